Background: an optimization exercise with open tools, aiming at small area, a short achievable clock period and few clock cycles per item. Do not read the settings as production practice. RTL that was checked went through simulation tests only; none was proved equivalent to the original. The runs stand in the order in which they began. Some may have run side by side, so a run need not build on the results above it, and the first need not be the original design. Not every run is shown, and edits may drop behaviour that the tests do not exercise. Function not checked in runs 3 to 10, 26, 28 and 30: the RTL went through the layout flow alone. Power and IR drop assume default switching activity.

**config.mk**
```make
export PLATFORM = sky130hd
export DESIGN_NAME = memWrDma
export DESIGN_NICKNAME = memWrDma
export VERILOG_FILES = /design/flow/design.v
export SDC_FILE = /design/flow/constraint.sdc
export NUM_CORES = 4
export LEC_CHECK = 0
export CAP_MARGIN = 20
export CORE_MARGIN = 2
export CORE_UTILIZATION = 40
export SLEW_MARGIN = 20
```
**constraint.sdc**
```tcl
create_clock -name core_clock -period 8.0 [get_ports {i_CfgClk}]
set_input_delay 1.6000 -clock core_clock [delete_from_list [all_inputs] [get_ports {i_CfgClk}]]
set_output_delay 1.6000 -clock core_clock [all_outputs]
set_load 0.01 [all_outputs]
```
**design.v**
```verilog
`default_nettype none
package memWrDma_pkg;
	typedef logic [64-1:0] hostAddr_t;
	typedef logic [32-1:0]  lclAddr_t;
	typedef logic [64-1:0]  line_t;
	typedef logic [31:0]             cfgData_t;
	typedef logic [31:0]             byteCnt_t;
	typedef logic [12-1:0]   pload_t;
	typedef logic [10-1:0]   dwLen_t;
	typedef logic [7:0]              tag_t;
	typedef logic [15:0]             reqId_t;
	typedef struct packed {
		hostAddr_t hostBase;
		lclAddr_t  lclBase;
		byteCnt_t  byteCnt;
	} xferCfg_t;
	typedef struct packed {
		hostAddr_t hostAddr;
		lclAddr_t  lclAddr;
		pload_t    pload;    
		dwLen_t    dwLen;
		tag_t      tag;
	} pktDesc_t;
	typedef enum logic [1:0] {SEG_IDLE, SEG_ISSUE, SEG_WAIT} segState_t;
	typedef enum logic [1:0] {FRM_IDLE, FRM_HDR0, FRM_HDR1, FRM_DATA} frmState_t;
endpackage
`default_nettype wire
`default_nettype none
module dmaCfgRegs
(
	input  wire                           i_CfgClk,
	input  wire                           i_ARst,
	input  wire                           i_CfgCyc,
	input  wire                           i_CfgStb,
	input  wire                           i_CfgWnR,
	input  wire [3:0]                     i_CfgAddr,
	input  wire memWrDma_pkg::cfgData_t   i_CfgWrData,
	input  wire                           i_Busy,
	input  wire                           i_Done,
	input  wire memWrDma_pkg::byteCnt_t   i_Remain,
	output logic                          o_CfgAck,
	output memWrDma_pkg::cfgData_t        o_CfgRdData,
	output memWrDma_pkg::xferCfg_t        o_XferCfg,
	output logic                          o_Start
);
	memWrDma_pkg::cfgData_t ctrlReg;    
	logic wrEn;
	logic xferWrEn;
	assign wrEn     = i_CfgCyc & i_CfgStb & i_CfgWnR & ~o_CfgAck;    
	assign xferWrEn = wrEn & ~i_Busy;
	always_ff @(posedge i_CfgClk or posedge i_ARst)
	begin
		if (i_ARst)
		begin
			o_CfgAck  <= 1'b0;
			o_Start   <= 1'b0;
			ctrlReg   <= '0;
			o_XferCfg <= '0;
		end
		else
		begin
			o_CfgAck <= i_CfgCyc & i_CfgStb & ~o_CfgAck;
			o_Start  <= xferWrEn && (i_CfgAddr == 4'h7) && ctrlReg[0];
			if (wrEn && (i_CfgAddr == 4'h0))
				ctrlReg <= i_CfgWrData;
			if (xferWrEn)
			begin
				case (i_CfgAddr)
					4'h4: o_XferCfg.hostBase[31:0]  <= i_CfgWrData;
					4'h5: o_XferCfg.hostBase[63:32] <= i_CfgWrData;
					4'h6:    o_XferCfg.lclBase         <= i_CfgWrData;
					4'h7:      o_XferCfg.byteCnt         <= i_CfgWrData;
					default:           ;
				endcase
			end
		end
	end
	always_comb
	begin
		case (i_CfgAddr)
			4'h0:     o_CfgRdData = ctrlReg;
			4'h1:     o_CfgRdData = {30'd0, i_Done, i_Busy};
			4'h4: o_CfgRdData = o_XferCfg.hostBase[31:0];
			4'h5: o_CfgRdData = o_XferCfg.hostBase[63:32];
			4'h6:    o_CfgRdData = o_XferCfg.lclBase;
			4'h7:      o_CfgRdData = i_Remain;    
			default:           o_CfgRdData = '0;
		endcase
	end
endmodule
`default_nettype wire
`default_nettype none
module pktSegmenter
(
	input  wire                           i_CfgClk,
	input  wire                           i_ARst,
	input  wire memWrDma_pkg::xferCfg_t   i_XferCfg,
	input  wire                           i_Start,
	input  wire memWrDma_pkg::pload_t     i_MaxPload,
	input  wire                           i_FrmBusy,
	output logic                          o_DescStb,
	output memWrDma_pkg::pktDesc_t        o_Desc,
	output logic                          o_Busy,
	output logic                          o_Done,
	output memWrDma_pkg::byteCnt_t        o_Remain
);
	localparam int BndryBits = $clog2(128);
	memWrDma_pkg::segState_t state;
	memWrDma_pkg::hostAddr_t hostAddr;
	memWrDma_pkg::lclAddr_t  lclAddr;
	memWrDma_pkg::tag_t      tagCnt;
	memWrDma_pkg::pload_t    bndDist;
	memWrDma_pkg::pload_t    remCap;
	memWrDma_pkg::pload_t    pktSize;
	memWrDma_pkg::byteCnt_t  pktBytes;
	logic loadNow;
	logic issueNow;
	logic advanceNow;
	assign loadNow    = (state == memWrDma_pkg::SEG_IDLE) && i_Start;
	assign issueNow   = (state == memWrDma_pkg::SEG_ISSUE) && !i_FrmBusy;
	assign advanceNow = (state == memWrDma_pkg::SEG_WAIT) && !i_FrmBusy;
	assign pktBytes   = memWrDma_pkg::byteCnt_t'(o_Desc.pload);
	always_comb
	begin
		bndDist = memWrDma_pkg::pload_t'(128)
			- memWrDma_pkg::pload_t'(hostAddr[BndryBits-1:0]);
		if (o_Remain > memWrDma_pkg::byteCnt_t'(i_MaxPload))
			remCap = i_MaxPload;
		else
			remCap = o_Remain[12-1:0];
		pktSize = (bndDist < remCap) ? bndDist : remCap;
	end
	always_ff @(posedge i_CfgClk or posedge i_ARst)
	begin
		if (i_ARst)
		begin
			state     <= memWrDma_pkg::SEG_IDLE;
			o_DescStb <= 1'b0;
			o_Remain  <= '0;
			tagCnt    <= '0;
		end
		else
		begin
			o_DescStb <= issueNow;
			if (issueNow)
				tagCnt <= tagCnt + 1'b1;    
			case (state)
				memWrDma_pkg::SEG_IDLE:
					if (i_Start)
					begin
						o_Remain <= i_XferCfg.byteCnt;
						if (i_XferCfg.byteCnt != '0)    
							state <= memWrDma_pkg::SEG_ISSUE;
					end
				memWrDma_pkg::SEG_ISSUE:
					if (issueNow)
						state <= memWrDma_pkg::SEG_WAIT;
				memWrDma_pkg::SEG_WAIT:
					if (advanceNow)
					begin
						o_Remain <= o_Remain - pktBytes;
						if (o_Remain == pktBytes)
							state <= memWrDma_pkg::SEG_IDLE;
						else
							state <= memWrDma_pkg::SEG_ISSUE;
					end
				default:
					state <= memWrDma_pkg::SEG_IDLE;
			endcase
		end
	end
	always_ff @(posedge i_CfgClk)
	begin
		if (loadNow)
		begin
			hostAddr <= i_XferCfg.hostBase;
			lclAddr  <= i_XferCfg.lclBase;
		end
		else if (advanceNow)
		begin
			hostAddr <= hostAddr + memWrDma_pkg::hostAddr_t'(o_Desc.pload);
			lclAddr  <= lclAddr + memWrDma_pkg::lclAddr_t'(o_Desc.pload);
		end
		if (issueNow)
		begin
			o_Desc.hostAddr <= hostAddr;
			o_Desc.lclAddr  <= lclAddr;
			o_Desc.pload    <= pktSize;
			o_Desc.dwLen    <= pktSize[12-1:2];
			o_Desc.tag      <= tagCnt;
		end
	end
	assign o_Busy = (state != memWrDma_pkg::SEG_IDLE);
	assign o_Done = (state == memWrDma_pkg::SEG_IDLE) && (o_Remain == '0);
endmodule
`default_nettype wire
`default_nettype none
module memBurstReader
(
	input  wire                           i_CfgClk,
	input  wire                           i_ARst,
	input  wire                           i_DescStb,
	input  wire memWrDma_pkg::pktDesc_t   i_Desc,
	input  wire                           i_MemReady,
	output logic                          o_MemRd,
	output memWrDma_pkg::lclAddr_t        o_MemRdAddr
);
	localparam int LineBytes = 64 / 8;
	localparam int ByteBits  = $clog2(LineBytes);
	localparam int CntW      = 12 - ByteBits;
	logic [CntW-1:0] linesLeft;
	logic            rdAccept;
	assign rdAccept = o_MemRd & i_MemReady;
	always_ff @(posedge i_CfgClk or posedge i_ARst)
	begin
		if (i_ARst)
		begin
			o_MemRd   <= 1'b0;
			linesLeft <= '0;
		end
		else if (i_DescStb)
		begin
			linesLeft <= i_Desc.pload[12-1:ByteBits];
			o_MemRd   <= (i_Desc.pload[12-1:ByteBits] != '0);
		end
		else if (rdAccept)
		begin
			linesLeft <= linesLeft - 1'b1;
			if (linesLeft == CntW'(1))    
				o_MemRd <= 1'b0;
		end
	end
	always_ff @(posedge i_CfgClk)
	begin
		if (i_DescStb)
			o_MemRdAddr <= i_Desc.lclAddr;
		else if (rdAccept)
			o_MemRdAddr <= o_MemRdAddr + memWrDma_pkg::lclAddr_t'(LineBytes);
	end
endmodule
`default_nettype wire
`default_nettype none
module lineFifo
#(
	parameter int DEPTH = 16
)
(
	input  wire                         i_CfgClk,
	input  wire                         i_ARst,
	input  wire                         i_Wr,
	input  wire memWrDma_pkg::line_t    i_Din,
	input  wire                         i_Rd,
	output memWrDma_pkg::line_t         o_Dout,
	output logic                        o_Empty
);
	localparam int AddrW = $clog2(DEPTH);
	memWrDma_pkg::line_t mem [DEPTH];
	logic [AddrW-1:0] wrPtr;
	logic [AddrW-1:0] rdPtr;
	logic [AddrW:0]   count;
	logic             doWr;
	logic             doRd;
	assign doWr    = i_Wr && (count != (AddrW+1)'(DEPTH));    
	assign doRd    = i_Rd && !o_Empty;
	assign o_Empty = (count == '0);
	assign o_Dout  = mem[rdPtr];
	always_ff @(posedge i_CfgClk or posedge i_ARst)
	begin
		if (i_ARst)
		begin
			wrPtr <= '0;
			rdPtr <= '0;
			count <= '0;
		end
		else
		begin
			if (doWr)
				wrPtr <= wrPtr + 1'b1;
			if (doRd)
				rdPtr <= rdPtr + 1'b1;
			case ({doWr, doRd})
				2'b10:   count <= count + 1'b1;
				2'b01:   count <= count - 1'b1;
				default: ;
			endcase
		end
	end
	always_ff @(posedge i_CfgClk)
	begin
		if (doWr)
			mem[wrPtr] <= i_Din;
	end
endmodule
`default_nettype wire
`default_nettype none
module tlpFramer
(
	input  wire                           i_CfgClk,
	input  wire                           i_ARst,
	input  wire                           i_DescStb,
	input  wire memWrDma_pkg::pktDesc_t   i_Desc,
	input  wire memWrDma_pkg::reqId_t     i_ReqId,
	input  wire memWrDma_pkg::line_t      i_FifoData,
	input  wire                           i_FifoEmpty,
	input  wire                           i_AstTxReady,
	output logic                          o_FifoRd,
	output logic                          o_FrmBusy,
	output logic                          o_AstTxDv,
	output logic                          o_AstTxSop,
	output logic                          o_AstTxEop,
	output memWrDma_pkg::line_t           o_AstTxData
);
	localparam int CntW = 12 - 3;    
	memWrDma_pkg::frmState_t state;
	logic [CntW-1:0] dataLeft;
	logic [31:0]     heldDw;      
	logic [31:0]     dw0;
	logic [31:0]     dw1;
	logic [31:0]     addrLo;
	logic            is4Dw;
	logic            lastLine;
	logic            needFifo;
	logic            accept;
	assign is4Dw  = |i_Desc.hostAddr[63:32];
	assign addrLo = i_Desc.hostAddr[31:0];
	assign dw0 = {1'b0, 1'b1, is4Dw, 5'd0, 8'd0, 6'd0, i_Desc.dwLen};
	assign dw1 = {i_ReqId, i_Desc.tag, 4'hF, 4'hF};
	assign lastLine = (state == memWrDma_pkg::FRM_DATA) && (dataLeft == CntW'(1));
	always_comb
	begin
		needFifo    = 1'b0;
		o_AstTxData = i_FifoData;
		case (state)
			memWrDma_pkg::FRM_HDR0:
				o_AstTxData = {dw1, dw0};
			memWrDma_pkg::FRM_HDR1:
				if (is4Dw)
					o_AstTxData = {addrLo, i_Desc.hostAddr[63:32]};
				else
				begin
					needFifo    = 1'b1;
					o_AstTxData = {i_FifoData[31:0], addrLo};
				end
			memWrDma_pkg::FRM_DATA:
				if (is4Dw)
					needFifo = 1'b1;
				else if (lastLine)
					o_AstTxData = {32'd0, heldDw};    
				else
				begin
					needFifo    = 1'b1;
					o_AstTxData = {i_FifoData[31:0], heldDw};
				end
			default: ;
		endcase
	end
	assign o_AstTxDv  = (state != memWrDma_pkg::FRM_IDLE) && !(needFifo && i_FifoEmpty);
	assign o_AstTxSop = (state == memWrDma_pkg::FRM_HDR0);
	assign o_AstTxEop = lastLine && o_AstTxDv;
	assign accept     = o_AstTxDv && i_AstTxReady;
	assign o_FifoRd   = accept && needFifo;
	assign o_FrmBusy  = i_DescStb || (state != memWrDma_pkg::FRM_IDLE);
	always_ff @(posedge i_CfgClk or posedge i_ARst)
	begin
		if (i_ARst)
		begin
			state    <= memWrDma_pkg::FRM_IDLE;
			dataLeft <= '0;
		end
		else
		begin
			case (state)
				memWrDma_pkg::FRM_IDLE:
					if (i_DescStb)
					begin
						state    <= memWrDma_pkg::FRM_HDR0;
						dataLeft <= i_Desc.pload[12-1:3];
					end
				memWrDma_pkg::FRM_HDR0:
					if (accept)
						state <= memWrDma_pkg::FRM_HDR1;
				memWrDma_pkg::FRM_HDR1:
					if (accept)
						state <= memWrDma_pkg::FRM_DATA;
				memWrDma_pkg::FRM_DATA:
					if (accept)
					begin
						dataLeft <= dataLeft - 1'b1;
						if (lastLine)
							state <= memWrDma_pkg::FRM_IDLE;
					end
				default:
					state <= memWrDma_pkg::FRM_IDLE;
			endcase
		end
	end
	always_ff @(posedge i_CfgClk)
	begin
		if (o_FifoRd)
			heldDw <= i_FifoData[63:32];
	end
endmodule
`default_nettype wire
`default_nettype none
module memWrDma
(
	input  wire                           i_CfgClk,
	input  wire                           i_ARst,
	input  wire                           i_CfgCyc,
	input  wire                           i_CfgStb,
	input  wire                           i_CfgWnR,
	input  wire [3:0]                     i_CfgAddr,
	input  wire memWrDma_pkg::cfgData_t   i_CfgWrData,
	output wire                           o_CfgAck,
	output memWrDma_pkg::cfgData_t        o_CfgRdData,
	input  wire memWrDma_pkg::pload_t     i_MaxPload,
	input  wire memWrDma_pkg::reqId_t     i_RequesterId,
	output wire                           o_MemRd,
	output memWrDma_pkg::lclAddr_t        o_MemRdAddr,
	input  wire                           i_MemReady,
	input  wire                           i_MemDv,
	input  wire memWrDma_pkg::line_t      i_MemRdData,
	output wire                           o_AstTxDv,
	output wire                           o_AstTxSop,
	output wire                           o_AstTxEop,
	output memWrDma_pkg::line_t           o_AstTxData,
	input  wire                           i_AstTxReady
);
	memWrDma_pkg::xferCfg_t xferCfg;
	memWrDma_pkg::byteCnt_t remain;
	memWrDma_pkg::pktDesc_t desc;
	memWrDma_pkg::line_t    fifoData;
	logic start;
	logic busy;
	logic done;
	logic descStb;
	logic frmBusy;
	logic fifoEmpty;
	logic fifoRd;
	dmaCfgRegs u_cfgRegs
	(
		.i_CfgClk    (i_CfgClk),
		.i_ARst      (i_ARst),
		.i_CfgCyc    (i_CfgCyc),
		.i_CfgStb    (i_CfgStb),
		.i_CfgWnR    (i_CfgWnR),
		.i_CfgAddr   (i_CfgAddr),
		.i_CfgWrData (i_CfgWrData),
		.i_Busy      (busy),
		.i_Done      (done),
		.i_Remain    (remain),
		.o_CfgAck    (o_CfgAck),
		.o_CfgRdData (o_CfgRdData),
		.o_XferCfg   (xferCfg),
		.o_Start     (start)
	);
	pktSegmenter u_segmenter
	(
		.i_CfgClk   (i_CfgClk),
		.i_ARst     (i_ARst),
		.i_XferCfg  (xferCfg),
		.i_Start    (start),
		.i_MaxPload (i_MaxPload),
		.i_FrmBusy  (frmBusy),
		.o_DescStb  (descStb),
		.o_Desc     (desc),
		.o_Busy     (busy),
		.o_Done     (done),
		.o_Remain   (remain)
	);
	memBurstReader u_reader
	(
		.i_CfgClk    (i_CfgClk),
		.i_ARst      (i_ARst),
		.i_DescStb   (descStb),
		.i_Desc      (desc),
		.i_MemReady  (i_MemReady),
		.o_MemRd     (o_MemRd),
		.o_MemRdAddr (o_MemRdAddr)
	);
	lineFifo #(.DEPTH(64)) u_lineFifo
	(
		.i_CfgClk (i_CfgClk),
		.i_ARst   (i_ARst),
		.i_Wr     (i_MemDv),
		.i_Din    (i_MemRdData),
		.i_Rd     (fifoRd),
		.o_Dout   (fifoData),
		.o_Empty  (fifoEmpty)
	);
	tlpFramer u_framer
	(
		.i_CfgClk     (i_CfgClk),
		.i_ARst       (i_ARst),
		.i_DescStb    (descStb),
		.i_Desc       (desc),
		.i_ReqId      (i_RequesterId),
		.i_FifoData   (fifoData),
		.i_FifoEmpty  (fifoEmpty),
		.i_AstTxReady (i_AstTxReady),
		.o_FifoRd     (fifoRd),
		.o_FrmBusy    (frmBusy),
		.o_AstTxDv    (o_AstTxDv),
		.o_AstTxSop   (o_AstTxSop),
		.o_AstTxEop   (o_AstTxEop),
		.o_AstTxData  (o_AstTxData)
	);
endmodule
`default_nettype wire
```
**run.sh**
```bash
#!/bin/bash
# synth_recipe.tcl (not shown) runs the flow's synth.tcl, then flattens the netlist and writes it again
# the make line also repeats each setting of config.mk as NAME=value (left out here)
make -C /OpenROAD-flow-scripts/flow DESIGN_CONFIG=/design/flow/config.mk WORK_HOME=/design/flow/orfs CLKGATE_MAP_FILE= SYNTH_SCRIPT=/design/flow/synth_recipe.tcl finish
```
==> results.ini, run 1 <==
[power]
intPower_w = 0.0493
leakagePower_nw = 66.3
switching_share_pct = 32.2
peakVddDrop_mv = 0.268
power_density_nw_per_um2 = 346
p_clk_share_pct = 29.4
p_seq_share_pct = 39.8
p_switching_w = 0.0234
power.total_w = 0.0727
combPwrFrac_pct = 30.8

[worst_setup_path]
critPathBufInv = 3
worst_r2r_path_depth = 17
crit_chain = buf_4 > buf_4 > mux4_2 > mux4_2 > a222oi_1 > a31oi_1 > a221o_1 > clkdlybuf4s50_1
worstSetupPathType = reg2out
path_max_fanout = 39
critPathTopFamily = buffers and inverters
cp-start-kind = flop
cp.arrival_ps = 5690
critPathSlowestCell = dfrtp_4
crit_cells = 8
max_stage_delay_ps = 1050
setup.worst_path.end_class = primary output
cp_data_required_time_ps = 6400

[logic_synthesis]
synthTopCellsByArea = edfxtp_1 72%, mux4_2 15%, dfrtp_1 3.3%
synth_common_cells = 4372 x edfxtp_1, 1208 x mux4_2, 362 x nand2_1
syn_inst = 8775
yosysWarnings = 5
syn_avg_cell_area_um2 = 20.9
synth_top_cell_area_share_pct = 71.7
synthArstFlopShare_pct = 5.31
synth-edff-count = 4372
yosysTopAreaCell = edfxtp_1
yosys_most_used_dff = edfxtp_1
ys_types = 84
seq_area_frac_synth_pct = 75.0
netlist_area_um2 = 183000
yosysMostFrequentCell = edfxtp_1
ys_ff_latch = 4617

[clock_network]
cts_buffers = 462
cts_hold_buf = 0
root_buffer = clkbuf_16
post_cts_resized = 0
clockBufferDepth = 4
clkTransAtPathRegs_ps = 60
ctsHtreeMaxLevel = 5
cts_sinks = 4617
post_cts_buffers = 0
cts_tree = done
clk-insertion-delay-late_ps = 1050

[place]
port_buffers = 268
routabilityCongestion = 0.906
dpl.hpwl_um = 326000
postPlaceCellArea_um2 = 195000
dp_worst_setup_slack_ps = 1740

[route]
drc = 0
vias = 96500
via_per_inst = 6.14
avgRoutedWirePerCell_um = 35.7
first_pass_iters = 8
ant_nets = 0
wl_um = 561000
drtIter0Drc = 13400

[sta]
post-route-min-period_ps = 7290
slew_headroom_pct = 22.7
tns_ps = 0
period_share_pct = 91.2
slew_violations = 0
fin_worst_skew_ps = 95.3
hold_viol_final = 0
worstMarginPinSlew_ps = 1160
rsz0062_at_grt = no
layout_setup_ws_ps = 707
clock.fmax_mhz = 137
finalSetupViolations = 0

[final_layout]
register_area_um2 = 137000
multi_input_area_um2 = 44000
fillers = 37700
design_area_um2 = 210000
drive_above_1_share_pct = 25.8
syn2layout_area_growth_pct = 14.5
fin_nets = 9531

[floorplan]
initial_core_util_pct = 40.2
die-area_um2 = 463000
core_um2 = 456000
die_x_um = 681
io_pins = 269
die_h_um = 681
std_cell_rows = 248

[global_routing]
overflow = 0
grt_max_degree = 136
grt_pass1_wl_um = 771000
grt_use_total_pct = 23.7
antenna_found_initial = 62
grt_pass1_vias = 95200

[worst_hold_path]
hp-class = reg2reg
hold_depth = 0

[job]
maxCapViolCount = 0

[run_status]
status = no timing/DRC/antenna violations

-- flip-flops by register name, summed over array words and instances (netlist names), 2 cells and up --
register,count
u_lineFifo.mem,4096
u_cfgRegs.o_XferCfg,128
u_segmenter.o_Desc,116
u_segmenter.hostAddr,64
u_cfgRegs.ctrlReg,32
u_framer.heldDw,32
u_reader.o_MemRdAddr,32
u_segmenter.lclAddr,32
u_segmenter.o_Remain,32
u_framer.dataLeft,9
u_reader.linesLeft,9
u_segmenter.tagCnt,8
u_lineFifo.count,7
u_lineFifo.rdPtr,6
u_lineFifo.wrPtr,6
u_framer.state,2
u_segmenter.state,2
-- per-layer routing --
layer | part of all wire (%) | GRT usage, %
met2 | 48 | 38.2
met1 | 39 | 32.0
met3 | 9.1 | 4.79
met4 | 4.3 | 9.09
met5 | 0.029 | 0
-- per-stage QoR --
step	util, %	hold slack (ps)	instances
after CTS	45.9	452	15700
final	46.0	452	15700
after global routing	46.0	468	15700
after detailed placement	42.7	439	14800
after global placement	42.7	437	14800
after floorplan	-	426	8778
-- power by group through the flow --
| stage | clock network (W) | registers [W] | logic, W |
|---|---|---|---|
| floorplan | 0 | 0.0290 | 0.0136 |
| global placement | 0 | 0.0294 | 0.0221 |
| detailed placement | 0 | 0.0294 | 0.0223 |
| CTS | 0.0217 | 0.0289 | 0.0224 |
| global route | 0.0226 | 0.0290 | 0.0234 |
| finish | 0.0214 | 0.0290 | 0.0224 |
-- placed cells by master, fill, tap and decap left out, types with 32 or more instances in the layout --
master and count:
edfxtp_1 4372, mux4_2 1208, clkbuf_16 464, nand2_1 360, dfrtp_1 238, buf_4 222
clkdlybuf4s50_1 204, o21ai_0 195, mux2i_1 195, a21oi_1 175, mux2_2 166, nor2_1 150
clkinv_1 114, a22oi_1 103, clkinv_2 100, nand3_1 98, xnor2_1 93, inv_1 84
clkbuf_1 78, buf_12 77, ha_1 73, nor2_4 68, xor2_1 59, nor3_1 52
bufinv_16 41, a31oi_1 39, buf_2 39, o211ai_1 37, diode_2 32
-- path summary, 6_finish.rpt --
check	startpoint	endpoint	slack [ps]
max	u_lineFifo.rdPtr[1]	o_AstTxData[57]	710
max in group asynchronous	i_ARst	u_lineFifo.rdPtr[5]	5420
min in group asynchronous	i_ARst	u_cfgRegs.ctrlReg[1]	1150
max reg2reg	u_segmenter.o_Desc[95]	u_lineFifo.count[6]	2640
min	u_segmenter.lclAddr[18]	u_segmenter.o_Desc[48]	450
min reg2reg	u_segmenter.lclAddr[18]	u_segmenter.o_Desc[48]	450
-- cell families after synthesis --
kind of cell | share of synthesized area, %
fa+ha+maj | 0.556
mux | 16.9
simple gates | 2.39
xor+xnor | 0.727
flops | 75.0
other cells | 0.00205
buf+inv | 1.31
compound gates | 3.07
-- cell type report --
cell class	instances	share of cell area [%]
diodes	32	0.0382
well taps	6000	3.58
clock buffers	545	5.69
inverters	87	0.159
multi-input cells	3599	21.0
clock inverters	304	1.40
repair buffers	549	2.66
flip-flops and latches	4617	65.5
Testbench counts, summed over its fixed seeds: cycles 51,902, bytes 198,928.
==> inputs of run 2 (changes only) <==
==> design.v (replaced) <==
`default_nettype none
package memWrDma_pkg;
	typedef logic [64-1:0] hostAddr_t;
	typedef logic [32-1:0]  lclAddr_t;
	typedef logic [64-1:0]  line_t;
	typedef logic [31:0]             cfgData_t;
	typedef logic [31:0]             byteCnt_t;
	typedef logic [12-1:0]   pload_t;
	typedef logic [10-1:0]   dwLen_t;
	typedef logic [7:0]              tag_t;
	typedef logic [15:0]             reqId_t;
	typedef struct packed {
		hostAddr_t hostBase;
		lclAddr_t  lclBase;
		byteCnt_t  byteCnt;
	} xferCfg_t;
	typedef struct packed {
		hostAddr_t hostAddr;
		lclAddr_t  lclAddr;
		pload_t    pload;    
		dwLen_t    dwLen;
		tag_t      tag;
	} pktDesc_t;
	typedef enum logic [1:0] {SEG_IDLE, SEG_ISSUE, SEG_WAIT} segState_t;
	typedef enum logic [1:0] {FRM_IDLE, FRM_HDR0, FRM_HDR1, FRM_DATA} frmState_t;
endpackage
`default_nettype wire
`default_nettype none
module memWrDma
#(
	parameter int DEPTH = 4
)
(
	input  wire                           i_CfgClk,
	input  wire                           i_ARst,
	input  wire                           i_CfgCyc,
	input  wire                           i_CfgStb,
	input  wire                           i_CfgWnR,
	input  wire [3:0]                     i_CfgAddr,
	input  wire memWrDma_pkg::cfgData_t   i_CfgWrData,
	output logic                          o_CfgAck,
	output memWrDma_pkg::cfgData_t        o_CfgRdData,
	input  wire memWrDma_pkg::pload_t     i_MaxPload,
	input  wire memWrDma_pkg::reqId_t     i_RequesterId,
	output logic                          o_MemRd,
	output memWrDma_pkg::lclAddr_t        o_MemRdAddr,
	input  wire                           i_MemReady,
	input  wire                           i_MemDv,
	input  wire memWrDma_pkg::line_t      i_MemRdData,
	output logic                          o_AstTxDv,
	output logic                          o_AstTxSop,
	output logic                          o_AstTxEop,
	output memWrDma_pkg::line_t           o_AstTxData,
	input  wire                           i_AstTxReady
);
	localparam int PW = $clog2(DEPTH);
	typedef enum logic [2:0] {S_IDLE, S_HDR0, S_HDR1, S_DATA, S_TAIL} frmState_t;
	logic [31:0] ctrlReg;
	logic [63:0] hostBase;
	logic [31:0] lclBase;
	logic        busy;
	logic        busyNext;
	logic        cfgWr;
	logic        xferWr;
	logic        start;
	assign cfgWr  = i_CfgCyc & i_CfgStb & i_CfgWnR & ~o_CfgAck;
	assign xferWr = cfgWr & ~busy;
	assign start  = xferWr && (i_CfgAddr == 4'h7) && ctrlReg[0] && (i_CfgWrData[31:3] != '0);
	always_ff @(posedge i_CfgClk or posedge i_ARst)
	begin
		if (i_ARst)
		begin
			o_CfgAck <= 1'b0;
			ctrlReg  <= '0;
			hostBase <= '0;
			lclBase  <= '0;
		end
		else
		begin
			o_CfgAck <= i_CfgCyc & i_CfgStb & ~o_CfgAck;
			if (cfgWr && (i_CfgAddr == 4'h0))
				ctrlReg <= i_CfgWrData;
			if (xferWr && (i_CfgAddr == 4'h4))
				hostBase[31:0] <= i_CfgWrData;
			if (xferWr && (i_CfgAddr == 4'h5))
				hostBase[63:32] <= i_CfgWrData;
			if (xferWr && (i_CfgAddr == 4'h6))
				lclBase <= i_CfgWrData;
		end
	end
	frmState_t   state;
	logic [28:0] remLines;     
	logic [3:0]  lineOff;      
	logic [24:0] hostMid;      
	logic        crossed;      
	logic [7:0]  tagCnt;
	logic [31:0] hostHi;
	logic        is4Dw;
	logic        remOne;
	logic        lastInPkt;
	logic [4:0]  pktLines;
	logic [4:0]  bndLines;
	assign hostHi    = hostBase[63:32] + {31'd0, crossed};
	assign is4Dw     = |hostHi;
	assign remOne    = (remLines == 29'd1);
	assign lastInPkt = (lineOff == 4'hF) || remOne;
	assign bndLines  = 5'd16 - {1'b0, lineOff};
	assign pktLines  = ((remLines[28:5] == '0) && (remLines[4:0] < bndLines)) ? remLines[4:0] : bndLines;
	memWrDma_pkg::line_t fifoMem [DEPTH];
	logic [PW:0] wrPtr;
	logic [PW:0] rdPtr;
	logic        fifoEmpty;
	memWrDma_pkg::line_t head;
	assign fifoEmpty = (wrPtr == rdPtr);
	assign head      = fifoMem[rdPtr[PW-1:0]];
	always_ff @(posedge i_CfgClk)
	begin
		if (i_MemDv)
			fifoMem[wrPtr[PW-1:0]] <= i_MemRdData;
	end
	logic        load;
	logic        beatOk;
	logic        pop;
	logic        nbSop;
	logic        nbEop;
	logic [63:0] nbData;
	frmState_t   nbState;
	logic [31:0] heldDw;
	assign load = ~o_AstTxDv | i_AstTxReady;
	always_comb
	begin
		beatOk  = 1'b0;
		pop     = 1'b0;
		nbSop   = 1'b0;
		nbEop   = 1'b0;
		nbData  = head;
		nbState = state;
		case (state)
			S_HDR0:
			begin
				beatOk  = 1'b1;
				nbSop   = 1'b1;
				nbData  = {i_RequesterId, tagCnt, 8'hFF,
					3'b010 | {2'b00, is4Dw}, 5'd0, 8'd0, 6'd0, 4'd0, pktLines, 1'b0};
				nbState = S_HDR1;
			end
			S_HDR1:
				if (is4Dw)
				begin
					beatOk  = 1'b1;
					nbData  = {hostMid, lineOff, hostBase[2:0], hostHi};
					nbState = S_DATA;
				end
				else
				begin
					beatOk  = ~fifoEmpty;
					pop     = 1'b1;
					nbData  = {head[31:0], hostMid, lineOff, hostBase[2:0]};
					nbState = lastInPkt ? S_TAIL : S_DATA;
				end
			S_DATA:
				if (is4Dw)
				begin
					beatOk  = ~fifoEmpty;
					pop     = 1'b1;
					nbEop   = lastInPkt;
					nbData  = head;
					nbState = lastInPkt ? (remOne ? S_IDLE : S_HDR0) : S_DATA;
				end
				else
				begin
					beatOk  = ~fifoEmpty;
					pop     = 1'b1;
					nbData  = {head[31:0], heldDw};
					nbState = lastInPkt ? S_TAIL : S_DATA;
				end
			S_TAIL:
			begin
				beatOk  = 1'b1;
				nbEop   = 1'b1;
				nbData  = {32'd0, heldDw};
				nbState = (remLines == '0) ? S_IDLE : S_HDR0;
			end
			default: ;
		endcase
	end
	logic doLoad;
	logic doPop;
	assign doLoad = load & beatOk;
	assign doPop  = doLoad & pop;
	assign busyNext = start | (busy & ~((state == S_IDLE) & load));
	always_ff @(posedge i_CfgClk or posedge i_ARst)
	begin
		if (i_ARst)
		begin
			state     <= S_IDLE;
			busy      <= 1'b0;
			o_AstTxDv <= 1'b0;
			tagCnt    <= '0;
			rdPtr     <= '0;
			wrPtr     <= '0;
		end
		else
		begin
			busy <= busyNext;
			if (i_MemDv)
				wrPtr <= wrPtr + 1'b1;
			if (start)
				state <= S_HDR0;
			else if (doLoad)
				state <= nbState;
			if (load)
				o_AstTxDv <= beatOk;
			if (doLoad && (state == S_HDR0))
				tagCnt <= tagCnt + 1'b1;
			if (doPop)
				rdPtr <= rdPtr + 1'b1;
		end
	end
	always_ff @(posedge i_CfgClk)
	begin
		if (doLoad)
		begin
			o_AstTxData <= nbData;
			o_AstTxSop  <= nbSop;
			o_AstTxEop  <= nbEop;
		end
		if (doPop)
			heldDw <= head[63:32];
		if (start)
		begin
			remLines <= i_CfgWrData[31:3];
			lineOff  <= hostBase[6:3];
			hostMid  <= hostBase[31:7];
			crossed  <= 1'b0;
		end
		else if (doPop)
		begin
			remLines <= remLines - 1'b1;
			lineOff  <= lineOff + 1'b1;
			if (lineOff == 4'hF)
			begin
				hostMid <= hostMid + 1'b1;
				if (&hostMid)
					crossed <= 1'b1;
			end
		end
	end
	logic [PW:0]  pend;      
	logic [28:0]  rdAddr;
	logic         memAcc;
	logic         moreAfter;
	logic         roomAfter;
	assign memAcc = o_MemRd & i_MemReady;
	assign moreAfter = memAcc ? ({1'b0, remLines} > 30'(pend) + 30'd1)
	                          : ({1'b0, remLines} > 30'(pend));
	assign roomAfter = (memAcc && !doPop) ? (pend < (PW+1)'(DEPTH - 1))
	                 : (!memAcc && doPop) ? 1'b1
	                 : (pend < (PW+1)'(DEPTH));
	assign o_MemRdAddr = {rdAddr, lclBase[2:0]};
	always_ff @(posedge i_CfgClk or posedge i_ARst)
	begin
		if (i_ARst)
		begin
			o_MemRd <= 1'b0;
			pend    <= '0;
		end
		else
		begin
			if (start)
				o_MemRd <= 1'b1;
			else
				o_MemRd <= busy & moreAfter & roomAfter;
			case ({memAcc, doPop})
				2'b10:   pend <= pend + 1'b1;
				2'b01:   pend <= pend - 1'b1;
				default: ;
			endcase
		end
	end
	always_ff @(posedge i_CfgClk)
	begin
		if (start)
			rdAddr <= lclBase[31:3];
		else if (memAcc)
			rdAddr <= rdAddr + 1'b1;
	end
	always_ff @(posedge i_CfgClk)
	begin
		case (i_CfgAddr)
			4'h0:     o_CfgRdData <= ctrlReg;
			4'h1:     o_CfgRdData <= {30'd0, ~busyNext, busyNext};
			4'h4: o_CfgRdData <= hostBase[31:0];
			4'h5: o_CfgRdData <= hostBase[63:32];
			4'h6:    o_CfgRdData <= lclBase;
			4'h7:      o_CfgRdData <= busyNext ? {remLines, 3'd0} : '0;
			default:           o_CfgRdData <= '0;
		endcase
	end
endmodule
`default_nettype wire
==> results.ini, run 2 <==
[route]
vias = 18600
drc = 0
first_pass_iters = 6
ant_nets = 0
avgRoutedWirePerCell_um = 24.5
via_per_inst = 5.67
drtIter0Drc = 2201
wl_um = 80300

[logic_synthesis]
syn_avg_cell_area_um2 = 13.6
ys_ff_latch = 626
synth-edff-count = 441
yosysMostFrequentCell = edfxtp_1
yosysTopAreaCell = edfxtp_1
yosys_most_used_dff = edfxtp_1
yosysWarnings = 1
synthArstFlopShare_pct = 24.3
ys_types = 75
syn_inst = 2065
synth_common_cells = 441 x edfxtp_1, 152 x dfrtp_1, 147 x nor2_1
seq_area_frac_synth_pct = 62.9
netlist_area_um2 = 28100
synth_top_cell_area_share_pct = 47.1
synthTopCellsByArea = edfxtp_1 47%, dfrtp_1 14%, mux2_2 5.4%

[sta]
clock.fmax_mhz = 204
period_share_pct = 61.3
hold_viol_final = 0
worstMarginPinSlew_ps = 1050
layout_setup_ws_ps = 3090
fin_worst_hold_slack_ps = 470
post-route-min-period_ps = 4910
tns_ps = 0
finalSetupViolations = 0
rsz0062_at_grt = no
slew_headroom_pct = 30.3
slew_violations = 0
fin_worst_skew_ps = 25.5

[floorplan]
die-area_um2 = 72500
die_x_um = 269
initial_core_util_pct = 40.3
io_pins = 269
core_um2 = 69900
die_h_um = 269
std_cell_rows = 97

[clock_network]
clockBufferDepth = 3
clk-insertion-delay-late_ps = 620
ctsHtreeMaxLevel = 3
root_buffer = clkbuf_16
cts_buffers = 68
cts_tree = done
clkTransAtPathRegs_ps = 60
post_cts_buffers = 0
post_cts_resized = 0
cts_sinks = 626
cts_hold_buf = 0

[global_routing]
overflow = 0
met3_usage_pct = 3.67
busiest_layer = met2
grt_use_met1_pct = 31.3
grt_use_total_pct = 21.8
grtUsageMet2_pct = 34.5
grt_max_degree = 101
grt_pass1_wl_um = 120000
antenna_found_initial = 8
grt_pass1_vias = 18500

[power]
peakVddDrop_mv = 0.226
leakagePower_nw = 12.1
power_density_nw_per_um2 = 331

[worst_setup_path]
cp-start-kind = flop
max_stage_delay_ps = 670
critPathSlowestCell = buf_4
critPathTopFamily = simple AND/OR/NAND/NOR gates
worstSetupPathType = reg2reg
crit_chain = ha_1 > ha_1 > nand4_2 > nor4_4 > nand4_1 > xor2_1 > nand4_1 > nor3_4 > buf_4 > buf_4 > or3b_2 > a21oi_1 > a221o_1
path_max_fanout = 62
critPathBufInv = 2
cp_data_required_time_ps = 8350
cp.arrival_ps = 5260
setup.worst_path.end_class = flop

[final_layout]
utilization_pct = 48.3
multi_input_area_um2 = 9820
register_area_um2 = 17700
drive_above_1_share_pct = 16.3
design_area_um2 = 33800
mostFrequentLayoutCell = edfxtp_1
fillers = 6179
fin_nets = 2449
largest_reg_flops = 256
syn2layout_area_growth_pct = 20.0
final_cell_mix = 441 x edfxtp_1, 256 x clkdlybuf4s50_1, 150 x dfrtp_1

[place]
routabilityCongestion = 0.888
postPlaceCellArea_um2 = 31600
dpl.hpwl_um = 54400
dp_worst_setup_slack_ps = 2590
port_buffers = 256

[worst_hold_path]
hp-class = reg2reg

[job]
maxCapViolCount = 0

[run_status]
status = no timing/DRC/antenna violations

==> run 2: path summary, 6_finish.rpt <==
| kind | start | to | slack [ps] | cells after the start |
|---|---|---|---|---|
| max | hostBase[32] | o_AstTxData[53] | 3090 | 13 |
| min | o_CfgAck | o_CfgAck | 470 | 1 |
| max reg2reg | hostBase[32] | o_AstTxData[53] | 3090 | 13 |
| min reg2reg | o_CfgAck | o_CfgAck | 470 | 1 |
| max in group asynchronous | i_ARst | hostBase[55] | 4930 | 3 |
| min in group asynchronous | i_ARst | lclBase[1] | 1550 | 2 |
==> run 2: cells by family (layout without fill, tap and decap cells) <==
kind of cell,Yosys count,count (layout),synth area share (%)
DFF,626,626,62.9
adders and majority gates,30,30,1.36
xor gates and xnor gates,130,130,4.05
muxes,207,207,10.8
buffers and inverters,164,436,2.46
and+or+nand+nor,538,538,9.58
AOI/OAI and AO/OA,370,370,8.83
other,0,4,0
==> run 2: final cells by class <==
type                       count  share of cell area (%)
sequential                   626                    52.4
multi-input combinational   1275                    29.1
timing repair buffer         285                    8.23
clock buffer                  95                    5.70
tap                          940                    3.48
clock inverter                29                   0.755
inverter                      27                   0.315
antenna                        4                  0.0296
==> run 2: power breakdown <==
| group | leakage [nW] | switching, W | internal [W] |
|---|---|---|---|
| Sequential | 6.36 | 0.000600 | 0.00446 |
| Clock | 1.07 | 0.00130 | 0.00179 |
| Combinational | 4.67 | 0.00167 | 0.00135 |
| Total | 12.1 | 0.00357 | 0.00760 |
==> run 2: through the flow <==
| step | std cells | total power [W] |
|---|---|---|
| 2_1_floorplan | 2065 | 0.00677 |
| 3_3_place_gp | 3153 | 0.00808 |
| 3_5_place_dp | 3153 | 0.00814 |
| 4_1_cts | 3277 | 0.0113 |
| 5_1_grt | 3279 | 0.0117 |
| 6_report | 3281 | 0.0112 |
==> run 2: worst reg2reg max path, cell delays in order (launching register included) <==
cell     delay [ps]
dfrtp_1         420
ha_1            310
ha_1            360
nand4_2         290
nor4_4          620
nand4_1         170
xor2_1          360
nand4_1         220
nor3_4          150
buf_4           440
buf_4           680
or3b_2          280
a21oi_1          90
a221o_1         290
==> run 2: per-layer routing <==
metal / share of wire, % / wire length [um]
met5: 0.075 / 60
met3: 7.4 / 5980
met2: 47 / 37900
met4: 1.8 / 1450
met1: 44 / 35000
Testbench counts for the RTL of run 2, summed over its fixed seeds: cycles 50,172, bytes 198,928.
==> inputs of run 3 (changes only) <==
--- a/design.v
+++ b/design.v
@@ -28,7 +28,7 @@
 `default_nettype none
 module memWrDma
 #(
-	parameter int DEPTH = 4
+	parameter int DEPTH = 5
 )
 (
 	input  wire                           i_CfgClk,
@@ -62,10 +62,12 @@
 	logic        busyNext;
 	logic        cfgWr;
 	logic        xferWr;
+	logic        lenWr;
 	logic        start;
 	assign cfgWr  = i_CfgCyc & i_CfgStb & i_CfgWnR & ~o_CfgAck;
 	assign xferWr = cfgWr & ~busy;
-	assign start  = xferWr && (i_CfgAddr == 4'h7) && ctrlReg[0] && (i_CfgWrData[31:3] != '0);
+	assign lenWr  = xferWr && (i_CfgAddr == 4'h7);
+	assign start  = lenWr && ctrlReg[0] && (i_CfgWrData[31:3] != '0);
 	always_ff @(posedge i_CfgClk or posedge i_ARst)
 	begin
 		if (i_ARst)
@@ -93,30 +95,33 @@
 	logic [3:0]  lineOff;      
 	logic [24:0] hostMid;      
 	logic        crossed;      
+	logic        is4Dw;        
 	logic [7:0]  tagCnt;
 	logic [31:0] hostHi;
-	logic        is4Dw;
 	logic        remOne;
 	logic        lastInPkt;
 	logic [4:0]  pktLines;
 	logic [4:0]  bndLines;
 	assign hostHi    = hostBase[63:32] + {31'd0, crossed};
-	assign is4Dw     = |hostHi;
 	assign remOne    = (remLines == 29'd1);
 	assign lastInPkt = (lineOff == 4'hF) || remOne;
 	assign bndLines  = 5'd16 - {1'b0, lineOff};
 	assign pktLines  = ((remLines[28:5] == '0) && (remLines[4:0] < bndLines)) ? remLines[4:0] : bndLines;
 	memWrDma_pkg::line_t fifoMem [DEPTH];
-	logic [PW:0] wrPtr;
-	logic [PW:0] rdPtr;
-	logic        fifoEmpty;
+	logic [PW-1:0] wrIdx;
+	logic [PW-1:0] rdIdx;
+	logic          wrPh;
+	logic          rdPh;
+	logic          fifoEmpty;
+	logic          headOk;
 	memWrDma_pkg::line_t head;
-	assign fifoEmpty = (wrPtr == rdPtr);
-	assign head      = fifoMem[rdPtr[PW-1:0]];
+	assign fifoEmpty = (wrIdx == rdIdx) && (wrPh == rdPh);
+	assign headOk    = ~fifoEmpty | i_MemDv;
+	assign head      = fifoEmpty ? i_MemRdData : fifoMem[rdIdx];
 	always_ff @(posedge i_CfgClk)
 	begin
 		if (i_MemDv)
-			fifoMem[wrPtr[PW-1:0]] <= i_MemRdData;
+			fifoMem[wrIdx] <= i_MemRdData;
 	end
 	logic        load;
 	logic        beatOk;
@@ -153,7 +158,7 @@
 				end
 				else
 				begin
-					beatOk  = ~fifoEmpty;
+					beatOk  = headOk;
 					pop     = 1'b1;
 					nbData  = {head[31:0], hostMid, lineOff, hostBase[2:0]};
 					nbState = lastInPkt ? S_TAIL : S_DATA;
@@ -161,7 +166,7 @@
 			S_DATA:
 				if (is4Dw)
 				begin
-					beatOk  = ~fifoEmpty;
+					beatOk  = headOk;
 					pop     = 1'b1;
 					nbEop   = lastInPkt;
 					nbData  = head;
@@ -169,7 +174,7 @@
 				end
 				else
 				begin
-					beatOk  = ~fifoEmpty;
+					beatOk  = headOk;
 					pop     = 1'b1;
 					nbData  = {head[31:0], heldDw};
 					nbState = lastInPkt ? S_TAIL : S_DATA;
@@ -197,14 +202,20 @@
 			busy      <= 1'b0;
 			o_AstTxDv <= 1'b0;
 			tagCnt    <= '0;
-			rdPtr     <= '0;
-			wrPtr     <= '0;
+			rdIdx     <= '0;
+			wrIdx     <= '0;
+			rdPh      <= 1'b0;
+			wrPh      <= 1'b0;
 		end
 		else
 		begin
 			busy <= busyNext;
 			if (i_MemDv)
-				wrPtr <= wrPtr + 1'b1;
+			begin
+				wrIdx <= (wrIdx == PW'(DEPTH - 1)) ? '0 : wrIdx + 1'b1;
+				if (wrIdx == PW'(DEPTH - 1))
+					wrPh <= ~wrPh;
+			end
 			if (start)
 				state <= S_HDR0;
 			else if (doLoad)
@@ -214,7 +225,11 @@
 			if (doLoad && (state == S_HDR0))
 				tagCnt <= tagCnt + 1'b1;
 			if (doPop)
-				rdPtr <= rdPtr + 1'b1;
+			begin
+				rdIdx <= (rdIdx == PW'(DEPTH - 1)) ? '0 : rdIdx + 1'b1;
+				if (rdIdx == PW'(DEPTH - 1))
+					rdPh <= ~rdPh;
+			end
 		end
 	end
 	always_ff @(posedge i_CfgClk)
@@ -227,12 +242,13 @@
 		end
 		if (doPop)
 			heldDw <= head[63:32];
-		if (start)
+		if (lenWr)
 		begin
 			remLines <= i_CfgWrData[31:3];
 			lineOff  <= hostBase[6:3];
 			hostMid  <= hostBase[31:7];
 			crossed  <= 1'b0;
+			is4Dw    <= |hostBase[63:32];
 		end
 		else if (doPop)
 		begin
@@ -242,7 +258,10 @@
 			begin
 				hostMid <= hostMid + 1'b1;
 				if (&hostMid)
+				begin
 					crossed <= 1'b1;
+					is4Dw   <= ~&hostBase[63:32];
+				end
 			end
 		end
 	end
@@ -280,7 +299,7 @@
 	end
 	always_ff @(posedge i_CfgClk)
 	begin
-		if (start)
+		if (lenWr)
 			rdAddr <= lclBase[31:3];
 		else if (memAcc)
 			rdAddr <= rdAddr + 1'b1;
--- a/config.mk
+++ b/config.mk
@@ -5,7 +5,9 @@
 export SDC_FILE = /design/flow/constraint.sdc
 export NUM_CORES = 4
 export LEC_CHECK = 0
+export ABC_CLOCK_PERIOD_IN_PS = 3000
 export CAP_MARGIN = 20
 export CORE_MARGIN = 2
 export CORE_UTILIZATION = 40
+export SETUP_SLACK_MARGIN = 5
 export SLEW_MARGIN = 20
==> results.ini, run 3 <==
[sta]
post-route-min-period_ps = 3020
rsz0062_at_grt = yes
period_share_pct = 37.8
slew_headroom_pct = 27.0
fin_worst_skew_ps = 26.7
worstMarginPinSlew_ps = 1090
slew_violations = 0
clock.fmax_mhz = 331
tns_ps = 0
hold_viol_final = 0
finalSetupViolations = 0

[worst_setup_path]
critPathSlowestCell = nor4_4
critPathTopFamily = simple AND/OR/NAND/NOR gates
cp-start-kind = input port
worst-r2r-setup-slack_ps = 5050
worstSetupPathType = in2reg
critPathBufInv = 2
cp_data_required_time_ps = 8510
setup.worst_path.end_class = flop
r2r-start = state[0]
startpoint = i_MemDv
max_stage_delay_ps = 400
path_max_fanout = 9
cp.arrival_ps = 3530
crit_chain = buf_2 > nor4_4 > a21oi_4 > nand3_4 > inv_16 > ha_4 > ha_4 > a21o_1 > a21oi_2 > xnor2_1 > nor2_1 > xnor2_1

[floorplan]
std_cell_rows = 101
io_pins = 269
die_x_um = 282
core_um2 = 76100
die_h_um = 282
initial_core_util_pct = 40.5
die-area_um2 = 79300

[power]
power_density_nw_per_um2 = 356
leakagePower_nw = 14.0
p_switching_w = 0.00483
peakVddDrop_mv = 0.285
switching_share_pct = 35.4
combPwrFrac_pct = 33.7
intPower_w = 0.00883
p_seq_share_pct = 40.4
p_clk_share_pct = 25.8

[place]
port_buffers = 256
dpl.hpwl_um = 60300
dp.cells = 3447
routabilityCongestion = 0.901

[clock_network]
cts_tree = done
root_buffer = clkbuf_16
clkTransAtPathRegs_ps = 60
clockBufferDepth = 3
cts_sinks = 694
cts_buffers = 76
ctsHtreeMaxLevel = 3
cts_hold_buf = 0
clk-insertion-delay-late_ps = 640

[logic_synthesis]
netlist_area_um2 = 30800
seq_area_frac_synth_pct = 64.0
synthArstFlopShare_pct = 22.3
yosysTopAreaCell = edfxtp_1
synth_common_cells = 506 x edfxtp_1, 288 x nand2_1, 164 x o21ai_0
synth-edff-count = 506
syn_inst = 2262
synth_top_cell_area_share_pct = 49.3
ys_types = 75
yosysWarnings = 1
yosys_most_used_dff = edfxtp_1
yosysMostFrequentCell = edfxtp_1
syn_avg_cell_area_um2 = 13.6
ys_ff_latch = 694
synthTopCellsByArea = edfxtp_1 49%, dfrtp_1 13%, mux2_2 4.7%

[global_routing]
grt_use_total_pct = 23.9
antenna_found_initial = 18
grt_pass1_vias = 20800
grt_pass1_wl_um = 139000
overflow = 0
grt_max_degree = 156

[route]
avgRoutedWirePerCell_um = 26.1
drc = 0
wl_um = 95700
via_per_inst = 5.78
first_pass_iters = 11
drtIter0Drc = 2751
vias = 21200
ant_nets = 0

[worst_hold_path]
hp-class = reg2reg
hold_start = crossed

[job]
maxCapViolCount = 0

[final_layout]
final_cells = 3669
largest_reg_flops = 320
final_cell_mix = 506 x edfxtp_1, 282 x nand2_1, 157 x o21ai_0
fin_nets = 2743
mostFrequentLayoutCell = edfxtp_1
drive_above_1_share_pct = 19.0
syn2layout_area_growth_pct = 24.5

[run_status]
status = no timing/DRC/antenna violations

==> run 3: changes by cell type after synthesis, moves of 26 or more <==
cell      previous run  this run
mux2i_1              9        63
o21ai_0             31       164
a22oi_1             87         1
a21oi_1            132        61
nor2_1             147        84
clkbuf_1            73        99
nand2_1            134       288
a222oi_1             4        68
edfxtp_1           441       506
==> run 3: kinds of logic (layout without fill, tap and decap cells) <==
family,count (synthesis),after routing,share of synthesized area [%]
buffers and inverters,170,540,2.24
AO/OA/AOI/OAI,359,360,7.67
flip-flops,694,694,64.0
adder cells (fa/ha/maj),34,34,1.40
multiplexers,261,261,11.6
XOR/XNOR,128,128,3.64
other,0,5,0
AND/OR/NAND/NOR,616,617,9.41
==> run 3: area by class of cell <==
| class | count | area, um2 |
|---|---|---|
| tap | 1030 | 1290 |
| clock inverter | 39 | 408 |
| fill | 6555 | 37700 |
| multi-input combinational | 1400 | 10800 |
| antenna | 5 | 12.5 |
| timing repair inverter | 2 | 17.5 |
| sequential | 694 | 19700 |
| clock buffer | 100 | 2090 |
| timing repair buffer | 364 | 3840 |
| inverter | 35 | 168 |
==> run 3: final timing paths <==
kind	cells past startpoint	end
worst max-delay path	12	pend[3]
worst min-delay path	2	crossed
worst max register to register	13	pend[3]
worst min register to register	2	crossed
max in group asynchronous	3	rdIdx[2]
min in group asynchronous	3	pend[1]
==> run 3: worst register-to-register path, stage by stage (launching register included) <==
cell,delay (ps)
dfrtp_2,410
buf_4,200
nor3b_1,590
nor4_4,110
a21oi_4,260
nand3_4,190
inv_16,110
ha_4,150
ha_4,190
a21o_1,160
a21oi_2,120
xnor2_1,130
nor2_1,70
xnor2_1,120
==> run 3: power by group through the flow <==
stage               combinational [W]  clock, W  sequential [W]
floorplan                     0.00263         0         0.00540
detailed placement            0.00424         0         0.00568
CTS                           0.00453   0.00359         0.00554
global placement              0.00418         0         0.00565
finish                        0.00461   0.00353         0.00553
global route                  0.00497   0.00373         0.00559
==> run 3: repair_timing <==
action                                 in CTS  in global routing
cloned                                     12                  4
setup endpoints to repair                 969                450
gates resized for setup                   271                 56
pin swaps                                  17                 10
endpoints found under the hold margin       0                  0
setup buffers                              47                 15
==> run 3: routing by layer <==
| layer | global-route usage [%] | wire length, um |
|---|---|---|
| met1 | 33.0 | 38900 |
| met2 | 37.3 | 44600 |
| met3 | 5.60 | 8710 |
| met4 | 7.95 | 3330 |
| met5 | 0 | 121 |
==> run 3: through the flow <==
| step | util (%) | cell area [um2] | worst slack (ps) | hold WS, ps | power, W |
|---|---|---|---|---|---|
| finish | 50.4 | 38400 | 4980 | 457 | 0.0137 |
| global route | 50.4 | 38400 | 4830 | 490 | 0.0143 |
| CTS | 50.0 | 38000 | 4870 | 455 | 0.0137 |
| detailed placement | 45.5 | 34600 | 2540 | 446 | 0.00992 |
| global placement | 45.5 | 34600 | 2630 | 444 | 0.00982 |
| floorplan | - | 31100 | 3080 | 434 | 0.00803 |
==> inputs of run 4 (changes only) <==
--- a/config.mk
+++ b/config.mk
@@ -5,9 +5,7 @@
 export SDC_FILE = /design/flow/constraint.sdc
 export NUM_CORES = 4
 export LEC_CHECK = 0
-export ABC_CLOCK_PERIOD_IN_PS = 3000
 export CAP_MARGIN = 20
 export CORE_MARGIN = 2
 export CORE_UTILIZATION = 40
-export SETUP_SLACK_MARGIN = 5
 export SLEW_MARGIN = 20
==> results.ini, run 4 <==
[run_status]
status = no timing/DRC/antenna violations

[floorplan]
std_cell_rows = 101
io_pins = 269
initial_core_util_pct = 40.5
die_x_um = 282
die-area_um2 = 79300
core_um2 = 76100
die_h_um = 282

[global_routing]
grt_pass1_vias = 20300
antenna_found_initial = 11
grt_use_total_pct = 22.6
overflow = 0
grt_max_degree = 107
grt_pass1_wl_um = 133000

[final_layout]
syn2layout_area_growth_pct = 19.9
fin_nets = 2669
drive_above_1_share_pct = 14.8
final_cell_mix = 506 x edfxtp_1, 286 x nand2_1, 256 x clkdlybuf4s50_1
multi_input_area_um2 = 10500
largest_reg_flops = 320
fillers = 6751
utilization_pct = 48.6
register_area_um2 = 19700
mostFrequentLayoutCell = edfxtp_1
design_area_um2 = 36900

[route]
wl_um = 90100
ant_nets = 0
drtIter0Drc = 2250
first_pass_iters = 9
via_per_inst = 5.70
drc = 0
vias = 20500
avgRoutedWirePerCell_um = 25.1

[sta]
fin_worst_hold_slack_ps = 462
post-route-min-period_ps = 4670
worstMarginPinSlew_ps = 1140
slew_violations = 0
fin_worst_skew_ps = 32.6
slew_headroom_pct = 23.9
rsz0062_at_grt = no
tns_ps = 0
hold_viol_final = 0
finalSetupViolations = 0
period_share_pct = 58.4
clock.fmax_mhz = 214

[logic_synthesis]
yosys_most_used_dff = edfxtp_1
yosysTopAreaCell = edfxtp_1
netlist_area_um2 = 30800
synthTopCellsByArea = edfxtp_1 49%, dfrtp_1 13%, mux2_2 4.7%
ys_types = 75
synthArstFlopShare_pct = 22.3
seq_area_frac_synth_pct = 64.0
syn_inst = 2262
synth_common_cells = 506 x edfxtp_1, 288 x nand2_1, 164 x o21ai_0
synth_top_cell_area_share_pct = 49.3
ys_ff_latch = 694
synth-edff-count = 506
syn_avg_cell_area_um2 = 13.6
yosysWarnings = 1
yosysMostFrequentCell = edfxtp_1

[clock_network]
clockBufferDepth = 3
clkTransAtPathRegs_ps = 60
root_buffer = clkbuf_16
post_cts_resized = 0
clk-insertion-delay-late_ps = 650
ctsHtreeMaxLevel = 3
cts_buffers = 76
cts_tree = done
post_cts_buffers = 0
cts_sinks = 694
cts_hold_buf = 0

[worst_setup_path]
worstSetupPathType = reg2reg
critPathTopFamily = buffers and inverters
cp_data_required_time_ps = 8530
max_stage_delay_ps = 710
startpoint = state[0]
path_max_fanout = 40
crit_chain = or3b_1 > inv_2 > nor4_1 > a21oi_4 > nand3_1 > inv_2 > buf_4 > ha_1 > ha_1 > a21o_1 > a21oi_1 > xnor2_1 > nor2_1 > xnor2_1
r2r-start = state[0]
setup.worst_path.end_class = flop
critPathSlowestCell = dfrtp_1
cp-start-kind = flop
critPathBufInv = 3
cp.arrival_ps = 5200

[worst_hold_path]
hp-class = reg2reg
hold_start = o_CfgAck

[job]
maxCapViolCount = 0

[place]
postPlaceCellArea_um2 = 34500
dpl.hpwl_um = 60600
routabilityCongestion = 0.858
port_buffers = 256

[power]
leakagePower_nw = 12.9
peakVddDrop_mv = 0.264
power_density_nw_per_um2 = 358

## run 4: cell types whose count changed in the layout (fill, tap and decap cells not counted), moves of 6 or more
cell             change
clkdlybuf4s50_1    +171
dlygate4sd2_1      -133
buf_4               -28
buf_12              -18
dlymetal6s2s_1      -17
clkdlybuf4s15_1     -14
clkinv_1             +9
buf_16               -7
nor4_1               +7
bufbuf_16            -6
clkbuf_16            -6
o21ai_0              +6
o21ai_1              -6
## run 4: path summary, 6_finish.rpt
path / to / slack [ps] / cells after the start
min reg2reg: o_CfgAck / 460 / 1
max reg2reg: pend[3] / 3330 / 14
min in group asynchronous: pend[3] / 1530 / 2
max: pend[3] / 3330 / 14
min: o_CfgAck / 460 / 1
max in group asynchronous: ctrlReg[31] / 5060 / 3
## run 4: routing by layer
layer / GRT usage [%] / vias up / wire (um)
met5: 0 / - / 76
met4: 6.11 / 12 / 1970
met3: 3.94 / 112 / 7370
met2: 35.8 / 865 / 42500
met1: 32.0 / 10400 / 38200
li1: - / 9130 / -
## run 4: where the power goes
part	total (W)	internal, W	switching [W]
Clock	0.00341	0.00191	0.00150
Sequential	0.00561	0.00496	0.000651
Combinational	0.00420	0.00167	0.00252
Total	0.0132	0.00855	0.00467
## run 4: area by class of cell
type,count,area share [%]
diodes,2,0.0135
clock buffers,96,5.57
clock inverters,43,1.01
inverters,35,0.369
multi-input cells,1398,28.4
flip-flops and latches,694,53.4
well taps,1030,3.49
repair buffers,294,7.71
## run 4: cell families after synthesis
family                   synth area share [%]
XOR/XNOR                                 3.64
AND/OR/NAND/NOR                          9.41
adder cells (fa/ha/maj)                  1.40
flip-flops                               64.0
buffers and inverters                    2.24
multiplexers                             11.6
AO/OA/AOI/OAI                            7.67
## run 4: per-stage QoR
stage	power [W]	std cells	setup slack [ps]
3_3_place_gp	0.00978	3451	2930
4_1_cts	0.0133	3590	3310
3_5_place_dp	0.00988	3451	2970
2_1_floorplan	0.00800	2262	1200
6_report	0.0132	3592	3330
5_1_grt	0.0138	3592	3090
==> inputs of run 5 (changes only) <==
--- a/config.mk
+++ b/config.mk
@@ -5,7 +5,9 @@
 export SDC_FILE = /design/flow/constraint.sdc
 export NUM_CORES = 4
 export LEC_CHECK = 0
+export ABC_AREA = 1
 export CAP_MARGIN = 20
 export CORE_MARGIN = 2
-export CORE_UTILIZATION = 40
+export CORE_UTILIZATION = 60
+export SETUP_SLACK_MARGIN = 5
 export SLEW_MARGIN = 20
==> results.ini, run 5 <==
[logic_synthesis]
synthArstFlopShare_pct = 22.3
netlist_area_um2 = 32500
yosysWarnings = 1
ys_ff_latch = 694
synthTopCellsByArea = edfxtp_1 47%, dfrtp_1 12%, nand2_1 8.2%
yosysMostFrequentCell = nand2_1
yosysTopAreaCell = edfxtp_1
yosys_most_used_dff = edfxtp_1
synth_common_cells = 712 x nand2_1, 506 x edfxtp_1, 400 x o21ai_0
syn_avg_cell_area_um2 = 9.86
syn_inst = 3295
synth-edff-count = 506
seq_area_frac_synth_pct = 60.7
ys_types = 53
synth_top_cell_area_share_pct = 46.8

[worst_setup_path]
crit_chain = clkinv_4 > buf_12 > nand2_1 > nand2_1 > nand2_1 > nor2_4 > buf_12 > nand2_1 > nand3_4 > nor2_4 > ha_4 > ha_1 > nand2_1 > nor2_1 > a211oi_2 > nor2_1 > nor2_1 > nand2_1 > xor2_1
critPathBufInv = 3
worst-r2r-setup-slack_ps = 4950
setup.worst_path.end_class = flop
cp.arrival_ps = 3530
cp-start-kind = flop
critPathTopFamily = simple AND/OR/NAND/NOR gates
r2r-end = pend[3]
critPathSlowestCell = dfrtp_4
max_stage_delay_ps = 520
r2r-start = rdIdx[1]
worst_r2r_path_depth = 19
cpMostUsedCell = nand2_1
worstSetupPathType = reg2reg
cp_data_required_time_ps = 8480
path_max_fanout = 17

[final_layout]
mostFrequentLayoutCell = nand2_1
final_cells = 4336
drive_above_1_share_pct = 9.51
final_cell_mix = 702 x nand2_1, 506 x edfxtp_1, 396 x o21ai_0
fin_nets = 3746
largest_reg_flops = 320
syn2layout_area_growth_pct = 20.3

[clock_network]
clkTransAtPathRegs_ps = 60
cts_sinks = 694
root_buffer = clkbuf_16
ctsHtreeMaxLevel = 3
cts_tree = done
clockBufferDepth = 3
clk-insertion-delay-late_ps = 620
cts_hold_buf = 0
cts_buffers = 73

[route]
avgRoutedWirePerCell_um = 26.5
vias = 27900
wl_um = 115000
first_pass_iters = 8
drtIter0Drc = 3743
ant_nets = 0
via_per_inst = 6.43
drc = 0

[job]
maxCapViolCount = 0

[floorplan]
die_x_um = 237
io_pins = 269
die_h_um = 237
die-area_um2 = 56000
initial_core_util_pct = 60.5
core_um2 = 53700
std_cell_rows = 85

[sta]
slew_headroom_pct = 30.4
tns_ps = 0
rsz0062_at_grt = yes
finalSetupViolations = 0
worstMarginPinSlew_ps = 1040
slew_violations = 0
hold_viol_final = 0
post-route-min-period_ps = 3050
fin_worst_skew_ps = 20.2
period_share_pct = 38.1
clock.fmax_mhz = 328

[global_routing]
antenna_found_initial = 4
grt_max_degree = 156
grt_use_total_pct = 40.4
overflow = 0
grt_pass1_wl_um = 168000
grt_pass1_vias = 26200

[power]
peakVddDrop_mv = 0.308
power_density_nw_per_um2 = 357
combPwrFrac_pct = 37.5
p_seq_share_pct = 39.3
leakagePower_nw = 15.3
p_clk_share_pct = 23.2
intPower_w = 0.00841
p_switching_w = 0.00553
switching_share_pct = 39.7

[place]
routabilityCongestion = 0.982
dpl.hpwl_um = 71800
dp.cells = 4113
port_buffers = 256

[worst_hold_path]
hold_depth = 2
min_to = crossed
hold_start = crossed
hp-class = reg2reg

[run_status]
status = no timing/DRC/antenna violations

run 5: what timing repair did:
action | in CTS | in global routing
resized for setup | 234 | 35
pin swaps | 17 | 9
setup endpoints to repair | 918 | 236
endpoints found under the hold margin | 0 | 0
cloned | 17 | 2
setup buffers | 57 | 8
run 5: logic make-up after synthesis:
kind of cell             synth area share (%)
flip-flops                               60.7
buffers and inverters                    4.91
XOR/XNOR                                 2.21
adder cells (fa/ha/maj)                  1.33
AND/OR/NAND/NOR                          17.7
AO/OA/AOI/OAI                            13.1
run 5: worst max path at each step:
stage	slack, ps	start	endpoint	cells after the start
2_1_floorplan	4190	i_MemDv	fifoMem[4][0]	3
3_3_place_gp	2890	i_CfgAddr[2]	hostBase[25]	7
3_5_place_dp	2760	i_CfgAddr[2]	hostBase[30]	7
4_1_cts	5000	rdAddr[22]	o_MemRdAddr[25]	1
5_1_grt	4860	rdIdx[1]	pend[3]	19
6_report	4950	rdIdx[1]	pend[3]	19
run 5: worst min-delay path: cells and delay by family (launching register included):
kind,cells,cell delay (ps)
AO/OA/AOI/OAI,1,60
flip-flops,1,320
buffers and inverters,1,50
run 5: metal layers:
metal / global-route usage [%] / vias to the layer above / routed length, um
li1: - / 12100 / -
met3: 7.47 / 279 / 13700
met1: 55.2 / 13500 / 42600
met5: 0 / - / 13
met2: 62.8 / 2048 / 52500
met4: 20.2 / 2 / 5990
run 5: final cells by class:
type / count / area (um2)
sequential: 694 / 19700
fill: 3927 / 14600
multi-input combinational: 2218 / 11700
timing repair buffer: 363 / 3620
clock buffer: 108 / 2060
inverter: 223 / 901
tap: 696 / 871
clock inverter: 28 / 201
timing repair inverter: 3 / 30.0
antenna: 3 / 7.51
run 5: power by group through the flow:
stage	logic (W)	registers (W)	clock network, W
after detailed placement	0.00486	0.00554	0
after global placement	0.00471	0.00551	0
after floorplan	0.00293	0.00544	0
after global routing	0.00556	0.00553	0.00339
after CTS	0.00505	0.00545	0.00323
final	0.00523	0.00548	0.00323
run 5: through the flow:
stage               total power (W)  worst slack (ps)  cell area [um2]  hold slack [ps]  util (%)
detailed placement           0.0104              2760            35600              468      66.3
CTS                          0.0137              5000            38900              480      72.4
floorplan                   0.00836              4190            32700              433         -
global route                 0.0145              4860            39100              497      72.8
global placement             0.0102              2890            35600              458      66.3
finish                       0.0139              4950            39100              477      72.8
==> inputs of run 6 (changes only) <==
--- a/config.mk
+++ b/config.mk
@@ -5,9 +5,10 @@
 export SDC_FILE = /design/flow/constraint.sdc
 export NUM_CORES = 4
 export LEC_CHECK = 0
-export ABC_AREA = 1
+export ABC_CLOCK_PERIOD_IN_PS = 3000
 export CAP_MARGIN = 20
 export CORE_MARGIN = 2
-export CORE_UTILIZATION = 60
+export CORE_UTILIZATION = 40
+export CTS_BUF_LIST = sky130_fd_sc_hd__clkbuf_4 sky130_fd_sc_hd__clkbuf_8
 export SETUP_SLACK_MARGIN = 5
 export SLEW_MARGIN = 20
==> results.ini, run 6 <==
[run_status]
status = no timing/DRC/antenna violations

[worst_setup_path]
critPathTopFamily = flip-flops
critPathBufInv = 1
max_stage_delay_ps = 480
r2r-end = o_AstTxData[21]
cp.arrival_ps = 1420
cp_data_required_time_ps = 6400
r2r-start = is4Dw
setup.worst_path.end_class = primary output
worstSetupPathType = reg2out
path_max_fanout = 1
cp-start-kind = flop
worst_r2r_path_depth = 7
crit_chain = buf_2
critPathSlowestCell = edfxtp_1
worst-r2r-setup-slack_ps = 5070

[logic_synthesis]
synth_top_cell_area_share_pct = 49.3
synth-edff-count = 506
synthXorXnorAreaFrac_pct = 3.64
synth_comb_area_leader = multiplexers
muxShareOfSynthArea_pct = 11.6
netlist_area_um2 = 30800
synthTopCellsByArea = edfxtp_1 49%, dfrtp_1 13%, mux2_2 4.7%
yosysMostFrequentCell = edfxtp_1
synth_common_cells = 506 x edfxtp_1, 288 x nand2_1, 164 x o21ai_0
synthArstFlopShare_pct = 22.3
syn_inst = 2262
ys_types = 75
yosysTopAreaCell = edfxtp_1
synth_adder_area_share_pct = 1.40
yosys_most_used_dff = edfxtp_1
synth_compound_area_share_pct = 7.67
yosysWarnings = 1
syn_avg_cell_area_um2 = 13.6
ys_ff_latch = 694
seq_area_frac_synth_pct = 64.0
synthSimpleGateAreaFrac_pct = 9.41

[global_routing]
grt_pass1_wl_um = 138000
grt_use_total_pct = 23.5
antenna_found_initial = 14
grt_pass1_vias = 21100
grt_max_degree = 156
overflow = 0

[clock_network]
cts_sinks = 694
root_buffer = clkbuf_8
clk-insertion-delay-late_ps = 750
cts_hold_buf = 0
clockBufferDepth = 3
cts_tree = done
cts_buffers = 114
clkTransAtPathRegs_ps = 60
ctsHtreeMaxLevel = 3

[sta]
layout_setup_ws_ps = 4980
slew_headroom_pct = 25.8
rsz0062_at_grt = yes
period_share_pct = 37.8
tns_ps = 0
hold_viol_final = 0
worstMarginPinSlew_ps = 1110
slew_violations = 0
clock.fmax_mhz = 331
post-route-min-period_ps = 3020
fin_worst_skew_ps = 51.0
finalSetupViolations = 0

[floorplan]
die-area_um2 = 79300
die_x_um = 282
initial_core_util_pct = 40.5
std_cell_rows = 101
io_pins = 269
die_h_um = 282
core_um2 = 76100

[route]
met1Wirelength_um = 38900
via_per_inst = 5.67
first_pass_iters = 9
wl_met3_um = 8230
vias = 21200
wl_met2_um = 44300
drtIter0Drc = 2406
ant_nets = 0
top_layer_used = met5
avgRoutedWirePerCell_um = 25.2
wl_um = 94100
drc = 0

[final_layout]
fin_nets = 2779
final_cell_mix = 506 x edfxtp_1, 282 x nand2_1, 158 x o21ai_0
largest_reg_flops = 320
mostFrequentLayoutCell = edfxtp_1
syn2layout_area_growth_pct = 22.1
drive_above_1_share_pct = 24.8

[worst_hold_path]
hold_depth = 2
hold_start = crossed
min_to = crossed
hp-class = reg2reg

[power]
peakVddDrop_mv = 0.245
power_density_nw_per_um2 = 349
leakagePower_nw = 13.7

[place]
port_buffers = 256
routabilityCongestion = 0.901
dpl.hpwl_um = 60300
dp_worst_setup_slack_ps = 2540

[job]
maxCapViolCount = 0

run 6: cells by family (layout without fill, tap and decap cells):
logic type                 count (synthesis)  count (layout)
muxes                                    261             261
other                                      0               5
AOI/OAI and AO/OA                        359             360
adders and majority gates                 34              34
and+or+nand+nor                          616             616
DFF                                      694             694
xor gates and xnor gates                 128             128
buffers and inverters                    170             612
run 6: layer usage:
| metal | GRT usage, % | vias to the layer above |
|---|---|---|
| li1 | - | 9384 |
| met1 | 32.3 | 10700 |
| met2 | 37.2 | 942 |
| met3 | 5.23 | 159 |
| met4 | 7.71 | 20 |
| met5 | 0 | - |
run 6: report_power, final:
group          switching, W  internal [W]  total (W)
Clock               0.00146       0.00168    0.00314
Sequential         0.000583       0.00496    0.00554
Combinational       0.00276       0.00170    0.00446
Total               0.00480       0.00833     0.0131
run 6: worst max path at each step:
stage | from | to | slack, ps | depth (start not counted)
2_1_floorplan | i_MemDv | pend[3] | 3080 | 12
3_3_place_gp | i_MemDv | pend[3] | 2630 | 12
3_5_place_dp | i_MemDv | pend[3] | 2540 | 12
4_1_cts | i_AstTxReady | pend[3] | 4870 | 14
5_1_grt | state[1] | pend[3] | 4910 | 14
6_report | o_AstTxData[8] | o_AstTxData[8] | 4980 | 1
run 6: final cells by class:
| cell class | instances | area [um2] |
|---|---|---|
| Multi-Input combinational cell | 1399 | 10800 |
| Fill cell | 6670 | 38400 |
| Timing Repair inverter | 2 | 17.5 |
| Inverter | 35 | 178 |
| Antenna cell | 5 | 12.5 |
| Timing Repair Buffer | 363 | 3310 |
| Tap cell | 1030 | 1290 |
| Sequential cell | 694 | 19800 |
| Clock inverter | 46 | 288 |
| Clock buffer | 166 | 2040 |
run 6: through the flow:
stage	util [%]	cells	power, W	hold slack (ps)	cell area [um2]
2_1_floorplan	-	2262	0.00803	434	31100
3_3_place_gp	45.5	3447	0.00982	444	34600
3_5_place_dp	45.5	3447	0.00992	446	34600
4_1_cts	49.0	3717	0.0131	456	37300
5_1_grt	49.5	3737	0.0138	491	37600
6_report	49.5	3740	0.0131	456	37600
run 6: repair_timing:
item                                    CTS  global route
pin swaps                                14            14
gates cloned                              5             3
setup buffers                            53            15
endpoints found under the setup margin  928           234
gates resized for setup                 501            68
endpoints found under the hold margin     0             0
==> inputs of run 7 (changes only) <==
==> flow/run.sh (new file) <==
#!/bin/bash
# Standard layout, with the smallest buffer on every input and output port
set -euo pipefail
export BUFFER_PORTS_ARGS="-buffer_cell sky130_fd_sc_hd__buf_1"
bash standard.sh > flow_make.log 2>&1
==> standard.sh (new file) <==
#!/bin/bash
# synth_recipe.tcl (not shown) runs the flow's synth.tcl, then flattens the netlist and writes it again
# the make line also repeats each setting of config.mk as NAME=value (left out here)
make -C /OpenROAD-flow-scripts/flow DESIGN_CONFIG=/design/flow/config.mk WORK_HOME=/design/flow/orfs CLKGATE_MAP_FILE= SYNTH_SCRIPT=/design/flow/synth_recipe.tcl "${@:-finish}"
--- a/config.mk
+++ b/config.mk
@@ -9,6 +9,8 @@
 export CAP_MARGIN = 20
 export CORE_MARGIN = 2
 export CORE_UTILIZATION = 40
-export CTS_BUF_LIST = sky130_fd_sc_hd__clkbuf_4 sky130_fd_sc_hd__clkbuf_8
+export CTS_BUF_LIST = sky130_fd_sc_hd__clkbuf_8 sky130_fd_sc_hd__clkbuf_16
+export CTS_CLUSTER_DIAMETER = 40
+export CTS_CLUSTER_SIZE = 20
 export SETUP_SLACK_MARGIN = 5
 export SLEW_MARGIN = 20
removed: run.sh
==> results.ini, run 7 <==
[sta]
layout_setup_ws_ps = 5010
post-route-min-period_ps = 2990
rsz0062_at_grt = yes
slew_headroom_pct = 28.8
slew_violations = 0
fin_worst_skew_ps = 35.9
hold_viol_final = 0
period_share_pct = 37.3
finalSetupViolations = 0
fin_worst_hold_slack_ps = 457
worstMarginPinSlew_ps = 1070
tns_ps = 0
clock.fmax_mhz = 335

[floorplan]
initial_core_util_pct = 40.5
core_um2 = 76100
io_pins = 269
std_cell_rows = 101
die-area_um2 = 79300
die_h_um = 282
die_x_um = 282

[global_routing]
antenna_found_initial = 9
grt_max_degree = 156
grt_use_total_pct = 23.0
grt_pass1_wl_um = 135000
grt_pass1_vias = 20400
overflow = 0

[clock_network]
ctsHtreeMaxLevel = 3
root_buffer = clkbuf_16
cts_tree = done
cts_buffers = 94
clkTransAtPathRegs_ps = 50
clk-insertion-delay-late_ps = 660
cts_sinks = 694
clockBufferDepth = 3

[place]
routabilityCongestion = 0.872
dpl.hpwl_um = 59900
port_buffers = 256
dp_worst_setup_slack_ps = 3480

[worst_setup_path]
startpoint = i_AstTxReady
cp-start-kind = input port
critPathSlowestCell = a21oi_4
r2r-start = state[2]
worst-r2r-setup-slack_ps = 5050
worst_r2r_path_depth = 13
max_stage_delay_ps = 190
path_max_fanout = 10
cp_data_required_time_ps = 8520
worstSetupPathType = in2reg
setup.worst_path.end_class = flop
r2r-end = pend[3]
crit_end = pend[3]
cp.arrival_ps = 3500
crit_chain = buf_1 > nand2b_1 > nand3_1 > a21oi_4 > nand3_4 > inv_16 > ha_4 > ha_4 > a21o_1 > a21oi_2 > xnor2_1 > nor2_1 > xnor2_1

[final_layout]
syn2layout_area_growth_pct = 19.2
fin_nets = 2705
mostFrequentLayoutCell = edfxtp_1
drive_above_1_share_pct = 18.0
largest_reg_flops = 320
final_cell_mix = 506 x edfxtp_1, 283 x nand2_1, 253 x buf_1

[power]
peakVddDrop_mv = 0.230
power.total_w = 0.0139
leakagePower_nw = 12.8
power_density_nw_per_um2 = 379

[logic_synthesis]
seq_area_frac_synth_pct = 64.0
syn_avg_cell_area_um2 = 13.6
netlist_area_um2 = 30800
syn_inst = 2262
yosysTopAreaCell = edfxtp_1
synth_common_cells = 506 x edfxtp_1, 288 x nand2_1, 164 x o21ai_0
ys_types = 75
ys_ff_latch = 694
yosysMostFrequentCell = edfxtp_1
synthTopCellsByArea = edfxtp_1 49%, dfrtp_1 13%, mux2_2 4.7%
synth-edff-count = 506
yosysWarnings = 1
synth_top_cell_area_share_pct = 49.3
yosys_most_used_dff = edfxtp_1
synthArstFlopShare_pct = 22.3

[run_status]
status = no timing/DRC/antenna violations

[route]
drc = 0
avgRoutedWirePerCell_um = 25.2
wl_um = 91900
vias = 20800
drtIter0Drc = 2425
first_pass_iters = 8
ant_nets = 0
via_per_inst = 5.69

[job]
maxCapViolCount = 0

[worst_hold_path]
hp-class = reg2reg

run 7: cell count changes in the layout (fill, tap and decap cells not counted), moves of 40 or more:
cell	before	now
clkdlybuf4s50_1	97	0
clkbuf_8	128	8
clkbuf_4	40	0
buf_4	75	26
buf_2	85	1
buf_1	0	253
clkbuf_16	3	95
run 7: routing by layer:
layer	part of all wire [%]	vias to the layer above	global-route usage [%]
met3	8.9	162	5.54
met5	0.13	-	0
met4	2.6	18	6.97
li1	-	9220	-
met2	47	884	36.5
met1	41	10500	31.5
run 7: critical path, delay by kind of cell:
kind / cells / cell delay, ps
buffers and inverters: 2 / 270
xor gates and xnor gates: 2 / 250
AOI/OAI and AO/OA: 3 / 480
and+or+nand+nor: 4 / 520
adders and majority gates: 2 / 350
run 7: worst min-delay path by stage:
stage / startpoint / to / slack (ps) / cells after the start
after floorplan: crossed / crossed / 430 / 2
final: crossed / crossed / 460 / 2
after detailed placement: crossed / crossed / 450 / 2
after global routing: o_CfgAck / o_CfgAck / 480 / 1
after CTS: crossed / crossed / 460 / 2
after global placement: o_CfgAck / o_CfgAck / 440 / 1
run 7: where the power goes:
group,internal (W),switching [W]
Combinational,0.00153,0.00262
Sequential,0.00496,0.000622
Clock,0.00250,0.00170
Total,0.00899,0.00495
run 7: layout make-up:
class                   count  area [um2]
clock buffers             101        2460
clock inverters            77         779
fillers                  6737       39300
repair buffers            310        1630
repair inverters            2        17.5
inverters                  35         168
flip-flops and latches    694       19700
multi-input cells        1398       10600
diodes                      1        2.50
well taps                1030        1290
run 7: cells by family after synthesis:
group | Yosys count | share of synthesized area (%)
and+or+nand+nor | 616 | 9.41
adders and majority gates | 34 | 1.40
DFF | 694 | 64.0
xor gates and xnor gates | 128 | 3.64
buffers and inverters | 170 | 2.24
AOI/OAI and AO/OA | 359 | 7.67
muxes | 261 | 11.6
run 7: what timing repair did:
action                                 CTS  global route
setup endpoints to repair              735           271
gates cloned                             3             0
resized for setup                       51            22
pin swaps                                3             3
setup buffers                           14             6
endpoints found under the hold margin    0             0
hold buffers                             0             0
run 7: stage by stage:
stage                     instance area [um2]  instances  utilization, %
final                                   36700       3648            48.3
after global routing                    36700       3647            48.3
after global placement                  33000       3446            43.4
after detailed placement                33000       3446            43.4
after floorplan                         31100       2262               -
after CTS                               36600       3641            48.1
==> inputs of run 8 (changes only) <==
--- a/config.mk
+++ b/config.mk
@@ -9,8 +9,8 @@
 export CAP_MARGIN = 20
 export CORE_MARGIN = 2
 export CORE_UTILIZATION = 40
-export CTS_BUF_LIST = sky130_fd_sc_hd__clkbuf_8 sky130_fd_sc_hd__clkbuf_16
-export CTS_CLUSTER_DIAMETER = 40
-export CTS_CLUSTER_SIZE = 20
+export CTS_BUF_LIST = sky130_fd_sc_hd__clkbuf_4 sky130_fd_sc_hd__clkbuf_8
+export CTS_CLUSTER_DIAMETER = 50
+export CTS_CLUSTER_SIZE = 16
 export SETUP_SLACK_MARGIN = 5
 export SLEW_MARGIN = 20
==> results.ini, run 8 <==
[logic_synthesis]
synth_top_cell_area_share_pct = 49.3
netlist_area_um2 = 30800
syn_avg_cell_area_um2 = 13.6
yosysTopAreaCell = edfxtp_1
synthArstFlopShare_pct = 22.3
seq_area_frac_synth_pct = 64.0
synth_common_cells = 506 x edfxtp_1, 288 x nand2_1, 164 x o21ai_0
yosys_most_used_dff = edfxtp_1
ys_ff_latch = 694
synthTopCellsByArea = edfxtp_1 49%, dfrtp_1 13%, mux2_2 4.7%
ys_types = 75
syn_inst = 2262
synth-edff-count = 506
yosysMostFrequentCell = edfxtp_1
yosysWarnings = 1

[worst_setup_path]
critPathBufInv = 1
setup.worst_path.end_class = primary output
worst-r2r-setup-slack_ps = 5050
path_max_fanout = 1
cp_data_required_time_ps = 6400
critPathSlowestCell = edfxtp_1
worstSetupPathType = reg2out
critPathTopFamily = flip-flops
cp-start-kind = flop
max_stage_delay_ps = 510
crit_chain = buf_1
cp.arrival_ps = 1380

[final_layout]
multi_input_area_um2 = 10600
final_cell_mix = 506 x edfxtp_1, 283 x nand2_1, 253 x buf_1
register_area_um2 = 19700
drive_above_1_share_pct = 17.8
fin_nets = 2704
mostFrequentLayoutCell = edfxtp_1
fillers = 6883
syn2layout_area_growth_pct = 15.3
largest_reg_flops = 320

[sta]
rsz0062_at_grt = yes
hold_viol_final = 0
layout_setup_ws_ps = 5020
period_share_pct = 37.2
clock.fmax_mhz = 336
finalSetupViolations = 0
fin_worst_skew_ps = 46.1
post-route-min-period_ps = 2980
worstMarginPinSlew_ps = 991
tns_ps = 0
slew_headroom_pct = 33.9
slew_violations = 0

[place]
port_buffers = 256
dp_worst_setup_slack_ps = 3480
routabilityCongestion = 0.872
dpl.hpwl_um = 59900

[route]
avgRoutedWirePerCell_um = 25.2
wl_um = 91500
ant_nets = 0
first_pass_iters = 8
drc = 0
drtIter0Drc = 2175
vias = 20700
via_per_inst = 5.69

[floorplan]
io_pins = 269
std_cell_rows = 101
core_um2 = 76100
initial_core_util_pct = 40.5
die_x_um = 282
die_h_um = 282
die-area_um2 = 79300

[clock_network]
cts_tree = done
ctsHtreeMaxLevel = 3
clk-insertion-delay-late_ps = 710
cts_sinks = 694
cts_hold_buf = 0
root_buffer = clkbuf_8
cts_buffers = 78
clkTransAtPathRegs_ps = 80
clockBufferDepth = 3

[power]
leakagePower_nw = 12.3
peakVddDrop_mv = 0.285
power_density_nw_per_um2 = 357
power.total_w = 0.0127

[run_status]
status = no timing/DRC/antenna violations

[global_routing]
overflow = 0
grt_max_degree = 156
antenna_found_initial = 9
grt_use_total_pct = 22.9
grt_pass1_wl_um = 134000
grt_pass1_vias = 20200

[worst_hold_path]
hp-class = reg2reg

[job]
maxCapViolCount = 0

[run 8: cell types whose count changed in the layout (fill, tap and decap cells not counted), moves of 3 or more]
cell	delta
diode_2	+3
clkinvlp_4	-4
clkinv_8	+4
clkinv_2	-11
buf_4	+16
inv_1	-11
clkinv_16	-3
clkbuf_8	+72
clkbuf_16	-95
inv_8	+3
buf_12	-3
bufinv_16	+5
clkbuf_4	+5
[run 8: logic make-up (layout without fill, tap and decap cells)]
group	count (synthesis)	after routing	synth area share, %
AND/OR/NAND/NOR	616	616	9.41
other	0	4	0
XOR/XNOR	128	128	3.64
buffers and inverters	170	505	2.24
adder cells (fa/ha/maj)	34	34	1.40
multiplexers	261	261	11.6
flip-flops	694	694	64.0
AO/OA/AOI/OAI	359	359	7.67
[run 8: repair_timing]
item | 4_1_cts | 5_1_grt
pin swaps | 2 | 4
setup buffers | 11 | 24
resized for setup | 46 | 24
gates cloned | 2 | 1
setup endpoints to repair | 723 | 236
[run 8: final timing paths]
check                                 from               to  cells past startpoint
max                        o_AstTxData[15]  o_AstTxData[15]                      1
min                                crossed          crossed                      2
max reg2reg                       state[2]          pend[3]                     13
min reg2reg                        crossed          crossed                      2
max in group asynchronous           i_ARst         rdIdx[0]                      3
min in group asynchronous           i_ARst          pend[3]                      3
[run 8: routing by layer]
layer / track usage (%) / vias to the layer above / wire (um)
li1: - / 9195 / -
met1: 31.7 / 10500 / 38400
met2: 36.5 / 857 / 43400
met3: 4.79 / 118 / 7670
met4: 6.60 / 14 / 1920
met5: 0 / - / 92
[run 8: layout make-up]
class | instances | area share (%)
tap | 1030 | 3.63
clock buffer | 84 | 3.17
timing repair inverter | 2 | 0.0493
sequential | 694 | 55.6
clock inverter | 59 | 2.31
antenna | 4 | 0.0282
inverter | 35 | 0.472
timing repair buffer | 325 | 4.82
multi-input combinational | 1398 | 30.0
[run 8: through the flow]
stage          hold WS [ps]  instance area (um2)  std cells  util (%)
5_1_grt                 489                35500       3628      46.7
6_report                460                35500       3631      46.7
2_1_floorplan           434                31100       2262         -
3_5_place_dp            448                33000       3446      43.4
3_3_place_gp            437                33000       3446      43.4
4_1_cts                 461                35300       3602      46.4
[run 8: power breakdown]
part	internal, W	switching (W)	total, W
combinational	0.00155	0.00264	0.00419
sequential	0.00495	0.000616	0.00557
clock	0.00143	0.00148	0.00291
==> inputs of run 9 (changes only) <==
--- a/design.v
+++ b/design.v
@@ -62,12 +62,10 @@
 	logic        busyNext;
 	logic        cfgWr;
 	logic        xferWr;
-	logic        lenWr;
 	logic        start;
 	assign cfgWr  = i_CfgCyc & i_CfgStb & i_CfgWnR & ~o_CfgAck;
 	assign xferWr = cfgWr & ~busy;
-	assign lenWr  = xferWr && (i_CfgAddr == 4'h7);
-	assign start  = lenWr && ctrlReg[0] && (i_CfgWrData[31:3] != '0);
+	assign start  = xferWr && (i_CfgAddr == 4'h7) && ctrlReg[0] && (i_CfgWrData[31:3] != '0);
 	always_ff @(posedge i_CfgClk or posedge i_ARst)
 	begin
 		if (i_ARst)
@@ -242,7 +240,7 @@
 		end
 		if (doPop)
 			heldDw <= head[63:32];
-		if (lenWr)
+		if (!busy)
 		begin
 			remLines <= i_CfgWrData[31:3];
 			lineOff  <= hostBase[6:3];
@@ -299,7 +297,7 @@
 	end
 	always_ff @(posedge i_CfgClk)
 	begin
-		if (lenWr)
+		if (!busy)
 			rdAddr <= lclBase[31:3];
 		else if (memAcc)
 			rdAddr <= rdAddr + 1'b1;
==> flow/run.sh (replaced) <==
#!/bin/bash
# Standard layout, with the smallest buffer on every input and output port
# and timing repair aimed below the clock period
set -euo pipefail
export BUFFER_PORTS_ARGS="-buffer_cell sky130_fd_sc_hd__buf_1"
export SETUP_SLACK_MARGIN=5.4
bash standard.sh > flow_make.log 2>&1
--- a/config.mk
+++ b/config.mk
@@ -5,12 +5,11 @@
 export SDC_FILE = /design/flow/constraint.sdc
 export NUM_CORES = 4
 export LEC_CHECK = 0
-export ABC_CLOCK_PERIOD_IN_PS = 3000
+export ABC_CLOCK_PERIOD_IN_PS = 2500
 export CAP_MARGIN = 20
 export CORE_MARGIN = 2
 export CORE_UTILIZATION = 40
 export CTS_BUF_LIST = sky130_fd_sc_hd__clkbuf_4 sky130_fd_sc_hd__clkbuf_8
 export CTS_CLUSTER_DIAMETER = 50
 export CTS_CLUSTER_SIZE = 16
-export SETUP_SLACK_MARGIN = 5
 export SLEW_MARGIN = 20
==> results.ini, run 9 <==
[floorplan]
die_x_um = 285
initial_core_util_pct = 40.3
core_um2 = 78600
die-area_um2 = 81400
std_cell_rows = 103
die_h_um = 285
io_pins = 269

[logic_synthesis]
syn_inst = 2430
seq_area_frac_synth_pct = 62.3
synthTopCellsByArea = edfxtp_1 48%, dfrtp_1 12%, mux4_2 4.6%
yosysTopAreaCell = edfxtp_1
synth_common_cells = 506 x edfxtp_1, 207 x nand2_1, 168 x nor2_1
synth-edff-count = 506
ys_types = 65
ys_ff_latch = 694
yosysMostFrequentCell = edfxtp_1
syn_avg_cell_area_um2 = 13.0
yosys_most_used_dff = edfxtp_1
synthArstFlopShare_pct = 22.3
yosysWarnings = 1
synth_top_cell_area_share_pct = 48.0
netlist_area_um2 = 31700

[final_layout]
final_cell_mix = 506 x edfxtp_1, 194 x nand2_1, 157 x nor2_1
fillers = 6848
drive_above_1_share_pct = 29.8
mostFrequentLayoutCell = edfxtp_1
largest_reg_flops = 320
design_area_um2 = 39000
utilization_pct = 49.6
fin_nets = 2979
syn2layout_area_growth_pct = 23.2

[route]
vias = 23100
via_per_inst = 5.87
avgRoutedWirePerCell_um = 26.1
drc = 0
drtIter0Drc = 2841
first_pass_iters = 8
ant_nets = 0
wl_um = 102000

[sta]
slew_violations = 0
fin_worst_hold_slack_ps = 476
finalSetupViolations = 0
slew_headroom_pct = 36.7
rsz0062_at_grt = yes
tns_ps = 0
period_share_pct = 37.8
hold_viol_final = 0
clock.fmax_mhz = 331
fin_worst_skew_ps = 52.2
layout_setup_ws_ps = 4980
worstMarginPinSlew_ps = 949
post-route-min-period_ps = 3020

[clock_network]
clk-insertion-delay-late_ps = 740
ctsHtreeMaxLevel = 3
cts_buffers = 79
cts_tree = done
cts_sinks = 694
root_buffer = clkbuf_8
clockBufferDepth = 3
clkTransAtPathRegs_ps = 90
cts_hold_buf = 0

[global_routing]
grtUsageMet2_pct = 38.3
met3_usage_pct = 4.99
busiest_layer = met2
grt_max_degree = 156
grt_use_total_pct = 24.3
grt_use_met1_pct = 33.2
grt_pass1_wl_um = 148000
overflow = 0
antenna_found_initial = 8
grt_pass1_vias = 22400

[place]
postPlaceCellArea_um2 = 34400
port_buffers = 256
dpl.hpwl_um = 63000
dp_worst_setup_slack_ps = 3320
routabilityCongestion = 0.897

[power]
leakagePower_nw = 14.4
p_clk_share_pct = 22.7
switching_share_pct = 36.2
p_seq_share_pct = 42.9
power_density_nw_per_um2 = 314
peakVddDrop_mv = 0.176
intPower_w = 0.00783
p_switching_w = 0.00444
combPwrFrac_pct = 34.4

[worst_setup_path]
r2r-start = state[1]
critPathBufInv = 3
worstSetupPathType = in2reg
crit_chain = buf_12 > mux2i_1 > o211ai_1 > buf_4 > o2111ai_4 > bufinv_16 > ha_4 > ha_4 > a21o_1 > a21oi_2 > xnor2_1 > nor2_1 > xnor2_1
critPathTopFamily = compound AO/OA/AOI/OAI gates
startpoint = i_MemDv
path_max_fanout = 3
cp.arrival_ps = 3640
setup.worst_path.end_class = flop
cp-start-kind = input port
cp_data_required_time_ps = 8620
max_stage_delay_ps = 270
critPathSlowestCell = o2111ai_4

[worst_hold_path]
hold_start = crossed
hp-class = reg2reg

[job]
maxCapViolCount = 0

[run_status]
status = no timing/DRC/antenna violations

[run 9: worst paths after layout]
path	end	slack, ps	cells past startpoint
max in group asynchronous	busy	6100	3
max reg2reg	pend[3]	5170	13
min in group asynchronous	lclBase[22]	1090	3
min	crossed	480	2
max	pend[3]	4980	13
min reg2reg	crossed	480	2
[run 9: per-layer routing]
layer / vias up / share of wire, % / wire length (um)
li1: 10000 / - / -
met1: 11700 / 41 / 41900
met2: 1129 / 46 / 47500
met3: 214 / 8.6 / 8830
met4: 10 / 3.9 / 3980
met5: - / 0.063 / 64
[run 9: power groups by stage]
| stage | sequential [W] | combinational (W) | clock, W |
|---|---|---|---|
| 2_1_floorplan | 0.00521 | 0.00224 | 0 |
| 3_3_place_gp | 0.00535 | 0.00332 | 0 |
| 3_5_place_dp | 0.00538 | 0.00338 | 0 |
| 4_1_cts | 0.00524 | 0.00400 | 0.00283 |
| 5_1_grt | 0.00532 | 0.00446 | 0.00298 |
| 6_report | 0.00526 | 0.00422 | 0.00278 |
[run 9: final cells by class]
class	count	area, um2	area share (%)
sequential	694	19800	50.7
tap	1050	1310	3.37
clock buffer	85	1140	2.92
clock inverter	60	688	1.76
timing repair inverter	2	17.5	0.0449
timing repair buffer	444	3310	8.49
inverter	42	193	0.494
antenna	3	7.51	0.0192
multi-input combinational	1546	12500	32.2
[run 9: worst min-delay path: cells and delay by family (launching register included)]
kind | cells | cell delay, ps
flops | 1 | 330
buf+inv | 1 | 50
compound gates | 1 | 60
[run 9: per-stage QoR]
stage,instances,total power (W)
after global placement,3620,0.00867
after CTS,3882,0.0121
after global routing,3925,0.0128
final,3926,0.0123
after floorplan,2430,0.00745
after detailed placement,3620,0.00876
[run 9: kinds of logic after synthesis]
group	Yosys count	synth area share [%]
multiplexers	270	11.6
flip-flops	694	62.3
AO/OA/AOI/OAI	490	9.75
buffers and inverters	197	2.39
adder cells (fa/ha/maj)	34	1.37
AND/OR/NAND/NOR	621	9.14
XOR/XNOR	124	3.43
[run 9: timing repair]
action	CTS	global route
pin swaps	38	39
setup endpoints to repair	752	466
gates cloned	15	1
gates resized for setup	226	195
setup buffers	102	40
==> inputs of run 10 (changes only) <==
==> flow/run.sh (replaced) <==
#!/bin/bash
# Standard layout, with the smallest buffer on every input and output port
set -euo pipefail
export BUFFER_PORTS_ARGS="-buffer_cell sky130_fd_sc_hd__buf_1"
bash standard.sh > flow_make.log 2>&1
--- a/config.mk
+++ b/config.mk
@@ -5,11 +5,12 @@
 export SDC_FILE = /design/flow/constraint.sdc
 export NUM_CORES = 4
 export LEC_CHECK = 0
-export ABC_CLOCK_PERIOD_IN_PS = 2500
+export ABC_CLOCK_PERIOD_IN_PS = 3000
 export CAP_MARGIN = 20
 export CORE_MARGIN = 2
 export CORE_UTILIZATION = 40
 export CTS_BUF_LIST = sky130_fd_sc_hd__clkbuf_4 sky130_fd_sc_hd__clkbuf_8
 export CTS_CLUSTER_DIAMETER = 50
 export CTS_CLUSTER_SIZE = 16
+export SETUP_SLACK_MARGIN = 5
 export SLEW_MARGIN = 20
==> results.ini, run 10 <==
[global_routing]
grt_pass1_wl_um = 142000
grt_use_total_pct = 23.3
grt_max_degree = 156
overflow = 0
grt_pass1_vias = 21600
antenna_found_initial = 9

[route]
drtIter0Drc = 2638
wl_met2_um = 44300
vias = 22300
wl_met3_um = 8950
ant_nets = 0
met1Wirelength_um = 39700
top_layer_used = met5
via_per_inst = 5.88
first_pass_iters = 9
avgRoutedWirePerCell_um = 25.6
drc = 0
wl_um = 96800

[clock_network]
clk-insertion-delay-late_ps = 700
clkTransAtPathRegs_ps = 70
cts_sinks = 694
cts_tree = done
ctsHtreeMaxLevel = 3
clockBufferDepth = 3
cts_buffers = 82
root_buffer = clkbuf_8

[logic_synthesis]
synth_common_cells = 506 x edfxtp_1, 207 x nand2_1, 168 x nor2_1
ys_ff_latch = 694
ys_types = 65
synth-edff-count = 506
yosysTopAreaCell = edfxtp_1
syn_avg_cell_area_um2 = 13.0
synthArstFlopShare_pct = 22.3
seq_area_frac_synth_pct = 62.3
synth_top_cell_area_share_pct = 48.0
synthTopCellsByArea = edfxtp_1 48%, dfrtp_1 12%, mux4_2 4.6%
yosys_most_used_dff = edfxtp_1
syn_inst = 2430
yosysWarnings = 1
netlist_area_um2 = 31700
yosysMostFrequentCell = edfxtp_1

[sta]
rsz0062_at_grt = yes
hold_viol_final = 0
worstMarginPinSlew_ps = 1060
slew_violations = 0
post-route-min-period_ps = 3160
clock.fmax_mhz = 316
tns_ps = 0
period_share_pct = 39.5
finalSetupViolations = 0
slew_headroom_pct = 29.4
fin_worst_skew_ps = 42.9

[run_status]
status = no timing/DRC/antenna violations

[job]
maxCapViolCount = 0

[floorplan]
die_h_um = 285
core_um2 = 78600
initial_core_util_pct = 40.3
die_x_um = 285
io_pins = 269
die-area_um2 = 81400
std_cell_rows = 103

[worst_setup_path]
startpoint = i_MemDv
crit_chain = buf_2 > mux2i_1 > o211ai_1 > buf_4 > o2111ai_4 > bufinv_16 > ha_4 > ha_4 > a21o_1 > a21oi_2 > xnor2_1 > nor2_1 > xnor2_1
cp_data_required_time_ps = 8560
r2r-end = pend[3]
path_max_fanout = 8
r2r-start = state[1]
max_stage_delay_ps = 260
worstSetupPathType = in2reg
worst-r2r-setup-slack_ps = 4950
setup.worst_path.end_class = flop
critPathSlowestCell = o2111ai_4
cp-start-kind = input port
cp.arrival_ps = 3720
worst_r2r_path_depth = 13
crit_end = pend[3]

[power]
power_density_nw_per_um2 = 322
combPwrFrac_pct = 30.0
switching_share_pct = 35.7
intPower_w = 0.00749
leakagePower_nw = 12.8
p_switching_w = 0.00417
peakVddDrop_mv = 0.215
p_seq_share_pct = 45.5
p_clk_share_pct = 24.5

[final_layout]
syn2layout_area_growth_pct = 14.3
fin_nets = 2838
final_cells = 3788
final_cell_mix = 506 x edfxtp_1, 252 x buf_1, 202 x nand2_1
fillers = 7094
utilization_pct = 46.0
mostFrequentLayoutCell = edfxtp_1
largest_reg_flops = 320
drive_above_1_share_pct = 14.3

[place]
dpl.hpwl_um = 63300
port_buffers = 256
routabilityCongestion = 0.891
dp.cells = 3614

[worst_hold_path]
hp-class = reg2reg

[run 10: cell count changes in the layout (fill, tap and decap cells not counted), sizes merged, moves of 2 or more]
cell      before  now
clkbuf       177   93
buf          350  301
clkinv        18   22
clkinvlp       9    6
inv           71   68
bufbuf         2    0
bufinv         6    8
nor2         171  169
[run 10: final cells by class]
| type | instances | area, um2 | area share [%] |
|---|---|---|---|
| Clock inverter | 60 | 667 | 1.84 |
| Multi-Input combinational cell | 1542 | 11600 | 31.9 |
| Timing Repair inverter | 2 | 17.5 | 0.0484 |
| Inverter | 42 | 188 | 0.519 |
| Tap cell | 1050 | 1310 | 3.63 |
| Timing Repair Buffer | 304 | 1460 | 4.04 |
| Clock buffer | 90 | 1220 | 3.37 |
| Antenna cell | 4 | 10.0 | 0.0277 |
| Sequential cell | 694 | 19700 | 54.6 |
[run 10: how the worst min path moves through the flow]
stage	start	slack (ps)	depth (start not counted)	end
detailed placement	o_CfgAck	440	1	o_CfgAck
floorplan	crossed	430	2	crossed
CTS	o_CfgAck	450	1	o_CfgAck
global placement	o_CfgAck	430	1	o_CfgAck
global route	o_CfgAck	480	1	o_CfgAck
finish	o_CfgAck	450	1	o_CfgAck
[run 10: repair_timing]
action / CTS / global route
cloned: 5 / 0
endpoints found under the setup margin: 445 / 250
gates resized for setup: 31 / 30
setup buffers: 6 / 9
hold buffers: 0 / 0
pin swaps: 4 / 4
[run 10: power by group through the flow]
stage	sequential [W]	clock, W	combinational (W)
floorplan	0.00521	0	0.00217
global placement	0.00538	0	0.00324
detailed placement	0.00541	0	0.00331
CTS	0.00531	0.00292	0.00345
global route	0.00536	0.00306	0.00377
finish	0.00530	0.00286	0.00350
[run 10: critical path, delay by kind of cell]
| family | cells | cell delay [ps] |
|---|---|---|
| AOI/OAI and AO/OA | 4 | 650 |
| muxes | 1 | 170 |
| xor gates and xnor gates | 2 | 260 |
| buffers and inverters | 3 | 570 |
| adders and majority gates | 2 | 380 |
| and+or+nand+nor | 1 | 80 |
[run 10: logic make-up (layout without fill, tap and decap cells)]
group	after synthesis	after routing	share of synthesized area [%]
flip-flops	694	694	62.3
AND/OR/NAND/NOR	621	621	9.14
AO/OA/AOI/OAI	490	493	9.75
multiplexers	270	270	11.6
buffers and inverters	197	498	2.39
XOR/XNOR	124	124	3.43
adder cells (fa/ha/maj)	34	34	1.37
other	0	4	0
[run 10: metrics by stage]
stage,worst slack (ps),total power (W),area [um2],hold WS (ps)
2_1_floorplan,4250,0.00737,31900,428
3_3_place_gp,3510,0.00861,33800,427
3_5_place_dp,3510,0.00871,33800,435
4_1_cts,4830,0.0117,36000,454
5_1_grt,4830,0.0122,36200,477
6_report,4840,0.0117,36200,447
[run 10: per-layer routing]
metal / up-vias / global-route usage (%)
met2: 1171 / 35.8
li1: 9752 / -
met1: 11100 / 32.4
met3: 213 / 4.51
met5: - / 0
met4: 14 / 9.53
==> inputs of run 11 (changes only) <==
--- a/design.v
+++ b/design.v
@@ -263,24 +263,33 @@
 			end
 		end
 	end
-	logic [PW:0]  pend;      
+	logic [DEPTH-1:0] pendT;
+	logic [15:0]  pendX;
 	logic [28:0]  rdAddr;
 	logic         memAcc;
+	logic         remBig;
+	logic [3:0]   remLo;
+	logic         more0;     
+	logic         more1;     
 	logic         moreAfter;
 	logic         roomAfter;
 	assign memAcc = o_MemRd & i_MemReady;
-	assign moreAfter = memAcc ? ({1'b0, remLines} > 30'(pend) + 30'd1)
-	                          : ({1'b0, remLines} > 30'(pend));
-	assign roomAfter = (memAcc && !doPop) ? (pend < (PW+1)'(DEPTH - 1))
+	assign pendX  = 16'(pendT);
+	assign remBig = |remLines[28:4];
+	assign remLo  = remLines[3:0];
+	assign more0  = remBig | ((remLo != 4'd0) && !pendX[remLo - 4'd1]);
+	assign more1  = remBig | ((remLo > 4'd1) && !pendX[remLo - 4'd2]);
+	assign moreAfter = memAcc ? more1 : more0;
+	assign roomAfter = (memAcc && !doPop) ? !pendT[DEPTH-2]
 	                 : (!memAcc && doPop) ? 1'b1
-	                 : (pend < (PW+1)'(DEPTH));
+	                 : !pendT[DEPTH-1];
 	assign o_MemRdAddr = {rdAddr, lclBase[2:0]};
 	always_ff @(posedge i_CfgClk or posedge i_ARst)
 	begin
 		if (i_ARst)
 		begin
 			o_MemRd <= 1'b0;
-			pend    <= '0;
+			pendT   <= '0;
 		end
 		else
 		begin
@@ -289,8 +298,8 @@
 			else
 				o_MemRd <= busy & moreAfter & roomAfter;
 			case ({memAcc, doPop})
-				2'b10:   pend <= pend + 1'b1;
-				2'b01:   pend <= pend - 1'b1;
+				2'b10:   pendT <= {pendT[DEPTH-2:0], 1'b1};
+				2'b01:   pendT <= {1'b0, pendT[DEPTH-1:1]};
 				default: ;
 			endcase
 		end
--- a/config.mk
+++ b/config.mk
@@ -8,7 +8,7 @@
 export ABC_CLOCK_PERIOD_IN_PS = 3000
 export CAP_MARGIN = 20
 export CORE_MARGIN = 2
-export CORE_UTILIZATION = 40
+export CORE_UTILIZATION = 55
 export CTS_BUF_LIST = sky130_fd_sc_hd__clkbuf_4 sky130_fd_sc_hd__clkbuf_8
 export CTS_CLUSTER_DIAMETER = 50
 export CTS_CLUSTER_SIZE = 16
==> results.ini, run 11 <==
[power]
peakVddDrop_mv = 0.282
p_switching_w = 0.00388
p_seq_share_pct = 47.2
power.total_w = 0.0112
switching_share_pct = 34.8
combPwrFrac_pct = 30.1
leakagePower_nw = 12.8
intPower_w = 0.00728
power_density_nw_per_um2 = 313
p_clk_share_pct = 22.7

[sta]
clock.fmax_mhz = 333
slew_violations = 0
worstMarginPinSlew_ps = 1070
tns_ps = 0
period_share_pct = 37.6
fin_worst_skew_ps = 31.6
rsz0062_at_grt = yes
post-route-min-period_ps = 3000
fin_worst_hold_slack_ps = 454
hold_viol_final = 0
slew_headroom_pct = 27.8
finalSetupViolations = 0

[logic_synthesis]
syn_inst = 2379
yosysWarnings = 1
synth_common_cells = 506 x edfxtp_1, 174 x nor2_1, 160 x mux2_2
yosysMostFrequentCell = edfxtp_1
synthArstFlopShare_pct = 22.4
synthTopCellsByArea = edfxtp_1 48%, dfrtp_1 12%, mux2_2 5.7%
synth_top_cell_area_share_pct = 47.7
yosysTopAreaCell = edfxtp_1
netlist_area_um2 = 31800
ys_ff_latch = 695
syn_avg_cell_area_um2 = 13.4
seq_area_frac_synth_pct = 62.1
yosys_most_used_dff = edfxtp_1
synth-edff-count = 506
ys_types = 88

[worst_setup_path]
cp.arrival_ps = 3370
path_max_fanout = 26
startpoint = rdIdx[1]
cp_data_required_time_ps = 8370
cp-start-kind = flop
r2r-start = rdIdx[1]
worstSetupPathType = reg2reg
setup.worst_path.end_class = flop

[global_routing]
grt_use_total_pct = 30.8
overflow = 0
grt_pass1_vias = 21000
antenna_found_initial = 3
grt_max_degree = 88
grt_pass1_wl_um = 138000

[clock_network]
cts_tree = done
root_buffer = clkbuf_8
cts_hold_buf = 0
clockBufferDepth = 3
ctsHtreeMaxLevel = 3
cts_buffers = 73
cts_sinks = 695
clk-insertion-delay-late_ps = 680
clkTransAtPathRegs_ps = 90

[route]
avgRoutedWirePerCell_um = 27.0
drtIter0Drc = 2493
wl_um = 92700
first_pass_iters = 8
vias = 22000
drc = 0
via_per_inst = 6.40
ant_nets = 0

[final_layout]
syn2layout_area_growth_pct = 11.9
drive_above_1_share_pct = 18.2
fin_nets = 2764
mostFrequentLayoutCell = edfxtp_1
largest_reg_flops = 320
final_cell_mix = 506 x edfxtp_1, 255 x buf_1, 170 x nor2_1
final_cells = 3431

[floorplan]
std_cell_rows = 88
die_x_um = 245
io_pins = 269
initial_core_util_pct = 55.4
die-area_um2 = 59800
core_um2 = 57500
die_h_um = 245

[worst_hold_path]
hp-class = reg2reg
hold_start = o_CfgAck

[place]
dp.cells = 3277
dpl.hpwl_um = 61700
port_buffers = 256
routabilityCongestion = 0.898

[run_status]
status = no timing/DRC/antenna violations

[job]
maxCapViolCount = 0

## run 11: worst max-delay path, cell delays in order, from the launching register on
cell	delay, ps
dfrtp_4	510
buf_8	280
buf_12	250
mux4_2	320
mux2_2	270
mux2_4	310
a221oi_2	460
o211ai_1	250
## run 11: final timing paths
kind	end	slack, ps	cells after the start
setup reg to reg	o_AstTxData[5]	5000	7
min in group asynchronous	o_MemRd	1110	2
hold reg to reg	o_CfgAck	450	1
setup / recovery	o_AstTxData[5]	5000	7
max in group asynchronous	ctrlReg[19]	5370	3
hold / removal	o_CfgAck	450	1
## run 11: power by group through the flow
stage	logic [W]	clock network (W)	registers (W)
final	0.00336	0.00253	0.00527
after global placement	0.00317	0	0.00534
after detailed placement	0.00320	0	0.00537
after CTS	0.00335	0.00258	0.00526
after floorplan	0.00212	0	0.00523
after global routing	0.00360	0.00271	0.00533
## run 11: final cells by class
type / instances / area [um2]
fill: 4580 / 21900
sequential: 695 / 19800
multi-input combinational: 1449 / 11500
timing repair buffer: 312 / 1490
clock buffer: 81 / 1100
tap: 765 / 957
clock inverter: 52 / 509
inverter: 73 / 303
timing repair inverter: 2 / 12.5
antenna: 2 / 5.00
## run 11: logic make-up after synthesis
group	Yosys count	share of synthesized area (%)
AOI/OAI and AO/OA	471	10.4
xor gates and xnor gates	113	3.11
adders and majority gates	22	0.865
buffers and inverters	236	3.06
DFF	695	62.1
muxes	265	11.5
and+or+nand+nor	577	9.01
## run 11: through the flow
stage	setup slack, ps	utilization, %	instance area, um2
finish	5000	62.0	35600
global route	4930	62.0	35600
CTS	5000	61.8	35500
detailed placement	3550	58.5	33600
global placement	3650	58.5	33600
floorplan	4250	-	32100
## run 11: layer usage
metal | track usage, % | vias to the layer above | part of all wire, %
li1 | - | 9683 | -
met1 | 45.5 | 11100 | 43
met2 | 48.7 | 1077 | 47
met3 | 3.94 | 125 | 8.0
met4 | 8.12 | 2 | 2.2
met5 | 0 | - | 0.014
## run 11: timing repair
item	4_1_cts	5_1_grt
pin swaps	6	4
cloned	3	0
resized for setup	51	11
endpoints found under the setup margin	398	134
setup buffers	13	3
Testbench counts for the RTL of run 11, summed over its fixed seeds: cycles 40,842, bytes 198,928.
==> inputs of run 12 (changes only) <==
--- a/config.mk
+++ b/config.mk
@@ -8,7 +8,7 @@
 export ABC_CLOCK_PERIOD_IN_PS = 3000
 export CAP_MARGIN = 20
 export CORE_MARGIN = 2
-export CORE_UTILIZATION = 55
+export CORE_UTILIZATION = 40
 export CTS_BUF_LIST = sky130_fd_sc_hd__clkbuf_4 sky130_fd_sc_hd__clkbuf_8
 export CTS_CLUSTER_DIAMETER = 50
 export CTS_CLUSTER_SIZE = 16
==> results.ini, run 12 <==
[global_routing]
overflow = 0
grt_pass1_wl_um = 143000
antenna_found_initial = 10
grt_max_degree = 100
grt_use_total_pct = 23.3
grt_pass1_vias = 21700

[final_layout]
final_cell_mix = 506 x edfxtp_1, 250 x buf_1, 170 x nor2_1
design_area_um2 = 36600
largest_reg_flops = 320
drive_above_1_share_pct = 19.9
syn2layout_area_growth_pct = 14.9
fillers = 7115
mostFrequentLayoutCell = edfxtp_1
fin_nets = 2806

[sta]
rsz0062_at_grt = yes
period_share_pct = 37.6
finalSetupViolations = 0
fin_worst_hold_slack_ps = 454
post-route-min-period_ps = 3010
tns_ps = 0
fin_worst_skew_ps = 42.2
hold_viol_final = 0
slew_headroom_pct = 34.1
layout_setup_ws_ps = 4990
clock.fmax_mhz = 332
slew_violations = 0
worstMarginPinSlew_ps = 988

[worst_setup_path]
cp_data_required_time_ps = 6400
cp-start-kind = flop
max_stage_delay_ps = 510
critPathTopFamily = flip-flops
critPathBufInv = 1
setup.worst_path.end_class = primary output
crit_chain = buf_6
worstSetupPathType = reg2out
critPathSlowestCell = edfxtp_1
cp.arrival_ps = 1410
path_max_fanout = 1

[logic_synthesis]
ys_types = 88
seq_area_frac_synth_pct = 62.1
synth-edff-count = 506
syn_inst = 2379
ys_ff_latch = 695
yosysMostFrequentCell = edfxtp_1
synthArstFlopShare_pct = 22.4
netlist_area_um2 = 31800
synth_common_cells = 506 x edfxtp_1, 174 x nor2_1, 160 x mux2_2
yosysTopAreaCell = edfxtp_1
yosysWarnings = 1
synthTopCellsByArea = edfxtp_1 48%, dfrtp_1 12%, mux2_2 5.7%
synth_top_cell_area_share_pct = 47.7
yosys_most_used_dff = edfxtp_1
syn_avg_cell_area_um2 = 13.4

[route]
drc = 0
first_pass_iters = 8
via_per_inst = 5.94
drtIter0Drc = 2741
wl_um = 97700
avgRoutedWirePerCell_um = 25.9
ant_nets = 0
vias = 22400

[floorplan]
io_pins = 269
die-area_um2 = 81800
die_x_um = 286
std_cell_rows = 103
initial_core_util_pct = 40.4
die_h_um = 286
core_um2 = 78900

[power]
p_clk_share_pct = 24.9
combPwrFrac_pct = 29.8
power.total_w = 0.0116
leakagePower_nw = 13.2
power_density_nw_per_um2 = 318
peakVddDrop_mv = 0.252
switching_share_pct = 35.3
p_switching_w = 0.00410
intPower_w = 0.00752
p_seq_share_pct = 45.3

[clock_network]
cts_hold_buf = 0
ctsHtreeMaxLevel = 3
cts_buffers = 84
root_buffer = clkbuf_8
cts_sinks = 695
clkTransAtPathRegs_ps = 100
cts_tree = done
clockBufferDepth = 3
clk-insertion-delay-late_ps = 730

[worst_hold_path]
hp-class = reg2reg

[place]
port_buffers = 256
routabilityCongestion = 0.897
postPlaceCellArea_um2 = 34000
dpl.hpwl_um = 65100
dp_worst_setup_slack_ps = 3650

[run_status]
status = no timing/DRC/antenna violations

[job]
maxCapViolCount = 0

## run 12: cell counts after synthesis
No cell type changed its count.
## run 12: repair_timing
action / 4_1_cts / 5_1_grt
setup buffers: 26 / 20
resized for setup: 43 / 17
setup endpoints to repair: 406 / 235
pin swaps: 4 / 4
cloned: 2 / 2
## run 12: cell type report
class,count,area (um2),area share [%]
repair buffers,342,1770,4.85
well taps,1050,1310,3.59
repair inverters,1,5.00,0.0137
clock inverters,65,761,2.08
inverters,73,298,0.814
flip-flops and latches,695,19800,54.1
clock buffers,91,1220,3.34
multi-input cells,1451,11400,31.2
diodes,6,15.0,0.0410
## run 12: worst paths after layout
kind / cells after the start / from / to / slack [ps]
min in group asynchronous: 2 / i_ARst / lclBase[2] / 880
max in group asynchronous: 4 / i_ARst / hostBase[40] / 5600
max reg2reg: 6 / rdIdx[1] / o_AstTxData[5] / 5040
max: 1 / o_AstTxData[31] / o_AstTxData[31] / 4990
min: 1 / o_CfgAck / o_CfgAck / 450
min reg2reg: 1 / o_CfgAck / o_CfgAck / 450
## run 12: metrics by stage
step                      instances  utilization, %
after global placement         3561            43.0
after floorplan                2379               -
after CTS                      3745            46.0
after global routing           3773            46.4
final                          3774            46.4
after detailed placement       3561            43.0
## run 12: worst register-to-register path, cell delays in order, from the launching register on
cell and delay [ps]:
dfrtp_4 700, buf_12 340, mux4_2 410, mux2_2 290
mux2_4 310, a221oi_2 410, o211ai_1 190
## run 12: power by group through the flow
stage | clock network, W | logic (W) | registers, W
floorplan | 0 | 0.00212 | 0.00523
global placement | 0 | 0.00318 | 0.00537
detailed placement | 0 | 0.00323 | 0.00540
CTS | 0.00296 | 0.00343 | 0.00526
global route | 0.00309 | 0.00371 | 0.00533
finish | 0.00289 | 0.00346 | 0.00526
## run 12: logic make-up (layout without fill, tap and decap cells)
logic type	count (synthesis)	count (layout)	share of synthesized area, %
mux	265	265	11.5
other cells	0	6	0
simple gates	577	579	9.01
fa+ha+maj	22	22	0.865
buf+inv	236	572	3.06
flops	695	695	62.1
compound gates	471	472	10.4
xor+xnor	113	113	3.11
## run 12: per-layer routing
metal | track usage (%) | part of all wire (%)
met1 | 32.3 | 42
met4 | 7.00 | 2.7
met3 | 4.51 | 8.3
met5 | 0 | 0.045
met2 | 37.2 | 47
==> inputs of run 13 (changes only) <==
--- a/design.v
+++ b/design.v
@@ -28,7 +28,7 @@
 `default_nettype none
 module memWrDma
 #(
-	parameter int DEPTH = 5
+	parameter int DEPTH = 6
 )
 (
 	input  wire                           i_CfgClk,
==> results.ini, run 13 <==
[sta]
hold_viol_final = 0
fin_worst_skew_ps = 61.4
rsz0062_at_grt = yes
slew_headroom_pct = 14.1
layout_setup_ws_ps = 4980
period_share_pct = 37.8
slew_violations = 0
tns_ps = 0
worstMarginPinSlew_ps = 1280
clock.fmax_mhz = 331
post-route-min-period_ps = 3020
fin_worst_hold_slack_ps = 461
finalSetupViolations = 0

[power]
leakagePower_nw = 13.4
power_density_nw_per_um2 = 332
switching_share_pct = 37.5
intPower_w = 0.00790
peakVddDrop_mv = 0.196
p_seq_share_pct = 45.3
p_switching_w = 0.00475
p_clk_share_pct = 21.8
combPwrFrac_pct = 32.8

[worst_setup_path]
cp_data_required_time_ps = 6400
r2r-start = rdIdx[2]
startpoint = o_AstTxData[0]
cp.arrival_ps = 1420
crit_chain = buf_1
max_stage_delay_ps = 510
critPathSlowestCell = edfxtp_1
path_max_fanout = 1
critPathTopFamily = flip-flops
cp-start-kind = flop
worstSetupPathType = reg2out
critPathBufInv = 1
setup.worst_path.end_class = primary output

[logic_synthesis]
yosysWarnings = 1
synthArstFlopShare_pct = 20.7
yosys_most_used_dff = edfxtp_1
synthTopCellsByArea = edfxtp_1 51%, dfrtp_1 12%, mux4_2 4.4%
ys_types = 73
seq_area_frac_synth_pct = 64.9
syn_avg_cell_area_um2 = 13.7
synth-edff-count = 570
yosysMostFrequentCell = edfxtp_1
synth_top_cell_area_share_pct = 51.2
syn_inst = 2444
ys_ff_latch = 760
synth_common_cells = 570 x edfxtp_1, 216 x nand2_1, 172 x nor2_1
netlist_area_um2 = 33400
yosysTopAreaCell = edfxtp_1

[route]
drtIter0Drc = 2755
first_pass_iters = 9
ant_nets = 0
wl_um = 99100
drc = 0
via_per_inst = 5.81
vias = 22500
avgRoutedWirePerCell_um = 25.6

[final_layout]
utilization_pct = 45.8
fin_nets = 2870
mostFrequentLayoutCell = edfxtp_1
syn2layout_area_growth_pct = 14.0
drive_above_1_share_pct = 18.1
fillers = 7492
final_cell_mix = 570 x edfxtp_1, 251 x buf_1, 214 x nand2_1
largest_reg_flops = 384
final_cells = 3866

[global_routing]
overflow = 0
grt_use_total_pct = 22.6
grt_pass1_wl_um = 144000
antenna_found_initial = 6
grt_pass1_vias = 21700
grt_max_degree = 158

[floorplan]
io_pins = 269
die-area_um2 = 86000
die_h_um = 293
core_um2 = 83300
std_cell_rows = 106
initial_core_util_pct = 40.2
die_x_um = 293

[worst_hold_path]
hp-class = reg2reg
hold_start = o_CfgAck

[place]
dpl.hpwl_um = 64300
routabilityCongestion = 0.893
dp.cells = 3663
port_buffers = 256
dp_worst_setup_slack_ps = 3790

[clock_network]
cts_tree = done
clockBufferDepth = 3
cts_sinks = 760
cts_hold_buf = 0
ctsHtreeMaxLevel = 3
clk-insertion-delay-late_ps = 750
root_buffer = clkbuf_8
clkTransAtPathRegs_ps = 100
cts_buffers = 81

[run_status]
status = no timing/DRC/antenna violations

[job]
maxCapViolCount = 0

## run 13: cells by family (layout without fill, tap and decap cells)
group | count (synthesis) | in the layout | synth area share [%]
flops | 760 | 760 | 64.9
simple gates | 613 | 613 | 8.51
compound gates | 473 | 475 | 9.25
mux | 277 | 277 | 11.3
buf+inv | 180 | 515 | 2.20
xor+xnor | 123 | 123 | 3.22
fa+ha+maj | 18 | 18 | 0.673
other cells | 0 | 5 | 0
## run 13: final timing paths
check	end	slack, ps	cells after the start
max in group asynchronous	rdIdx[0]	6060	3
worst min-delay path	o_CfgAck	460	1
min in group asynchronous	lclBase[4]	1160	3
worst max-delay path	o_AstTxData[0]	4980	1
worst min register to register	o_CfgAck	460	1
worst max register to register	pendT[5]	5030	8
## run 13: routing by layer
layer / track usage (%) / up-vias / share of wire [%]
met3: 3.52 / 158 / 8.0
met5: 0 / - / 0.038
met1: 32.1 / 11400 / 42
met2: 35.2 / 1023 / 47
li1: - / 9901 / -
met4: 8.56 / 4 / 3.5
## run 13: layout make-up
class,count,area [um2],area share (%)
inverter,27,108,0.282
multi-input combinational,1506,11400,29.9
tap,1080,1350,3.54
clock buffer,89,1190,3.11
antenna,5,12.5,0.0328
timing repair buffer,340,1780,4.68
sequential,760,21700,57.0
clock inverter,59,577,1.51
## run 13: per-stage QoR
stage          power [W]  area [um2]
2_1_floorplan    0.00805       33600
3_3_place_gp     0.00956       35600
3_5_place_dp     0.00966       35600
4_1_cts           0.0126       37900
5_1_grt           0.0131       38100
6_report          0.0126       38100
## run 13: power groups by stage
stage	logic (W)	registers (W)	clock network [W]
global route	0.00438	0.00580	0.00296
detailed placement	0.00370	0.00595	0
global placement	0.00365	0.00591	0
finish	0.00415	0.00573	0.00276
floorplan	0.00234	0.00571	0
CTS	0.00405	0.00575	0.00281
## run 13: repair_timing
item                       in CTS  in global routing
gates cloned                    3                  0
setup endpoints to repair     525                223
gates resized for setup        27                 28
pin swaps                       6                  7
setup buffers                  34                 13
Testbench counts for the RTL of run 13, summed over its fixed seeds: cycles 38,242, bytes 198,928.
==> inputs of run 14 (changes only) <==
--- a/design.v
+++ b/design.v
@@ -28,7 +28,7 @@
 `default_nettype none
 module memWrDma
 #(
-	parameter int DEPTH = 6
+	parameter int DEPTH = 5
 )
 (
 	input  wire                           i_CfgClk,
==> flow/run.sh (replaced) <==
#!/bin/bash
# Standard layout, with the smallest buffer on every input and output port
# and timing repair aimed below the clock period
set -euo pipefail
export BUFFER_PORTS_ARGS="-buffer_cell sky130_fd_sc_hd__buf_1"
export SETUP_SLACK_MARGIN=5.25
bash standard.sh > flow_make.log 2>&1
--- a/config.mk
+++ b/config.mk
@@ -12,5 +12,4 @@
 export CTS_BUF_LIST = sky130_fd_sc_hd__clkbuf_4 sky130_fd_sc_hd__clkbuf_8
 export CTS_CLUSTER_DIAMETER = 50
 export CTS_CLUSTER_SIZE = 16
-export SETUP_SLACK_MARGIN = 5
 export SLEW_MARGIN = 20
==> results.ini, run 14 <==
[logic_synthesis]
synthSimpleGateAreaFrac_pct = 9.01
synth_compound_area_share_pct = 10.4
yosysTopAreaCell = edfxtp_1
netlist_area_um2 = 31800
synthTopCellsByArea = edfxtp_1 48%, dfrtp_1 12%, mux2_2 5.7%
ys_types = 88
yosys_most_used_dff = edfxtp_1
synth_adder_area_share_pct = 0.865
muxShareOfSynthArea_pct = 11.5
synth-edff-count = 506
ys_ff_latch = 695
synthXorXnorAreaFrac_pct = 3.11
synth_top_cell_area_share_pct = 47.7
yosysMostFrequentCell = edfxtp_1
synth_common_cells = 506 x edfxtp_1, 174 x nor2_1, 160 x mux2_2
yosysWarnings = 1
syn_inst = 2379
synthArstFlopShare_pct = 22.4
synth_comb_area_leader = multiplexers
syn_avg_cell_area_um2 = 13.4
seq_area_frac_synth_pct = 62.1

[final_layout]
final_cells = 3835
drive_above_1_share_pct = 27.4
largest_reg_flops = 320
syn2layout_area_growth_pct = 20.0
final_cell_mix = 506 x edfxtp_1, 169 x nor2_1, 149 x dfrtp_1
fin_nets = 2872
mostFrequentLayoutCell = edfxtp_1
utilization_pct = 48.4

[clock_network]
clk-insertion-delay-late_ps = 740
cts_buffers = 80
clockBufferDepth = 3
cts_sinks = 695
cts_tree = done
root_buffer = clkbuf_8
clkTransAtPathRegs_ps = 90
cts_hold_buf = 0
ctsHtreeMaxLevel = 3

[route]
drc = 0
first_pass_iters = 8
avgRoutedWirePerCell_um = 27.0
vias = 22900
drtIter0Drc = 2828
wl_um = 103000
ant_nets = 0
via_per_inst = 5.98

[floorplan]
die-area_um2 = 81800
std_cell_rows = 103
initial_core_util_pct = 40.4
die_h_um = 286
die_x_um = 286
core_um2 = 78900
io_pins = 269

[worst_setup_path]
worst_r2r_path_depth = 7
r2r-start = rdIdx[0]
critPathTopFamily = flip-flops
cp-start-kind = flop
path_max_fanout = 1
worst-r2r-setup-slack_ps = 5260
setup.worst_path.end_class = primary output
max_stage_delay_ps = 530
cp.arrival_ps = 1450
cp_data_required_time_ps = 6400
critPathSlowestCell = edfxtp_1
critPathBufInv = 1
worstSetupPathType = reg2out
crit_chain = buf_1
r2r-end = o_AstTxData[26]

[worst_hold_path]
hold_depth = 1
min_to = tagCnt[7]
hp-class = reg2reg
hold_start = tagCnt[7]

[sta]
slew_headroom_pct = 27.7
clock.fmax_mhz = 328
post-route-min-period_ps = 3050
tns_ps = 0
slew_violations = 0
fin_worst_skew_ps = 54.1
period_share_pct = 38.1
layout_setup_ws_ps = 4950
worstMarginPinSlew_ps = 1080
rsz0062_at_grt = yes
hold_viol_final = 0
finalSetupViolations = 0

[place]
port_buffers = 256
dp.cells = 3555
dpl.hpwl_um = 66500
routabilityCongestion = 0.891
dp_worst_setup_slack_ps = 3940

[power]
leakagePower_nw = 14.2
peakVddDrop_mv = 0.174
power_density_nw_per_um2 = 313

[global_routing]
antenna_found_initial = 6
grt_pass1_wl_um = 149000
grt_pass1_vias = 22100
grt_use_total_pct = 24.4
overflow = 0
grt_max_degree = 157

[run_status]
status = no timing/DRC/antenna violations

[job]
maxCapViolCount = 0

run 14: power breakdown:
group          leakage, nW  switching [W]  internal, W  total [W]
logic                 6.07        0.00209      0.00163    0.00372
clock network        0.974        0.00153      0.00138    0.00291
registers             7.19       0.000511      0.00480    0.00532
total                 14.2        0.00413      0.00782     0.0120
run 14: layer usage:
layer	wire length, um	up-vias	track usage, %
met3	8770	142	4.19
met1	43200	11800	34.3
met5	27	-	0
li1	-	9916	-
met2	48600	1113	38.5
met4	2790	4	7.85
run 14: logic make-up (layout without fill, tap and decap cells):
family,after synthesis,count (layout)
buffers and inverters,236,634
and+or+nand+nor,577,579
adders and majority gates,22,22
AOI/OAI and AO/OA,471,472
other,0,5
DFF,695,695
xor gates and xnor gates,113,113
muxes,265,265
run 14: timing repair:
item	in CTS	in global routing
pin swaps	15	12
gates resized for setup	149	126
cloned	7	5
setup buffers	69	45
setup endpoints to repair	808	266
run 14: worst max path at each step:
stage	startpoint	end	cells after the start
5_1_grt	o_AstTxData[37]	o_AstTxData[37]	1
3_5_place_dp	i_MemDv	fifoMem[1][28]	5
3_3_place_gp	i_CfgAddr[2]	hostBase[22]	6
6_report	o_AstTxData[36]	o_AstTxData[36]	1
2_1_floorplan	i_MemDv	fifoMem[4][0]	2
4_1_cts	rdAddr[12]	o_MemRdAddr[15]	1
run 14: cell type report:
type / instances / area (um2)
Multi-Input combinational cell: 1451 / 11900
Timing Repair inverter: 4 / 30.0
Clock inverter: 59 / 754
Clock buffer: 89 / 1170
Tap cell: 1050 / 1310
Antenna cell: 5 / 12.5
Fill cell: 6907 / 40700
Timing Repair Buffer: 409 / 2820
Inverter: 73 / 309
Sequential cell: 695 / 19800
run 14: through the flow:
stage	power, W	hold WS (ps)	area [um2]
floorplan	0.00739	441	32700
global placement	0.00853	431	34400
detailed placement	0.00860	461	34400
CTS	0.0118	473	37400
global route	0.0124	507	38200
finish	0.0120	489	38200
Testbench counts for the RTL of run 14, summed over its fixed seeds: cycles 40,842, bytes 198,928.
==> inputs of run 15 (changes only) <==
--- a/design.v
+++ b/design.v
@@ -28,7 +28,7 @@
 `default_nettype none
 module memWrDma
 #(
-	parameter int DEPTH = 5
+	parameter int DEPTH = 6
 )
 (
 	input  wire                           i_CfgClk,
==> flow/run.sh (replaced) <==
#!/bin/bash
# Standard layout, with the smallest buffer on every input and output port
set -euo pipefail
export BUFFER_PORTS_ARGS="-buffer_cell sky130_fd_sc_hd__buf_1"
bash standard.sh > flow_make.log 2>&1
--- a/config.mk
+++ b/config.mk
@@ -8,8 +8,10 @@
 export ABC_CLOCK_PERIOD_IN_PS = 3000
 export CAP_MARGIN = 20
 export CORE_MARGIN = 2
-export CORE_UTILIZATION = 40
+export CORE_UTILIZATION = 50
 export CTS_BUF_LIST = sky130_fd_sc_hd__clkbuf_4 sky130_fd_sc_hd__clkbuf_8
 export CTS_CLUSTER_DIAMETER = 50
 export CTS_CLUSTER_SIZE = 16
+export PLACE_DENSITY = 0.75
+export SETUP_SLACK_MARGIN = 5
 export SLEW_MARGIN = 20
==> results.ini, run 15 <==
[run_status]
status = no timing/DRC/antenna violations

[route]
avgRoutedWirePerCell_um = 26.2
drc = 0
via_per_inst = 6.34
drtIter0Drc = 3125
first_pass_iters = 9
ant_nets = 0
vias = 22900
wl_um = 94900

[worst_setup_path]
critPathSlowestCell = nor4_2
cp_data_required_time_ps = 8550
cp-start-kind = input port
cp.arrival_ps = 3570
worstSetupPathType = in2reg
max_stage_delay_ps = 530
setup.worst_path.end_class = flop
worst-r2r-setup-slack_ps = 5010
path_max_fanout = 29
crit_chain = buf_1 > nor4_2 > nand4_1 > o2111ai_4 > a21boi_2 > buf_4 > nand2_1 > nand3_1

[power]
power.total_w = 0.0124
p_seq_share_pct = 46.3
intPower_w = 0.00786
power_density_nw_per_um2 = 331
switching_share_pct = 36.7
peakVddDrop_mv = 0.228
p_switching_w = 0.00456
leakagePower_nw = 13.3
combPwrFrac_pct = 32.5
p_clk_share_pct = 21.2

[clock_network]
cts_buffers = 72
clk-insertion-delay-late_ps = 730
cts_hold_buf = 0
ctsHtreeMaxLevel = 3
clockBufferDepth = 3
root_buffer = clkbuf_8
clkTransAtPathRegs_ps = 100
cts_sinks = 760
cts_tree = done

[sta]
clock.fmax_mhz = 331
fin_worst_skew_ps = 50.9
rsz0062_at_grt = yes
worstMarginPinSlew_ps = 1250
post-route-min-period_ps = 3020
slew_violations = 0
slew_headroom_pct = 16.1
tns_ps = 0
finalSetupViolations = 0
period_share_pct = 37.8
hold_viol_final = 0
layout_setup_ws_ps = 4980

[logic_synthesis]
synthTopCellsByArea = edfxtp_1 51%, dfrtp_1 12%, mux4_2 4.4%
yosysTopAreaCell = edfxtp_1
synth_common_cells = 570 x edfxtp_1, 216 x nand2_1, 172 x nor2_1
yosysMostFrequentCell = edfxtp_1
netlist_area_um2 = 33400
yosysWarnings = 1
ys_types = 73
synth-edff-count = 570
syn_avg_cell_area_um2 = 13.7
syn_inst = 2444
synth_top_cell_area_share_pct = 51.2
ys_ff_latch = 760
synthArstFlopShare_pct = 20.7
yosys_most_used_dff = edfxtp_1
seq_area_frac_synth_pct = 64.9

[floorplan]
die-area_um2 = 69000
core_um2 = 66000
initial_core_util_pct = 50.7
die_x_um = 263
die_h_um = 263
io_pins = 269
std_cell_rows = 94

[final_layout]
final_cell_mix = 570 x edfxtp_1, 254 x buf_1, 214 x nand2_1
utilization_pct = 56.9
drive_above_1_share_pct = 16.8
fillers = 5179
largest_reg_flops = 384
design_area_um2 = 37500
register_area_um2 = 21700
multi_input_area_um2 = 11400
syn2layout_area_growth_pct = 12.2
fin_nets = 2850
mostFrequentLayoutCell = edfxtp_1

[worst_hold_path]
hp-class = reg2reg

[place]
dpl.hpwl_um = 61800
port_buffers = 256
dp_worst_setup_slack_ps = 3650
routabilityCongestion = 0.936
postPlaceCellArea_um2 = 35400

[global_routing]
grt_pass1_vias = 22100
grt_max_degree = 100
antenna_found_initial = 10
overflow = 0
grt_pass1_wl_um = 140000
grt_use_total_pct = 26.9

[job]
maxCapViolCount = 0

-- run 15: cell types whose count changed after synthesis, moves of 14 or more --
cell / previous run / this run
a21oi_1: 140 / 122
a221o_1: 46 / 18
a222oi_1: 52 / 35
a22oi_1: 8 / 63
a31oi_1: 18 / 4
edfxtp_1: 506 / 570
inv_1: 71 / 25
mux2_2: 160 / 130
mux2i_1: 39 / 79
nand2_1: 121 / 216
nor4_1: 51 / 26
o21ai_0: 76 / 138
xnor2_1: 78 / 64
xor2_1: 35 / 59
-- run 15: path summary, 6_finish.rpt --
| path | startpoint | endpoint | depth (start not counted) |
|---|---|---|---|
| min in group asynchronous | i_ARst | pendT[3] | 2 |
| max in group asynchronous | i_ARst | lclBase[29] | 3 |
| hold / removal | o_CfgAck | o_CfgAck | 1 |
| setup reg to reg | rdIdx[2] | pendT[5] | 8 |
| setup / recovery | i_CfgWrData[25] | o_CfgRdData[18] | 8 |
| hold reg to reg | o_CfgAck | o_CfgAck | 1 |
-- run 15: power groups by stage --
stage               Clock [W]  Sequential, W  Combinational [W]
floorplan                   0        0.00571            0.00234
global placement            0        0.00592            0.00350
detailed placement          0        0.00597            0.00360
CTS                   0.00266        0.00573            0.00393
global route          0.00280        0.00581            0.00423
finish                0.00263        0.00575            0.00404
-- run 15: metal layers --
layer | up-vias | wire [um] | global-route usage (%)
li1 | 9840 | - | -
met5 | - | 49 | 0
met4 | 8 | 4670 | 12.3
met3 | 230 | 10000 | 5.08
met2 | 1452 | 44300 | 42.1
met1 | 11400 | 35900 | 36.8
-- run 15: critical path: cells and delay by family --
| kind | cells | cell delay [ps] |
|---|---|---|
| and+or+nand+nor | 4 | 1000 |
| buffers and inverters | 2 | 470 |
| AOI/OAI and AO/OA | 2 | 490 |
-- run 15: layout make-up --
cell class / instances / share of cell area, %
diodes: 7 / 0.0467
repair buffers: 329 / 4.36
inverters: 27 / 0.287
clock inverters: 43 / 1.34
clock buffers: 82 / 2.91
well taps: 864 / 2.88
flip-flops and latches: 760 / 57.9
multi-input cells: 1506 / 30.3
-- run 15: logic make-up (layout without fill, tap and decap cells) --
group,count (synthesis),count (layout),synth area share (%)
and+or+nand+nor,613,613,8.51
muxes,277,277,11.3
other,0,7,0
adders and majority gates,18,18,0.673
DFF,760,760,64.9
AOI/OAI and AO/OA,473,475,9.25
xor gates and xnor gates,123,123,3.22
buffers and inverters,180,481,2.20
-- run 15: what timing repair did --
item	in CTS	in global routing
setup buffers	22	13
resized for setup	25	21
hold endpoints to repair	0	0
pin swaps	6	3
endpoints found under the setup margin	601	258
cloned	2	0
-- run 15: per-stage QoR --
step / instances / hold WS [ps]
after global routing: 3617 / 492
final: 3618 / 463
after detailed placement: 3448 / 449
after CTS: 3597 / 462
after floorplan: 2444 / 432
after global placement: 3447 / 429
Testbench counts for the RTL of run 15, summed over its fixed seeds: cycles 38,242, bytes 198,928.
==> inputs of run 16 (changes only) <==
==> config.mk (replaced) <==
export PLATFORM = sky130hd
export DESIGN_NAME = memWrDma
export DESIGN_NICKNAME = memWrDma
export VERILOG_FILES = /design/flow/design.v
export SDC_FILE = /design/flow/constraint.sdc
export NUM_CORES = 4
export LEC_CHECK = 0
export ABC_CLOCK_PERIOD_IN_PS = 3000
export CAP_MARGIN = 20
export CORE_MARGIN = 2
export CORE_UTILIZATION = 40
export CTS_BUF_LIST = sky130_fd_sc_hd__clkbuf_16
export CTS_CLUSTER_DIAMETER = 100
export CTS_CLUSTER_SIZE = 30
export SETUP_SLACK_MARGIN = 5
export SLEW_MARGIN = 20
==> results.ini, run 16 <==
[run_status]
status = no timing/DRC/antenna violations

[clock_network]
cts_tree = done
cts_hold_buf = 0
clockBufferDepth = 3
cts_sinks = 760
cts_buffers = 31
clkTransAtPathRegs_ps = 120
clk-insertion-delay-late_ps = 660
ctsHtreeMaxLevel = 1
root_buffer = clkbuf_16

[logic_synthesis]
synth-edff-count = 570
yosysTopAreaCell = edfxtp_1
yosysWarnings = 1
synthTopCellsByArea = edfxtp_1 51%, dfrtp_1 12%, mux4_2 4.4%
ys_types = 73
synthArstFlopShare_pct = 20.7
seq_area_frac_synth_pct = 64.9
syn_avg_cell_area_um2 = 13.7
yosysMostFrequentCell = edfxtp_1
synth_top_cell_area_share_pct = 51.2
netlist_area_um2 = 33400
synth_common_cells = 570 x edfxtp_1, 216 x nand2_1, 172 x nor2_1
yosys_most_used_dff = edfxtp_1
syn_inst = 2444
ys_ff_latch = 760

[sta]
slew_violations = 0
fin_worst_skew_ps = 30.6
finalSetupViolations = 0
rsz0062_at_grt = no
post-route-min-period_ps = 3010
layout_setup_ws_ps = 4990
period_share_pct = 37.7
hold_viol_final = 0
slew_headroom_pct = 14.4
clock.fmax_mhz = 332
worstMarginPinSlew_ps = 1270
tns_ps = 0

[final_layout]
fin_nets = 2806
multi_input_area_um2 = 11400
register_area_um2 = 21700
mostFrequentLayoutCell = edfxtp_1
final_cell_mix = 570 x edfxtp_1, 254 x buf_1, 214 x nand2_1
fillers = 7556
largest_reg_flops = 384
syn2layout_area_growth_pct = 11.3
drive_above_1_share_pct = 14.3
design_area_um2 = 37200

[global_routing]
antenna_found_initial = 5
grt_use_total_pct = 22.1
overflow = 0
grt_pass1_vias = 21100
grt_max_degree = 158
grt_pass1_wl_um = 142000

[place]
dp_worst_setup_slack_ps = 3790
dpl.hpwl_um = 64300
port_buffers = 256
routabilityCongestion = 0.893
postPlaceCellArea_um2 = 35600

[power]
leakagePower_nw = 13.0
power_density_nw_per_um2 = 318
power.total_w = 0.0118
peakVddDrop_mv = 0.191

[floorplan]
die_h_um = 293
die_x_um = 293
io_pins = 269
die-area_um2 = 86000
core_um2 = 83300
initial_core_util_pct = 40.2
std_cell_rows = 106

[worst_setup_path]
path_max_fanout = 45
critPathBufInv = 2
cp.arrival_ps = 3520
cp_data_required_time_ps = 8510
r2r-end = o_AstTxData[59]
worstSetupPathType = reg2reg
max_stage_delay_ps = 980
cp-start-kind = flop
critPathTopFamily = compound AO/OA/AOI/OAI gates
worst-r2r-setup-slack_ps = 4990
startpoint = rdIdx[1]
setup.worst_path.end_class = flop
crit_end = o_AstTxData[59]
r2r-start = rdIdx[1]
critPathSlowestCell = o21ai_0
crit_chain = buf_4 > buf_4 > mux4_2 > o21ai_0 > o21ai_0 > a21o_1
worst_r2r_path_depth = 6
crit_cells = 6

[worst_hold_path]
hold_depth = 1
hp-class = reg2reg

[route]
avgRoutedWirePerCell_um = 26.0
ant_nets = 0
drtIter0Drc = 2694
vias = 21900
wl_um = 97800
via_per_inst = 5.83
first_pass_iters = 7
drc = 0

[job]
maxCapViolCount = 0

-- run 16: cell counts after synthesis --
Identical to the previous run, type by type.
-- run 16: worst min path at each step --
stage               end     start
2_1_floorplan   crossed   crossed
3_3_place_gp   o_CfgAck  o_CfgAck
3_5_place_dp   o_CfgAck  o_CfgAck
4_1_cts        o_CfgAck  o_CfgAck
5_1_grt        o_CfgAck  o_CfgAck
6_report       o_CfgAck  o_CfgAck
-- run 16: power breakdown --
part           internal (W)  switching (W)  total, W  leakage [nW]
clock network      0.000772        0.00124   0.00202         0.541
logic               0.00141        0.00267   0.00408          4.67
registers           0.00527       0.000476   0.00575          7.78
-- run 16: kinds of logic (layout without fill, tap and decap cells) --
| family | Yosys count | in the layout | synth area share (%) |
|---|---|---|---|
| mux | 277 | 277 | 11.3 |
| flops | 760 | 760 | 64.9 |
| other cells | 0 | 3 | 0 |
| buf+inv | 180 | 410 | 2.20 |
| fa+ha+maj | 18 | 18 | 0.673 |
| compound gates | 473 | 475 | 9.25 |
| simple gates | 613 | 613 | 8.51 |
| xor+xnor | 123 | 123 | 3.22 |
-- run 16: layout make-up --
cell class                      count  share of cell area, %
Sequential cell                   760                   58.4
Multi-Input combinational cell   1506                   30.7
Timing Repair Buffer              326                   4.41
Tap cell                         1080                   3.63
Clock buffer                       32                   2.15
Clock inverter                     25                  0.474
Inverter                           27                  0.289
Antenna cell                        3                 0.0202
-- run 16: layer usage --
metal,GRT usage [%],up-vias,wire (um)
met2,34.9,951,45800
met4,6.92,4,3410
met5,0,-,33
met1,31.8,11100,41600
li1,-,9719,-
met3,2.80,135,6940
-- run 16: per-stage QoR --
| stage | hold slack, ps | util, % | std cells |
|---|---|---|---|
| finish | 465 | 44.7 | 3759 |
| global route | 498 | 44.7 | 3758 |
| CTS | 462 | 44.4 | 3745 |
| detailed placement | 437 | 42.8 | 3663 |
| global placement | 428 | 42.8 | 3662 |
| floorplan | 432 | - | 2444 |
-- run 16: what timing repair did --
item / in CTS / in global routing
setup buffers: 23 / 10
cloned: 2 / 1
pin swaps: 6 / 8
resized for setup: 26 / 25
endpoints found under the setup margin: 620 / 140
hold endpoints to repair: 0 / 0
==> inputs of run 17 (changes only) <==
--- a/config.mk
+++ b/config.mk
@@ -10,7 +10,7 @@
 export CORE_MARGIN = 2
 export CORE_UTILIZATION = 40
 export CTS_BUF_LIST = sky130_fd_sc_hd__clkbuf_16
-export CTS_CLUSTER_DIAMETER = 100
-export CTS_CLUSTER_SIZE = 30
+export CTS_CLUSTER_DIAMETER = 80
+export CTS_CLUSTER_SIZE = 24
 export SETUP_SLACK_MARGIN = 5
 export SLEW_MARGIN = 20
==> results.ini, run 17 <==
[worst_setup_path]
worst-r2r-setup-slack_ps = 4980
r2r-end = o_AstTxData[5]
worst_r2r_path_depth = 8
cp.arrival_ps = 3360
path_max_fanout = 3
cp_data_required_time_ps = 8350
cp-start-kind = flop
r2r-start = remLines[21]
setup.worst_path.end_class = flop
worstSetupPathType = reg2reg

[clock_network]
clk-insertion-delay-late_ps = 610
cts_sinks = 760
clkTransAtPathRegs_ps = 100
cts_tree = done
clockBufferDepth = 3
cts_hold_buf = 0
root_buffer = clkbuf_16
cts_buffers = 41
ctsHtreeMaxLevel = 2

[place]
postPlaceCellArea_um2 = 35600
dp_worst_setup_slack_ps = 3790
port_buffers = 256
dpl.hpwl_um = 64300
routabilityCongestion = 0.893

[sta]
period_share_pct = 37.7
finalSetupViolations = 0
clock.fmax_mhz = 331
layout_setup_ws_ps = 4980
fin_worst_skew_ps = 41.3
tns_ps = 0
rsz0062_at_grt = yes
slew_violations = 0
post-route-min-period_ps = 3020
hold_viol_final = 0
slew_headroom_pct = 13.9
worstMarginPinSlew_ps = 1280

[final_layout]
syn2layout_area_growth_pct = 12.5
largest_reg_flops = 384
final_cell_mix = 570 x edfxtp_1, 254 x buf_1, 214 x nand2_1
fin_nets = 2815
design_area_um2 = 37600
fillers = 7505
utilization_pct = 45.2
register_area_um2 = 21700
drive_above_1_share_pct = 14.8
multi_input_area_um2 = 11400
mostFrequentLayoutCell = edfxtp_1

[route]
first_pass_iters = 6
wl_um = 98000
ant_nets = 0
vias = 22100
via_per_inst = 5.84
avgRoutedWirePerCell_um = 26.0
drc = 0
drtIter0Drc = 2549

[global_routing]
grt_max_degree = 158
overflow = 0
grt_pass1_vias = 21100
grt_use_total_pct = 22.2
grt_pass1_wl_um = 142000
antenna_found_initial = 4

[logic_synthesis]
seq_area_frac_synth_pct = 64.9
syn_avg_cell_area_um2 = 13.7
synthArstFlopShare_pct = 20.7
synth_top_cell_area_share_pct = 51.2
synth_common_cells = 570 x edfxtp_1, 216 x nand2_1, 172 x nor2_1
synthTopCellsByArea = edfxtp_1 51%, dfrtp_1 12%, mux4_2 4.4%
yosys_most_used_dff = edfxtp_1
yosysMostFrequentCell = edfxtp_1
yosysWarnings = 1
syn_inst = 2444
ys_ff_latch = 760
synth-edff-count = 570
netlist_area_um2 = 33400
ys_types = 73
yosysTopAreaCell = edfxtp_1

[power]
p_switching_w = 0.00450
peakVddDrop_mv = 0.184
power.total_w = 0.0123
p_seq_share_pct = 46.7
leakagePower_nw = 13.2
combPwrFrac_pct = 33.3
power_density_nw_per_um2 = 327
p_clk_share_pct = 20.0
switching_share_pct = 36.6
intPower_w = 0.00780

[floorplan]
io_pins = 269
die_x_um = 293
std_cell_rows = 106
initial_core_util_pct = 40.2
die_h_um = 293
die-area_um2 = 86000
core_um2 = 83300

[worst_hold_path]
hold_start = o_CfgAck
min_to = o_CfgAck
hold_depth = 1
hp-class = reg2reg

[job]
maxCapViolCount = 0

[run_status]
status = no timing/DRC/antenna violations

## run 17: cell counts after synthesis
No cell type changed its count.
## run 17: cells by family (layout without fill, tap and decap cells)
kind of cell	after synthesis	in the layout	share of synthesized area, %
fa+ha+maj	18	18	0.673
compound gates	473	475	9.25
simple gates	613	613	8.51
mux	277	277	11.3
other cells	0	2	0
xor+xnor	123	123	3.22
buf+inv	180	428	2.20
flops	760	760	64.9
## run 17: timing repair
item                                    4_1_cts  5_1_grt
pin swaps                                     7        6
setup buffers                                25        7
cloned                                        2        1
endpoints found under the setup margin      634      153
gates resized for setup                      35       21
## run 17: critical path, cell delays in order (launching register included)
cell and delay [ps]:
edfxtp_1 420, or4_4 580, nor4_4 220, buf_4 180
nand4_4 160, a211oi_4 270, buf_4 160, mux2_4 330
o211ai_1 420
## run 17: stage by stage
step           instances  hold slack, ps
2_1_floorplan       2444             432
4_1_cts             3766             459
5_1_grt             3775             494
6_report            3776             457
3_3_place_gp        3662             428
3_5_place_dp        3663             437
## run 17: worst max path at each step
stage | end | start | slack, ps
finish | o_AstTxData[5] | remLines[21] | 4980
global route | o_AstTxData[5] | lineOff[1] | 4950
CTS | o_AstTxData[5] | lineOff[0] | 5000
detailed placement | hostMid[16] | i_MemDv | 3790
global placement | hostMid[15] | i_MemDv | 3790
floorplan | hostMid[0] | i_AstTxReady | 4260
## run 17: area by class of cell
cell class | count | share of cell area (%)
timing repair buffer | 325 | 4.42
sequential | 760 | 57.7
tap | 1080 | 3.59
clock buffer | 44 | 2.93
antenna | 2 | 0.0133
multi-input combinational | 1506 | 30.3
inverter | 27 | 0.286
clock inverter | 32 | 0.735
## run 17: power groups by stage
| stage | registers, W | clock network (W) | logic, W |
|---|---|---|---|
| 6_report | 0.00575 | 0.00246 | 0.00409 |
| 5_1_grt | 0.00582 | 0.00264 | 0.00432 |
| 4_1_cts | 0.00573 | 0.00250 | 0.00404 |
| 3_5_place_dp | 0.00595 | 0 | 0.00370 |
| 3_3_place_gp | 0.00591 | 0 | 0.00365 |
| 2_1_floorplan | 0.00571 | 0 | 0.00234 |
## run 17: per-layer routing
metal  global-route usage (%)  share of wire (%)
met4                     7.80                3.7
met5                        0              0.025
met1                     31.8                 42
met3                     3.40                8.1
met2                     34.6                 46
==> inputs of run 18 (changes only) <==
==> flow/run.sh (replaced) <==
#!/bin/bash
# Standard layout, with the smallest buffer on every input and output port
# and timing repair aimed below the clock period
set -euo pipefail
export BUFFER_PORTS_ARGS="-buffer_cell sky130_fd_sc_hd__buf_1"
export SETUP_SLACK_MARGIN=5.3
bash standard.sh > flow_make.log 2>&1
--- a/config.mk
+++ b/config.mk
@@ -12,5 +12,4 @@
 export CTS_BUF_LIST = sky130_fd_sc_hd__clkbuf_16
 export CTS_CLUSTER_DIAMETER = 80
 export CTS_CLUSTER_SIZE = 24
-export SETUP_SLACK_MARGIN = 5
 export SLEW_MARGIN = 20
==> results.ini, run 18 <==
[worst_setup_path]
critPathBufInv = 1
cp.arrival_ps = 1270
crit_chain = clkbuf_2
setup.worst_path.end_class = primary output
critPathTopFamily = flip-flops
worstSetupPathType = reg2out
critPathSlowestCell = edfxtp_1
path_max_fanout = 1
cp-start-kind = flop
cp_data_required_time_ps = 6400
max_stage_delay_ps = 470

[place]
postPlaceCellArea_um2 = 36200
dp.cells = 3661
dpl.hpwl_um = 64400
port_buffers = 256
dp_worst_setup_slack_ps = 2820
routabilityCongestion = 0.872

[sta]
worstMarginPinSlew_ps = 895
clock.fmax_mhz = 349
period_share_pct = 35.8
finalSetupViolations = 0
post-route-min-period_ps = 2870
fin_worst_skew_ps = 36.0
layout_setup_ws_ps = 5130
rsz0062_at_grt = yes
hold_viol_final = 0
slew_violations = 0
tns_ps = 0
slew_headroom_pct = 40.3

[logic_synthesis]
synth_top_cell_area_share_pct = 51.2
synth_common_cells = 570 x edfxtp_1, 216 x nand2_1, 172 x nor2_1
synthArstFlopShare_pct = 20.7
yosysWarnings = 1
synthXorXnorAreaFrac_pct = 3.22
syn_avg_cell_area_um2 = 13.7
synthTopCellsByArea = edfxtp_1 51%, dfrtp_1 12%, mux4_2 4.4%
muxShareOfSynthArea_pct = 11.3
syn_inst = 2444
synth_comb_area_leader = multiplexers
synth-edff-count = 570
synth_compound_area_share_pct = 9.25
synthSimpleGateAreaFrac_pct = 8.51
netlist_area_um2 = 33400
ys_types = 73
synth_adder_area_share_pct = 0.673
yosysTopAreaCell = edfxtp_1
seq_area_frac_synth_pct = 64.9
ys_ff_latch = 760
yosys_most_used_dff = edfxtp_1
yosysMostFrequentCell = edfxtp_1

[final_layout]
syn2layout_area_growth_pct = 20.5
fin_nets = 2924
final_cell_mix = 570 x edfxtp_1, 183 x nand2_1, 159 x nor2_1
fillers = 7142
largest_reg_flops = 384
design_area_um2 = 40300
utilization_pct = 48.4
drive_above_1_share_pct = 27.1
final_cells = 3884
mostFrequentLayoutCell = edfxtp_1
register_area_um2 = 21800
multi_input_area_um2 = 12700

[global_routing]
overflow = 0
grt_max_degree = 158
antenna_found_initial = 8
grt_use_total_pct = 23.5
grt_pass1_vias = 22200
grt_pass1_wl_um = 151000

[clock_network]
cts_sinks = 760
ctsHtreeMaxLevel = 2
root_buffer = clkbuf_16
cts_buffers = 41
cts_tree = done
cts_hold_buf = 0
clockBufferDepth = 3
clk-insertion-delay-late_ps = 630
clkTransAtPathRegs_ps = 100

[route]
avgRoutedWirePerCell_um = 26.9
drc = 0
via_per_inst = 5.89
wl_um = 104000
ant_nets = 0
drtIter0Drc = 2838
vias = 22900
first_pass_iters = 8

[floorplan]
die_h_um = 293
die-area_um2 = 86000
initial_core_util_pct = 40.2
core_um2 = 83300
std_cell_rows = 106
io_pins = 269
die_x_um = 293

[run_status]
status = no timing/DRC/antenna violations

[worst_hold_path]
hp-class = reg2reg

[power]
power_density_nw_per_um2 = 313
peakVddDrop_mv = 0.210
leakagePower_nw = 15.0

[job]
maxCapViolCount = 0

## run 18: timing repair
| item | CTS | global route |
|---|---|---|
| setup buffers | 90 | 36 |
| pin swaps | 33 | 25 |
| cloned | 14 | 6 |
| setup endpoints to repair | 824 | 439 |
| resized for setup | 193 | 257 |
## run 18: layout make-up
| cell class | instances | area share, % |
|---|---|---|
| flip-flops and latches | 760 | 54.0 |
| multi-input cells | 1514 | 31.5 |
| repair buffers | 426 | 7.75 |
| well taps | 1080 | 3.35 |
| clock buffers | 42 | 2.61 |
| clock inverters | 29 | 0.531 |
| inverters | 27 | 0.279 |
| diodes | 6 | 0.0372 |
## run 18: power by group
| group | internal, W | total (W) | switching [W] |
|---|---|---|---|
| clock network | 0.000996 | 0.00234 | 0.00135 |
| logic | 0.00178 | 0.00453 | 0.00275 |
| registers | 0.00527 | 0.00576 | 0.000490 |
## run 18: through the flow
stage / total power, W / hold WS, ps
after floorplan: 0.00809 / 432
after global placement: 0.00949 / 426
after detailed placement: 0.00958 / 436
after CTS: 0.0124 / 482
after global routing: 0.0131 / 501
final: 0.0126 / 480
## run 18: kinds of logic after synthesis
kind of cell / Yosys count
DFF: 760
and+or+nand+nor: 613
AOI/OAI and AO/OA: 473
muxes: 277
buffers and inverters: 180
xor gates and xnor gates: 123
adders and majority gates: 18
## run 18: metal layers
metal / vias up / wire [um] / global-route usage (%)
met5: - / 23 / 0
met4: 4 / 3140 / 6.62
met3: 153 / 8120 / 3.21
met2: 1138 / 49300 / 37.8
met1: 11600 / 43900 / 33.6
li1: 9985 / - / -
## run 18: final timing paths
check / cells past startpoint / endpoint / slack, ps / startpoint
min in group asynchronous: 3 / ctrlReg[3] / 1260 / i_ARst
max reg2reg: 10 / pendT[1] / 5200 / rdIdx[0]
max in group asynchronous: 3 / rdIdx[1] / 6010 / i_ARst
max: 1 / o_AstTxData[45] / 5130 / o_AstTxData[45]
min: 1 / tagCnt[7] / 480 / tagCnt[7]
min reg2reg: 1 / tagCnt[7] / 480 / tagCnt[7]
==> inputs of run 19 (changes only) <==
==> flow/run.sh (replaced) <==
#!/bin/bash
# Standard layout, with the smallest buffer on every input and output port
set -euo pipefail
export BUFFER_PORTS_ARGS="-buffer_cell sky130_fd_sc_hd__buf_1"
bash standard.sh > flow_make.log 2>&1
==> config.mk (replaced) <==
export PLATFORM = sky130hd
export DESIGN_NAME = memWrDma
export DESIGN_NICKNAME = memWrDma
export VERILOG_FILES = /design/flow/design.v
export SDC_FILE = /design/flow/constraint.sdc
export NUM_CORES = 4
export LEC_CHECK = 0
export ABC_AREA = 1
export CAP_MARGIN = 20
export CORE_MARGIN = 2
export CORE_UTILIZATION = 40
export CTS_BUF_LIST = sky130_fd_sc_hd__clkbuf_16
export CTS_CLUSTER_DIAMETER = 90
export CTS_CLUSTER_SIZE = 28
export SETUP_SLACK_MARGIN = 5
export SLEW_MARGIN = 20
==> results.ini, run 19 <==
[route]
drc = 0
wl_um = 111000
via_per_inst = 5.45
drtIter0Drc = 3153
vias = 27400
avgRoutedWirePerCell_um = 22.1
ant_nets = 0
first_pass_iters = 8

[logic_synthesis]
synth_common_cells = 817 x nand2_1, 570 x edfxtp_1, 482 x nor2_1
synthArstFlopShare_pct = 20.7
syn_avg_cell_area_um2 = 9.68
yosys_most_used_dff = edfxtp_1
synthTopCellsByArea = edfxtp_1 48%, dfrtp_1 11%, nand2_1 8.7%
yosysMostFrequentCell = nand2_1
syn_inst = 3654
synth-edff-count = 570
seq_area_frac_synth_pct = 61.4
ys_ff_latch = 760
yosysTopAreaCell = edfxtp_1
synth_top_cell_area_share_pct = 48.4
yosysWarnings = 1
netlist_area_um2 = 35400
ys_types = 51

[floorplan]
die_h_um = 301
std_cell_rows = 109
core_um2 = 88000
io_pins = 269
initial_core_util_pct = 40.2
die-area_um2 = 90800
die_x_um = 301

[run_status]
status = no timing/DRC/antenna violations

[worst_setup_path]
max_stage_delay_ps = 290
path_max_fanout = 32
setup.worst_path.end_class = flop
cp-start-kind = input port
cp_data_required_time_ps = 8500
worstSetupPathType = in2reg
crit_chain = buf_1 > inv_1 > nor2_4 > inv_2 > nor3_2 > buf_12 > nand3_1 > nor2_4 > nor2_2 > buf_4 > o21ai_1
critPathSlowestCell = o21ai_1
cpMostUsedCell = nor2_4
cp.arrival_ps = 3490

[global_routing]
grt_max_degree = 158
overflow = 0
grt_use_total_pct = 23.8
grt_pass1_wl_um = 163000
antenna_found_initial = 10
grt_pass1_vias = 25100

[final_layout]
register_area_um2 = 21700
design_area_um2 = 39100
utilization_pct = 44.4
mostFrequentLayoutCell = nand2_1
drive_above_1_share_pct = 5.81
largest_reg_flops = 384
fin_nets = 3981
fillers = 8572
final_cell_mix = 810 x nand2_1, 570 x edfxtp_1, 472 x nor2_1
multi_input_area_um2 = 12100
syn2layout_area_growth_pct = 10.4

[place]
dpl.hpwl_um = 74000
routabilityCongestion = 0.912
port_buffers = 256
postPlaceCellArea_um2 = 37400

[clock_network]
clkTransAtPathRegs_ps = 100
root_buffer = clkbuf_16
clockBufferDepth = 3
cts_tree = done
cts_buffers = 38
cts_hold_buf = 0
ctsHtreeMaxLevel = 2
clk-insertion-delay-late_ps = 630
cts_sinks = 760

[sta]
fin_worst_skew_ps = 40.9
finalSetupViolations = 0
post-route-min-period_ps = 2990
tns_ps = 0
hold_viol_final = 0
rsz0062_at_grt = yes
period_share_pct = 37.4
clock.fmax_mhz = 334
worstMarginPinSlew_ps = 1010
slew_headroom_pct = 33.0
slew_violations = 0

[worst_hold_path]
hp-class = reg2reg

[power]
power_density_nw_per_um2 = 313
leakagePower_nw = 14.4
peakVddDrop_mv = 0.223

[job]
maxCapViolCount = 0

-- run 19: cell types whose count changed after synthesis, moves of 79 or more --
cell and change:
nor2_1 +310, o21ai_0 +336, inv_1 +208, mux2_2 -130, mux2i_1 -79, nand2_1 +601, nand3_1 +120
-- run 19: power by group --
part           internal, W  switching (W)
logic              0.00121        0.00299
registers          0.00520       0.000448
clock network     0.000971        0.00138
-- run 19: worst paths after layout --
check                              from               to  slack [ps]  cells after the start
setup / recovery           i_CfgAddr[2]  o_CfgRdData[23]        5010                     11
hold / removal                 o_CfgAck         o_CfgAck         460                      1
setup reg to reg               rdIdx[0]   o_AstTxData[6]        5190                      7
hold reg to reg                o_CfgAck         o_CfgAck         460                      1
max in group asynchronous        i_ARst         rdIdx[0]        5940                      3
min in group asynchronous        i_ARst         pendT[0]        1250                      3
-- run 19: cells by family (layout without fill, tap and decap cells) --
family	Yosys count	after routing	share of synthesized area [%]
flops	760	760	61.4
buf+inv	426	627	5.06
other cells	0	3	0
fa+ha+maj	18	18	0.637
xor+xnor	73	73	1.81
compound gates	738	739	11.8
simple gates	1639	1640	19.3
-- run 19: timing repair --
action	CTS	global route
setup endpoints to repair	490	120
setup buffers	7	6
pin swaps	3	3
gates resized for setup	28	26
cloned	4	2
-- run 19: layout make-up --
cell class	instances	share of cell area (%)
timing repair buffer	308	3.90
clock inverter	30	0.650
clock buffer	40	2.56
multi-input combinational	2470	31.0
antenna	3	0.0192
tap	1165	3.73
sequential	760	55.6
timing repair inverter	2	0.0320
inverter	247	2.52
-- run 19: per-layer routing --
layer / global-route usage [%] / share of wire (%) / up-vias
met5: 0 / 0.069 / -
met3: 3.23 / 7.9 / 137
met1: 34.3 / 43 / 13300
met2: 37.9 / 46 / 1092
met4: 6.31 / 2.6 / 12
li1: - / - / 12800
-- run 19: worst max-delay path: cells and delay by family --
kind | cells | cell delay [ps]
buf+inv | 5 | 780
simple gates | 5 | 780
compound gates | 1 | 290
-- run 19: through the flow --
| step | instances | worst slack (ps) | total power (W) | hold slack (ps) |
|---|---|---|---|---|
| after global placement | 4933 | 3420 | 0.00966 | 439 |
| after CTS | 5014 | 4970 | 0.0122 | 458 |
| final | 5025 | 5010 | 0.0122 | 462 |
| after floorplan | 3654 | 4360 | 0.00825 | 434 |
| after global routing | 5025 | 4950 | 0.0128 | 481 |
| after detailed placement | 4933 | 3330 | 0.00971 | 443 |
==> inputs of run 20 (changes only) <==
--- a/design.v
+++ b/design.v
@@ -28,7 +28,7 @@
 `default_nettype none
 module memWrDma
 #(
-	parameter int DEPTH = 6
+	parameter int DEPTH = 5
 )
 (
 	input  wire                           i_CfgClk,
--- a/config.mk
+++ b/config.mk
@@ -5,7 +5,7 @@
 export SDC_FILE = /design/flow/constraint.sdc
 export NUM_CORES = 4
 export LEC_CHECK = 0
-export ABC_AREA = 1
+export ABC_CLOCK_PERIOD_IN_PS = 3000
 export CAP_MARGIN = 20
 export CORE_MARGIN = 2
 export CORE_UTILIZATION = 40
==> results.ini, run 20 <==
[power]
switching_share_pct = 34.6
combPwrFrac_pct = 31.3
power.total_w = 0.0109
peakVddDrop_mv = 0.196
leakagePower_nw = 12.7
p_clk_share_pct = 20.3
power_density_nw_per_um2 = 306
intPower_w = 0.00713
p_seq_share_pct = 48.4
p_switching_w = 0.00377

[worst_setup_path]
max_stage_delay_ps = 420
cp_data_required_time_ps = 8490
cp-start-kind = input port
worstSetupPathType = in2reg
crit_chain = buf_1 > nor4_4 > nand4_1 > o211ai_1 > a21boi_2 > buf_4 > a221o_1
cp.arrival_ps = 3490
critPathSlowestCell = nor4_4
setup.worst_path.end_class = flop
path_max_fanout = 29

[final_layout]
mostFrequentLayoutCell = edfxtp_1
final_cell_mix = 506 x edfxtp_1, 254 x buf_1, 169 x nor2_1
fin_nets = 2735
syn2layout_area_growth_pct = 12.1
drive_above_1_share_pct = 16.1
fillers = 7171
largest_reg_flops = 320
final_cells = 3657

[global_routing]
grt_pass1_wl_um = 141000
grt_max_degree = 100
antenna_found_initial = 8
overflow = 0
grt_pass1_vias = 21100
grt_use_total_pct = 22.9

[clock_network]
clkTransAtPathRegs_ps = 110
cts_buffers = 36
root_buffer = clkbuf_16
cts_sinks = 695
cts_tree = done
clk-insertion-delay-late_ps = 620
clockBufferDepth = 3
ctsHtreeMaxLevel = 2
cts_hold_buf = 0

[place]
port_buffers = 256
dp_worst_setup_slack_ps = 3650
routabilityCongestion = 0.897
dpl.hpwl_um = 65100
dp.cells = 3561

[logic_synthesis]
yosysMostFrequentCell = edfxtp_1
yosysWarnings = 1
netlist_area_um2 = 31800
seq_area_frac_synth_pct = 62.1
ys_types = 88
synth_common_cells = 506 x edfxtp_1, 174 x nor2_1, 160 x mux2_2
syn_inst = 2379
ys_ff_latch = 695
synth-edff-count = 506
yosysTopAreaCell = edfxtp_1
synthArstFlopShare_pct = 22.4
synthTopCellsByArea = edfxtp_1 48%, dfrtp_1 12%, mux2_2 5.7%
synth_top_cell_area_share_pct = 47.7
syn_avg_cell_area_um2 = 13.4
yosys_most_used_dff = edfxtp_1

[sta]
clock.fmax_mhz = 333
tns_ps = 0
fin_worst_skew_ps = 41.8
finalSetupViolations = 0
slew_violations = 0
fin_worst_hold_slack_ps = 456
layout_setup_ws_ps = 5000
post-route-min-period_ps = 3000
period_share_pct = 37.5
hold_viol_final = 0
worstMarginPinSlew_ps = 1010
slew_headroom_pct = 32.8
rsz0062_at_grt = no

[floorplan]
io_pins = 269
std_cell_rows = 103
core_um2 = 78900
die_x_um = 286
die_h_um = 286
die-area_um2 = 81800
initial_core_util_pct = 40.4

[route]
wl_um = 96300
drc = 0
avgRoutedWirePerCell_um = 26.3
via_per_inst = 6.02
ant_nets = 0
first_pass_iters = 8
vias = 22000
drtIter0Drc = 2734

[run_status]
status = no timing/DRC/antenna violations

[job]
maxCapViolCount = 0

[worst_hold_path]
hp-class = reg2reg

run 20: layer usage:
| layer | vias up | wire length [um] | track usage [%] |
|---|---|---|---|
| li1 | 9617 | - | - |
| met1 | 11200 | 40500 | 32.4 |
| met2 | 1074 | 45200 | 36.9 |
| met3 | 119 | 7940 | 3.35 |
| met4 | 6 | 2640 | 6.35 |
| met5 | - | 37 | 0 |
run 20: critical path: cells and delay by family:
| family | cells | cell delay, ps |
|---|---|---|
| buf+inv | 2 | 450 |
| compound gates | 3 | 740 |
| simple gates | 2 | 650 |
run 20: power by group through the flow:
stage / combinational (W) / clock, W / sequential [W]
2_1_floorplan: 0.00212 / 0 / 0.00523
3_3_place_gp: 0.00318 / 0 / 0.00537
3_5_place_dp: 0.00323 / 0 / 0.00540
4_1_cts: 0.00339 / 0.00226 / 0.00527
5_1_grt: 0.00366 / 0.00238 / 0.00534
6_report: 0.00341 / 0.00221 / 0.00528
run 20: final cells by class:
class	instances	area (um2)	share of cell area, %
multi-input combinational	1451	11400	32.1
timing repair buffer	319	1590	4.46
clock buffer	38	951	2.67
tap	1050	1310	3.68
sequential	695	19800	55.4
timing repair inverter	1	5.00	0.0140
antenna	5	12.5	0.0351
inverter	73	302	0.845
clock inverter	25	269	0.754
run 20: logic make-up after synthesis:
kind of cell	Yosys count	share of synthesized area, %
adder cells (fa/ha/maj)	22	0.865
AND/OR/NAND/NOR	577	9.01
XOR/XNOR	113	3.11
multiplexers	265	11.5
AO/OA/AOI/OAI	471	10.4
buffers and inverters	236	3.06
flip-flops	695	62.1
run 20: what timing repair did:
| item | in CTS | in global routing |
|---|---|---|
| gates cloned | 2 | 2 |
| setup buffers | 13 | 10 |
| gates resized for setup | 42 | 26 |
| endpoints found under the setup margin | 449 | 223 |
| pin swaps | 4 | 4 |
run 20: stage by stage:
| stage | area (um2) | util (%) |
|---|---|---|
| finish | 35700 | 45.2 |
| CTS | 35500 | 45.0 |
| detailed placement | 34000 | 43.0 |
| floorplan | 32100 | - |
| global placement | 34000 | 43.0 |
| global route | 35700 | 45.2 |
run 20: worst paths after layout:
check / from / slack, ps / depth (start not counted) / endpoint
max: i_CfgWrData[25] / 5000 / 7 / o_CfgRdData[19]
min: o_CfgAck / 460 / 1 / o_CfgAck
max reg2reg: rdIdx[2] / 5050 / 7 / o_AstTxData[26]
min reg2reg: o_CfgAck / 460 / 1 / o_CfgAck
max in group asynchronous: i_ARst / 5490 / 4 / hostBase[5]
min in group asynchronous: i_ARst / 970 / 2 / pendT[3]
Testbench counts for the RTL of run 20, summed over its fixed seeds: cycles 40,842, bytes 198,928.
==> inputs of run 21 (changes only) <==
--- a/design.v
+++ b/design.v
@@ -28,7 +28,7 @@
 `default_nettype none
 module memWrDma
 #(
-	parameter int DEPTH = 5
+	parameter int DEPTH = 6
 )
 (
 	input  wire                           i_CfgClk,
==> results.ini, run 21 <==
[sta]
hold_viol_final = 0
tns_ps = 0
clock.fmax_mhz = 335
post-route-min-period_ps = 2990
finalSetupViolations = 0
slew_violations = 0
slew_headroom_pct = 14.3
period_share_pct = 37.3
worstMarginPinSlew_ps = 1270
fin_worst_skew_ps = 51.6
rsz0062_at_grt = yes
fin_worst_hold_slack_ps = 468

[worst_setup_path]
r2r-end = o_AstTxData[2]
cp-start-kind = flop
path_max_fanout = 4
setup.worst_path.end_class = flop
cp_data_required_time_ps = 8310
worst-r2r-setup-slack_ps = 5010
startpoint = remLines[24]
r2r-start = remLines[24]
cp.arrival_ps = 3300
worst_r2r_path_depth = 8
worstSetupPathType = reg2reg

[route]
drc = 0
vias = 22100
avgRoutedWirePerCell_um = 26.1
first_pass_iters = 8
via_per_inst = 5.86
wl_um = 98200
ant_nets = 0
drtIter0Drc = 2574

[power]
p_seq_share_pct = 47.9
leakagePower_nw = 13.0
p_switching_w = 0.00446
combPwrFrac_pct = 34.0
switching_share_pct = 37.2
p_clk_share_pct = 18.2
peakVddDrop_mv = 0.195
power_density_nw_per_um2 = 321
power.total_w = 0.0120
intPower_w = 0.00754

[place]
port_buffers = 256
dpl.hpwl_um = 64300
postPlaceCellArea_um2 = 35600
routabilityCongestion = 0.893

[logic_synthesis]
yosys_most_used_dff = edfxtp_1
synth-edff-count = 570
syn_inst = 2444
ys_types = 73
synthTopCellsByArea = edfxtp_1 51%, dfrtp_1 12%, mux4_2 4.4%
yosysWarnings = 1
ys_ff_latch = 760
yosysMostFrequentCell = edfxtp_1
synth_common_cells = 570 x edfxtp_1, 216 x nand2_1, 172 x nor2_1
synthArstFlopShare_pct = 20.7
syn_avg_cell_area_um2 = 13.7
netlist_area_um2 = 33400
synth_top_cell_area_share_pct = 51.2
yosysTopAreaCell = edfxtp_1
seq_area_frac_synth_pct = 64.9

[final_layout]
fin_nets = 2810
drive_above_1_share_pct = 14.5
utilization_pct = 44.8
final_cell_mix = 570 x edfxtp_1, 254 x buf_1, 214 x nand2_1
syn2layout_area_growth_pct = 11.7
fillers = 7544
mostFrequentLayoutCell = edfxtp_1
design_area_um2 = 37300
largest_reg_flops = 384

[global_routing]
grt_pass1_vias = 21100
antenna_found_initial = 7
overflow = 0
grt_use_total_pct = 22.3
grt_pass1_wl_um = 143000
grt_max_degree = 158

[worst_hold_path]
min_to = o_CfgAck
hold_depth = 1
hp-class = reg2reg
hold_start = o_CfgAck

[clock_network]
cts_tree = done
clk-insertion-delay-late_ps = 610
clkTransAtPathRegs_ps = 110
cts_buffers = 36
root_buffer = clkbuf_16
clockBufferDepth = 3
cts_sinks = 760
ctsHtreeMaxLevel = 2

[floorplan]
core_um2 = 83300
initial_core_util_pct = 40.2
io_pins = 269
die_x_um = 293
die_h_um = 293
std_cell_rows = 106
die-area_um2 = 86000

[job]
maxCapViolCount = 0

[run_status]
status = no timing/DRC/antenna violations

## run 21: cell count changes after synthesis, moves of 18 or more
cell / change
a221o_1: -28
o21ai_0: +62
mux2i_1: +40
edfxtp_1: +64
a21oi_1: -18
nand2_1: +95
inv_1: -46
a22oi_1: +55
nor4_1: -25
xor2_1: +24
mux2_2: -30
## run 21: stage by stage
step | instances | setup WS [ps]
4_1_cts | 3754 | 5000
3_5_place_dp | 3663 | 3790
3_3_place_gp | 3662 | 3790
2_1_floorplan | 2444 | 4260
6_report | 3766 | 5010
5_1_grt | 3765 | 4960
## run 21: worst max path at each step
stage | endpoint | cells past startpoint
after floorplan | hostMid[0] | 7
after global placement | hostMid[15] | 5
after detailed placement | hostMid[16] | 5
after CTS | o_AstTxData[5] | 7
after global routing | o_AstTxData[2] | 8
final | o_AstTxData[2] | 8
## run 21: power groups by stage
stage / Clock [W] / Sequential (W) / Combinational [W]
after floorplan: 0 / 0.00571 / 0.00234
after global placement: 0 / 0.00591 / 0.00365
after detailed placement: 0 / 0.00595 / 0.00370
after CTS: 0.00223 / 0.00573 / 0.00403
after global routing: 0.00236 / 0.00582 / 0.00431
final: 0.00218 / 0.00575 / 0.00408
## run 21: repair_timing
item                                    in CTS  in global routing
setup buffers                               24                  8
resized for setup                           29                 22
gates cloned                                 2                  1
hold buffers                                 0                  0
endpoints found under the setup margin     633                152
pin swaps                                    6                  5
## run 21: metal layers
layer	up-vias	routed length (um)	track usage (%)
met5	-	44	0
met4	6	3710	7.72
met3	136	7470	3.02
met2	981	45600	34.9
met1	11200	41300	32.0
li1	9721	-	-
## run 21: logic make-up after synthesis
kind of cell,synth area share [%]
and+or+nand+nor,8.51
xor gates and xnor gates,3.22
adders and majority gates,0.673
muxes,11.3
DFF,64.9
AOI/OAI and AO/OA,9.25
buffers and inverters,2.20
## run 21: layout make-up
cell class	count	area, um2	area share, %
Antenna cell	3	7.51	0.0201
Clock buffer	36	901	2.41
Clock inverter	29	216	0.580
Inverter	27	108	0.288
Multi-Input combinational cell	1506	11400	30.5
Sequential cell	760	21700	58.2
Tap cell	1080	1350	3.62
Timing Repair Buffer	325	1650	4.43
## run 21: critical path, cell delays in order, from the launching register on
cell and delay (ps):
edfxtp_1 450, or4_4 580, nor4_4 220, buf_4 180, nand4_4 160, a211oi_4 320, buf_4 180, mux2i_2 340
o221ai_2 230
Testbench counts for the RTL of run 21, summed over its fixed seeds: cycles 38,242, bytes 198,928.
==> inputs of run 22 (changes only) <==
--- a/config.mk
+++ b/config.mk
@@ -8,9 +8,10 @@
 export ABC_CLOCK_PERIOD_IN_PS = 3000
 export CAP_MARGIN = 20
 export CORE_MARGIN = 2
-export CORE_UTILIZATION = 40
+export CORE_UTILIZATION = 65
 export CTS_BUF_LIST = sky130_fd_sc_hd__clkbuf_16
 export CTS_CLUSTER_DIAMETER = 90
 export CTS_CLUSTER_SIZE = 28
+export PLACE_DENSITY = 0.75
 export SETUP_SLACK_MARGIN = 5
 export SLEW_MARGIN = 20
==> results.ini, run 22 <==
[run_status]
status = no timing/DRC/antenna violations

[route]
drc = 0
via_per_inst = 6.67
vias = 22400
wl_um = 90800
avgRoutedWirePerCell_um = 27.0
drtIter0Drc = 3291
first_pass_iters = 8
ant_nets = 0

[sta]
post-route-min-period_ps = 2980
fin_worst_skew_ps = 20.2
slew_headroom_pct = 19.2
hold_viol_final = 0
period_share_pct = 37.2
slew_violations = 0
clock.fmax_mhz = 336
finalSetupViolations = 0
tns_ps = 0
worstMarginPinSlew_ps = 1200
rsz0062_at_grt = no

[logic_synthesis]
ys_types = 73
seq_area_frac_synth_pct = 64.9
ys_ff_latch = 760
netlist_area_um2 = 33400
yosysMostFrequentCell = edfxtp_1
synthArstFlopShare_pct = 20.7
synth-edff-count = 570
yosysTopAreaCell = edfxtp_1
yosysWarnings = 1
syn_avg_cell_area_um2 = 13.7
yosys_most_used_dff = edfxtp_1
synth_top_cell_area_share_pct = 51.2
syn_inst = 2444
synthTopCellsByArea = edfxtp_1 51%, dfrtp_1 12%, mux4_2 4.4%
synth_common_cells = 570 x edfxtp_1, 216 x nand2_1, 172 x nor2_1

[final_layout]
fillers = 3467
largest_reg_flops = 384
mostFrequentLayoutCell = edfxtp_1
final_cell_mix = 570 x edfxtp_1, 254 x buf_1, 214 x nand2_1
drive_above_1_share_pct = 14.1
syn2layout_area_growth_pct = 9.75
fin_nets = 2808

[floorplan]
core_um2 = 51100
initial_core_util_pct = 65.5
die-area_um2 = 53300
io_pins = 269
die_x_um = 231
std_cell_rows = 83
die_h_um = 231

[clock_network]
root_buffer = clkbuf_16
clk-insertion-delay-late_ps = 600
clkTransAtPathRegs_ps = 110
cts_buffers = 34
cts_sinks = 760
cts_tree = done
clockBufferDepth = 3
ctsHtreeMaxLevel = 2

[worst_setup_path]
setup.worst_path.end_class = flop
max_stage_delay_ps = 960
cp.arrival_ps = 3450
path_max_fanout = 69
cp-start-kind = flop
r2r-start = rdIdx[2]
critPathTopFamily = compound AO/OA/AOI/OAI gates
cp_data_required_time_ps = 8470
crit_chain = buf_4 > buf_4 > o21ai_0 > o21ai_0 > a21o_1
critPathSlowestCell = o21ai_0
startpoint = rdIdx[2]
critPathBufInv = 2
worstSetupPathType = reg2reg

[place]
port_buffers = 256
dpl.hpwl_um = 59000
routabilityCongestion = 0.917

[worst_hold_path]
hp-class = reg2reg
hold_start = o_CfgAck

[power]
power_density_nw_per_um2 = 325
leakagePower_nw = 13.0
peakVddDrop_mv = 0.186
power.total_w = 0.0119

[global_routing]
grt_use_total_pct = 33.9
antenna_found_initial = 5
grt_pass1_vias = 21700
grt_pass1_wl_um = 134000
overflow = 0
grt_max_degree = 104

[job]
maxCapViolCount = 0

## run 22: cell types whose count changed in the layout (fill, tap and decap cells not counted), sizes merged
cell	change
clkinvlp	-1
inv	-5
clkbuf	+2
nor2	+3
buf	-3
clkinv	-4
bufinv	+1
diode	-1
## run 22: final timing paths
kind                                   endpoint  slack [ps]  cells past startpoint
max in group asynchronous              rdIdx[0]        5780                      3
worst min register to register         o_CfgAck         460                      1
worst max-delay path            o_AstTxData[55]        5020                      5
worst max register to register  o_AstTxData[55]        5020                      5
min in group asynchronous            lclBase[6]        1020                      2
worst min-delay path                   o_CfgAck         460                      1
## run 22: what timing repair did
item                                   in CTS  in global routing
pin swaps                                   6                  4
gates cloned                                5                  1
setup endpoints to repair                 486                115
resized for setup                          24                 14
endpoints found under the hold margin       0                  0
setup buffers                              11                 10
hold buffers                                0                  0
## run 22: cell type report
cell class / instances / area, um2 / area share, %
Inverter: 27 / 108 / 0.293
Multi-Input combinational cell: 1509 / 11400 / 30.9
Antenna cell: 2 / 5.00 / 0.0136
Clock buffer: 38 / 951 / 2.59
Timing Repair Buffer: 322 / 1590 / 4.32
Sequential cell: 760 / 21700 / 59.2
Clock inverter: 20 / 133 / 0.361
Tap cell: 680 / 851 / 2.32
## run 22: worst register-to-register path: stages, from the launching register on
cell	delay, ps
dfrtp_4	450
buf_4	290
buf_4	650
o21ai_0	240
o21ai_0	960
a21o_1	250
## run 22: cell families (layout without fill, tap and decap cells)
kind of cell               count (synthesis)  count (layout)  share of synthesized area, %
DFF                                      760             760                          64.9
and+or+nand+nor                          613             616                          8.51
AOI/OAI and AO/OA                        473             475                          9.25
muxes                                    277             277                          11.3
buffers and inverters                    180             407                          2.20
xor gates and xnor gates                 123             123                          3.22
adders and majority gates                 18              18                         0.673
other                                      0               2                             0
## run 22: layer usage
| metal | global-route usage (%) | vias to the layer above | share of wire [%] |
|---|---|---|---|
| met3 | 5.66 | 213 | 9.3 |
| met5 | 0 | - | 0.031 |
| met1 | 48.5 | 11100 | 39 |
| met2 | 53.5 | 1343 | 47 |
| met4 | 12.1 | 4 | 4.2 |
| li1 | - | 9731 | - |
## run 22: where the power goes
| part | switching [W] | internal [W] |
|---|---|---|
| logic | 0.00262 | 0.00143 |
| registers | 0.000472 | 0.00527 |
| clock network | 0.00122 | 0.000912 |
## run 22: per-stage QoR
step                      instances  hold slack [ps]  utilization, %  worst slack (ps)  cell area [um2]
after global routing           3357              485            71.8              4980            36700
after CTS                      3345              454            71.5              4990            36500
final                          3358              456            71.9              5020            36700
after floorplan                2444              432               -              4260            33600
after global placement         3271              426            68.9              3910            35200
after detailed placement       3271              438            68.9              3870            35200
==> inputs of run 23 (changes only) <==
--- a/config.mk
+++ b/config.mk
@@ -5,7 +5,7 @@
 export SDC_FILE = /design/flow/constraint.sdc
 export NUM_CORES = 4
 export LEC_CHECK = 0
-export ABC_CLOCK_PERIOD_IN_PS = 3000
+export ABC_CLOCK_PERIOD_IN_PS = 6000
 export CAP_MARGIN = 20
 export CORE_MARGIN = 2
 export CORE_UTILIZATION = 65
==> results.ini, run 23 <==
[final_layout]
fillers = 3467
mostFrequentLayoutCell = edfxtp_1
drive_above_1_share_pct = 14.1
largest_reg_flops = 384
fin_nets = 2808
final_cells = 3358
syn2layout_area_growth_pct = 9.75
final_cell_mix = 570 x edfxtp_1, 254 x buf_1, 214 x nand2_1

[worst_setup_path]
cp.arrival_ps = 3450
cp-start-kind = flop
worstSetupPathType = reg2reg
r2r-start = rdIdx[2]
critPathBufInv = 2
setup.worst_path.end_class = flop
worst_r2r_path_depth = 5
max_stage_delay_ps = 960
critPathSlowestCell = o21ai_0
crit_chain = buf_4 > buf_4 > o21ai_0 > o21ai_0 > a21o_1
r2r-end = o_AstTxData[55]
crit_cells = 5
cp_data_required_time_ps = 8470
path_max_fanout = 69
critPathTopFamily = compound AO/OA/AOI/OAI gates
worst-r2r-setup-slack_ps = 5020

[sta]
finalSetupViolations = 0
post-route-min-period_ps = 2980
hold_viol_final = 0
slew_violations = 0
clock.fmax_mhz = 336
fin_worst_skew_ps = 20.2
tns_ps = 0
worstMarginPinSlew_ps = 1200
rsz0062_at_grt = no
period_share_pct = 37.2
fin_worst_hold_slack_ps = 456
slew_headroom_pct = 19.2

[logic_synthesis]
syn_inst = 2444
seq_area_frac_synth_pct = 64.9
synthSimpleGateAreaFrac_pct = 8.51
synthTopCellsByArea = edfxtp_1 51%, dfrtp_1 12%, mux4_2 4.4%
yosysTopAreaCell = edfxtp_1
ys_types = 73
yosysMostFrequentCell = edfxtp_1
muxShareOfSynthArea_pct = 11.3
synth_common_cells = 570 x edfxtp_1, 216 x nand2_1, 172 x nor2_1
netlist_area_um2 = 33400
synth_compound_area_share_pct = 9.25
synthXorXnorAreaFrac_pct = 3.22
synthArstFlopShare_pct = 20.7
synth_top_cell_area_share_pct = 51.2
synth-edff-count = 570
synth_comb_area_leader = multiplexers
ys_ff_latch = 760
yosysWarnings = 1
syn_avg_cell_area_um2 = 13.7
yosys_most_used_dff = edfxtp_1
synth_adder_area_share_pct = 0.673

[power]
switching_share_pct = 36.2
leakagePower_nw = 13.0
combPwrFrac_pct = 34.0
power_density_nw_per_um2 = 325
intPower_w = 0.00761
p_seq_share_pct = 48.1
p_switching_w = 0.00431
peakVddDrop_mv = 0.186
p_clk_share_pct = 17.9

[worst_hold_path]
min_to = o_CfgAck
hold_start = o_CfgAck
hp-class = reg2reg
hold_depth = 1

[floorplan]
core_um2 = 51100
initial_core_util_pct = 65.5
io_pins = 269
die_x_um = 231
die_h_um = 231
std_cell_rows = 83
die-area_um2 = 53300

[place]
routabilityCongestion = 0.917
dpl.hpwl_um = 59000
port_buffers = 256
dp.cells = 3271

[route]
wl_um = 90800
drc = 0
drtIter0Drc = 3291
via_per_inst = 6.67
vias = 22400
avgRoutedWirePerCell_um = 27.0
first_pass_iters = 8
ant_nets = 0

[run_status]
status = no timing/DRC/antenna violations

[clock_network]
cts_tree = done
cts_hold_buf = 0
cts_sinks = 760
clkTransAtPathRegs_ps = 110
root_buffer = clkbuf_16
clockBufferDepth = 3
clk-insertion-delay-late_ps = 600
cts_buffers = 34
ctsHtreeMaxLevel = 2

[global_routing]
grt_pass1_wl_um = 134000
antenna_found_initial = 5
grt_use_total_pct = 33.9
grt_pass1_vias = 21700
grt_max_degree = 104
overflow = 0

[job]
maxCapViolCount = 0

run 23: cell counts after synthesis:
Identical to the previous run, type by type.
run 23: worst register-to-register path, stage by stage, from the launching register on:
cell,delay [ps]
dfrtp_4,450
buf_4,290
buf_4,650
o21ai_0,240
o21ai_0,960
a21o_1,250
run 23: how the worst max path moves through the flow:
stage / from / end / slack (ps)
final: rdIdx[2] / o_AstTxData[55] / 5020
after global routing: remLines[1] / remLines[27] / 4980
after CTS: remLines[0] / remLines[24] / 4990
after detailed placement: i_MemDv / hostMid[18] / 3870
after global placement: i_MemDv / hostMid[16] / 3910
after floorplan: i_AstTxReady / hostMid[0] / 4260
run 23: cell families (layout without fill, tap and decap cells):
group                    count (synthesis)  after routing
flip-flops                             760            760
AND/OR/NAND/NOR                        613            616
AO/OA/AOI/OAI                          473            475
multiplexers                           277            277
buffers and inverters                  180            407
XOR/XNOR                               123            123
adder cells (fa/ha/maj)                 18             18
other                                    0              2
run 23: per-stage QoR:
step | power (W) | setup slack, ps | utilization [%] | area [um2]
after floorplan | 0.00805 | 4260 | - | 33600
after global placement | 0.00944 | 3910 | 68.9 | 35200
after detailed placement | 0.00957 | 3870 | 68.9 | 35200
after CTS | 0.0118 | 4990 | 71.5 | 36500
after global routing | 0.0123 | 4980 | 71.8 | 36700
final | 0.0119 | 5020 | 71.9 | 36700
run 23: repair_timing:
item	CTS	global route
pin swaps	6	4
setup buffers	11	10
endpoints found under the setup margin	486	115
gates resized for setup	24	14
gates cloned	5	1
run 23: layout make-up:
cell class	instances	area, um2	share of cell area (%)
well taps	680	851	2.32
diodes	2	5.00	0.0136
clock buffers	38	951	2.59
clock inverters	20	133	0.361
flip-flops and latches	760	21700	59.2
inverters	27	108	0.293
multi-input cells	1509	11400	30.9
repair buffers	322	1590	4.32
run 23: layer usage:
layer	vias to the layer above	global-route usage, %	wire length [um]
li1	9731	-	-
met1	11100	48.5	35700
met2	1343	53.5	42900
met3	213	5.66	8410
met4	4	12.1	3780
met5	-	0	28
run 23: power groups by stage:
stage | clock [W] | combinational [W] | sequential [W]
2_1_floorplan | 0 | 0.00234 | 0.00571
3_3_place_gp | 0 | 0.00358 | 0.00587
3_5_place_dp | 0 | 0.00366 | 0.00591
4_1_cts | 0.00215 | 0.00393 | 0.00572
5_1_grt | 0.00227 | 0.00428 | 0.00580
6_report | 0.00213 | 0.00405 | 0.00574
==> inputs of run 24 (changes only) <==
==> flow/run.sh (replaced) <==
#!/bin/bash
# Standard layout, with the smallest buffer on every input and output port
# and timing repair aimed below the clock period
set -euo pipefail
export BUFFER_PORTS_ARGS="-buffer_cell sky130_fd_sc_hd__buf_1"
export SETUP_SLACK_MARGIN=5.15
bash standard.sh > flow_make.log 2>&1
--- a/config.mk
+++ b/config.mk
@@ -5,7 +5,7 @@
 export SDC_FILE = /design/flow/constraint.sdc
 export NUM_CORES = 4
 export LEC_CHECK = 0
-export ABC_CLOCK_PERIOD_IN_PS = 6000
+export ABC_CLOCK_PERIOD_IN_PS = 3000
 export CAP_MARGIN = 20
 export CORE_MARGIN = 2
 export CORE_UTILIZATION = 65
@@ -13,5 +13,4 @@
 export CTS_CLUSTER_DIAMETER = 90
 export CTS_CLUSTER_SIZE = 28
 export PLACE_DENSITY = 0.75
-export SETUP_SLACK_MARGIN = 5
 export SLEW_MARGIN = 20
==> results.ini, run 24 <==
[floorplan]
core_um2 = 51100
std_cell_rows = 83
die_x_um = 231
die-area_um2 = 53300
initial_core_util_pct = 65.5
die_h_um = 231
io_pins = 269

[place]
dpl.hpwl_um = 59300
port_buffers = 256
routabilityCongestion = 0.914
postPlaceCellArea_um2 = 35300
dp.cells = 3271

[sta]
hold_viol_final = 0
fin_worst_skew_ps = 33.2
period_share_pct = 35.7
clock.fmax_mhz = 350
tns_ps = 0
slew_headroom_pct = 17.6
rsz0062_at_grt = yes
post-route-min-period_ps = 2860
worstMarginPinSlew_ps = 1220
fin_worst_hold_slack_ps = 453
finalSetupViolations = 0
slew_violations = 0

[global_routing]
grt_use_total_pct = 34.0
overflow = 0
grt_max_degree = 91
antenna_found_initial = 2
grt_pass1_vias = 21700
grt_pass1_wl_um = 135000

[logic_synthesis]
yosys_most_used_dff = edfxtp_1
syn_inst = 2444
netlist_area_um2 = 33400
seq_area_frac_synth_pct = 64.9
ys_ff_latch = 760
ys_types = 73
synthTopCellsByArea = edfxtp_1 51%, dfrtp_1 12%, mux4_2 4.4%
yosysTopAreaCell = edfxtp_1
yosysMostFrequentCell = edfxtp_1
synth_common_cells = 570 x edfxtp_1, 216 x nand2_1, 172 x nor2_1
syn_avg_cell_area_um2 = 13.7
synth-edff-count = 570
synth_top_cell_area_share_pct = 51.2
synthArstFlopShare_pct = 20.7
yosysWarnings = 1

[job]
maxCapViolCount = 0

[run_status]
status = no timing/DRC/antenna violations

[clock_network]
ctsHtreeMaxLevel = 2
clk-insertion-delay-late_ps = 600
clockBufferDepth = 3
clkTransAtPathRegs_ps = 110
cts_tree = done
cts_buffers = 35
cts_hold_buf = 0
cts_sinks = 760
root_buffer = clkbuf_16

[route]
first_pass_iters = 13
ant_nets = 0
vias = 22700
wl_um = 91200
avgRoutedWirePerCell_um = 26.9
via_per_inst = 6.70
drc = 0
drtIter0Drc = 3452

[power]
switching_share_pct = 36.2
power_density_nw_per_um2 = 321
p_switching_w = 0.00433
p_seq_share_pct = 47.9
p_clk_share_pct = 17.8
combPwrFrac_pct = 34.3
leakagePower_nw = 13.2
peakVddDrop_mv = 0.197
intPower_w = 0.00762

[worst_setup_path]
setup.worst_path.end_class = flop
cp-start-kind = flop
cp_data_required_time_ps = 8430
path_max_fanout = 6
worstSetupPathType = reg2reg
cp.arrival_ps = 3290
max_stage_delay_ps = 880
crit_chain = nor4_1 > nand4_4 > a211oi_4 > buf_6 > mux2_2 > o211ai_1
critPathSlowestCell = nor4_1

[final_layout]
mostFrequentLayoutCell = edfxtp_1
fillers = 3335
largest_reg_flops = 384
final_cells = 3395
drive_above_1_share_pct = 16.6
syn2layout_area_growth_pct = 11.4
final_cell_mix = 570 x edfxtp_1, 242 x buf_1, 204 x nand2_1
fin_nets = 2845
design_area_um2 = 37200
utilization_pct = 72.9

[worst_hold_path]
hp-class = reg2reg

run 24: cell counts after synthesis:
Identical to the previous run, type by type.
run 24: metrics by stage:
stage                     setup WS, ps  total power [W]
after floorplan                   4260          0.00805
after global placement            3870          0.00943
after detailed placement          3820          0.00957
after CTS                         5040           0.0118
after global routing              5100           0.0124
final                             5140           0.0120
run 24: repair_timing:
item,in CTS,in global routing
gates resized for setup,40,60
pin swaps,11,15
setup buffers,25,31
endpoints found under the setup margin,596,258
gates cloned,6,1
run 24: area by class of cell:
type / instances / area [um2] / share of cell area [%]
diodes: 3 / 7.51 / 0.0202
inverters: 27 / 108 / 0.289
flip-flops and latches: 760 / 21700 / 58.3
clock inverters: 23 / 204 / 0.548
repair buffers: 357 / 1950 / 5.24
multi-input cells: 1510 / 11500 / 30.9
clock buffers: 35 / 876 / 2.35
well taps: 680 / 851 / 2.28
run 24: cells by family (layout without fill, tap and decap cells):
kind of cell,count (synthesis),after routing,share of synthesized area (%)
and+or+nand+nor,613,617,8.51
adders and majority gates,18,18,0.673
buffers and inverters,180,442,2.20
muxes,277,277,11.3
DFF,760,760,64.9
other,0,3,0
AOI/OAI and AO/OA,473,475,9.25
xor gates and xnor gates,123,123,3.22
run 24: worst paths after layout:
path,from,end,slack (ps),depth (start not counted)
hold reg to reg,o_CfgAck,o_CfgAck,450,1
hold / removal,o_CfgAck,o_CfgAck,450,1
setup reg to reg,remLines[18],o_AstTxData[5],5140,6
setup / recovery,remLines[18],o_AstTxData[5],5140,6
min in group asynchronous,i_ARst,hostBase[32],1180,2
max in group asynchronous,i_ARst,busy,5640,3
run 24: critical path: cells and delay by family, from the launching register on:
kind | cells | cell delay, ps
AND/OR/NAND/NOR | 2 | 1180
AO/OA/AOI/OAI | 2 | 510
flip-flops | 1 | 500
multiplexers | 1 | 360
buffers and inverters | 1 | 150
run 24: power by group through the flow:
stage               sequential (W)  clock (W)  combinational, W
finish                     0.00573    0.00213           0.00410
global route               0.00579    0.00227           0.00433
CTS                        0.00573    0.00214           0.00395
detailed placement         0.00591          0           0.00366
global placement           0.00586          0           0.00357
floorplan                  0.00571          0           0.00234
run 24: routing by layer:
metal	global-route usage (%)	wire [um]
met5	0	0
met4	12.8	4120
met3	5.14	9120
met2	52.6	42400
met1	49.7	35600
==> inputs of run 25 (changes only) <==
--- a/design.v
+++ b/design.v
@@ -28,7 +28,7 @@
 `default_nettype none
 module memWrDma
 #(
-	parameter int DEPTH = 6
+	parameter int DEPTH = 5
 )
 (
 	input  wire                           i_CfgClk,
==> flow/run.sh (replaced) <==
#!/bin/bash
# Standard layout, with the smallest buffer on every input and output port
set -euo pipefail
export BUFFER_PORTS_ARGS="-buffer_cell sky130_fd_sc_hd__buf_1"
bash standard.sh > flow_make.log 2>&1
--- a/config.mk
+++ b/config.mk
@@ -13,4 +13,5 @@
 export CTS_CLUSTER_DIAMETER = 90
 export CTS_CLUSTER_SIZE = 28
 export PLACE_DENSITY = 0.75
+export SETUP_SLACK_MARGIN = 5
 export SLEW_MARGIN = 20
==> results.ini, run 25 <==
[power]
intPower_w = 0.00691
p_seq_share_pct = 50.6
peakVddDrop_mv = 0.288
power_density_nw_per_um2 = 299
combPwrFrac_pct = 32.2
p_clk_share_pct = 17.2
leakagePower_nw = 12.7
switching_share_pct = 33.8
p_switching_w = 0.00353

[worst_setup_path]
worst_r2r_path_depth = 7
cp-start-kind = input port
cp.arrival_ps = 3230
worst-r2r-setup-slack_ps = 5080
setup.worst_path.end_class = flop
r2r-start = rdIdx[0]
cp_data_required_time_ps = 8290
worstSetupPathType = in2reg
path_max_fanout = 54
r2r-end = hostMid[15]

[route]
vias = 22300
drc = 0
avgRoutedWirePerCell_um = 27.7
wl_um = 89500
via_per_inst = 6.91
first_pass_iters = 9
ant_nets = 0
drtIter0Drc = 3057

[floorplan]
initial_core_util_pct = 65.4
core_um2 = 48600
die_h_um = 225
die-area_um2 = 50800
io_pins = 269
std_cell_rows = 81
die_x_um = 225

[logic_synthesis]
ys_ff_latch = 695
synthTopCellsByArea = edfxtp_1 48%, dfrtp_1 12%, mux2_2 5.7%
synth-edff-count = 506
yosysWarnings = 1
yosysTopAreaCell = edfxtp_1
ys_types = 88
syn_avg_cell_area_um2 = 13.4
yosysMostFrequentCell = edfxtp_1
synth_common_cells = 506 x edfxtp_1, 174 x nor2_1, 160 x mux2_2
syn_inst = 2379
netlist_area_um2 = 31800
seq_area_frac_synth_pct = 62.1
synthArstFlopShare_pct = 22.4
synth_top_cell_area_share_pct = 47.7
yosys_most_used_dff = edfxtp_1

[final_layout]
syn2layout_area_growth_pct = 9.73
largest_reg_flops = 320
mostFrequentLayoutCell = edfxtp_1
fin_nets = 2738
final_cell_mix = 506 x edfxtp_1, 254 x buf_1, 170 x nor2_1
drive_above_1_share_pct = 15.7

[global_routing]
grt_pass1_vias = 21500
grt_max_degree = 157
grt_use_total_pct = 35.0
grt_pass1_wl_um = 133000
overflow = 0
antenna_found_initial = 0

[sta]
period_share_pct = 36.8
worstMarginPinSlew_ps = 1090
finalSetupViolations = 0
fin_worst_skew_ps = 33.9
rsz0062_at_grt = no
slew_headroom_pct = 26.5
hold_viol_final = 0
slew_violations = 0
clock.fmax_mhz = 339
layout_setup_ws_ps = 5050
tns_ps = 0
post-route-min-period_ps = 2950

[job]
maxCapViolCount = 0

[run_status]
status = no timing/DRC/antenna violations

[clock_network]
clockBufferDepth = 3
cts_sinks = 695
clkTransAtPathRegs_ps = 110
root_buffer = clkbuf_16
cts_hold_buf = 0
clk-insertion-delay-late_ps = 640
cts_buffers = 29
ctsHtreeMaxLevel = 1
cts_tree = done

[worst_hold_path]
hold_start = o_CfgAck
hold_depth = 1
min_to = o_CfgAck
hp-class = reg2reg

[place]
dp_worst_setup_slack_ps = 3680
port_buffers = 256
dpl.hpwl_um = 58900
routabilityCongestion = 0.884

[run 25: cell type report]
cell class,instances,area [um2]
sequential,695,19800
fill,3342,13700
multi-input combinational,1451,11400
timing repair buffer,330,1740
tap,622,778
clock buffer,30,751
inverter,73,310
clock inverter,24,110
antenna,1,2.50
[run 25: worst max-delay path by stage]
| stage | from | end | slack [ps] | cells after the start |
|---|---|---|---|---|
| after global placement | i_MemDv | fifoMem[2][4] | 3790 | 4 |
| after detailed placement | i_MemDv | fifoMem[1][58] | 3680 | 5 |
| after global routing | i_MemDv | fifoMem[3][4] | 4990 | 5 |
| final | i_MemDv | fifoMem[3][4] | 5050 | 5 |
| after CTS | i_MemDv | fifoMem[1][55] | 4770 | 5 |
| after floorplan | i_MemDv | fifoMem[4][0] | 4250 | 2 |
[run 25: layer usage]
metal / wire length [um] / vias to the layer above / GRT usage [%]
met3: 9190 / 161 / 5.35
met4: 2730 / 0 / 11.0
met2: 41200 / 1313 / 54.4
met5: 0 / - / 0
li1: - / 9596 / -
met1: 36400 / 11200 / 51.6
[run 25: critical path, cell delays in order]
cell     delay (ps)
buf_2           220
nor2b_1         240
nand2_1         240
nor2_4          450
buf_12          380
[run 25: metrics by stage]
stage / power (W) / instances / hold WS, ps / area [um2] / util, %
detailed placement: 0.00845 / 3129 / 439 / 33400 / 68.7
floorplan: 0.00735 / 2379 / 441 / 32100 / -
finish: 0.0104 / 3226 / 462 / 34900 / 71.8
CTS: 0.0103 / 3201 / 454 / 34600 / 71.2
global route: 0.0109 / 3225 / 476 / 34900 / 71.8
global placement: 0.00833 / 3129 / 430 / 33400 / 68.7
[run 25: timing repair]
item                       CTS  global route
cloned                       2             2
setup buffers               16            22
gates resized for setup     40            23
setup endpoints to repair  581           315
pin swaps                    8             9
[run 25: power by group through the flow]
stage               Clock [W]  Combinational [W]  Sequential (W)
floorplan                   0            0.00212         0.00523
global placement            0            0.00296         0.00537
detailed placement          0            0.00304         0.00541
CTS                   0.00181            0.00324         0.00527
global route          0.00192            0.00359         0.00534
finish                0.00180            0.00336         0.00528
[run 25: logic make-up (layout without fill, tap and decap cells)]
family | count (synthesis) | in the layout | synth area share (%)
other cells | 0 | 1 | 0
compound gates | 471 | 472 | 10.4
xor+xnor | 113 | 113 | 3.11
simple gates | 577 | 579 | 9.01
buf+inv | 236 | 457 | 3.06
fa+ha+maj | 22 | 22 | 0.865
mux | 265 | 265 | 11.5
flops | 695 | 695 | 62.1
Testbench counts for the RTL of run 25, summed over its fixed seeds: cycles 40,842, bytes 198,928.
==> inputs of run 26 (changes only) <==
--- a/design.v
+++ b/design.v
@@ -28,7 +28,7 @@
 `default_nettype none
 module memWrDma
 #(
-	parameter int DEPTH = 5
+	parameter int DEPTH = 6
 )
 (
 	input  wire                           i_CfgClk,
@@ -55,6 +55,14 @@
 );
 	localparam int PW = $clog2(DEPTH);
 	typedef enum logic [2:0] {S_IDLE, S_HDR0, S_HDR1, S_DATA, S_TAIL} frmState_t;
+	logic [31:0] ctrlQ;
+	logic [31:0] hostLoQ;
+	logic [31:0] hostHiQ;
+	logic [31:0] lclQ;
+	logic        ctrlV;
+	logic        hostLoV;
+	logic        hostHiV;
+	logic        lclV;
 	logic [31:0] ctrlReg;
 	logic [63:0] hostBase;
 	logic [31:0] lclBase;
@@ -63,31 +71,54 @@
 	logic        cfgWr;
 	logic        xferWr;
 	logic        start;
-	assign cfgWr  = i_CfgCyc & i_CfgStb & i_CfgWnR & ~o_CfgAck;
-	assign xferWr = cfgWr & ~busy;
+	logic        wrCtrl;
+	logic        wrHostLo;
+	logic        wrHostHi;
+	logic        wrLcl;
+	assign cfgWr    = i_CfgCyc & i_CfgStb & i_CfgWnR & ~o_CfgAck;
+	assign xferWr   = cfgWr & ~busy;
+	assign wrCtrl   = cfgWr && (i_CfgAddr == 4'h0);
+	assign wrHostLo = xferWr && (i_CfgAddr == 4'h4);
+	assign wrHostHi = xferWr && (i_CfgAddr == 4'h5);
+	assign wrLcl    = xferWr && (i_CfgAddr == 4'h6);
 	assign start  = xferWr && (i_CfgAddr == 4'h7) && ctrlReg[0] && (i_CfgWrData[31:3] != '0);
+	assign ctrlReg  = ctrlQ & {32{ctrlV}};
+	assign hostBase = {hostHiQ & {32{hostHiV}}, hostLoQ & {32{hostLoV}}};
+	assign lclBase  = lclQ & {32{lclV}};
 	always_ff @(posedge i_CfgClk or posedge i_ARst)
 	begin
 		if (i_ARst)
 		begin
 			o_CfgAck <= 1'b0;
-			ctrlReg  <= '0;
-			hostBase <= '0;
-			lclBase  <= '0;
+			ctrlV    <= 1'b0;
+			hostLoV  <= 1'b0;
+			hostHiV  <= 1'b0;
+			lclV     <= 1'b0;
 		end
 		else
 		begin
 			o_CfgAck <= i_CfgCyc & i_CfgStb & ~o_CfgAck;
-			if (cfgWr && (i_CfgAddr == 4'h0))
-				ctrlReg <= i_CfgWrData;
-			if (xferWr && (i_CfgAddr == 4'h4))
-				hostBase[31:0] <= i_CfgWrData;
-			if (xferWr && (i_CfgAddr == 4'h5))
-				hostBase[63:32] <= i_CfgWrData;
-			if (xferWr && (i_CfgAddr == 4'h6))
-				lclBase <= i_CfgWrData;
+			if (wrCtrl)
+				ctrlV <= 1'b1;
+			if (wrHostLo)
+				hostLoV <= 1'b1;
+			if (wrHostHi)
+				hostHiV <= 1'b1;
+			if (wrLcl)
+				lclV <= 1'b1;
 		end
 	end
+	always_ff @(posedge i_CfgClk)
+	begin
+		if (wrCtrl)
+			ctrlQ <= i_CfgWrData;
+		if (wrHostLo)
+			hostLoQ <= i_CfgWrData;
+		if (wrHostHi)
+			hostHiQ <= i_CfgWrData;
+		if (wrLcl)
+			lclQ <= i_CfgWrData;
+	end
 	frmState_t   state;
 	logic [28:0] remLines;     
 	logic [3:0]  lineOff;      
@@ -311,17 +342,35 @@
 		else if (memAcc)
 			rdAddr <= rdAddr + 1'b1;
 	end
-	always_ff @(posedge i_CfgClk)
+	logic [31:0] rdWord;
+	logic        rdValid;
+	always_comb
 	begin
-		case (i_CfgAddr)
-			4'h0:     o_CfgRdData <= ctrlReg;
-			4'h1:     o_CfgRdData <= {30'd0, ~busyNext, busyNext};
-			4'h4: o_CfgRdData <= hostBase[31:0];
-			4'h5: o_CfgRdData <= hostBase[63:32];
-			4'h6:    o_CfgRdData <= lclBase;
-			4'h7:      o_CfgRdData <= busyNext ? {remLines, 3'd0} : '0;
-			default:           o_CfgRdData <= '0;
+		case (i_CfgAddr[1:0])
+			2'd0:    rdWord = hostLoQ;
+			2'd1:    rdWord = hostHiQ;
+			2'd2:    rdWord = lclQ;
+			default: rdWord = {remLines, 3'd0};
 		endcase
+		case (i_CfgAddr[1:0])
+			2'd0:    rdValid = hostLoV;
+			2'd1:    rdValid = hostHiV;
+			2'd2:    rdValid = lclV;
+			default: rdValid = busyNext;
+		endcase
+	end
+	always_ff @(posedge i_CfgClk)
+	begin
+		if (i_CfgAddr[3])
+			o_CfgRdData <= '0;
+		else if (i_CfgAddr[2])
+			o_CfgRdData <= rdValid ? rdWord : '0;
+		else if (i_CfgAddr[1:0] == 2'd0)
+			o_CfgRdData <= ctrlReg;
+		else if (i_CfgAddr[1:0] == 2'd1)
+			o_CfgRdData <= {30'd0, ~busyNext, busyNext};
+		else
+			o_CfgRdData <= '0;
 	end
 endmodule
 `default_nettype wire
==> results.ini, run 26 <==
[worst_hold_path]
hp-class = reg2reg
hold_depth = 1

[power]
power_density_nw_per_um2 = 306
p_seq_share_pct = 50.0
switching_share_pct = 34.3
combPwrFrac_pct = 31.2
p_clk_share_pct = 18.8
intPower_w = 0.00742
power.total_w = 0.0113
leakagePower_nw = 12.1
peakVddDrop_mv = 0.243
p_switching_w = 0.00387

[worst_setup_path]
critPathSlowestCell = nand4_1
critPathBufInv = 3
max_stage_delay_ps = 300
setup.worst_path.end_class = flop
worst_r2r_path_depth = 8
path_max_fanout = 8
crit_cells = 9
cp_data_required_time_ps = 8490
critPathTopFamily = simple AND/OR/NAND/NOR gates
worstSetupPathType = in2reg
cp-start-kind = input port
crit_chain = buf_4 > nor4_4 > nand4_1 > nor2_2 > or3_4 > buf_6 > a41oi_4 > buf_12 > a22o_1
cp.arrival_ps = 3530

[clock_network]
cts_sinks = 764
clkTransAtPathRegs_ps = 110
cts_tree = done
cts_hold_buf = 0
cts_buffers = 35
root_buffer = clkbuf_16
ctsHtreeMaxLevel = 2
clk-insertion-delay-late_ps = 600
clockBufferDepth = 3

[final_layout]
design_area_um2 = 36900
drive_above_1_share_pct = 13.3
fin_nets = 2673
fillers = 3211
syn2layout_area_growth_pct = 11.8
largest_reg_flops = 384
mostFrequentLayoutCell = edfxtp_1
final_cell_mix = 698 x edfxtp_1, 270 x nand2_1, 242 x buf_1
utilization_pct = 73.5

[place]
dpl.hpwl_um = 59400
port_buffers = 256
routabilityCongestion = 0.924
postPlaceCellArea_um2 = 34800

[sta]
period_share_pct = 38.0
post-route-min-period_ps = 3040
hold_viol_final = 0
worstMarginPinSlew_ps = 1030
rsz0062_at_grt = yes
fin_worst_skew_ps = 24.8
slew_headroom_pct = 30.9
fin_worst_hold_slack_ps = 477
tns_ps = 0
finalSetupViolations = 0
slew_violations = 0
clock.fmax_mhz = 329

[route]
drtIter0Drc = 3407
ant_nets = 0
vias = 21900
drc = 0
first_pass_iters = 11
avgRoutedWirePerCell_um = 28.6
wl_um = 92100
via_per_inst = 6.79

[logic_synthesis]
netlist_area_um2 = 33000
ys_ff_latch = 764
synth-edff-count = 698
synth_top_cell_area_share_pct = 63.5
syn_inst = 2273
syn_avg_cell_area_um2 = 14.5
yosysWarnings = 1
synth_common_cells = 698 x edfxtp_1, 275 x nand2_1, 190 x o21ai_0
seq_area_frac_synth_pct = 68.0
synthTopCellsByArea = edfxtp_1 64%, mux4_2 6.5%, nand2_1 3.1%
yosysTopAreaCell = edfxtp_1
yosys_most_used_dff = edfxtp_1
synthArstFlopShare_pct = 4.32
ys_types = 67
yosysMostFrequentCell = edfxtp_1

[global_routing]
grt_use_total_pct = 34.8
overflow = 0
grt_pass1_vias = 21000
grt_max_degree = 84
grt_pass1_wl_um = 134000
antenna_found_initial = 3

[job]
maxCapViolCount = 0

[floorplan]
die-area_um2 = 52600
initial_core_util_pct = 65.8
die_x_um = 229
std_cell_rows = 82
core_um2 = 50200
die_h_um = 229
io_pins = 269

[run_status]
status = no timing/DRC/antenna violations

## run 26: cell types whose count changed in the layout (fill, tap and decap cells not counted), moves of 26 or more
| cell | delta |
|---|---|
| a21oi_1 | -83 |
| a221o_1 | -42 |
| a22o_1 | +33 |
| dfrtp_1 | -125 |
| edfxtp_1 | +192 |
| inv_1 | -51 |
| mux2_2 | -154 |
| mux2i_1 | +33 |
| mux4_2 | +38 |
| nand2_1 | +152 |
| nor2_1 | -72 |
| nor4_1 | -26 |
| o21ai_0 | +105 |
| xor2_1 | +29 |
## run 26: power groups by stage
stage	clock, W	sequential [W]	combinational, W
floorplan	0	0.00560	0.00209
global placement	0	0.00575	0.00307
detailed placement	0	0.00579	0.00314
CTS	0.00213	0.00563	0.00344
global route	0.00226	0.00569	0.00376
finish	0.00212	0.00565	0.00353
## run 26: worst paths after layout
check	from	endpoint	slack, ps
max in group asynchronous	i_ARst	rdIdx[2]	6460
setup reg to reg	state[2]	o_AstTxData[1]	5000
hold reg to reg	ctrlQ[13]	o_CfgRdData[13]	480
min in group asynchronous	i_ARst	o_CfgAck	1090
setup / recovery	i_CfgWrData[8]	o_CfgRdData[7]	4960
hold / removal	ctrlQ[13]	o_CfgRdData[13]	480
## run 26: what timing repair did
action,in CTS,in global routing
setup buffers,33,11
pin swaps,19,18
endpoints found under the setup margin,566,265
gates cloned,6,3
gates resized for setup,80,50
## run 26: kinds of logic after synthesis
logic type	count (synthesis)	share of synthesized area (%)
flip-flops	764	68.0
AND/OR/NAND/NOR	607	8.64
AO/OA/AOI/OAI	426	8.41
multiplexers	175	8.96
buffers and inverters	159	2.00
XOR/XNOR	124	3.29
adder cells (fa/ha/maj)	18	0.682
## run 26: layout make-up
type	instances	area (um2)	area share (%)
well taps	672	841	2.28
repair inverters	1	11.3	0.0305
clock buffers	37	926	2.51
multi-input cells	1355	10400	28.3
diodes	3	7.51	0.0203
clock inverters	23	138	0.373
repair buffers	337	1930	5.22
inverters	25	136	0.370
flip-flops and latches	764	22500	60.9
## run 26: routing by layer
metal / part of all wire (%) / global-route usage (%) / vias to the layer above
met5: 0.018 / 0 / -
met4: 3.2 / 11.5 / 2
met3: 13 / 9.61 / 170
met2: 47 / 53.1 / 1431
met1: 38 / 49.1 / 10900
li1: - / - / 9311
## run 26: metrics by stage
| stage | instances | worst slack, ps |
|---|---|---|
| 6_report | 3217 | 4960 |
| 5_1_grt | 3215 | 4960 |
| 4_1_cts | 3199 | 4960 |
| 3_5_place_dp | 3100 | 3440 |
| 3_3_place_gp | 3100 | 3500 |
| 2_1_floorplan | 2273 | 4190 |
==> inputs of run 27 (changes only) <==
==> design.v: back to that of run 13 <==
==> flow/run.sh (replaced) <==
#!/bin/bash
# Standard layout, with the smallest buffer on every input and output port
# and timing repair aimed below the clock period
set -euo pipefail
export BUFFER_PORTS_ARGS="-buffer_cell sky130_fd_sc_hd__buf_1"
export SETUP_SLACK_MARGIN=5.15
bash standard.sh > flow_make.log 2>&1
--- a/config.mk
+++ b/config.mk
@@ -8,10 +8,9 @@
 export ABC_CLOCK_PERIOD_IN_PS = 3000
 export CAP_MARGIN = 20
 export CORE_MARGIN = 2
-export CORE_UTILIZATION = 65
+export CORE_UTILIZATION = 75
 export CTS_BUF_LIST = sky130_fd_sc_hd__clkbuf_16
 export CTS_CLUSTER_DIAMETER = 90
 export CTS_CLUSTER_SIZE = 28
-export PLACE_DENSITY = 0.75
-export SETUP_SLACK_MARGIN = 5
+export PLACE_DENSITY = 0.85
 export SLEW_MARGIN = 20
==> results.ini, run 27 <==
[final_layout]
final_cell_mix = 570 x edfxtp_1, 251 x buf_1, 202 x nand2_1
syn2layout_area_growth_pct = 10.3
fin_nets = 2829
largest_reg_flops = 384
drive_above_1_share_pct = 15.4
final_cells = 3294
mostFrequentLayoutCell = edfxtp_1

[clock_network]
ctsHtreeMaxLevel = 2
cts_tree = done
clkTransAtPathRegs_ps = 100
cts_hold_buf = 0
cts_sinks = 760
clk-insertion-delay-late_ps = 610
cts_buffers = 34
clockBufferDepth = 3
root_buffer = clkbuf_16

[route]
drc = 0
via_per_inst = 7.11
wl_um = 93100
drtIter0Drc = 3713
ant_nets = 0
vias = 23400
avgRoutedWirePerCell_um = 28.3
first_pass_iters = 17

[logic_synthesis]
synthArstFlopShare_pct = 20.7
yosysMostFrequentCell = edfxtp_1
synth_top_cell_area_share_pct = 51.2
syn_inst = 2444
yosysWarnings = 1
yosys_most_used_dff = edfxtp_1
seq_area_frac_synth_pct = 64.9
ys_ff_latch = 760
synth_common_cells = 570 x edfxtp_1, 216 x nand2_1, 172 x nor2_1
syn_avg_cell_area_um2 = 13.7
yosysTopAreaCell = edfxtp_1
synthTopCellsByArea = edfxtp_1 51%, dfrtp_1 12%, mux4_2 4.4%
synth-edff-count = 570
ys_types = 73
netlist_area_um2 = 33400

[worst_setup_path]
cp.arrival_ps = 3260
cp-start-kind = flop
r2r-start = lineOff[0]
startpoint = lineOff[0]
worstSetupPathType = reg2reg
setup.worst_path.end_class = flop
cp_data_required_time_ps = 8320
path_max_fanout = 5

[global_routing]
antenna_found_initial = 2
grt_use_total_pct = 39.9
grt_max_degree = 104
overflow = 0
grt_pass1_vias = 22500
grt_pass1_wl_um = 138000

[floorplan]
std_cell_rows = 77
die_x_um = 215
die-area_um2 = 46300
core_um2 = 44100
die_h_um = 215
initial_core_util_pct = 75.8
io_pins = 269

[place]
dp.cells = 3179
routabilityCongestion = 0.921
port_buffers = 256
dpl.hpwl_um = 59200

[power]
power_density_nw_per_um2 = 324
leakagePower_nw = 13.1
p_seq_share_pct = 48.2
p_clk_share_pct = 17.1
switching_share_pct = 36.9
p_switching_w = 0.00440
combPwrFrac_pct = 34.7
peakVddDrop_mv = 0.285
intPower_w = 0.00753

[sta]
fin_worst_skew_ps = 35.7
slew_violations = 0
slew_headroom_pct = 25.9
hold_viol_final = 0
worstMarginPinSlew_ps = 1100
period_share_pct = 36.8
post-route-min-period_ps = 2950
clock.fmax_mhz = 339
rsz0062_at_grt = yes
finalSetupViolations = 0
tns_ps = 0

[worst_hold_path]
hp-class = reg2reg
hold_start = o_CfgAck

[job]
maxCapViolCount = 0

[run_status]
status = no timing/DRC/antenna violations

==> run 27: cell count changes after synthesis, sizes merged, moves of 24 or more <==
cell,change
a21oi,+65
a22o,-38
a22oi,+55
dfrtp,+124
edfxtp,-128
mux2,+124
mux4,-29
nand2,-59
nand3,+24
nor2,+66
o21ai,-57
==> run 27: critical path: stages, from the launching register on <==
cell,delay [ps]
edfxtp_1,450
inv_1,160
ha_4,180
xor2_4,190
ha_4,230
a21oi_1,210
o21ai_0,140
a21o_1,230
a211oi_4,210
buf_6,160
mux2i_1,310
o211ai_1,180
==> run 27: final cells by class <==
cell class,instances,area [um2]
antenna,2,5.00
tap,592,741
clock inverter,26,150
fill,2277,7220
timing repair buffer,342,1790
clock buffer,35,876
inverter,27,108
sequential,760,21700
multi-input combinational,1510,11500
==> run 27: per-layer routing <==
metal	wire [um]	up-vias	global-route usage (%)
met5	11	-	0
met4	5720	2	20.9
met3	12000	338	8.54
met2	43000	1881	60.8
met1	32300	11400	55.4
li1	-	9778	-
==> run 27: metrics by stage <==
| step | worst slack [ps] | hold slack, ps | power [W] | util [%] | cell area, um2 |
|---|---|---|---|---|---|
| 2_1_floorplan | 4260 | 432 | 0.00805 | - | 33900 |
| 3_3_place_gp | 3940 | 424 | 0.00937 | 79.6 | 35100 |
| 3_5_place_dp | 3880 | 452 | 0.00955 | 79.6 | 35100 |
| 4_1_cts | 5150 | 467 | 0.0117 | 82.9 | 36600 |
| 5_1_grt | 5040 | 497 | 0.0123 | 83.6 | 36900 |
| 6_report | 5050 | 468 | 0.0119 | 83.6 | 36900 |
==> run 27: cells by family (layout without fill, tap and decap cells) <==
logic type	Yosys count	count (layout)	share of synthesized area (%)
other	0	2	0
buffers and inverters	180	430	2.20
XOR/XNOR	123	123	3.22
adder cells (fa/ha/maj)	18	18	0.673
AND/OR/NAND/NOR	613	617	8.51
flip-flops	760	760	64.9
AO/OA/AOI/OAI	473	475	9.25
multiplexers	277	277	11.3
==> run 27: path summary, 6_finish.rpt <==
kind                                   to  slack [ps]  depth (start not counted)
setup / recovery           o_AstTxData[1]        5050                         11
hold / removal                   o_CfgAck         470                          1
setup reg to reg           o_AstTxData[1]        5050                         11
hold reg to reg                  o_CfgAck         470                          1
max in group asynchronous        rdIdx[1]        5770                          3
min in group asynchronous      lclBase[6]        1060                          2
==> run 27: power groups by stage <==
stage,registers (W),logic (W),clock network (W)
2_1_floorplan,0.00571,0.00234,0
3_3_place_gp,0.00587,0.00350,0
3_5_place_dp,0.00593,0.00362,0
4_1_cts,0.00573,0.00396,0.00203
5_1_grt,0.00581,0.00430,0.00216
6_report,0.00576,0.00414,0.00204
==> run 27: timing repair <==
item	in CTS	in global routing
setup endpoints to repair	707	271
gates cloned	6	0
setup buffers	23	22
resized for setup	42	34
pin swaps	10	4
Testbench counts for the RTL of run 27, summed over its fixed seeds: cycles 38,242, bytes 198,928.
==> inputs of run 28 (changes only) <==
--- a/design.v
+++ b/design.v
@@ -55,6 +55,14 @@
 );
 	localparam int PW = $clog2(DEPTH);
 	typedef enum logic [2:0] {S_IDLE, S_HDR0, S_HDR1, S_DATA, S_TAIL} frmState_t;
+	logic [31:0] ctrlQ;
+	logic [31:0] hostLoQ;
+	logic [31:0] hostHiQ;
+	logic [31:0] lclQ;
+	logic        ctrlV;
+	logic        hostLoV;
+	logic        hostHiV;
+	logic        lclV;
 	logic [31:0] ctrlReg;
 	logic [63:0] hostBase;
 	logic [31:0] lclBase;
@@ -63,31 +71,54 @@
 	logic        cfgWr;
 	logic        xferWr;
 	logic        start;
-	assign cfgWr  = i_CfgCyc & i_CfgStb & i_CfgWnR & ~o_CfgAck;
-	assign xferWr = cfgWr & ~busy;
+	logic        wrCtrl;
+	logic        wrHostLo;
+	logic        wrHostHi;
+	logic        wrLcl;
+	assign cfgWr    = i_CfgCyc & i_CfgStb & i_CfgWnR & ~o_CfgAck;
+	assign xferWr   = cfgWr & ~busy;
+	assign wrCtrl   = cfgWr && (i_CfgAddr == 4'h0);
+	assign wrHostLo = xferWr && (i_CfgAddr == 4'h4);
+	assign wrHostHi = xferWr && (i_CfgAddr == 4'h5);
+	assign wrLcl    = xferWr && (i_CfgAddr == 4'h6);
 	assign start  = xferWr && (i_CfgAddr == 4'h7) && ctrlReg[0] && (i_CfgWrData[31:3] != '0);
+	assign ctrlReg  = ctrlQ & {32{ctrlV}};
+	assign hostBase = {hostHiQ & {32{hostHiV}}, hostLoQ & {32{hostLoV}}};
+	assign lclBase  = lclQ & {32{lclV}};
 	always_ff @(posedge i_CfgClk or posedge i_ARst)
 	begin
 		if (i_ARst)
 		begin
 			o_CfgAck <= 1'b0;
-			ctrlReg  <= '0;
-			hostBase <= '0;
-			lclBase  <= '0;
+			ctrlV    <= 1'b0;
+			hostLoV  <= 1'b0;
+			hostHiV  <= 1'b0;
+			lclV     <= 1'b0;
 		end
 		else
 		begin
 			o_CfgAck <= i_CfgCyc & i_CfgStb & ~o_CfgAck;
-			if (cfgWr && (i_CfgAddr == 4'h0))
-				ctrlReg <= i_CfgWrData;
-			if (xferWr && (i_CfgAddr == 4'h4))
-				hostBase[31:0] <= i_CfgWrData;
-			if (xferWr && (i_CfgAddr == 4'h5))
-				hostBase[63:32] <= i_CfgWrData;
-			if (xferWr && (i_CfgAddr == 4'h6))
-				lclBase <= i_CfgWrData;
+			if (wrCtrl)
+				ctrlV <= 1'b1;
+			if (wrHostLo)
+				hostLoV <= 1'b1;
+			if (wrHostHi)
+				hostHiV <= 1'b1;
+			if (wrLcl)
+				lclV <= 1'b1;
 		end
 	end
+	always_ff @(posedge i_CfgClk)
+	begin
+		if (wrCtrl)
+			ctrlQ <= i_CfgWrData;
+		if (wrHostLo)
+			hostLoQ <= i_CfgWrData;
+		if (wrHostHi)
+			hostHiQ <= i_CfgWrData;
+		if (wrLcl)
+			lclQ <= i_CfgWrData;
+	end
 	frmState_t   state;
 	logic [28:0] remLines;     
 	logic [3:0]  lineOff;      
--- a/config.mk
+++ b/config.mk
@@ -8,9 +8,9 @@
 export ABC_CLOCK_PERIOD_IN_PS = 3000
 export CAP_MARGIN = 20
 export CORE_MARGIN = 2
-export CORE_UTILIZATION = 75
+export CORE_UTILIZATION = 65
 export CTS_BUF_LIST = sky130_fd_sc_hd__clkbuf_16
 export CTS_CLUSTER_DIAMETER = 90
 export CTS_CLUSTER_SIZE = 28
-export PLACE_DENSITY = 0.85
+export PLACE_DENSITY = 0.75
 export SLEW_MARGIN = 20
==> results.ini, run 28 <==
[route]
drc = 0
wl_um = 101000
via_per_inst = 6.90
vias = 23200
drtIter0Drc = 3766
first_pass_iters = 8
ant_nets = 0
avgRoutedWirePerCell_um = 29.9

[sta]
slew_headroom_pct = 39.1
worstMarginPinSlew_ps = 913
period_share_pct = 36.6
fin_worst_skew_ps = 39.1
clock.fmax_mhz = 341
hold_viol_final = 0
tns_ps = 0
rsz0062_at_grt = yes
slew_violations = 0
finalSetupViolations = 0
post-route-min-period_ps = 2930

[worst_setup_path]
max_stage_delay_ps = 460
critPathTopFamily = flip-flops
critPathBufInv = 1
worstSetupPathType = reg2out
crit_chain = and2_4 > buf_6
cp_data_required_time_ps = 6400
r2r-end = o_AstTxData[1]
worst_r2r_path_depth = 8
cp-start-kind = flop
cp.arrival_ps = 1330
r2r-start = rdIdx[0]
critPathSlowestCell = dfrtp_2
worst-r2r-setup-slack_ps = 5120
setup.worst_path.end_class = primary output
startpoint = lclV
path_max_fanout = 5

[worst_hold_path]
min_to = o_CfgRdData[21]
hold_depth = 1
hold_start = ctrlQ[21]
hp-class = reg2reg

[final_layout]
fin_nets = 2824
syn2layout_area_growth_pct = 13.5
drive_above_1_share_pct = 13.9
largest_reg_flops = 384
fillers = 3143
final_cells = 3370
utilization_pct = 74.8
final_cell_mix = 698 x edfxtp_1, 300 x nand2_1, 243 x buf_1
mostFrequentLayoutCell = edfxtp_1

[logic_synthesis]
synth_compound_area_share_pct = 9.60
netlist_area_um2 = 33100
synthTopCellsByArea = edfxtp_1 63%, mux4_2 4.5%, nand2_1 3.6%
synth_common_cells = 698 x edfxtp_1, 313 x nand2_1, 171 x o21ai_0
seq_area_frac_synth_pct = 67.9
yosysMostFrequentCell = edfxtp_1
ys_ff_latch = 764
ys_types = 67
synth-edff-count = 698
synth_top_cell_area_share_pct = 63.4
synth_comb_area_leader = compound AO/OA/AOI/OAI gates
synthArstFlopShare_pct = 4.32
yosysTopAreaCell = edfxtp_1
yosys_most_used_dff = edfxtp_1
syn_avg_cell_area_um2 = 13.8
synthSimpleGateAreaFrac_pct = 9.47
muxShareOfSynthArea_pct = 7.11
synthXorXnorAreaFrac_pct = 3.26
yosysWarnings = 1
synth_adder_area_share_pct = 0.681
syn_inst = 2388

[place]
dpl.hpwl_um = 63700
port_buffers = 256
dp.cells = 3208
routabilityCongestion = 0.963

[clock_network]
cts_tree = done
clk-insertion-delay-late_ps = 600
cts_hold_buf = 0
clockBufferDepth = 3
clkTransAtPathRegs_ps = 100
cts_sinks = 764
ctsHtreeMaxLevel = 2
cts_buffers = 35
root_buffer = clkbuf_16

[power]
leakagePower_nw = 12.5
p_clk_share_pct = 18.3
power_density_nw_per_um2 = 318
peakVddDrop_mv = 0.283
switching_share_pct = 35.5
power.total_w = 0.0119
p_switching_w = 0.00423
intPower_w = 0.00769
p_seq_share_pct = 47.3
combPwrFrac_pct = 34.4

[floorplan]
die_x_um = 230
core_um2 = 50200
std_cell_rows = 82
die-area_um2 = 52700
die_h_um = 230
initial_core_util_pct = 65.9
io_pins = 269

[global_routing]
grt_use_total_pct = 38.0
overflow = 0
grt_pass1_vias = 22100
grt_max_degree = 76
antenna_found_initial = 13
grt_pass1_wl_um = 146000

[job]
maxCapViolCount = 0

[run_status]
status = no timing/DRC/antenna violations

run 28: repair_timing:
| action | in CTS | in global routing |
|---|---|---|
| setup endpoints to repair | 665 | 269 |
| resized for setup | 104 | 42 |
| gates cloned | 10 | 3 |
| pin swaps | 22 | 14 |
| setup buffers | 47 | 37 |
run 28: power by group through the flow:
stage	logic (W)	clock network, W	registers, W
finish	0.00410	0.00218	0.00564
global route	0.00430	0.00231	0.00569
CTS	0.00388	0.00219	0.00562
detailed placement	0.00352	0	0.00576
global placement	0.00344	0	0.00572
floorplan	0.00226	0	0.00566
run 28: worst max-delay path by stage:
stage                           to  slack [ps]  depth (start not counted)
floorplan            fifoMem[1][0]        4300                          2
global placement    fifoMem[4][54]        3820                          4
detailed placement     hostLoQ[19]        3790                          4
CTS                 o_MemRdAddr[1]        5060                          2
global route        o_MemRdAddr[2]        5040                          2
finish              o_MemRdAddr[2]        5070                          2
run 28: metal layers:
layer | vias up | GRT usage (%) | wire, um | part of all wire, %
met5 | - | 0 | 34 | 0.034
met4 | 6 | 19.0 | 6350 | 6.3
met3 | 305 | 8.64 | 13000 | 13
met2 | 1809 | 59.1 | 47000 | 47
met1 | 11300 | 51.0 | 34400 | 34
li1 | 9818 | - | - | -
run 28: layout make-up:
type	count	area [um2]	share of cell area, %
flip-flops and latches	764	22500	59.8
clock inverters	19	175	0.467
clock buffers	38	951	2.53
diodes	8	20.0	0.0533
well taps	672	841	2.24
multi-input cells	1461	10700	28.6
repair buffers	382	2260	6.02
inverters	26	103	0.273
run 28: worst reg2reg max path, cell delays in order, from the launching register on:
cell	delay, ps
dfrtp_4	570
xnor2_4	210
nand4_1	170
buf_6	180
nor2_4	100
buf_6	180
a222oi_1	660
o221ai_1	280
a31o_2	280
run 28: stage by stage:
stage / worst slack, ps / instance area [um2] / hold slack (ps)
final: 5070 / 37500 / 488
after global routing: 5040 / 37500 / 514
after CTS: 5060 / 37000 / 486
after detailed placement: 3790 / 34900 / 466
after global placement: 3820 / 34900 / 462
after floorplan: 4300 / 33500 / 427
run 28: kinds of logic (layout without fill, tap and decap cells):
family,Yosys count,in the layout
AO/OA/AOI/OAI,480,481
XOR/XNOR,123,123
adder cells (fa/ha/maj),18,18
buffers and inverters,173,465
flip-flops,764,764
multiplexers,152,152
other,0,8
AND/OR/NAND/NOR,678,687
==> inputs of run 29 (changes only) <==
--- a/design.v
+++ b/design.v
@@ -28,7 +28,7 @@
 `default_nettype none
 module memWrDma
 #(
-	parameter int DEPTH = 6
+	parameter int DEPTH = 5
 )
 (
 	input  wire                           i_CfgClk,
@@ -55,14 +55,6 @@
 );
 	localparam int PW = $clog2(DEPTH);
 	typedef enum logic [2:0] {S_IDLE, S_HDR0, S_HDR1, S_DATA, S_TAIL} frmState_t;
-	logic [31:0] ctrlQ;
-	logic [31:0] hostLoQ;
-	logic [31:0] hostHiQ;
-	logic [31:0] lclQ;
-	logic        ctrlV;
-	logic        hostLoV;
-	logic        hostHiV;
-	logic        lclV;
 	logic [31:0] ctrlReg;
 	logic [63:0] hostBase;
 	logic [31:0] lclBase;
@@ -71,54 +63,31 @@
 	logic        cfgWr;
 	logic        xferWr;
 	logic        start;
-	logic        wrCtrl;
-	logic        wrHostLo;
-	logic        wrHostHi;
-	logic        wrLcl;
-	assign cfgWr    = i_CfgCyc & i_CfgStb & i_CfgWnR & ~o_CfgAck;
-	assign xferWr   = cfgWr & ~busy;
-	assign wrCtrl   = cfgWr && (i_CfgAddr == 4'h0);
-	assign wrHostLo = xferWr && (i_CfgAddr == 4'h4);
-	assign wrHostHi = xferWr && (i_CfgAddr == 4'h5);
-	assign wrLcl    = xferWr && (i_CfgAddr == 4'h6);
+	assign cfgWr  = i_CfgCyc & i_CfgStb & i_CfgWnR & ~o_CfgAck;
+	assign xferWr = cfgWr & ~busy;
 	assign start  = xferWr && (i_CfgAddr == 4'h7) && ctrlReg[0] && (i_CfgWrData[31:3] != '0);
-	assign ctrlReg  = ctrlQ & {32{ctrlV}};
-	assign hostBase = {hostHiQ & {32{hostHiV}}, hostLoQ & {32{hostLoV}}};
-	assign lclBase  = lclQ & {32{lclV}};
 	always_ff @(posedge i_CfgClk or posedge i_ARst)
 	begin
 		if (i_ARst)
 		begin
 			o_CfgAck <= 1'b0;
-			ctrlV    <= 1'b0;
-			hostLoV  <= 1'b0;
-			hostHiV  <= 1'b0;
-			lclV     <= 1'b0;
+			ctrlReg  <= '0;
+			hostBase <= '0;
+			lclBase  <= '0;
 		end
 		else
 		begin
 			o_CfgAck <= i_CfgCyc & i_CfgStb & ~o_CfgAck;
-			if (wrCtrl)
-				ctrlV <= 1'b1;
-			if (wrHostLo)
-				hostLoV <= 1'b1;
-			if (wrHostHi)
-				hostHiV <= 1'b1;
-			if (wrLcl)
-				lclV <= 1'b1;
+			if (cfgWr && (i_CfgAddr == 4'h0))
+				ctrlReg <= i_CfgWrData;
+			if (xferWr && (i_CfgAddr == 4'h4))
+				hostBase[31:0] <= i_CfgWrData;
+			if (xferWr && (i_CfgAddr == 4'h5))
+				hostBase[63:32] <= i_CfgWrData;
+			if (xferWr && (i_CfgAddr == 4'h6))
+				lclBase <= i_CfgWrData;
 		end
 	end
-	always_ff @(posedge i_CfgClk)
-	begin
-		if (wrCtrl)
-			ctrlQ <= i_CfgWrData;
-		if (wrHostLo)
-			hostLoQ <= i_CfgWrData;
-		if (wrHostHi)
-			hostHiQ <= i_CfgWrData;
-		if (wrLcl)
-			lclQ <= i_CfgWrData;
-	end
 	frmState_t   state;
 	logic [28:0] remLines;     
 	logic [3:0]  lineOff;      
==> results.ini, run 29 <==
[logic_synthesis]
seq_area_frac_synth_pct = 62.1
syn_avg_cell_area_um2 = 13.4
ys_ff_latch = 695
synthArstFlopShare_pct = 22.4
yosysMostFrequentCell = edfxtp_1
yosysTopAreaCell = edfxtp_1
yosysWarnings = 1
syn_inst = 2379
yosys_most_used_dff = edfxtp_1
synthTopCellsByArea = edfxtp_1 48%, dfrtp_1 12%, mux2_2 5.7%
ys_types = 88
netlist_area_um2 = 31800
synth_common_cells = 506 x edfxtp_1, 174 x nor2_1, 160 x mux2_2
synth_top_cell_area_share_pct = 47.7
synth-edff-count = 506

[clock_network]
cts_tree = done
clockBufferDepth = 3
clk-insertion-delay-late_ps = 650
cts_buffers = 29
cts_sinks = 695
root_buffer = clkbuf_16
cts_hold_buf = 0
ctsHtreeMaxLevel = 1
clkTransAtPathRegs_ps = 120

[route]
drtIter0Drc = 3346
drc = 0
vias = 22800
via_per_inst = 6.94
wl_um = 91700
first_pass_iters = 7
ant_nets = 0
avgRoutedWirePerCell_um = 27.9

[power]
power_density_nw_per_um2 = 300
peakVddDrop_mv = 0.240
leakagePower_nw = 13.1

[floorplan]
die_x_um = 225
core_um2 = 48600
io_pins = 269
initial_core_util_pct = 65.4
die-area_um2 = 50800
die_h_um = 225
std_cell_rows = 81

[sta]
hold_viol_final = 0
slew_violations = 0
rsz0062_at_grt = yes
worstMarginPinSlew_ps = 1110
clock.fmax_mhz = 349
fin_worst_hold_slack_ps = 445
period_share_pct = 35.9
tns_ps = 0
finalSetupViolations = 0
post-route-min-period_ps = 2870
fin_worst_skew_ps = 46.6
slew_headroom_pct = 25.7

[global_routing]
met3_usage_pct = 5.05
grt_use_total_pct = 35.4
antenna_found_initial = 1
grt_pass1_wl_um = 135000
grt_use_met1_pct = 52.4
busiest_layer = met2
grt_pass1_vias = 21900
grtUsageMet2_pct = 55.0
grt_max_degree = 157
overflow = 0

[worst_setup_path]
crit_chain = clkbuf_2
r2r-start = rdIdx[2]
path_max_fanout = 1
r2r-end = o_AstTxData[44]
cp-start-kind = flop
critPathSlowestCell = edfxtp_1
critPathBufInv = 1
setup.worst_path.end_class = primary output
worstSetupPathType = reg2out
critPathTopFamily = flip-flops
cp_data_required_time_ps = 6400
max_stage_delay_ps = 460
crit_cells = 1
worst_r2r_path_depth = 7
worst-r2r-setup-slack_ps = 5150
cp.arrival_ps = 1270

[final_layout]
drive_above_1_share_pct = 18.6
final_cell_mix = 506 x edfxtp_1, 235 x buf_1, 170 x nor2_1
fillers = 3265
largest_reg_flops = 320
syn2layout_area_growth_pct = 12.2
mostFrequentLayoutCell = edfxtp_1
num_antenna_cells = 0
final_cells = 3282
register_area_um2 = 19800
multi_input_area_um2 = 11700
fin_nets = 2795

[worst_hold_path]
hp-class = reg2reg
min_to = o_CfgAck
hold_depth = 1
hold_start = o_CfgAck

[run_status]
status = no timing/DRC/antenna violations

[place]
dpl.hpwl_um = 59100
routabilityCongestion = 0.914
dp.cells = 3132
port_buffers = 256

[job]
maxCapViolCount = 0

[run 29: report_power, final]
part / leakage (nW) / switching [W] / internal, W
Sequential: 7.18 / 0.000438 / 0.00480
Clock: 0.494 / 0.00111 / 0.000697
Combinational: 5.43 / 0.00211 / 0.00156
Total: 13.1 / 0.00366 / 0.00705
[run 29: timing repair]
action                                  CTS  global route
setup buffers                            63            27
pin swaps                                13            16
endpoints found under the setup margin  642           182
gates cloned                              4             2
gates resized for setup                  64            50
[run 29: worst max path at each step]
stage                      end             from
4_1_cts         o_AstTxData[5]         rdIdx[0]
3_5_place_dp      hostBase[29]     i_CfgAddr[2]
3_3_place_gp    fifoMem[2][31]          i_MemDv
5_1_grt        o_AstTxData[30]  o_AstTxData[30]
2_1_floorplan    fifoMem[4][0]          i_MemDv
6_report       o_AstTxData[30]  o_AstTxData[30]
[run 29: layout make-up]
class,count,share of cell area [%]
clock inverters,24,0.322
inverters,73,0.855
repair buffers,387,6.37
clock buffers,30,2.10
flip-flops and latches,695,55.4
repair inverters,1,0.0210
multi-input cells,1450,32.8
well taps,622,2.18
[run 29: stage by stage]
step / area [um2] / utilization [%] / total power (W) / worst slack, ps
finish: 35700 / 73.4 / 0.0107 / 5130
global route: 35700 / 73.4 / 0.0111 / 5120
CTS: 35300 / 72.5 / 0.0105 / 5110
detailed placement: 33600 / 69.1 / 0.00848 / 3700
global placement: 33600 / 69.0 / 0.00838 / 3680
floorplan: 32400 / - / 0.00737 / 4250
[run 29: layer usage]
layer,up-vias,wire [um]
met3,190,9920
met1,11300,36000
li1,9720,-
met5,-,14
met4,2,3010
met2,1571,42700
[run 29: cells by family (layout without fill, tap and decap cells)]
group	Yosys count	after routing	synth area share, %
AOI/OAI and AO/OA	471	472	10.4
xor gates and xnor gates	113	113	3.11
adders and majority gates	22	22	0.865
buffers and inverters	236	515	3.06
DFF	695	695	62.1
muxes	265	265	11.5
and+or+nand+nor	577	578	9.01
Testbench counts for the RTL of run 29, summed over its fixed seeds: cycles 40,842, bytes 198,928.
==> inputs of run 30 (changes only) <==
==> design.v: back to that of run 26 <==
==> results.ini, run 30 <==
[logic_synthesis]
muxShareOfSynthArea_pct = 8.96
yosysWarnings = 1
ys_ff_latch = 764
synth_top_cell_area_share_pct = 63.5
synth_adder_area_share_pct = 0.682
synth_common_cells = 698 x edfxtp_1, 275 x nand2_1, 190 x o21ai_0
synthSimpleGateAreaFrac_pct = 8.64
yosys_most_used_dff = edfxtp_1
synth-edff-count = 698
synth_compound_area_share_pct = 8.41
syn_inst = 2273
synthTopCellsByArea = edfxtp_1 64%, mux4_2 6.5%, nand2_1 3.1%
synthXorXnorAreaFrac_pct = 3.29
synthArstFlopShare_pct = 4.32
syn_avg_cell_area_um2 = 14.5
yosysTopAreaCell = edfxtp_1
synth_comb_area_leader = multiplexers
yosysMostFrequentCell = edfxtp_1
netlist_area_um2 = 33000
ys_types = 67
seq_area_frac_synth_pct = 68.0

[final_layout]
utilization_pct = 74.9
syn2layout_area_growth_pct = 13.9
largest_reg_flops = 384
fin_nets = 2716
final_cell_mix = 698 x edfxtp_1, 270 x nand2_1, 228 x buf_1
mostFrequentLayoutCell = edfxtp_1
drive_above_1_share_pct = 16.0

[power]
p_seq_share_pct = 48.3
intPower_w = 0.00762
p_clk_share_pct = 18.8
p_switching_w = 0.00396
leakagePower_nw = 12.5
switching_share_pct = 34.2
peakVddDrop_mv = 0.257
combPwrFrac_pct = 32.9
power_density_nw_per_um2 = 308

[global_routing]
grt_use_total_pct = 34.7
grt_pass1_vias = 20800
grt_pass1_wl_um = 135000
overflow = 0
antenna_found_initial = 5
grt_max_degree = 67

[sta]
period_share_pct = 36.6
tns_ps = 0
finalSetupViolations = 0
hold_viol_final = 0
post-route-min-period_ps = 2930
worstMarginPinSlew_ps = 1130
clock.fmax_mhz = 342
rsz0062_at_grt = yes
slew_headroom_pct = 23.8
fin_worst_skew_ps = 21.2
layout_setup_ws_ps = 5070
slew_violations = 0

[worst_hold_path]
hold_depth = 1
min_to = o_CfgRdData[15]
hold_start = ctrlQ[15]
hp-class = reg2reg

[route]
ant_nets = 0
vias = 22200
drtIter0Drc = 3718
avgRoutedWirePerCell_um = 28.6
first_pass_iters = 10
via_per_inst = 6.80
wl_um = 93100
drc = 0

[floorplan]
initial_core_util_pct = 65.8
die_x_um = 229
std_cell_rows = 82
die-area_um2 = 52600
core_um2 = 50200
die_h_um = 229
io_pins = 269

[place]
dpl.hpwl_um = 58900
port_buffers = 256
routabilityCongestion = 0.925
dp_worst_setup_slack_ps = 3670

[clock_network]
ctsHtreeMaxLevel = 2
clkTransAtPathRegs_ps = 100
clockBufferDepth = 3
clk-insertion-delay-late_ps = 600
cts_buffers = 36
cts_hold_buf = 0
cts_tree = done
cts_sinks = 764
root_buffer = clkbuf_16

[worst_setup_path]
r2r-start = hostHiQ[0]
cp-start-kind = input port
cp.arrival_ps = 3420
worst_r2r_path_depth = 9
worst-r2r-setup-slack_ps = 5150
path_max_fanout = 8
r2r-end = o_AstTxData[26]
setup.worst_path.end_class = flop
worstSetupPathType = in2reg
cp_data_required_time_ps = 8500

[job]
maxCapViolCount = 0

[run_status]
status = no timing/DRC/antenna violations

[run 30: cell count changes after synthesis, sizes merged, moves of 33 or more]
cell and change:
a22o +33, nand2 +155, mux4 +34, a21oi -83
nor2 -68, edfxtp +192, a221o -42, mux2 -157
mux2i +33, inv -49, dfrtp -123, o21ai +114
[run 30: area by class of cell]
class	count	area, um2
timing repair buffer	381	2430
antenna	3	7.51
clock buffer	37	926
tap	672	841
timing repair inverter	2	20.0
fill	3068	12600
multi-input combinational	1352	10600
clock inverter	22	190
sequential	764	22500
inverter	25	136
[run 30: power by group through the flow]
stage                     logic (W)  registers (W)  clock network, W
after floorplan             0.00211        0.00560                 0
after global placement      0.00307        0.00573                 0
after detailed placement    0.00314        0.00577                 0
after CTS                   0.00358        0.00558           0.00220
after global routing        0.00403        0.00563           0.00233
final                       0.00380        0.00559           0.00218
[run 30: per-layer routing]
metal / vias up / track usage (%) / wire length (um)
li1: 9394 / - / -
met1: 11000 / 51.5 / 35600
met2: 1516 / 53.0 / 42800
met3: 216 / 7.02 / 11400
met4: 4 / 10.2 / 3300
met5: - / 0 / 26
[run 30: how the worst max path moves through the flow]
stage	startpoint	end	slack, ps	cells past startpoint
floorplan	i_MemDv	fifoMem[5][0]	4190	2
global placement	i_CfgWrData[3]	o_CfgRdData[8]	3610	7
detailed placement	i_MemDv	fifoMem[5][20]	3670	4
CTS	i_CfgAddr[0]	hostHiQ[10]	5030	4
global route	lclV	o_MemRdAddr[2]	5030	2
finish	i_CfgWrData[9]	o_CfgRdData[12]	5070	9
[run 30: logic make-up after synthesis]
kind of cell,after synthesis
compound gates,426
xor+xnor,124
fa+ha+maj,18
buf+inv,159
flops,764
mux,175
simple gates,607
[run 30: critical path: stages]
cell	delay (ps)
buf_6	110
nor4_4	310
nand4_1	290
nor2_2	270
or3_4	190
a41oi_4	100
buf_12	190
clkbuf_16	170
a22o_1	180
[run 30: per-stage QoR]
step	hold WS [ps]	std cells	instance area, um2	total power (W)
after detailed placement	454	3102	34900	0.00890
final	474	3258	37600	0.0116
after floorplan	418	2273	33400	0.00771
after global routing	491	3257	37600	0.0120
after global placement	447	3100	34900	0.00880
after CTS	477	3217	37000	0.0113
[run 30: what timing repair did]
item                       in CTS  in global routing
setup endpoints to repair     637                139
setup buffers                  49                 32
resized for setup              99                 81
gates cloned                    7                  5
pin swaps                      17                 19

afterwards: timing with drivers on the ports:
The flow's constraints put no driver on any port. The routed layouts listed below were extracted and timed again, unchanged, in two steps. Step 1 sets driving cells, clkbuf_16 on the clock port and buf_2 on the other inputs (assumed; they add their load-dependent delay and slew). Step 2 times the ports against the registers' clock, not the clock port: input delays grow and output delays shrink by t, the midpoint of the rising clock arrivals with the driver on. Slacks: no drivers / after step 1 / after step 2; pairs: no drivers / after step 1.
run	shift t [ns]	setup slack, ns	worst setup path after step 2
run 1	1.131	0.707 / 0.584 / 1.715	register to output
run 2	0.669	3.095 / 3.095 / 2.641	input to register
run 3	0.688	4.978 / 4.953 / 4.265	input to register
run 4	0.696	3.332 / 3.332 / 2.943	input to register
run 5	0.671	4.954 / 4.936 / 4.266	input to register
run 6	0.790	4.979 / 4.915 / 4.245	input to register
run 7	0.708	5.012 / 5.012 / 4.305	input to register
run 8	0.743	5.021 / 4.966 / 4.289	input to register
run 9	0.780	4.979 / 4.923 / 4.176	input to register
run 10	0.753	4.840 / 4.849 / 4.096	input to register
run 11	0.724	4.995 / 4.995 / 4.307	input to register
run 12	0.770	4.991 / 4.926 / 4.314	input to register
run 13	0.781	4.978 / 4.910 / 4.235	input to register
run 14	0.782	4.953 / 4.887 / 4.484	input to register
run 15	0.768	4.979 / 4.954 / 4.244	input to register
run 16	0.709	4.987 / 4.981 / 4.378	input to register
run 17	0.661	4.982 / 4.982 / 4.427	input to register
run 18	0.667	5.132 / 5.073 / 4.497	input to register
run 19	0.674	5.008 / 4.953 / 4.374	input to register
run 20	0.659	5.001 / 5.028 / 4.368	input to register
run 21	0.651	5.014 / 5.014 / 4.376	input to register
run 22	0.653	5.023 / 5.023 / 4.431	input to register
run 23	0.653	5.023 / 5.023 / 4.431	input to register
run 24	0.643	5.142 / 5.099 / 4.542	input to register
run 25	0.688	5.054 / 5.027 / 4.393	input to register
run 26	0.651	4.957 / 4.973 / 4.322	input to register
run 27	0.651	5.053 / 5.053 / 4.478	input to register
run 28	0.645	5.071 / 5.010 / 4.537	input to register
run 29	0.687	5.131 / 5.067 / 4.488	input to register
run 30	0.651	5.075 / 5.020 / 4.453	input to register
After both steps setup and hold are still met in every run listed. The setup slack of run 9, which loses most, moves by -0.056 ns with the drivers and by -0.803 ns with both steps.
